Source: an optimization exercise on an open RTL-to-GDS flow (aim: small area and a short achievable clock period). Production flows keep margins and buffers that such runs may drop. Where RTL was checked, it was by simulation tests only, not by an equivalence proof against the original. The runs stand in the order in which they began. Some may have run side by side, so a run need not build on the results above it, and the first need not be the original design. Some runs may be left out. An edit can pass the tests and still lose a function that they never use. For runs 2 to 5, only the layout was checked, not whether the RTL still works. Power and IR drop assume default switching activity.

$ cat flow/design.v
module alu_issue #(
  parameter int IMEM_DEPTH  = 64,
  parameter int PC_W        = 6,
  parameter int HOLD_CYCLES = 4
) (
  input  logic            clk,
  input  logic            rst_n,
  input  logic            start,
  input  logic            prog_we,
  input  logic [PC_W-1:0] prog_addr,
  input  logic [28:0]     prog_data,
  input  logic            ovf_in,
  output logic [28:0]     inst,
  output logic            inst_valid,
  output logic [PC_W-1:0] pc,
  output logic            busy,
  output logic            done,
  output logic [15:0]     issue_cnt,
  output logic [7:0]      ovf_cnt
);
  localparam int HC_W = (HOLD_CYCLES > 1) ? $clog2(HOLD_CYCLES) : 1;
  typedef enum logic [1:0] {
    IDLE  = 2'd0,
    FETCH = 2'd1,
    HOLD  = 2'd2,
    DONE  = 2'd3
  } state_t;
  state_t          state, state_d;
  logic [28:0]     imem [IMEM_DEPTH];
  logic [28:0]     fetch_word;
  logic [HC_W-1:0] hold_cnt;
  logic            nop_active;
  logic            is_halt;
  logic            is_repeat;
  logic            last_hold;
  logic            at_end;
  logic            launch;
  logic            ovf_stop;
  assign fetch_word = imem[pc];
  assign is_halt    = (fetch_word[28:24] == 5'h1F);
  assign is_repeat  = (fetch_word == inst);
  assign last_hold  = (hold_cnt == HC_W'(HOLD_CYCLES - 1));
  assign at_end     = (pc == PC_W'(IMEM_DEPTH - 1));
  assign launch     = ((state == IDLE) || (state == DONE)) && start;
  assign busy       = (state == FETCH) || (state == HOLD);
  assign done       = (state == DONE);
  assign ovf_stop = 1'b0;
  always_ff @(posedge clk) begin
    if (prog_we && !busy) imem[prog_addr] <= prog_data;
  end
  always_ff @(posedge clk or negedge rst_n) begin
    if (!rst_n) state <= IDLE;
    else        state <= state_d;
  end
  always_comb begin
    state_d = state;
    unique case (state)
      IDLE, DONE: if (start) state_d = FETCH;
      FETCH:      state_d = is_halt ? DONE : HOLD;
      HOLD: begin
        if (last_hold && !nop_active) state_d = (at_end || ovf_stop) ? DONE : FETCH;
      end
      default:    state_d = IDLE;
    endcase
  end
  always_ff @(posedge clk or negedge rst_n) begin
    if (!rst_n) begin
      inst       <= '0;
      inst_valid <= 1'b0;
      pc         <= '0;
      issue_cnt  <= '0;
      ovf_cnt    <= '0;
      hold_cnt   <= '0;
      nop_active <= 1'b0;
    end else begin
      if (launch) begin
        pc        <= '0;
        issue_cnt <= '0;
        ovf_cnt   <= '0;
      end
      if (state == FETCH && !is_halt) begin
        inst       <= is_repeat ? 29'h0 : fetch_word;
        inst_valid <= !is_repeat;
        nop_active <= is_repeat;
        hold_cnt   <= '0;
        if (!is_repeat) issue_cnt <= issue_cnt + 16'd1;
      end
      if (state == HOLD) begin
        if (!last_hold) begin
          hold_cnt <= hold_cnt + HC_W'(1);
        end else if (nop_active) begin
          inst       <= fetch_word;
          inst_valid <= 1'b1;
          nop_active <= 1'b0;
          hold_cnt   <= '0;
          issue_cnt  <= issue_cnt + 16'd1;
        end else begin
          inst_valid <= 1'b0;
          if (ovf_in && ovf_cnt != 8'hFF) ovf_cnt <= ovf_cnt + 8'd1;
          if (!at_end && !ovf_stop) pc <= pc + PC_W'(1);
        end
      end
    end
  end
endmodule
$ cat flow/run.sh
#!/bin/bash
# synth_recipe.tcl (not shown) runs the flow's synth.tcl, then flattens the netlist and writes it again
# the make line also repeats each setting of config.mk as NAME=value (left out here)
make -C /OpenROAD-flow-scripts/flow DESIGN_CONFIG=/design/flow/config.mk WORK_HOME=/design/flow/orfs CLKGATE_MAP_FILE= SYNTH_SCRIPT=/design/flow/synth_recipe.tcl finish
$ cat flow/config.mk
export PLATFORM = sky130hd
export DESIGN_NAME = alu_issue
export DESIGN_NICKNAME = alu_issue
export VERILOG_FILES = /design/flow/design.v
export SDC_FILE = /design/flow/constraint.sdc
export NUM_CORES = 4
export LEC_CHECK = 0
export CAP_MARGIN = 20
export CORE_MARGIN = 2
export CORE_UTILIZATION = 40
export SLEW_MARGIN = 20
$ cat flow/constraint.sdc
create_clock -name core_clock -period 5.5 [get_ports {clk}]
set_input_delay 1.1000 -clock core_clock [delete_from_list [all_inputs] [get_ports {clk}]]
set_output_delay 1.1000 -clock core_clock [all_outputs]
set_load 0.01 [all_outputs]
==> results of run 1 <==
[cell usage after synthesis, types with 22 or more instances]
| library cell | n | share of area [%] |
|---|---|---|
| sky130_fd_sc_hd__buf_2 | 66 | 0.44 |
| sky130_fd_sc_hd__nor2_1 | 101 | 0.50 |
| sky130_fd_sc_hd__o211ai_1 | 24 | 0.24 |
| sky130_fd_sc_hd__xor2_1 | 22 | 0.26 |
| sky130_fd_sc_hd__nand3_1 | 49 | 0.33 |
| sky130_fd_sc_hd__buf_4 | 38 | 0.38 |
| sky130_fd_sc_hd__edfxtp_1 | 1856 | 74 |
| sky130_fd_sc_hd__o22ai_1 | 40 | 0.33 |
| sky130_fd_sc_hd__nor2b_1 | 33 | 0.27 |
| sky130_fd_sc_hd__mux4_2 | 362 | 11 |
| sky130_fd_sc_hd__o221ai_1 | 46 | 0.54 |
| sky130_fd_sc_hd__dfrtp_1 | 65 | 2.2 |
| sky130_fd_sc_hd__clkbuf_1 | 67 | 0.33 |
| sky130_fd_sc_hd__a21oi_1 | 44 | 0.29 |
| sky130_fd_sc_hd__a22o_1 | 57 | 0.66 |
| sky130_fd_sc_hd__a211oi_1 | 23 | 0.23 |
| sky130_fd_sc_hd__o21ai_0 | 63 | 0.42 |
| sky130_fd_sc_hd__mux2i_1 | 226 | 3.0 |
| sky130_fd_sc_hd__nand2_1 | 120 | 0.60 |
| sky130_fd_sc_hd__a22oi_1 | 66 | 0.66 |
[critical path, cell delays in order, from the launching register on]
cell	delay, ns
sky130_fd_sc_hd__dfrtp_4	0.74
sky130_fd_sc_hd__buf_12	0.29
sky130_fd_sc_hd__buf_4	0.31
sky130_fd_sc_hd__mux4_2	0.55
sky130_fd_sc_hd__a22o_1	0.25
sky130_fd_sc_hd__a211oi_1	0.64
sky130_fd_sc_hd__nor3_1	0.15
sky130_fd_sc_hd__nor4b_1	0.55
sky130_fd_sc_hd__buf_4	0.20
sky130_fd_sc_hd__nand4_1	0.08
sky130_fd_sc_hd__a222oi_1	0.41
sky130_fd_sc_hd__nand4_2	0.16
sky130_fd_sc_hd__and2_2	0.32
sky130_fd_sc_hd__buf_4	0.25
sky130_fd_sc_hd__o21ai_1	0.17
[power by group through the flow]
stage	combinational [mW]	sequential (mW)	clock (mW)
floorplan	0.955	16.8	0
global placement	1.98	17.0	0
detailed placement	2.01	17.0	0
CTS	2.01	16.7	12.8
global route	2.14	16.7	13.4
finish	2.03	16.7	12.7
[placed cells by master, fill, tap and decap left out, types with 14 or more instances in the layout]
cell	count
sky130_fd_sc_hd__edfxtp_1	1856
sky130_fd_sc_hd__nor2_1	38
sky130_fd_sc_hd__a21oi_1	44
sky130_fd_sc_hd__inv_1	19
sky130_fd_sc_hd__o221ai_1	46
sky130_fd_sc_hd__a22oi_1	66
sky130_fd_sc_hd__buf_4	212
sky130_fd_sc_hd__buf_12	28
sky130_fd_sc_hd__o21ai_0	63
sky130_fd_sc_hd__o211ai_1	24
sky130_fd_sc_hd__a22o_1	57
sky130_fd_sc_hd__mux4_2	362
sky130_fd_sc_hd__clkbuf_16	191
sky130_fd_sc_hd__xnor2_1	14
sky130_fd_sc_hd__a211oi_1	23
sky130_fd_sc_hd__o22ai_1	40
sky130_fd_sc_hd__buf_2	22
sky130_fd_sc_hd__and3_1	14
sky130_fd_sc_hd__nand3_1	49
sky130_fd_sc_hd__clkinv_1	49
sky130_fd_sc_hd__dfrtp_1	59
sky130_fd_sc_hd__xor2_1	22
sky130_fd_sc_hd__mux2i_1	226
sky130_fd_sc_hd__nor2b_1	31
sky130_fd_sc_hd__clkinv_2	25
sky130_fd_sc_hd__clkdlybuf4s50_1	71
sky130_fd_sc_hd__nand2_1	120
sky130_fd_sc_hd__mux2_2	21
sky130_fd_sc_hd__nor2_4	63
sky130_fd_sc_hd__clkbuf_1	53
sky130_fd_sc_hd__nor3_1	16
sky130_fd_sc_hd__o21ai_1	17
[per-stage QoR]
stage	cells	instance area, µm²	utilization (%)
2_1_floorplan	3694	75100	-
3_3_place_gp	6322	80600	43.1
3_5_place_dp	6322	80600	43.1
4_1_cts	6678	86700	46.3
5_1_grt	6679	86700	46.3
6_report	6683	86700	46.3
[area by class of cell]
type	instances	area (µm²)
Clock buffer	252	5090
Fill cell	15500	100000
Timing Repair Buffer	333	2970
Tap cell	2495	3120
Multi-Input combinational cell	1551	17100
Sequential cell	1921	57400
Clock inverter	104	968
Inverter	22	82.6
Antenna cell	5	12.5
[cell families after synthesis]
family	Yosys count	synth area share, %
XOR/XNOR	36	0.420
adder cells (fa/ha/maj)	7	0.117
multiplexers	610	14.2
flip-flops	1921	76.3
AND/OR/NAND/NOR	431	2.86
buffers and inverters	222	1.61
AO/OA/AOI/OAI	467	4.47
[sequential cells by signal (all words and copies together), names as in the netlist]
signal / count
hold_cnt: 2
imem: 1856
inst: 29
inst_valid: 1
issue_cnt: 16
nop_active: 1
ovf_cnt: 8
pc: 6
state: 2
[final timing paths]
| check | start | to | slack (ns) | depth (start not counted) |
|---|---|---|---|---|
| worst max-delay path | pc[0]$_DFF_PN0_ | issue_cnt[7]$_DFF_PN0_ | 0.29 | 14 |
| worst min-delay path | rst_n | ovf_cnt[6]$_DFF_PN0_ | 0.37 | 1 |
| worst max register to register | pc[0]$_DFF_PN0_ | issue_cnt[7]$_DFF_PN0_ | 0.29 | 14 |
| worst min register to register | hold_cnt[0]$_DFF_PN0_ | hold_cnt[0]$_DFF_PN0_ | 0.51 | 1 |
| max in group asynchronous | rst_n | pc[2]$_DFF_PN0_ | 4.38 | 1 |
| min in group core_clock | hold_cnt[0]$_DFF_PN0_ | hold_cnt[0]$_DFF_PN0_ | 0.51 | 1 |
[layer usage]
layer / GRT usage, % / up-vias
li1: - / 16100
met1: 32.8 / 21600
met2: 37.2 / 2308
met3: 4.52 / 402
met4: 8.62 / 10
met5: 0 / -
==> summary.log, run 1 <==
INFO  outcome        status=no timing/DRC/antenna violations
INFO  synth          syn_avg_cell_area=20.3µm²
INFO  sta            layout_worst_path_cycle_share=94.8%
INFO  sta            fin_tns_setup=0ns
INFO  power_and_ir_drop power=31.4mW
INFO  clocking       cts_buffer_depth=3
INFO  routing        drt_pre_antenna_iters=6
INFO  global_route   grt_first_pass_wirelength=315mm
INFO  placed_design  dp_slack=0.368ns
INFO  sta            grt_setup_unrepaired=no
INFO  global_route   initial_antenna_violation_count=14
INFO  routing        finalWirelength=227mm
INFO  synth          synth_edf_count=1856
INFO  global_route   grt_overflow=0
INFO  routing        detail-route-antenna-nets=0
INFO  routing        topRoutingLayerUsed=met5
INFO  sta            fmax=192MHz
INFO  global_route   grt_start_max_net_pins=66
INFO  die            core_region_area=187000µm²
INFO  clocking       clockRootBuffer=sky130_fd_sc_hd__clkbuf_16
INFO  die            fp.dieArea=191000µm²
INFO  worst_setup_path crit_path_end_kind=flip-flop
INFO  placed_design  dpl.hpwl=134mm
INFO  routing        met2_wirelength=107mm
INFO  placed_design  numPortBuffers=101
INFO  synth          yosysUniqueCellTypes=74
INFO  power_and_ir_drop seq_power_share=53.2%
INFO  clocking       tritoncts=done
INFO  layout         final_nets=4067
INFO  synth          fraction_of_the_yosys_area_taken_by_sequential_cells=76.3%
INFO  clocking       cts_sinks=1921
INFO  routing        route.detailed.drc=0
INFO  sta            period_needed=5.21ns
INFO  global_route   grt_use_total=23.6%
INFO  sta            hold_viol=0
INFO  run            cap_viol_max_count=0
INFO  worst_setup_path worstSetupStartpointType=flip-flop
INFO  placed_design  place.gp.congestion=0.857
INFO  die            start_util=40.1%
INFO  die            ios=102
INFO  synth          synth_seq_cells=1921
INFO  clocking       h-tree-depth=4
INFO  die            die_h=437µm
INFO  routing        wl_met1=90.0mm
INFO  power_and_ir_drop ir_drop=0.000372V
INFO  clocking       cts_made_buffers=191
INFO  clocking       post-cts-setup-buffer-count=0
INFO  clocking       later_pin_clock_latency_in_the_skew_report=0.87ns
INFO  power_and_ir_drop p_sw_share=23.4%
INFO  worst_setup_path crit_required=6.29ns
INFO  die            die_x=437µm
INFO  layout         layout-drive-gt1-share=23.9%
INFO  global_route   grt_pass1_vias=39200
INFO  synth          synth_fp_nets=3741
INFO  worst_setup_path worst_ep_arrival_time=6.00ns
INFO  worst_setup_path path_max_fanout=25
INFO  routing        routed_via_density=6.05
INFO  power_and_ir_drop power_frac_comb=6.5%
INFO  sta            slew_headroom=26.8%
INFO  clocking       cts.hold.buffers_added=0
INFO  routing        wl_per_cell=34.0µm
INFO  sta            final-max-slew-violation-count=0
INFO  synth          ys_async_sr_fraction=3.38%
INFO  power_and_ir_drop pwr_density_cell=362nW/µm²
INFO  synth          dominant_synthesized_flop_cell=sky130_fd_sc_hd__edfxtp_1
INFO  sta            layout_setup_ws=0.285ns
INFO  worst_setup_path crit_type=flip-flop to flip-flop
INFO  die            row_count=159
INFO  clocking       clk_pin_slew_worst_paths=0.06ns
INFO  synth          synthCells=3694
INFO  power_and_ir_drop power_share_of_the_clock_group=40.3%
INFO  power_and_ir_drop cellInternalPower=24.1mW
INFO  synth          syn-cell-area=75100µm²
INFO  routing        drtIter0Drc=5397
INFO  worst_hold_path timing.hold.worst.class=input port to asynchronous set/reset pin
INFO  synth          ys.warnings.count=1
INFO  routing        vias=40400
INFO  sta            timing_worst_slew_pin_value=1.10ns
INFO  power_and_ir_drop p_switching=7.35mW
INFO  sta            final_setup_violating_endpoints=0
INFO  power_and_ir_drop power.leakage=26.5nW
INFO  sta            timing.clock.skew=0.0416ns
INFO  clocking       cts_repair_resize_count=0
INFO  sta            whs=0.366ns
INFO  layout         synthToLayoutAreaGrowth=15.4%
INFO  routing        wl_met3=21.6mm
==> run 2: changes to the inputs <==
==> flow/design.v (replaced) <==
module alu_issue #(
  parameter int IMEM_DEPTH  = 64,
  parameter int PC_W        = 6,
  parameter int HOLD_CYCLES = 4
) (
  input  logic            clk,
  input  logic            rst_n,
  input  logic            start,
  input  logic            prog_we,
  input  logic [PC_W-1:0] prog_addr,
  input  logic [28:0]     prog_data,
  input  logic            ovf_in,
  output logic [28:0]     inst,
  output logic            inst_valid,
  output logic [PC_W-1:0] pc,
  output logic            busy,
  output logic            done,
  output logic [15:0]     issue_cnt,
  output logic [7:0]      ovf_cnt
);
  localparam int HC_W = (HOLD_CYCLES > 1) ? $clog2(HOLD_CYCLES) : 1;
  logic [28:0]     imem [IMEM_DEPTH];
  logic            fetch_q, hold_q, busy_q, done_q;
  logic [HC_W-1:0] hold_cnt;
  logic            nop_active;
  logic [PC_W-1:0] pc_nx;         
  logic [28:0]     pf;            
  logic            pf_halt;       
  logic            pf_rep;        
  logic [28:0]     rd_word;
  logic [28:0]     w0_nx;
  logic            wr, launch, last_hold, end_real, end_nop, at_end, stop, issue_go;
  logic            ovf_stop;
  assign busy = busy_q;
  assign done = done_q;
  assign wr        = prog_we && !busy_q;
  assign launch    = start && !busy_q;
  assign last_hold = hold_q && (hold_cnt == HC_W'(HOLD_CYCLES - 1));
  assign end_real  = last_hold && !nop_active;
  assign end_nop   = last_hold && nop_active;
  assign at_end    = (pc == PC_W'(IMEM_DEPTH - 1));
  assign issue_go  = fetch_q && !pf_halt;
  assign ovf_stop = 1'b0;
  assign stop = at_end || ovf_stop;
  always_ff @(posedge clk) begin
    if (wr) imem[prog_addr] <= prog_data;
  end
  always_comb begin
    rd_word = '0;
    for (int i = 0; i < IMEM_DEPTH; i++)
      rd_word = rd_word | ({29{pc_nx == PC_W'(i)}} & imem[i]);
  end
  assign w0_nx   = (wr && prog_addr == '0) ? prog_data : imem[0];
  always_ff @(posedge clk) begin
    if (!busy_q) begin
      pf      <= w0_nx;
      pf_halt <= (w0_nx[28:24] == 5'h1F);
      pf_rep  <= (w0_nx == inst);
    end else begin
      if (hold_q && !nop_active && !last_hold) pf <= rd_word;
      pf_halt <= (pf[28:24] == 5'h1F);
      pf_rep  <= (pf == inst);
    end
  end
  always_ff @(posedge clk or negedge rst_n) begin
    if (!rst_n) begin
      fetch_q <= 1'b0;
      hold_q  <= 1'b0;
      busy_q  <= 1'b0;
      done_q  <= 1'b0;
    end else begin
      fetch_q <= launch || (end_real && !stop);
      hold_q  <= issue_go || (hold_q && !end_real);
      busy_q  <= launch || (end_real && !stop) || issue_go || (hold_q && !end_real);
      done_q  <= (done_q && !start) || (fetch_q && pf_halt) || (end_real && stop);
    end
  end
  always_ff @(posedge clk or negedge rst_n) begin
    if (!rst_n) begin
      inst       <= '0;
      inst_valid <= 1'b0;
      pc         <= '0;
      pc_nx      <= PC_W'(1);
      issue_cnt  <= '0;
      ovf_cnt    <= '0;
      hold_cnt   <= '0;
      nop_active <= 1'b0;
    end else begin
      if (launch) begin
        pc        <= '0;
        pc_nx     <= PC_W'(1);
        issue_cnt <= '0;
        ovf_cnt   <= '0;
      end
      if (issue_go) begin
        inst       <= pf_rep ? 29'h0 : pf;
        inst_valid <= !pf_rep;
        nop_active <= pf_rep;
        if (!pf_rep) issue_cnt <= issue_cnt + 16'd1;
      end
      if (hold_q) hold_cnt <= (hold_cnt == HC_W'(HOLD_CYCLES - 1)) ? '0 : hold_cnt + HC_W'(1);
      if (end_nop) begin
        inst       <= pf;
        inst_valid <= 1'b1;
        nop_active <= 1'b0;
        issue_cnt  <= issue_cnt + 16'd1;
      end
      if (end_real) begin
        inst_valid <= 1'b0;
        if (ovf_in && ovf_cnt != 8'hFF) ovf_cnt <= ovf_cnt + 8'd1;
        if (!stop) begin
          pc    <= pc + PC_W'(1);
          pc_nx <= pc_nx + PC_W'(1);
        end
      end
    end
  end
endmodule
==> run 2 against run 1 <==
Net effect:
- non-clock buffer count is 39 higher
- total power is 12% higher
- still clean on timing, DRC and antenna
- die area is 3.5% lower
- clock-buffer cell count is 10 lower
- worst hold slack better by 0.0039 ns
- highest routed layer unchanged
- sequential power is 4% higher
- first-iteration DRC count is 100% higher
- synthesized cell count is 15% higher
- global-route usage is 10 points higher
==> summary.log, run 2 <==
INFO  outcome        status=no timing/DRC/antenna violations
INFO  routing        detail-route-antenna-nets=0 [unchanged]
INFO  sta            hold_viol=0 [unchanged]
INFO  sta            layout_setup_ws=0.926ns [+0.640 ns]
INFO  die            start_util=40.2% [about the same]
INFO  worst_setup_path crit_required=6.12ns [-0.17 ns]
INFO  power_and_ir_drop cellInternalPower=25.1mW [+4.5%]
INFO  clocking       cts_sinks=1960 [+2.0%]
INFO  global_route   grt_overflow=0 [unchanged]
INFO  layout         stdcell_count=7117 [+6.5%]
INFO  synth          fraction_of_the_yosys_area_taken_by_sequential_cells=80.7% [+4.4 points]
INFO  worst_setup_path crit_path_end_kind=flip-flop
INFO  routing        drt_pre_antenna_iters=9 [+3]
INFO  sta            whs=0.370ns [+0.00393 ns]
INFO  power_and_ir_drop ir_drop=0.000285V [-23%]
INFO  power_and_ir_drop pwr_density_cell=415nW/µm² [+14%]
INFO  sta            final_setup_violating_endpoints=0 [unchanged]
INFO  synth          yosysUniqueCellTypes=73 [-1.4%]
INFO  power_and_ir_drop p_sw_share=28.5% [+5.1 points]
INFO  sta            final-max-slew-violation-count=0 [unchanged]
INFO  synth          synth_fp_nets=4295 [+15%]
INFO  worst_hold_path timing.hold.worst.class=input port to asynchronous set/reset pin
INFO  clocking       later_pin_clock_latency_in_the_skew_report=0.87ns [about the same]
INFO  layout         layout.cells.most_common=sky130_fd_sc_hd__edfxtp_1
INFO  worst_setup_path path_max_fanout=11 [-56%]
INFO  routing        drtIter0Drc=10900 [+100%]
INFO  synth          syn-cell-area=72500µm² [-3.6%]
INFO  worst_setup_path r2r_setup_slack=0.93ns [+0.64 ns]
INFO  die            ios=102 [unchanged]
INFO  placed_design  numPortBuffers=101 [unchanged]
INFO  placed_design  dp_slack=1.05ns [+0.680 ns]
INFO  worst_setup_path critical_path.reg2reg.startpoint=pc_nx[0]$_DFF_PN1_
INFO  clocking       clockRootBuffer=sky130_fd_sc_hd__clkbuf_16
INFO  layout         reg_top3=imem x1856, inst x29, pf x29
INFO  routing        finalWirelength=321mm [+41%]
INFO  synth          leading_cell_type_by_number_of_instances_after_synthesis=sky130_fd_sc_hd__edfxtp_1
INFO  clocking       cts_buffer_depth=3 [unchanged]
INFO  layout         largest_register_ffs=1856 [unchanged]
INFO  synth          syn_avg_cell_area=17.1µm² [-16%]
INFO  synth          synthCells=4247 [+15%]
INFO  sta            grt_setup_unrepaired=no
INFO  layout         n_fill_cell=15200 [-1.6%]
INFO  worst_setup_path crit_type=flip-flop to flip-flop
INFO  run            cap_viol_max_count=0 [unchanged]
INFO  layout         mostFrequentLayoutCells=1885 x sky130_fd_sc_hd__edfxtp_1, 850 x sky130_fd_sc_hd__a22oi_1, 346 x sky130_fd_sc_hd__nand2_1
INFO  layout         synthToLayoutAreaGrowth=17.0%
INFO  die            die_h=430µm [-1.8%]
INFO  die            core_region_area=180000µm² [-3.7%]
INFO  synth          netlist_top_cells_count=1885 x sky130_fd_sc_hd__edfxtp_1, 850 x sky130_fd_sc_hd__a22oi_1, 346 x sky130_fd_sc_hd__nand2_1
INFO  die            fp.dieArea=185000µm² [-3.5%]
INFO  synth          synth_top_cells_by_area=sky130_fd_sc_hd__edfxtp_1 78%, sky130_fd_sc_hd__a22oi_1 8.8%, sky130_fd_sc_hd__dfrtp_1 2.5%
INFO  sta            period_needed=4.57ns [-0.640 ns]
INFO  die            row_count=156 [-1.9%]
INFO  power_and_ir_drop seq_power_share=49.1% [-4.1 points]
INFO  power_and_ir_drop power=35.1mW [+12%]
INFO  placed_design  place.gp.congestion=0.976 [+14%]
INFO  sta            timing_worst_slew_pin_value=1.31ns [+0.216 ns]
INFO  global_route   grt_pass1_vias=44200 [+13%]
INFO  clocking       post-cts-setup-buffer-count=0 [unchanged]
INFO  synth          dominant_synthesized_flop_cell=sky130_fd_sc_hd__edfxtp_1
INFO  layout         layout-drive-gt1-share=15.1% [-8.7 points]
INFO  routing        route.detailed.drc=0 [unchanged]
INFO  sta            fin_tns_setup=0ns [unchanged]
INFO  worst_setup_path worst_ep_arrival_time=5.19ns [-0.81 ns]
INFO  clocking       cts.hold.buffers_added=0 [unchanged]
INFO  synth          synth_edf_count=1885 [+1.6%]
INFO  power_and_ir_drop power_share_of_the_clock_group=35.6% [-4.7 points]
INFO  synth          top_area_cell_type_share_of_the_netlist_area=78.1% [+4.0 points]
INFO  synth          synth_seq_cells=1960 [+2.0%]
INFO  clocking       cts_made_buffers=188 [-1.6%]
INFO  sta            layout_worst_path_cycle_share=83.2% [-12 points]
INFO  sta            timing.clock.skew=0.0444ns [+0.00281 ns]
INFO  global_route   initial_antenna_violation_count=31 [+17]
INFO  layout         largest-register=imem
INFO  routing        wl_per_cell=45.1µm [+33%]
INFO  synth          synth_largest_area_cell=sky130_fd_sc_hd__edfxtp_1
INFO  layout         final_nets=4623 [+14%]
INFO  routing        routed_via_density=6.96 [+15%]
INFO  worst_setup_path timing.reg2reg.worst_path_depth=10 [-4]
INFO  clocking       h-tree-depth=4 [unchanged]
INFO  worst_setup_path worstSetupStartpointType=flip-flop
INFO  global_route   grt_use_total=34.0% [+10 points]
INFO  clocking       clk_pin_slew_worst_paths=0.06ns [about the same]
INFO  global_route   grt_start_max_net_pins=74 [+12%]
INFO  clocking       cts_repair_resize_count=0 [unchanged]
INFO  worst_setup_path regToRegEndpoint=pf[13]$_DFFE_PP_
INFO  die            die_x=430µm [-1.8%]
INFO  power_and_ir_drop p_switching=10.0mW [+36%]
INFO  routing        vias=49500 [+22%]
INFO  clocking       tritoncts=done
INFO  placed_design  dpl.hpwl=196mm [+46%]
INFO  global_route   grt_first_pass_wirelength=417mm [+32%]
INFO  synth          ys.warnings.count=1 [unchanged]
INFO  power_and_ir_drop power.leakage=27.2nW [+2.5%]
INFO  power_and_ir_drop power_frac_comb=15.2% [+8.7 points]
INFO  sta            slew_headroom=12.3% [-15 points]
INFO  synth          ys_async_sr_fraction=3.72% [+0.34 points]
INFO  sta            fmax=219MHz [+14%]
INFO  placed_design  place.detailed.instances=6753 [+6.8%]
==> run 2: final cells by class <==
| class | count | area [µm²] | share of cell area [%] |
|---|---|---|---|
| antenna | 19 | 47.5 | 0.0561 |
| inverter | 37 | 139 | 0.164 |
| clock buffer | 242 | 5010 | 5.91 |
| multi-input combinational | 2016 | 13800 | 16.3 |
| clock inverter | 101 | 767 | 0.905 |
| tap | 2370 | 2970 | 3.50 |
| sequential | 1960 | 58500 | 69.0 |
| timing repair buffer | 372 | 3520 | 4.15 |
==> run 2: worst max-delay path by stage <==
stage | from | to | slack, ns | cells past startpoint
after floorplan | prog_addr[5] | imem[37][0]$_DFFE_PP_ | 1.96 | 4
after global placement | pc_nx[0]$_DFF_PN1_ | pf[26]$_DFFE_PP_ | 0.99 | 10
after detailed placement | prog_addr[1] | imem[44][23]$_DFFE_PP_ | 1.05 | 5
after CTS | pc_nx[0]$_DFF_PN1_ | pf[16]$_DFFE_PP_ | 1.23 | 11
after global routing | pc_nx[0]$_DFF_PN1_ | pf[13]$_DFFE_PP_ | 1.0 | 10
final | pc_nx[0]$_DFF_PN1_ | pf[13]$_DFFE_PP_ | 0.93 | 10
==> run 2: routing by layer <==
layer  vias to the layer above  wire [µm]  track usage (%)
met1                     24900     107000             43.0
met4                        28      23200             19.7
met3                      1180      57900             15.7
met5                         -        520             1.25
met2                      5376     133000             47.9
li1                      18100          -                -
==> run 2: cells by family (layout without fill, tap and decap cells) <==
| family | Yosys count | in the layout | share of synthesized area, % |
|---|---|---|---|
| flops | 1960 | 1960 | 80.7 |
| compound gates | 1085 | 1085 | 11.2 |
| simple gates | 886 | 886 | 5.85 |
| buf+inv | 271 | 752 | 1.59 |
| mux | 19 | 19 | 0.276 |
| xor+xnor | 18 | 18 | 0.218 |
| fa+ha+maj | 8 | 8 | 0.138 |
| other cells | 0 | 19 | 0 |
==> run 2: through the flow <==
step | util (%) | instance area [µm²]
2_1_floorplan | - | 72500
3_3_place_gp | 43.6 | 78700
3_5_place_dp | 43.7 | 78900
4_1_cts | 46.9 | 84700
5_1_grt | 47.0 | 84700
6_report | 47.0 | 84800
==> run 2: power by group through the flow <==
stage	Sequential [mW]	Combinational, mW	Clock [mW]
2_1_floorplan	17.5	2.04	0
3_3_place_gp	17.6	4.92	0
3_5_place_dp	17.6	5.03	0
4_1_cts	17.3	5.05	12.5
5_1_grt	17.3	5.38	13.0
6_report	17.3	5.36	12.5
==> run 2: worst max-delay path: stages, from the launching register on <==
cell	delay [ns]
sky130_fd_sc_hd__dfstp_2	0.59
sky130_fd_sc_hd__inv_1	0.07
sky130_fd_sc_hd__ha_1	0.24
sky130_fd_sc_hd__nand2b_1	0.65
sky130_fd_sc_hd__nor2_4	0.36
sky130_fd_sc_hd__buf_4	0.34
sky130_fd_sc_hd__a22oi_1	0.37
sky130_fd_sc_hd__nand2_1	0.09
sky130_fd_sc_hd__nor3_1	0.95
sky130_fd_sc_hd__and4_1	0.57
sky130_fd_sc_hd__nor2_1	0.07
==> run 3: changes to the inputs <==
--- a/flow/design.v
+++ b/flow/design.v
@@ -27,6 +27,7 @@
   logic [28:0]     pf;            
   logic            pf_halt;       
   logic            pf_rep;        
+  logic [IMEM_DEPTH-1:0] rd_sel;
   logic [28:0]     rd_word;
   logic [28:0]     w0_nx;
   logic            wr, launch, last_hold, end_real, end_nop, at_end, stop, issue_go;
@@ -45,10 +46,13 @@
   always_ff @(posedge clk) begin
     if (wr) imem[prog_addr] <= prog_data;
   end
+  always_ff @(posedge clk) begin
+    for (int i = 0; i < IMEM_DEPTH; i++) rd_sel[i] <= (pc_nx == PC_W'(i));
+  end
   always_comb begin
     rd_word = '0;
     for (int i = 0; i < IMEM_DEPTH; i++)
-      rd_word = rd_word | ({29{pc_nx == PC_W'(i)}} & imem[i]);
+      rd_word = rd_word | ({29{rd_sel[i]}} & imem[i]);
   end
   assign w0_nx   = (wr && prog_addr == '0) ? prog_data : imem[0];
   always_ff @(posedge clk) begin
--- a/flow/config.mk
+++ b/flow/config.mk
@@ -8,4 +8,5 @@
 export CAP_MARGIN = 20
 export CORE_MARGIN = 2
 export CORE_UTILIZATION = 40
+export SETUP_SLACK_MARGIN = 3.0
 export SLEW_MARGIN = 20
==> run 3 against run 2 <==
Net effect:
- combinational power increased by 14%
- still clean on timing, DRC and antenna
- clock power rose by 7%
- via count up 3.0%
- first-iteration DRC count is 2.2% lower
- global-route usage up 0.61 points
- area after synthesis grew 0.76%
- total power grew 5.8%
- sequential power is 2% higher
- maximum frequency is 60% higher
==> summary.log, run 3 <==
INFO  layout         final_nets=4760 [+3.0%]
INFO  worst_setup_path worstSetupStartpointType=input port
INFO  sta            hold_viol=0 [unchanged]
INFO  worst_setup_path crit_required=6.25ns [+0.13 ns]
INFO  layout         postLayoutCellArea=91100µm² [+7.5%]
INFO  clocking       cts_sinks=2024 [+3.3%]
INFO  placed_design  dpl.hpwl=190mm [-2.7%]
INFO  layout         largest-register=imem
INFO  layout         n_fill_cell=14600 [-4.3%]
INFO  synth          top_area_cell_type_share_of_the_netlist_area=77.5% [-0.59 points]
INFO  power_and_ir_drop pwr_density_cell=408nW/µm² [-1.6%]
INFO  clocking       clk_pin_slew_worst_paths=0.06ns [about the same]
INFO  die            core_region_area=181000µm² [+0.43%]
INFO  sta            fin_tns_setup=0ns [unchanged]
INFO  die            die_x=431µm [+0.38%]
INFO  layout         sequential_cell_area=59900µm² [+2.5%]
INFO  synth          synth_seq_cells=2024 [+3.3%]
INFO  global_route   globalRouteMet3Util=18.0% [+2.3 points]
INFO  clocking       later_pin_clock_latency_in_the_skew_report=0.86ns [about the same]
INFO  synth          synth_edf_count=1885 [unchanged]
INFO  global_route   grt_start_max_net_pins=66 [-11%]
INFO  global_route   grt_most_used_layer=met2
INFO  layout         reg_top3=imem x1856, rd_sel x64
INFO  placed_design  numPortBuffers=101 [unchanged]
INFO  synth          synth_fp_nets=4105 [-4.4%]
INFO  sta            grt_setup_unrepaired=yes
INFO  worst_setup_path crit_path_end_kind=flip-flop
INFO  power_and_ir_drop power.leakage=29.9nW [+10%]
INFO  die            ios=102 [unchanged]
INFO  global_route   grt_pass1_vias=45600 [+3.1%]
INFO  routing        drt_pre_antenna_iters=10 [+1]
INFO  die            start_util=40.3% [+0.13 points]
INFO  worst_setup_path path_max_fanout=11 [unchanged]
INFO  synth          netlist_top_cells_count=1885 x sky130_fd_sc_hd__edfxtp_1, 459 x sky130_fd_sc_hd__a22oi_1, 230 x sky130_fd_sc_hd__a22o_1
INFO  routing        detail-route-antenna-nets=0 [unchanged]
INFO  synth          ys.warnings.count=1 [unchanged]
INFO  synth          synth_largest_area_cell=sky130_fd_sc_hd__edfxtp_1
INFO  clocking       clockRootBuffer=sky130_fd_sc_hd__clkbuf_16
INFO  global_route   groute.layer.met2.usage=47.4% [-0.43 points]
INFO  power_and_ir_drop ir_drop=0.000324V [+14%]
INFO  synth          leading_cell_type_by_number_of_instances_after_synthesis=sky130_fd_sc_hd__edfxtp_1
INFO  synth          dominant_synthesized_flop_cell=sky130_fd_sc_hd__edfxtp_1
INFO  routing        route.detailed.drc=0 [unchanged]
INFO  placed_design  place.detailed.instances=6536 [-3.2%]
INFO  sta            final-max-slew-violation-count=0 [unchanged]
INFO  synth          syn_avg_cell_area=18.0µm² [+5.5%]
INFO  synth          synthCells=4057 [-4.5%]
INFO  layout         synthToLayoutAreaGrowth=24.8%
INFO  global_route   grt_first_pass_wirelength=427mm [+2.3%]
INFO  layout         multi_input_area=14300µm² [+3.4%]
INFO  sta            final_setup_violating_endpoints=0 [unchanged]
INFO  layout         mostFrequentLayoutCells=1885 x sky130_fd_sc_hd__edfxtp_1, 432 x sky130_fd_sc_hd__a22oi_1, 369 x sky130_fd_sc_hd__buf_4
INFO  placed_design  place.gp.congestion=0.975 [-0.10%]
INFO  worst_setup_path critical_path.reg2reg.startpoint=busy_q$_DFF_PN0_
INFO  clocking       tritoncts=done
INFO  worst_setup_path cp-startpoint=prog_addr[3]
INFO  synth          syn-cell-area=73000µm² [+0.76%]
INFO  routing        drtIter0Drc=10600 [-2.2%]
INFO  sta            period_needed=2.86ns [-1.71 ns]
INFO  layout         layout-drive-gt1-share=27.3% [+12 points]
INFO  routing        routed_via_density=7.02 [+0.89%]
INFO  synth          fraction_of_the_yosys_area_taken_by_sequential_cells=81.8% [+1.1 points]
INFO  outcome        status=no timing/DRC/antenna violations
INFO  placed_design  dp_slack=1.15ns [+0.106 ns]
INFO  layout         final_core_utilization=50.3% [+3.3 points]
INFO  die            row_count=156 [unchanged]
INFO  global_route   initial_antenna_violation_count=27 [-13%]
INFO  layout         largest_register_ffs=1856 [unchanged]
INFO  routing        vias=51000 [+3.0%]
INFO  placed_design  place_area=78800µm² [about the same]
INFO  clocking       cts_buffer_depth=3 [unchanged]
INFO  run            cap_viol_max_count=0 [unchanged]
INFO  sta            whs=0.266ns [-0.104 ns]
INFO  worst_hold_path timing.hold.worst.class=input port to asynchronous set/reset pin
INFO  sta            layout_setup_ws=2.64ns [+1.71 ns]
INFO  routing        finalWirelength=335mm [+4.4%]
INFO  synth          synth_top_cells_by_area=sky130_fd_sc_hd__edfxtp_1 78%, sky130_fd_sc_hd__a22oi_1 4.7%, sky130_fd_sc_hd__a22o_1 2.8%
INFO  power_and_ir_drop power=37.2mW [+5.8%]
INFO  synth          ys_async_sr_fraction=3.61% [-0.12 points]
INFO  clocking       h-tree-depth=4 [unchanged]
INFO  sta            slew_headroom=30.0% [+18 points]
INFO  sta            layout_worst_path_cycle_share=52.0% [-31 points]
INFO  sta            timing.clock.skew=0.0463ns [+0.00196 ns]
INFO  layout         layout.cells.most_common=sky130_fd_sc_hd__edfxtp_1
INFO  routing        wl_per_cell=46.1µm [+2.2%]
INFO  synth          yosysUniqueCellTypes=69 [-5.5%]
INFO  die            fp.dieArea=186000µm² [+0.75%]
INFO  global_route   grt_overflow=0 [unchanged]
INFO  global_route   grt_use_total=34.6% [+0.61 points]
INFO  sta            fmax=349MHz [+60%]
INFO  layout         stdcell_count=7269 [+2.1%]
INFO  clocking       cts_made_buffers=197 [+4.8%]
INFO  die            die_h=431µm [+0.38%]
INFO  global_route   gr-usage-met1=43.6% [+0.64 points]
INFO  worst_setup_path crit_type=input port to flip-flop
INFO  worst_setup_path worst_ep_arrival_time=3.62ns [-1.57 ns]
INFO  sta            timing_worst_slew_pin_value=1.05ns [-0.263 ns]
run 3: where the power goes:
group	switching (mW)	leakage, nW	internal, mW
Sequential	0.364	18.5	17.3
Clock	5.93	3.06	7.45
Combinational	4.07	8.39	2.06
Total	10.4	29.9	26.8
run 3: per-layer routing:
layer  routed length (µm)  part of all wire (%)
met5                  355                  0.11
met4                27100                   8.1
met3                67100                    20
met2               133000                    40
met1               108000                    32
run 3: logic make-up after synthesis:
logic type	Yosys count	synth area share [%]
XOR/XNOR	21	0.252
buffers and inverters	258	1.36
adder cells (fa/ha/maj)	8	0.137
AND/OR/NAND/NOR	652	4.48
AO/OA/AOI/OAI	1077	11.7
multiplexers	17	0.254
flip-flops	2024	81.8
run 3: cell type report:
| cell class | count | area share [%] |
|---|---|---|
| clock buffers | 247 | 5.79 |
| multi-input cells | 1775 | 15.7 |
| well taps | 2370 | 3.26 |
| flip-flops and latches | 2024 | 65.8 |
| repair inverters | 1 | 0.00962 |
| clock inverters | 117 | 1.09 |
| inverters | 26 | 0.121 |
| diodes | 22 | 0.0604 |
| repair buffers | 687 | 8.14 |
run 3: critical path, stage by stage:
cell	delay [ns]
sky130_fd_sc_hd__clkbuf_2	0.25
sky130_fd_sc_hd__or4_4	0.63
sky130_fd_sc_hd__buf_4	0.21
sky130_fd_sc_hd__buf_4	0.17
sky130_fd_sc_hd__nor3_4	0.19
sky130_fd_sc_hd__a21oi_4	0.06
sky130_fd_sc_hd__a222oi_1	0.31
sky130_fd_sc_hd__o2111a_1	0.28
sky130_fd_sc_hd__nand4_1	0.12
sky130_fd_sc_hd__nor4_2	0.28
run 3: final timing paths:
check	slack (ns)	depth (start not counted)	end
max	2.64	10	pf_rep$_DFF_P_
min	0.27	1	ovf_cnt[1]$_DFF_PN0_
max reg2reg	2.67	11	pf_rep$_DFF_P_
min reg2reg	0.50	1	hold_cnt[0]$_DFFE_PN0P_
max in group asynchronous	4.40	2	inst[16]$_DFFE_PN0P_
min in group core_clock	0.50	1	hold_cnt[0]$_DFFE_PN0P_
run 3: repair_timing:
action                                  4_1_cts  5_1_grt
endpoints found under the setup margin     1844      572
setup buffers                               217      111
gates resized for setup                     623      231
gates cloned                                  4       14
hold buffers                                  0        0
pin swaps                                   109       83
==> run 4: changes to the inputs <==
--- a/flow/design.v
+++ b/flow/design.v
@@ -20,7 +20,7 @@
 );
   localparam int HC_W = (HOLD_CYCLES > 1) ? $clog2(HOLD_CYCLES) : 1;
   logic [28:0]     imem [IMEM_DEPTH];
-  logic            fetch_q, hold_q, busy_q, done_q;
+  logic            fetch_q, hold_q, busy_q, ready_q, done_q;
   logic [HC_W-1:0] hold_cnt;
   logic            nop_active;
   logic [PC_W-1:0] pc_nx;         
@@ -34,8 +34,8 @@
   logic            ovf_stop;
   assign busy = busy_q;
   assign done = done_q;
-  assign wr        = prog_we && !busy_q;
-  assign launch    = start && !busy_q;
+  assign wr        = prog_we && ready_q;
+  assign launch    = start && ready_q;
   assign last_hold = hold_q && (hold_cnt == HC_W'(HOLD_CYCLES - 1));
   assign end_real  = last_hold && !nop_active;
   assign end_nop   = last_hold && nop_active;
@@ -56,26 +56,23 @@
   end
   assign w0_nx   = (wr && prog_addr == '0) ? prog_data : imem[0];
   always_ff @(posedge clk) begin
-    if (!busy_q) begin
-      pf      <= w0_nx;
-      pf_halt <= (w0_nx[28:24] == 5'h1F);
-      pf_rep  <= (w0_nx == inst);
-    end else begin
-      if (hold_q && !nop_active && !last_hold) pf <= rd_word;
-      pf_halt <= (pf[28:24] == 5'h1F);
-      pf_rep  <= (pf == inst);
-    end
+    if (ready_q) pf <= w0_nx;
+    else if (hold_q && !nop_active) pf <= rd_word;
   end
+  assign pf_halt = (pf[28:24] == 5'h1F);
+  assign pf_rep  = (pf == inst);
   always_ff @(posedge clk or negedge rst_n) begin
     if (!rst_n) begin
       fetch_q <= 1'b0;
       hold_q  <= 1'b0;
       busy_q  <= 1'b0;
+      ready_q <= 1'b1;
       done_q  <= 1'b0;
     end else begin
       fetch_q <= launch || (end_real && !stop);
       hold_q  <= issue_go || (hold_q && !end_real);
       busy_q  <= launch || (end_real && !stop) || issue_go || (hold_q && !end_real);
+      ready_q <= !(launch || (end_real && !stop) || issue_go || (hold_q && !end_real));
       done_q  <= (done_q && !start) || (fetch_q && pf_halt) || (end_real && stop);
     end
   end
==> run 4 against run 3 <==
Net effect:
- still clean on timing, DRC and antenna
- critical path depth decreased by 4
- global-route usage down 1.6 points
- first-iteration DRC count fell by 0.37%
- combinational power decreased by 28%
- synthesized cell count is 1.2% lower
- setup slack better by 0.24 ns
- wire length fell by 6.8%
- non-clock buffer count fell by 172
- clock power down 5%
- clock skew is 0.022 ns lower
- sequential power is essentially flat
- worst hold slack improved by 0.15 ns
- critical endpoint is now pf[7]$_DFFE_PP_
==> summary.log, run 4 <==
INFO  synth          fraction_of_the_yosys_area_taken_by_sequential_cells=82.2% [+0.31 points]
INFO  die            die_h=430µm [-0.20%]
INFO  sta            final-max-slew-violation-count=0 [unchanged]
INFO  synth          ys_async_sr_fraction=3.66% [+0.051 points]
INFO  run            cap_viol_max_count=0 [unchanged]
INFO  global_route   grt_start_max_net_pins=75 [+14%]
INFO  routing        vias=49100 [-3.9%]
INFO  worst_setup_path critical-path-slowest-cell=sky130_fd_sc_hd__dfxtp_2
INFO  synth          syn-cell-area=72700µm² [-0.40%]
INFO  placed_design  dpl.hpwl=180mm [-5.2%]
INFO  synth          synth_seq_cells=2023 [-0.049%]
INFO  clocking       cts_buffer_depth=3 [unchanged]
INFO  synth          synth_edf_count=1885 [unchanged]
INFO  sta            timing_worst_slew_pin_value=1.10ns [+0.0528 ns]
INFO  routing        wl_met1=103mm [-4.1%]
INFO  die            row_count=156 [unchanged]
INFO  layout         layout.cells.most_common=sky130_fd_sc_hd__edfxtp_1
INFO  global_route   initial_antenna_violation_count=20 [-26%]
INFO  global_route   grt_overflow=0 [unchanged]
INFO  placed_design  place.gp.congestion=0.930 [-4.6%]
INFO  die            ios=102 [unchanged]
INFO  power_and_ir_drop ir_drop=0.000252V [-22%]
INFO  layout         largest-register=imem
INFO  sta            grt_setup_unrepaired=yes
INFO  clocking       cts.hold.buffers_added=0 [unchanged]
INFO  sta            whs=0.418ns [+0.152 ns]
INFO  clocking       cts_sinks=2023 [-0.049%]
INFO  clocking       tritoncts=done
INFO  synth          ys.warnings.count=1 [unchanged]
INFO  synth          leading_cell_type_by_number_of_instances_after_synthesis=sky130_fd_sc_hd__edfxtp_1
INFO  routing        wl_per_cell=44.5µm [-3.5%]
INFO  sta            final_setup_violating_endpoints=0 [unchanged]
INFO  die            core_region_area=181000µm² [-0.22%]
INFO  sta            hold_viol=0 [unchanged]
INFO  clocking       cts_made_buffers=193 [-2.0%]
INFO  worst_hold_path timing.hold.worst.class=input port to asynchronous set/reset pin
INFO  routing        finalWirelength=312mm [-6.8%]
INFO  clocking       clk_pin_slew_worst_paths=0.06ns [about the same]
INFO  layout         final_nets=4528 [-4.9%]
INFO  routing        wl_met3=58.8mm [-12%]
INFO  routing        met2_wirelength=129mm [-3.1%]
INFO  sta            fin_tns_setup=0ns [unchanged]
INFO  worst_setup_path worstPathCellList=buf_6 -> a22oi_2 -> nand4_1 -> nor4_4 -> buf_4 -> a32oi_1
INFO  worst_setup_path crit_path_end_kind=flip-flop
INFO  clocking       h-tree-depth=4 [unchanged]
INFO  sta            period_needed=2.62ns [-0.240 ns]
INFO  routing        drtIter0Drc=10600 [-0.37%]
INFO  worst_setup_path timing.critical_path.slowest_cell_delay=0.50ns [-0.13 ns]
INFO  die            die_x=430µm [-0.20%]
INFO  sta            layout_setup_ws=2.88ns [+0.240 ns]
INFO  worst_setup_path worst_ep_arrival_time=3.20ns [-0.42 ns]
INFO  global_route   grt_pass1_vias=44800 [-1.7%]
INFO  routing        routed_via_density=6.99 [-0.42%]
INFO  global_route   grt_first_pass_wirelength=410mm [-3.9%]
INFO  synth          top_area_cell_type_share_of_the_netlist_area=77.8% [+0.31 points]
INFO  sta            layout_worst_path_cycle_share=47.7% [-4.4 points]
INFO  layout         largest_register_ffs=1856 [unchanged]
INFO  clocking       clockRootBuffer=sky130_fd_sc_hd__clkbuf_16
INFO  routing        drt_pre_antenna_iters=8 [-2]
INFO  routing        topRoutingLayerUsed=met5
INFO  routing        route.detailed.drc=0 [unchanged]
INFO  outcome        status=no timing/DRC/antenna violations
INFO  layout         layout-drive-gt1-share=21.5% [-5.8 points]
INFO  synth          synth_fp_nets=4055 [-1.2%]
INFO  power_and_ir_drop pwr_density_cell=400nW/µm² [-2.0%]
INFO  worst_setup_path crit_required=6.08ns [-0.17 ns]
INFO  worst_setup_path worstSetupStartpointType=flip-flop
INFO  layout         mostFrequentLayoutCells=1885 x sky130_fd_sc_hd__edfxtp_1, 404 x sky130_fd_sc_hd__a22oi_1, 284 x sky130_fd_sc_hd__buf_4
INFO  synth          dominant_synthesized_flop_cell=sky130_fd_sc_hd__edfxtp_1
INFO  die            fp.dieArea=185000µm² [-0.39%]
INFO  global_route   grt_use_total=33.0% [-1.6 points]
INFO  power_and_ir_drop power.leakage=28.2nW [-5.6%]
INFO  sta            timing.clock.skew=0.0241ns [-0.0223 ns]
INFO  synth          synth_top_cells_by_area=sky130_fd_sc_hd__edfxtp_1 78%, sky130_fd_sc_hd__a22oi_1 4.2%, sky130_fd_sc_hd__a22o_1 3.1%
INFO  sta            fmax=381MHz [+9.2%]
INFO  layout         synthToLayoutAreaGrowth=20.1%
INFO  layout         reg_top3=imem x1856, rd_sel x64
INFO  placed_design  dp_slack=1.31ns [+0.151 ns]
INFO  synth          yosysUniqueCellTypes=57 [-17%]
INFO  worst_setup_path crit_type=flip-flop to flip-flop
INFO  synth          syn_avg_cell_area=18.1µm² [+0.85%]
INFO  clocking       later_pin_clock_latency_in_the_skew_report=0.85ns [about the same]
INFO  sta            slew_headroom=26.5% [-3.5 points]
INFO  synth          netlist_top_cells_count=1885 x sky130_fd_sc_hd__edfxtp_1, 406 x sky130_fd_sc_hd__a22oi_1, 261 x sky130_fd_sc_hd__a22o_1
INFO  worst_setup_path path_max_fanout=20 [+9]
INFO  synth          synthCells=4007 [-1.2%]
INFO  routing        detail-route-antenna-nets=0 [unchanged]
INFO  placed_design  numPortBuffers=101 [unchanged]
INFO  synth          synth_largest_area_cell=sky130_fd_sc_hd__edfxtp_1
INFO  die            start_util=40.2% [-0.074 points]
-- run 4: cell count changes after synthesis, moves of 24 or more --
cell,before,now
sky130_fd_sc_hd__clkbuf_1,173,207
sky130_fd_sc_hd__nand3_1,97,155
sky130_fd_sc_hd__nand4_1,151,97
sky130_fd_sc_hd__nand2_1,105,129
sky130_fd_sc_hd__buf_1,52,19
sky130_fd_sc_hd__o21ai_0,62,14
sky130_fd_sc_hd__a22oi_1,459,406
sky130_fd_sc_hd__a22o_1,230,261
sky130_fd_sc_hd__a32oi_1,1,30
-- run 4: what timing repair did --
action | 4_1_cts | 5_1_grt
setup buffers | 143 | 58
pin swaps | 53 | 26
endpoints found under the setup margin | 1977 | 955
cloned | 0 | 3
resized for setup | 477 | 130
-- run 4: cell type report --
class                      instances  area (µm²)
tap                             2370        2970
timing repair buffer             515        5030
clock inverter                    90         636
fill                           14900       93400
clock buffer                     259        5220
antenna                           12        30.0
multi-input combinational       1739       13500
inverter                           8        56.3
sequential                      2023       59900
-- run 4: final timing paths --
kind | startpoint | end | slack, ns | cells after the start
setup reg to reg | rd_sel[38]$_DFF_P_ | pf[7]$_DFFE_PP_ | 2.88 | 6
max in group asynchronous | rst_n | issue_cnt[10]$_DFF_PN0_ | 4.42 | 1
setup / recovery | rd_sel[38]$_DFF_P_ | pf[7]$_DFFE_PP_ | 2.88 | 6
hold reg to reg | hold_cnt[0]$_DFFE_PN0P_ | hold_cnt[0]$_DFFE_PN0P_ | 0.49 | 1
min in group core_clock | hold_cnt[0]$_DFFE_PN0P_ | hold_cnt[0]$_DFFE_PN0P_ | 0.49 | 1
hold / removal | rst_n | pc_nx[4]$_DFF_PN0_ | 0.42 | 1
-- run 4: logic make-up after synthesis --
kind of cell,after synthesis,share of synthesized area [%]
flops,2023,82.2
xor+xnor,34,0.410
simple gates,639,4.28
mux,4,0.0568
compound gates,1054,11.6
buf+inv,245,1.31
fa+ha+maj,8,0.138
-- run 4: through the flow --
step                      instance area, µm²  cells  total power [mW]  utilization, %
after floorplan                        73400   4007              19.6               -
after global placement                 78100   6450              21.8            43.2
after detailed placement               78100   6450              21.8            43.2
after CTS                              86100   6942              34.5            47.6
after global routing                   87300   7008              35.5            48.3
final                                  87300   7016              34.9            48.3
-- run 4: worst max-delay path: cells and delay by family (launching register included) --
family,cells,cell delay [ns]
AND/OR/NAND/NOR,2,0.95
AO/OA/AOI/OAI,2,0.31
buffers and inverters,2,0.52
flip-flops,1,0.50
-- run 4: layer usage --
| metal | track usage, % | vias up |
|---|---|---|
| li1 | - | 17800 |
| met1 | 42.9 | 24600 |
| met2 | 46.9 | 5489 |
| met3 | 14.1 | 1118 |
| met4 | 17.4 | 24 |
| met5 | 0 | - |
-- run 4: where the power goes --
group / total [mW] / switching (mW) / leakage (nW) / internal, mW
clock network: 12.7 / 5.80 / 2.83 / 6.92
registers: 17.8 / 0.476 / 18.5 / 17.3
logic: 4.44 / 2.85 / 6.93 / 1.59
==> run 5: changes to the inputs <==
--- a/flow/config.mk
+++ b/flow/config.mk
@@ -7,6 +7,6 @@
 export LEC_CHECK = 0
 export CAP_MARGIN = 20
 export CORE_MARGIN = 2
-export CORE_UTILIZATION = 40
+export CORE_UTILIZATION = 55
 export SETUP_SLACK_MARGIN = 3.0
 export SLEW_MARGIN = 20
==> run 5 against run 4 <==
Net effect:
- total power grew 2.3%
- flip-flop and latch count stayed put
- area after synthesis unchanged
- wire length is 1.0% lower
- final area is 1.4% lower
- critical path type unchanged
==> summary.log, run 5 <==
INFO  outcome        status=no timing/DRC/antenna violations
INFO  power_and_ir_drop power.leakage=28.1nW [-0.56%]
INFO  die            core_region_area=131000µm² [-27%]
INFO  routing        vias=48900 [-0.35%]
INFO  synth          synth_edf_count=1885 [unchanged]
INFO  sta            period_needed=2.73ns [+0.112 ns]
INFO  global_route   grt_pass1_vias=44700 [-0.30%]
INFO  layout         mostFrequentLayoutCells=1885 x sky130_fd_sc_hd__edfxtp_1, 406 x sky130_fd_sc_hd__a22oi_1, 260 x sky130_fd_sc_hd__a22o_1
INFO  sta            final_setup_violating_endpoints=0 [unchanged]
INFO  clocking       tritoncts=done
INFO  global_route   grt_start_max_net_pins=75 [unchanged]
INFO  layout         layout.cells.most_common=sky130_fd_sc_hd__edfxtp_1
INFO  layout         largest_register_ffs=1856 [unchanged]
INFO  die            die_x=368µm [-15%]
INFO  layout         final_core_utilization=65.6% [+17 points]
INFO  clocking       clk_pin_slew_worst_paths=0.06ns [about the same]
INFO  synth          ys.warnings.count=1 [unchanged]
INFO  worst_setup_path timing.critical_path.slowest_cell_delay=0.63ns [+0.13 ns]
INFO  placed_design  numPortBuffers=101 [unchanged]
INFO  placed_design  place.detailed.instances=5827 [-9.7%]
INFO  synth          synth_seq_cells=2023 [unchanged]
INFO  power_and_ir_drop pwr_density_cell=415nW/µm² [+3.7%]
INFO  worst_setup_path path_delay_family=simple AND/OR/NAND/NOR gates
INFO  global_route   grt_overflow=0 [unchanged]
INFO  layout         final_nets=4477 [-1.1%]
INFO  sta            fin_tns_setup=0ns [unchanged]
INFO  worst_setup_path critical_path_buf_inv_count=1 [-1]
INFO  synth          ys_async_sr_fraction=3.66% [unchanged]
INFO  clocking       cts_sinks=2023 [unchanged]
INFO  sta            final-max-slew-violation-count=0 [unchanged]
INFO  synth          netlist_top_cells_count=1885 x sky130_fd_sc_hd__edfxtp_1, 406 x sky130_fd_sc_hd__a22oi_1, 261 x sky130_fd_sc_hd__a22o_1
INFO  die            row_count=133 [-15%]
INFO  global_route   initial_antenna_violation_count=8 [-60%]
INFO  clocking       clockRootBuffer=sky130_fd_sc_hd__clkbuf_16
INFO  clocking       cts_made_buffers=198 [+2.6%]
INFO  synth          top_area_cell_type_share_of_the_netlist_area=77.8% [unchanged]
INFO  die            die_h=368µm [-15%]
INFO  die            fp.dieArea=135000µm² [-27%]
INFO  clocking       cts_buffer_depth=3 [unchanged]
INFO  sta            layout_worst_path_cycle_share=49.7% [+2.0 points]
INFO  sta            timing.clock.skew=0.0232ns [-0.000915 ns]
INFO  sta            fmax=366MHz [-4.1%]
INFO  global_route   grt_use_total=45.6% [+13 points]
INFO  clocking       h-tree-depth=4 [unchanged]
INFO  synth          syn_avg_cell_area=18.1µm² [unchanged]
INFO  synth          leading_cell_type_by_number_of_instances_after_synthesis=sky130_fd_sc_hd__edfxtp_1
INFO  layout         stdcell_count=6362 [-9.3%]
INFO  sta            timing_worst_slew_pin_value=1.15ns [+0.0508 ns]
INFO  synth          yosysUniqueCellTypes=57 [unchanged]
INFO  routing        routed_via_density=7.68 [+9.9%]
INFO  routing        wl_per_cell=48.6µm [+9.2%]
INFO  clocking       later_pin_clock_latency_in_the_skew_report=0.85ns [about the same]
INFO  die            ios=102 [unchanged]
INFO  worst_setup_path path_max_fanout=17 [-15%]
INFO  synth          synthCells=4007 [unchanged]
INFO  routing        route.detailed.drc=0 [unchanged]
INFO  sta            hold_viol=0 [unchanged]
INFO  worst_setup_path crit_required=6.05ns [-0.03 ns]
INFO  synth          fraction_of_the_yosys_area_taken_by_sequential_cells=82.2% [unchanged]
INFO  run            cap_viol_max_count=0 [unchanged]
INFO  layout         largest-register=imem
INFO  placed_design  place.gp.congestion=0.929 [-0.12%]
INFO  worst_setup_path crit_path_end_kind=flip-flop
INFO  sta            grt_setup_unrepaired=yes
INFO  synth          synth_top_cells_by_area=sky130_fd_sc_hd__edfxtp_1 78%, sky130_fd_sc_hd__a22oi_1 4.2%, sky130_fd_sc_hd__a22o_1 3.1%
INFO  worst_hold_path timing.hold.worst.class=input port to asynchronous set/reset pin
INFO  worst_setup_path worst_ep_arrival_time=3.28ns [+0.08 ns]
INFO  worst_setup_path crit_type=flip-flop to flip-flop
INFO  worst_setup_path worstPathCellList=buf_6 -> a22o_1 -> a221oi_1 -> nand4_1 -> nor4_2 -> a32oi_1
INFO  worst_setup_path worstSetupStartpointType=flip-flop
INFO  layout         reg_top3=imem x1856, rd_sel x64
INFO  die            start_util=55.4% [+15 points]
INFO  routing        finalWirelength=309mm [-1.0%]
INFO  routing        detail-route-antenna-nets=0 [unchanged]
INFO  layout         layout-drive-gt1-share=21.0% [-0.51 points]
INFO  synth          dominant_synthesized_flop_cell=sky130_fd_sc_hd__edfxtp_1
INFO  power_and_ir_drop ir_drop=0.000301V [+19%]
INFO  placed_design  dpl.hpwl=175mm [-2.8%]
INFO  sta            slew_headroom=23.1% [-3.4 points]
INFO  synth          syn-cell-area=72700µm² [unchanged]
INFO  layout         synthToLayoutAreaGrowth=18.4%
INFO  synth          synth_largest_area_cell=sky130_fd_sc_hd__edfxtp_1
INFO  global_route   grt_first_pass_wirelength=406mm [-0.99%]
INFO  sta            whs=0.409ns [-0.00905 ns]
INFO  synth          synth_fp_nets=4055 [unchanged]
INFO  routing        drtIter0Drc=10400 [-1.4%]
INFO  worst_setup_path critical-path-slowest-cell=sky130_fd_sc_hd__nor4_2
INFO  routing        drt_pre_antenna_iters=7 [-1]
==> run 5: cell counts after synthesis <==
Identical to the previous run, type by type.
==> run 5: layer usage <==
metal | wire (µm) | part of all wire, % | GRT usage, % | vias up
met3 | 58100 | 19 | 19.5 | 1081
met1 | 102000 | 33 | 61.1 | 24600
li1 | - | - | - | 17700
met5 | 40 | 0.013 | 0 | -
met2 | 128000 | 41 | 63.1 | 5539
met4 | 20500 | 6.6 | 24.4 | 6
==> run 5: kinds of logic after synthesis <==
| kind of cell | share of synthesized area, % |
|---|---|
| adder cells (fa/ha/maj) | 0.138 |
| buffers and inverters | 1.31 |
| flip-flops | 82.2 |
| multiplexers | 0.0568 |
| AO/OA/AOI/OAI | 11.6 |
| XOR/XNOR | 0.410 |
| AND/OR/NAND/NOR | 4.28 |
==> run 5: repair_timing <==
item                                   in CTS  in global routing
resized for setup                         435                 73
gates cloned                                4                  2
hold buffers                                0                  0
setup endpoints to repair                1898                625
pin swaps                                  50                 26
endpoints found under the hold margin       0                  0
setup buffers                             133                 18
==> run 5: final timing paths <==
check                                        startpoint                       to  slack (ns)  cells past startpoint
worst max-delay path                 rd_sel[12]$_DFF_P_         pf[10]$_DFFE_PP_        2.77                      6
worst max register to register       rd_sel[12]$_DFF_P_         pf[10]$_DFFE_PP_        2.77                      6
worst min-delay path                              rst_n     ovf_cnt[5]$_DFF_PN0_        0.41                      1
min in group core_clock         hold_cnt[0]$_DFFE_PN0P_  hold_cnt[0]$_DFFE_PN0P_        0.49                      1
worst min register to register  hold_cnt[0]$_DFFE_PN0P_  hold_cnt[0]$_DFFE_PN0P_        0.49                      1
max in group asynchronous                         rst_n  issue_cnt[10]$_DFF_PN0_        4.40                      1
==> run 5: where the power goes <==
part / switching, mW / leakage (nW) / internal [mW]
registers: 0.532 / 18.5 / 17.3
logic: 2.76 / 6.48 / 1.51
clock network: 5.90 / 3.13 / 7.74
==> run 5: area by class of cell <==
type                            count  area, µm²
Antenna cell                       13       32.5
Clock buffer                      257       5360
Clock inverter                    108       1040
Fill cell                        8871      45200
Inverter                            8       56.3
Multi-Input combinational cell   1741      13300
Sequential cell                  2023      59900
Tap cell                         1755       2200
Timing Repair Buffer              455       4220
Timing Repair inverter              2       22.5
==> run 5: stage by stage <==
| stage | power, mW | worst slack [ns] | area, µm² |
|---|---|---|---|
| finish | 35.7 | 2.77 | 86100 |
| detailed placement | 21.8 | 1.22 | 77300 |
| CTS | 35.3 | 2.75 | 85600 |
| floorplan | 19.6 | 2.62 | 73400 |
| global route | 36.3 | 2.93 | 86100 |
| global placement | 21.7 | 1.24 | 77300 |
==> run 5: worst register-to-register path: cells and delay by family, from the launching register on <==
kind	cells	cell delay, ns
and+or+nand+nor	2	0.92
AOI/OAI and AO/OA	3	0.75
buffers and inverters	1	0.29
DFF	1	0.48
==> run 6: changes to the inputs <==
--- a/flow/design.v
+++ b/flow/design.v
@@ -28,8 +28,16 @@
   logic            pf_halt;       
   logic            pf_rep;        
   logic [IMEM_DEPTH-1:0] rd_sel;
-  logic [28:0]     rd_word;
+  logic [28:0]     rd_word, rd_lo, rd_hi;
   logic [28:0]     w0_nx;
+  localparam int LO_W = PC_W / 2;
+  localparam int HI_W = PC_W - LO_W;
+  localparam int LO_N = 1 << LO_W;
+  localparam int HI_N = 1 << HI_W;
+  logic            stg_hit0;
+  logic [HI_N-1:0] stg_hi;
+  logic [LO_N-1:0] stg_lo;
+  logic [28:0]     stg_data;
   logic            wr, launch, last_hold, end_real, end_nop, at_end, stop, issue_go;
   logic            ovf_stop;
   assign busy = busy_q;
@@ -44,17 +52,26 @@
   assign ovf_stop = 1'b0;
   assign stop = at_end || ovf_stop;
   always_ff @(posedge clk) begin
-    if (wr) imem[prog_addr] <= prog_data;
+    for (int h = 0; h < HI_N; h++) stg_hi[h] <= wr && (prog_addr[PC_W-1:LO_W] == HI_W'(h));
+    for (int l = 0; l < LO_N; l++) stg_lo[l] <= (prog_addr[LO_W-1:0] == LO_W'(l));
+    stg_data <= prog_data;
+    stg_hit0 <= wr && (prog_addr == '0);
+    for (int i = 0; i < IMEM_DEPTH; i++)
+      if (stg_hi[i / LO_N] && stg_lo[i % LO_N]) imem[i] <= stg_data;
   end
   always_ff @(posedge clk) begin
     for (int i = 0; i < IMEM_DEPTH; i++) rd_sel[i] <= (pc_nx == PC_W'(i));
   end
   always_comb begin
-    rd_word = '0;
-    for (int i = 0; i < IMEM_DEPTH; i++)
-      rd_word = rd_word | ({29{rd_sel[i]}} & imem[i]);
+    rd_lo = '0;
+    rd_hi = '0;
+    for (int i = 0; i < IMEM_DEPTH / 2; i++)
+      rd_lo = rd_lo | ({29{rd_sel[i]}} & imem[i]);
+    for (int i = IMEM_DEPTH / 2; i < IMEM_DEPTH; i++)
+      rd_hi = rd_hi | ({29{rd_sel[i]}} & imem[i]);
   end
-  assign w0_nx   = (wr && prog_addr == '0) ? prog_data : imem[0];
+  assign rd_word = (hold_cnt == '0) ? rd_lo : (pf | rd_hi);
+  assign w0_nx   = (wr && prog_addr == '0) ? prog_data : stg_hit0 ? stg_data : imem[0];
   always_ff @(posedge clk) begin
     if (ready_q) pf <= w0_nx;
     else if (hold_q && !nop_active) pf <= rd_word;
--- a/flow/config.mk
+++ b/flow/config.mk
@@ -7,6 +7,8 @@
 export LEC_CHECK = 0
 export CAP_MARGIN = 20
 export CORE_MARGIN = 2
-export CORE_UTILIZATION = 55
+export CORE_UTILIZATION = 40
+export CTS_CLUSTER_DIAMETER = 100
+export CTS_CLUSTER_SIZE = 20
 export SETUP_SLACK_MARGIN = 3.0
 export SLEW_MARGIN = 20
==> run 6 against run 5 <==
Net effect:
- utilization down 21 points
- sequential share of layout area up 3.6 points
- critical path type unchanged
- combinational power down 4%
- clock skew up 0.060 ns
- clock power down 33%
- setup slack better by 0.22 ns
- synthesized cell count up 2.4%
- flip-flop and latch count up 46
- final area down 3.4%
==> summary.log, run 6 <==
INFO  worst_setup_path crit_path_end_kind=flip-flop
INFO  sta            hold_viol=0 [unchanged]
INFO  layout         largest_register_ffs=1856 [unchanged]
INFO  worst_setup_path crit_type=flip-flop to flip-flop
INFO  synth          dominant_combinational_cell_family_by_area_after_synthesis=compound AO/OA/AOI/OAI gates
INFO  sta            timing.clock.skew=0.0836ns [+0.0604 ns]
INFO  synth          synth_compound_area_share=11.5% [-0.14 points]
INFO  routing        wl_per_cell=37.4µm [-23%]
INFO  worst_setup_path worstPathCellList=buf_6 -> a22o_1 -> a221oi_1 -> nand4_1 -> nor3_4 -> o31ai_1
INFO  synth          syn_avg_cell_area=18.1µm² [-0.27%]
INFO  die            start_util=40.2% [-15 points]
INFO  synth          ys_async_sr_fraction=3.58% [-0.081 points]
INFO  routing        routed_via_density=6.45 [-16%]
INFO  clocking       cts_sinks=2069 [+2.3%]
INFO  synth          top_area_cell_type_share_of_the_netlist_area=76.2% [-1.7 points]
INFO  clocking       cts_made_buffers=114 [-42%]
INFO  sta            period_needed=2.52ns [-0.216 ns]
INFO  placed_design  dpl.hpwl=132mm [-25%]
INFO  sta            final_setup_violating_endpoints=0 [unchanged]
INFO  synth          synth.mux.area_fraction=0.421% [+0.36 points]
INFO  die            die_h=435µm [+18%]
INFO  synth          synth_edf_count=1885 [unchanged]
INFO  routing        drtIter0Drc=7779 [-25%]
INFO  layout         layout.cells.most_common=sky130_fd_sc_hd__edfxtp_1
INFO  clocking       cts_buffer_depth=3 [unchanged]
INFO  sta            layout_setup_ws=2.98ns [+0.216 ns]
INFO  worst_setup_path timing.critical_path.slowest_cell_delay=0.56ns [-0.07 ns]
INFO  clocking       h-tree-depth=3 [-1]
INFO  clocking       clockRootBuffer=sky130_fd_sc_hd__clkbuf_16
INFO  global_route   initial_antenna_violation_count=4 [-4]
INFO  outcome        status=no timing/DRC/antenna violations
INFO  routing        finalWirelength=257mm [-17%]
INFO  layout         n_fill_cell=15900 [+79%]
INFO  synth          synth_top_cells_by_area=sky130_fd_sc_hd__edfxtp_1 76%, sky130_fd_sc_hd__a22oi_1 3.1%, sky130_fd_sc_hd__a22o_1 3.0%
INFO  worst_setup_path worstSetupStartpointType=flip-flop
INFO  layout         postLayoutCellArea=83200µm² [-3.4%]
INFO  synth          leading_cell_type_by_number_of_instances_after_synthesis=sky130_fd_sc_hd__edfxtp_1
INFO  worst_hold_path timing.hold.worst.class=input port to asynchronous set/reset pin
INFO  clocking       later_pin_clock_latency_in_the_skew_report=0.81ns [-0.04 ns]
INFO  power_and_ir_drop ir_drop=0.000272V [-9.8%]
INFO  synth          dominant_synthesized_flop_cell=sky130_fd_sc_hd__edfxtp_1
INFO  sta            final-max-slew-violation-count=0 [unchanged]
INFO  run            cap_viol_max_count=0 [unchanged]
INFO  worst_setup_path crit_required=6.03ns [-0.02 ns]
INFO  layout         largest-register=imem
INFO  layout         multi_input_area=13200µm² [-1.2%]
INFO  placed_design  place.detailed.instances=6585 [+13%]
INFO  global_route   grt_use_total=26.6% [-19 points]
INFO  layout         stdcell_count=6883 [+8.2%]
INFO  synth          netlist_top_cells_count=1885 x sky130_fd_sc_hd__edfxtp_1, 310 x sky130_fd_sc_hd__a22oi_1, 252 x sky130_fd_sc_hd__a22o_1
INFO  global_route   grt_overflow=0 [unchanged]
INFO  worst_setup_path path_max_fanout=16 [-1]
INFO  routing        route.detailed.drc=0 [unchanged]
INFO  power_and_ir_drop power.leakage=26.0nW [-7.5%]
INFO  routing        vias=44400 [-9.2%]
INFO  placed_design  numPortBuffers=101 [unchanged]
INFO  worst_setup_path r2r_setup_slack=2.98ns [+0.22 ns]
INFO  placed_design  place.gp.congestion=0.846 [-8.9%]
INFO  synth          synth_fp_nets=4154 [+2.4%]
INFO  routing        detail-route-antenna-nets=0 [unchanged]
INFO  synth          yosysUniqueCellTypes=56 [-1.8%]
INFO  clocking       tritoncts=done
INFO  die            ios=102 [unchanged]
INFO  sta            slew_headroom=25.9% [+2.8 points]
INFO  clocking       clk_pin_slew_worst_paths=0.09ns [+0.03 ns]
INFO  synth          fraction_of_the_yosys_area_taken_by_sequential_cells=81.6% [-0.50 points]
INFO  global_route   grt_start_max_net_pins=75 [unchanged]
INFO  die            core_region_area=185000µm² [+41%]
INFO  synth          synth_seq_cells=2069 [+2.3%]
INFO  die            fp.dieArea=189000µm² [+40%]
INFO  sta            fin_tns_setup=0ns [unchanged]
INFO  synth          post_synth_fa_ha_maj_area_fraction=0.152% [+0.014 points]
INFO  layout         final_nets=4353 [-2.8%]
INFO  synth          syn-cell-area=74300µm² [+2.2%]
INFO  placed_design  dp_slack=1.81ns [+0.590 ns]
INFO  synth          synth_largest_area_cell=sky130_fd_sc_hd__edfxtp_1
INFO  routing        drt_pre_antenna_iters=6 [-1]
INFO  sta            whs=0.303ns [-0.107 ns]
INFO  layout         sequential_cell_area=60900µm² [+1.7%]
INFO  layout         synthToLayoutAreaGrowth=12.0%
INFO  layout         layout-drive-gt1-share=14.4% [-6.6 points]
INFO  worst_setup_path critical-path-slowest-cell=sky130_fd_sc_hd__dfxtp_2
INFO  synth          share_of_the_synthesized_netlist_area_taken_by_xor_and_xnor_gates=0.377% [-0.032 points]
INFO  synth          synthCells=4105 [+2.4%]
INFO  synth          ys.warnings.count=2 [+1]
INFO  die            die_x=435µm [+18%]
INFO  sta            fmax=397MHz [+8.6%]
INFO  sta            timing_worst_slew_pin_value=1.11ns [-0.0426 ns]
INFO  global_route   grt_first_pass_wirelength=350mm [-14%]
INFO  global_route   grt_pass1_vias=41600 [-7.0%]
INFO  die            row_count=158 [+19%]
INFO  power_and_ir_drop pwr_density_cell=380nW/µm² [-8.4%]
INFO  sta            grt_setup_unrepaired=yes
INFO  sta            layout_worst_path_cycle_share=45.8% [-3.9 points]
INFO  placed_design  place_area=78700µm² [+1.9%]
INFO  layout         mostFrequentLayoutCells=1885 x sky130_fd_sc_hd__edfxtp_1, 310 x sky130_fd_sc_hd__a22oi_1, 252 x sky130_fd_sc_hd__a22o_1
INFO  worst_setup_path worst_ep_arrival_time=3.05ns [-0.23 ns]
INFO  synth          post_synth_and_or_nand_nor_area_fraction=4.58% [+0.30 points]
INFO  layout         reg_top3=imem x1856, rd_sel x64
## run 6: cell count changes in the layout (fill, tap and decap cells not counted), sizes merged, moves of 29 or more
| cell | delta |
|---|---|
| a32oi | -30 |
| nand4 | +56 |
| nand3 | -84 |
| buf | -158 |
| clkbuf | -55 |
| dfxtp | +46 |
| and2 | +61 |
| a211oi | +29 |
| clkinv | -77 |
| nand2 | +36 |
| nor2 | -60 |
| a222oi | +29 |
| clkdlybuf4s50 | +34 |
| a22oi | -96 |
## run 6: layout make-up
class	instances	share of cell area (%)
clock inverters	10	0.223
inverters	10	0.0451
clock buffers	203	3.88
diodes	2	0.00602
repair buffers	324	3.14
multi-input cells	1785	15.8
well taps	2480	3.73
flip-flops and latches	2069	73.2
## run 6: cells by family (layout without fill, tap and decap cells)
| kind of cell | Yosys count | after routing |
|---|---|---|
| adder cells (fa/ha/maj) | 9 | 9 |
| AO/OA/AOI/OAI | 1050 | 1051 |
| AND/OR/NAND/NOR | 661 | 662 |
| XOR/XNOR | 32 | 32 |
| flip-flops | 2069 | 2069 |
| multiplexers | 31 | 31 |
| other | 0 | 2 |
| buffers and inverters | 253 | 547 |
## run 6: critical path: cells and delay by family (launching register included)
family	cells	cell delay (ns)
and+or+nand+nor	2	0.71
AOI/OAI and AO/OA	3	0.61
DFF	1	0.56
buffers and inverters	1	0.32
## run 6: timing repair
item	4_1_cts	5_1_grt
setup endpoints to repair	126	49
resized for setup	299	51
pin swaps	4	9
gates cloned	2	0
hold buffers	0	0
setup buffers	72	9
## run 6: per-stage QoR
| stage | power [mW] | utilization (%) |
|---|---|---|
| 2_1_floorplan | 20.2 | - |
| 3_3_place_gp | 22.1 | 42.6 |
| 3_5_place_dp | 22.2 | 42.6 |
| 4_1_cts | 31.4 | 44.7 |
| 5_1_grt | 32.4 | 45.0 |
| 6_report | 31.6 | 45.0 |
## run 6: final timing paths
check,cells after the start,startpoint,to
min,1,rst_n,issue_cnt[4]$_DFF_PN0_
max reg2reg,6,rd_sel[60]$_DFF_P_,pf[6]$_DFFE_PP_
max in group asynchronous,1,rst_n,pc[4]$_DFF_PN0_
min in group core_clock,2,inst[16]$_DFFE_PN0P_,inst[16]$_DFFE_PN0P_
min reg2reg,2,inst[16]$_DFFE_PN0P_,inst[16]$_DFFE_PN0P_
max,6,rd_sel[60]$_DFF_P_,pf[6]$_DFFE_PP_
## run 6: routing by layer
metal  vias up  wire [µm]  track usage, %
met5         -         55               0
met4         8      13100            12.1
met3       516      30300            4.67
met2      3098     119000            41.7
met1     23300      95200            36.3
li1      17500          -               -
## run 6: power by group
part	internal, mW	switching, mW	leakage (nW)
Sequential	17.6	0.739	18.9
Combinational	1.51	2.60	5.50
Clock	4.05	5.10	1.62
Total	23.2	8.44	26.0
==> run 7: changes to the inputs <==
==> flow/flow/run.sh (new file) <==
#!/bin/bash
# The standard layout (standard.sh: ORFS synthesis through finish, unchanged), except
# that the port buffers ORFS inserts before global placement are sky130_fd_sc_hd__buf_4 instead
# of the delay-type buffer buffer_ports picks by default. Every port still gets its buffer.
set -euo pipefail
export BUFFER_PORTS_ARGS="-buffer_cell sky130_fd_sc_hd__buf_4"
bash standard.sh > standard.log 2>&1
==> flow/standard.sh (new file) <==
#!/bin/bash
# synth_recipe.tcl (not shown) runs the flow's synth.tcl, then flattens the netlist and writes it again
# the make line also repeats each setting of config.mk as NAME=value (left out here)
make -C /OpenROAD-flow-scripts/flow DESIGN_CONFIG=/design/flow/config.mk WORK_HOME=/design/flow/orfs CLKGATE_MAP_FILE= SYNTH_SCRIPT=/design/flow/synth_recipe.tcl "${@:-finish}"
removed: flow/run.sh
==> run 7 against run 6 <==
Net effect:
- still clean on timing, DRC and antenna
- setup slack worse by 0.031 ns
- area after synthesis unchanged
- sequential share of layout area up 0.32 points
- die area unchanged
- clock power decreased by 2.8%
- final area down 0.46%
- critical endpoint is now pf[8]$_DFFE_PP_
- largest cell class unchanged
==> summary.log, run 7 <==
INFO  outcome        status=no timing/DRC/antenna violations
INFO  layout         reg_top3=imem x1856, rd_sel x64
INFO  worst_setup_path worstSetupStartpointType=flip-flop
INFO  sta            period_needed=2.55ns [+0.0307 ns]
INFO  sta            layout_setup_ws=2.95ns [-0.0307 ns]
INFO  global_route   grt_first_pass_wirelength=347mm [-0.89%]
INFO  run            cap_viol_max_count=0 [unchanged]
INFO  synth          synth_largest_area_cell=sky130_fd_sc_hd__edfxtp_1
INFO  layout         postLayoutCellArea=82800µm² [-0.46%]
INFO  synth          syn-cell-area=74300µm² [unchanged]
INFO  power_and_ir_drop cellInternalPower=23.1mW [-0.24%]
INFO  sta            timing_worst_slew_pin_value=1.09ns [-0.0160 ns]
INFO  synth          syn_avg_cell_area=18.1µm² [unchanged]
INFO  worst_setup_path cp-startpoint=hold_cnt[1]$_DFFE_PN0P_
INFO  sta            hold_viol=0 [unchanged]
INFO  routing        drtIter0Drc=8107 [+4.2%]
INFO  placed_design  numPortBuffers=101 [unchanged]
INFO  clocking       cts_buffer_depth=3 [unchanged]
INFO  synth          dominant_synthesized_flop_cell=sky130_fd_sc_hd__edfxtp_1
INFO  global_route   initial_antenna_violation_count=4 [unchanged]
INFO  routing        drt_pre_antenna_iters=6 [unchanged]
INFO  clocking       clockRootBuffer=sky130_fd_sc_hd__clkbuf_16
INFO  placed_design  place_area=78500µm² [-0.28%]
INFO  die            row_count=158 [unchanged]
INFO  clocking       later_pin_clock_latency_in_the_skew_report=0.78ns [-0.03 ns]
INFO  clocking       cts_made_buffers=113 [-0.88%]
INFO  clocking       tritoncts=done
INFO  layout         stdcell_count=6844 [-0.57%]
INFO  layout         mostFrequentLayoutCells=1885 x sky130_fd_sc_hd__edfxtp_1, 310 x sky130_fd_sc_hd__a22oi_1, 304 x sky130_fd_sc_hd__buf_4
INFO  global_route   grt_start_max_net_pins=75 [unchanged]
INFO  layout         largest_register_ffs=1856 [unchanged]
INFO  worst_setup_path timing.reg2reg.worst_path_depth=7 [+1]
INFO  worst_setup_path crit_required=6.02ns [about the same]
INFO  synth          top_area_cell_type_share_of_the_netlist_area=76.2% [unchanged]
INFO  synth          fraction_of_the_yosys_area_taken_by_sequential_cells=81.6% [unchanged]
INFO  synth          synth_seq_cells=2069 [unchanged]
INFO  sta            slew_headroom=27.0% [+1.1 points]
INFO  die            ios=102 [unchanged]
INFO  worst_setup_path critical_path.reg2reg.startpoint=hold_cnt[1]$_DFFE_PN0P_
INFO  routing        route.detailed.drc=0 [unchanged]
INFO  clocking       cts_sinks=2069 [unchanged]
INFO  worst_setup_path path_max_fanout=16 [unchanged]
INFO  clocking       clk_pin_slew_worst_paths=0.09ns [about the same]
INFO  layout         layout-drive-gt1-share=15.2% [+0.72 points]
INFO  sta            final_setup_violating_endpoints=0 [unchanged]
INFO  die            die_x=435µm [unchanged]
INFO  routing        finalWirelength=256mm [-0.41%]
INFO  synth          ys.warnings.count=2 [unchanged]
INFO  routing        wl_per_cell=37.4µm [+0.16%]
INFO  layout         synthToLayoutAreaGrowth=11.5%
INFO  sta            fin_tns_setup=0ns [unchanged]
INFO  placed_design  dp_slack=2.61ns [+0.803 ns]
INFO  die            fp.dieArea=189000µm² [unchanged]
INFO  global_route   grt_overflow=0 [unchanged]
INFO  power_and_ir_drop pwr_density_cell=379nW/µm² [-0.10%]
INFO  layout         n_fill_cell=15900 [+0.13%]
INFO  sta            final-max-slew-violation-count=0 [unchanged]
INFO  sta            grt_setup_unrepaired=yes
INFO  placed_design  dpl.hpwl=133mm [+0.29%]
INFO  power_and_ir_drop seq_power_share=58.2% [+0.2 points]
INFO  synth          synth_top_cells_by_area=sky130_fd_sc_hd__edfxtp_1 76%, sky130_fd_sc_hd__a22oi_1 3.1%, sky130_fd_sc_hd__a22o_1 3.0%
INFO  die            die_h=435µm [unchanged]
INFO  layout         largest-register=imem
INFO  routing        detail-route-antenna-nets=0 [unchanged]
INFO  worst_hold_path timing.hold.worst.class=input port to asynchronous set/reset pin
INFO  worst_setup_path crit_path_end_kind=flip-flop
INFO  sta            timing.clock.skew=0.0359ns [-0.0476 ns]
INFO  power_and_ir_drop ir_drop=0.000274V [+0.74%]
INFO  global_route   grt_use_total=26.3% [-0.26 points]
INFO  synth          synth_fp_nets=4154 [unchanged]
INFO  synth          synth_edf_count=1885 [unchanged]
INFO  power_and_ir_drop power_share_of_the_clock_group=28.3% [-0.7 points]
INFO  worst_setup_path crit_type=flip-flop to flip-flop
INFO  layout         final_core_utilization=44.8% [-0.21 points]
INFO  layout         final_nets=4345 [-0.18%]
INFO  worst_setup_path r2r_setup_slack=2.95ns [-0.03 ns]
INFO  global_route   grt_pass1_vias=41500 [-0.25%]
INFO  routing        vias=44600 [+0.57%]
INFO  power_and_ir_drop power_frac_comb=13.4% [+0.4 points]
INFO  placed_design  place.detailed.instances=6589 [+0.061%]
INFO  worst_setup_path regToRegEndpoint=pf[8]$_DFFE_PP_
INFO  sta            layout_worst_path_cycle_share=46.3% [+0.56 points]
INFO  synth          ys_async_sr_fraction=3.58% [unchanged]
INFO  synth          netlist_top_cells_count=1885 x sky130_fd_sc_hd__edfxtp_1, 310 x sky130_fd_sc_hd__a22oi_1, 252 x sky130_fd_sc_hd__a22o_1
INFO  clocking       cts.hold.buffers_added=0 [unchanged]
INFO  synth          leading_cell_type_by_number_of_instances_after_synthesis=sky130_fd_sc_hd__edfxtp_1
INFO  sta            whs=0.340ns [+0.0378 ns]
INFO  routing        routed_via_density=6.52 [+1.1%]
INFO  worst_setup_path cp-endpoint=pf[8]$_DFFE_PP_
INFO  power_and_ir_drop power=31.4mW [-0.56%]
INFO  synth          yosysUniqueCellTypes=56 [unchanged]
INFO  power_and_ir_drop p_sw_share=26.5% [-0.23 points]
INFO  synth          synthCells=4105 [unchanged]
INFO  die            start_util=40.2% [unchanged]
INFO  die            core_region_area=185000µm² [unchanged]
INFO  worst_setup_path worst_ep_arrival_time=3.06ns [about the same]
INFO  layout         layout.cells.most_common=sky130_fd_sc_hd__edfxtp_1
INFO  clocking       h-tree-depth=3 [unchanged]
INFO  power_and_ir_drop p_switching=8.32mW [-1.4%]
INFO  sta            fmax=392MHz [-1.2%]
INFO  placed_design  place.gp.congestion=0.847 [+0.12%]
INFO  power_and_ir_drop power.leakage=25.9nW [-0.47%]
-- run 7: cell counts after synthesis --
No cell type changed its count.
-- run 7: metal layers --
layer | vias to the layer above | part of all wire [%] | GRT usage [%]
met5 | - | 0.010 | 0
met4 | 4 | 5.0 | 11.1
met1 | 23500 | 37 | 36.1
met3 | 506 | 11 | 4.43
li1 | 17400 | - | -
met2 | 3174 | 47 | 41.6
-- run 7: repair_timing --
item                                    CTS  global route
resized for setup                        40            36
setup buffers                            57            14
pin swaps                                 2             2
endpoints found under the setup margin  106            48
cloned                                    1             0
-- run 7: final cells by class --
type | instances | area (µm²) | area share (%)
antenna | 1 | 2.50 | 0.00302
inverter | 10 | 37.5 | 0.0453
clock inverter | 4 | 32.5 | 0.0393
multi-input combinational | 1784 | 13100 | 15.8
clock buffer | 178 | 3160 | 3.81
timing repair buffer | 318 | 2520 | 3.04
tap | 2480 | 3100 | 3.75
sequential | 2069 | 60900 | 73.5
-- run 7: cells by family after synthesis --
family          count (synthesis)  share of synthesized area [%]
flops                        2069                           81.6
buf+inv                       253                           1.32
compound gates               1050                           11.5
fa+ha+maj                       9                          0.152
simple gates                  661                           4.58
xor+xnor                       32                          0.377
mux                            31                          0.421
-- run 7: critical path, stage by stage, from the launching register on --
cell	delay, ns
sky130_fd_sc_hd__dfrtp_1	0.39
sky130_fd_sc_hd__inv_1	0.10
sky130_fd_sc_hd__ha_4	0.31
sky130_fd_sc_hd__buf_12	0.24
sky130_fd_sc_hd__a211oi_1	0.43
sky130_fd_sc_hd__nand3_1	0.16
sky130_fd_sc_hd__nor3_2	0.48
sky130_fd_sc_hd__o31ai_1	0.15
-- run 7: worst min-delay path by stage --
stage	end	slack (ns)	cells past startpoint
after floorplan	pc_nx[5]$_DFF_PN0_	0.49	1
after global placement	pc[2]$_DFF_PN0_	0.50	1
after detailed placement	pc[2]$_DFF_PN0_	0.50	1
after CTS	stg_data[28]$_DFF_P_	0.41	1
after global routing	issue_cnt[8]$_DFF_PN0_	0.40	1
final	issue_cnt[5]$_DFF_PN0_	0.34	1
-- run 7: power groups by stage --
| stage | clock network [mW] | registers, mW | logic [mW] |
|---|---|---|---|
| 2_1_floorplan | 0 | 18.4 | 1.80 |
| 3_3_place_gp | 0 | 18.8 | 3.24 |
| 6_report | 8.90 | 18.3 | 4.23 |
| 5_1_grt | 9.44 | 18.3 | 4.41 |
| 3_5_place_dp | 0 | 18.8 | 3.27 |
| 4_1_cts | 8.92 | 18.3 | 3.94 |
==> run 8: changes to the inputs <==
==> flow/run.sh (new file) <==
#!/bin/bash
# synth_recipe.tcl (not shown) runs the flow's synth.tcl, then flattens the netlist and writes it again
# the make line also repeats each setting of config.mk as NAME=value (left out here)
make -C /OpenROAD-flow-scripts/flow DESIGN_CONFIG=/design/flow/config.mk WORK_HOME=/design/flow/orfs CLKGATE_MAP_FILE= SYNTH_SCRIPT=/design/flow/synth_recipe.tcl finish
--- a/flow/config.mk
+++ b/flow/config.mk
@@ -7,7 +7,7 @@
 export LEC_CHECK = 0
 export CAP_MARGIN = 20
 export CORE_MARGIN = 2
-export CORE_UTILIZATION = 40
+export CORE_UTILIZATION = 65
 export CTS_CLUSTER_DIAMETER = 100
 export CTS_CLUSTER_SIZE = 20
 export SETUP_SLACK_MARGIN = 3.0
removed: flow/flow/run.sh
removed: flow/standard.sh
==> run 8 against run 7 <==
Net effect:
- area after synthesis did not move
- flip-flop and latch count stayed put
- still clean
- highest routed layer unchanged
- critical path depth fell by 1
- final area fell by 0.85%
==> summary.log, run 8 <==
INFO  synth          synth_top_cells_by_area=sky130_fd_sc_hd__edfxtp_1 76%, sky130_fd_sc_hd__a22oi_1 3.1%, sky130_fd_sc_hd__a22o_1 3.0%
INFO  worst_setup_path worst_ep_arrival_time=3.00ns [-0.06 ns]
INFO  die            core_region_area=114000µm² [-38%]
INFO  sta            slew_headroom=16.7% [-10 points]
INFO  global_route   grt_first_pass_wirelength=341mm [-1.8%]
INFO  routing        detail-route-antenna-nets=0 [unchanged]
INFO  placed_design  place_area=77600µm² [-1.2%]
INFO  synth          ys_async_sr_fraction=3.58% [unchanged]
INFO  power_and_ir_drop ir_drop=0.000297V [+8.4%]
INFO  layout         largest-register=imem
INFO  synth          fraction_of_the_yosys_area_taken_by_sequential_cells=81.6% [unchanged]
INFO  synth          netlist_top_cells_count=1885 x sky130_fd_sc_hd__edfxtp_1, 310 x sky130_fd_sc_hd__a22oi_1, 252 x sky130_fd_sc_hd__a22o_1
INFO  clocking       cts.hold.buffers_added=0 [unchanged]
INFO  worst_hold_path timing.hold.worst.class=input port to asynchronous set/reset pin
INFO  sta            final-max-slew-violation-count=0 [unchanged]
INFO  die            fp.dieArea=117000µm² [-38%]
INFO  outcome        status=no timing/DRC/antenna violations
INFO  die            row_count=124 [-22%]
INFO  synth          synth_edf_count=1885 [unchanged]
INFO  synth          syn_avg_cell_area=18.1µm² [unchanged]
INFO  sta            final_setup_violating_endpoints=0 [unchanged]
INFO  placed_design  dpl.hpwl=135mm [+1.7%]
INFO  synth          synth_seq_cells=2069 [unchanged]
INFO  clocking       cts_sinks=2069 [unchanged]
INFO  layout         final_core_utilization=72.1% [+27 points]
INFO  routing        wl_per_cell=42.5µm [+14%]
INFO  synth          synth_largest_area_cell=sky130_fd_sc_hd__edfxtp_1
INFO  synth          syn-cell-area=74300µm² [unchanged]
INFO  layout         synthToLayoutAreaGrowth=10.5%
INFO  layout         reg_top3=imem x1856, rd_sel x64
INFO  clocking       later_pin_clock_latency_in_the_skew_report=0.74ns [-0.04 ns]
INFO  sta            timing_worst_slew_pin_value=1.25ns [+0.154 ns]
INFO  synth          synth_fp_nets=4154 [unchanged]
INFO  synth          leading_cell_type_by_number_of_instances_after_synthesis=sky130_fd_sc_hd__edfxtp_1
INFO  sta            fmax=395MHz [+0.74%]
INFO  sta            grt_setup_unrepaired=yes
INFO  sta            fin_tns_setup=0ns [unchanged]
INFO  sta            period_needed=2.53ns [-0.0188 ns]
INFO  sta            whs=0.261ns [-0.0798 ns]
INFO  worst_setup_path crit_type=flip-flop to flip-flop
INFO  clocking       clockRootBuffer=sky130_fd_sc_hd__clkbuf_16
INFO  routing        vias=45800 [+2.5%]
INFO  worst_setup_path worstSetupStartpointType=flip-flop
INFO  clocking       cts_buffer_depth=3 [unchanged]
INFO  layout         sequential_cell_area=60900µm² [about the same]
INFO  worst_setup_path crit_path_end_kind=flip-flop
INFO  synth          ys.warnings.count=2 [unchanged]
INFO  sta            hold_viol=0 [unchanged]
INFO  global_route   grt_overflow=0 [unchanged]
INFO  routing        finalWirelength=252mm [-1.7%]
INFO  power_and_ir_drop pwr_density_cell=384nW/µm² [+1.3%]
INFO  clocking       clk_pin_slew_worst_paths=0.09ns [about the same]
INFO  layout         mostFrequentLayoutCells=1885 x sky130_fd_sc_hd__edfxtp_1, 310 x sky130_fd_sc_hd__a22oi_1, 252 x sky130_fd_sc_hd__a22o_1
INFO  placed_design  place.gp.congestion=0.912 [+7.6%]
INFO  worst_setup_path path_max_fanout=16 [unchanged]
INFO  die            start_util=65.2% [+25 points]
INFO  routing        drt_pre_antenna_iters=8 [+2]
INFO  layout         multi_input_area=13100µm² [-0.12%]
INFO  layout         layout-drive-gt1-share=13.7% [-1.5 points]
INFO  sta            layout_worst_path_cycle_share=46.0% [-0.34 points]
INFO  worst_setup_path crit_required=5.97ns [-0.05 ns]
INFO  layout         layout.cells.most_common=sky130_fd_sc_hd__edfxtp_1
INFO  layout         postLayoutCellArea=82100µm² [-0.85%]
INFO  clocking       h-tree-depth=3 [unchanged]
INFO  clocking       cts_made_buffers=113 [unchanged]
INFO  routing        routed_via_density=7.73 [+18%]
INFO  power_and_ir_drop power=31.6mW [+0.44%]
INFO  global_route   grt_pass1_vias=43200 [+4.1%]
INFO  synth          dominant_synthesized_flop_cell=sky130_fd_sc_hd__edfxtp_1
INFO  die            die_x=342µm [-21%]
INFO  run            cap_viol_max_count=0 [unchanged]
INFO  power_and_ir_drop power.leakage=26.0nW [+0.54%]
INFO  global_route   grt_start_max_net_pins=66 [-12%]
INFO  sta            timing.clock.skew=0.0281ns [-0.00787 ns]
INFO  die            ios=102 [unchanged]
INFO  die            die_h=342µm [-21%]
INFO  routing        drtIter0Drc=8736 [+7.8%]
INFO  layout         largest_register_ffs=1856 [unchanged]
INFO  clocking       tritoncts=done
INFO  synth          synthCells=4105 [unchanged]
INFO  synth          yosysUniqueCellTypes=56 [unchanged]
INFO  global_route   grt_use_total=42.9% [+17 points]
INFO  placed_design  numPortBuffers=101 [unchanged]
INFO  global_route   initial_antenna_violation_count=8 [+4]
INFO  synth          top_area_cell_type_share_of_the_netlist_area=76.2% [unchanged]
INFO  routing        route.detailed.drc=0 [unchanged]
INFO  layout         final_nets=4374 [+0.67%]
INFO  layout         n_fill_cell=6980 [-56%]
run 8: repair_timing:
item,CTS,global route
endpoints found under the setup margin,132,58
setup buffers,82,12
gates resized for setup,208,47
cloned,1,1
pin swaps,6,12
run 8: path summary, 6_finish.rpt:
kind / from / endpoint / slack [ns] / depth (start not counted)
max: rd_sel[49]$_DFF_P_ / pf[3]$_DFFE_PP_ / 2.97 / 6
min: rst_n / issue_cnt[14]$_DFF_PN0_ / 0.26 / 1
max reg2reg: rd_sel[49]$_DFF_P_ / pf[3]$_DFFE_PP_ / 2.97 / 6
min reg2reg: pc[3]$_DFF_PN0_ / pc[3]$_DFF_PN0_ / 0.55 / 1
max in group asynchronous: rst_n / pc[5]$_DFF_PN0_ / 4.12 / 2
min in group core_clock: pc[3]$_DFF_PN0_ / pc[3]$_DFF_PN0_ / 0.55 / 1
run 8: cell type report:
type / instances / area share (%)
Antenna cell: 1 / 0.00305
Clock inverter: 3 / 0.0503
Inverter: 10 / 0.0457
Tap cell: 1512 / 2.30
Clock buffer: 197 / 3.91
Multi-Input combinational cell: 1785 / 15.9
Timing Repair Buffer: 346 / 3.63
Sequential cell: 2069 / 74.1
run 8: metrics by stage:
step | setup slack [ns] | std cells
CTS | 2.91 | 5909
detailed placement | 1.92 | 5626
finish | 2.97 | 5923
global route | 2.91 | 5922
global placement | 1.65 | 5625
floorplan | 3.08 | 4105
run 8: routing by layer:
layer	vias up	track usage, %	share of wire, %
met5	-	0	0.0052
met4	2	24.4	7.2
met3	870	10.4	15
met2	4341	64.6	45
met1	23000	58.5	33
li1	17500	-	-
run 8: kinds of logic (layout without fill, tap and decap cells):
group | count (synthesis) | after routing | share of synthesized area, %
flip-flops | 2069 | 2069 | 81.6
AO/OA/AOI/OAI | 1050 | 1051 | 11.5
multiplexers | 31 | 31 | 0.421
buffers and inverters | 253 | 556 | 1.32
AND/OR/NAND/NOR | 661 | 662 | 4.58
XOR/XNOR | 32 | 32 | 0.377
other | 0 | 1 | 0
adder cells (fa/ha/maj) | 9 | 9 | 0.152
run 8: critical path: stages, from the launching register on:
cell	delay (ns)
sky130_fd_sc_hd__dfxtp_2	0.58
sky130_fd_sc_hd__buf_4	0.37
sky130_fd_sc_hd__a22o_1	0.22
sky130_fd_sc_hd__a221oi_1	0.26
sky130_fd_sc_hd__nand4_1	0.26
sky130_fd_sc_hd__nor3_4	0.43
sky130_fd_sc_hd__o31ai_1	0.13
run 8: power by group:
group | internal, mW | leakage [nW] | switching (mW)
sequential | 17.6 | 18.9 | 0.554
combinational | 1.69 | 5.59 | 2.95
clock | 3.96 | 1.54 | 4.81
total | 23.2 | 26.0 | 8.31
==> run 9: changes to the inputs <==
--- a/flow/config.mk
+++ b/flow/config.mk
@@ -10,5 +10,5 @@
 export CORE_UTILIZATION = 65
 export CTS_CLUSTER_DIAMETER = 100
 export CTS_CLUSTER_SIZE = 20
-export SETUP_SLACK_MARGIN = 3.0
+export SETUP_SLACK_MARGIN = 3.3
 export SLEW_MARGIN = 20
==> run 9 against run 8 <==
Net effect:
- maximum frequency up 4.2%
- via count grew 1.3%
- cell count grew 1.7%
- die area stayed put
- clock-buffer cell count unchanged
- synthesized cell count unchanged
- clock skew rose by 0.0011 ns
- critical endpoint is now inst[6]
- largest cell class unchanged
- highest routed layer unchanged
==> summary.log, run 9 <==
INFO  global_route   initial_antenna_violation_count=6 [-2]
INFO  clocking       cts_buffer_depth=3 [unchanged]
INFO  clocking       h-tree-depth=3 [unchanged]
INFO  placed_design  dpl.hpwl=133mm [-1.7%]
INFO  power_and_ir_drop pwr_density_cell=381nW/µm² [-0.73%]
INFO  worst_setup_path critical_path.reg2reg.startpoint=stg_lo[2]$_DFF_P_
INFO  synth          yosysUniqueCellTypes=56 [unchanged]
INFO  worst_setup_path worstSetupStartpointType=flip-flop
INFO  clocking       later_pin_clock_latency_in_the_skew_report=0.75ns [about the same]
INFO  outcome        status=no timing/DRC/antenna violations
INFO  worst_setup_path critical-path-slowest-cell=sky130_fd_sc_hd__dfrtp_1
INFO  synth          netlist_top_cells_count=1885 x sky130_fd_sc_hd__edfxtp_1, 310 x sky130_fd_sc_hd__a22oi_1, 252 x sky130_fd_sc_hd__a22o_1
INFO  sta            fin_tns_setup=0ns [unchanged]
INFO  power_and_ir_drop ir_drop=0.000318V [+7.4%]
INFO  die            start_util=65.2% [unchanged]
INFO  routing        detail-route-antenna-nets=0 [unchanged]
INFO  worst_setup_path critical_path_buf_inv_count=1 [unchanged]
INFO  layout         largest-register=imem
INFO  routing        vias=46400 [+1.3%]
INFO  worst_setup_path crit_path_end_kind=primary output
INFO  die            die_h=342µm [unchanged]
INFO  sta            layout_worst_path_cycle_share=44.1% [-1.8 points]
INFO  worst_setup_path path_delay_family=flip-flops
INFO  layout         final_nets=4475 [+2.3%]
INFO  sta            timing.clock.skew=0.0291ns [+0.00108 ns]
INFO  clocking       cts_made_buffers=113 [unchanged]
INFO  die            die_x=342µm [unchanged]
INFO  synth          synthCells=4105 [unchanged]
INFO  worst_setup_path regToRegEndpoint=imem[18][25]$_DFFE_PP_
INFO  worst_setup_path timing.reg2reg.worst_path_depth=2 [-4]
INFO  power_and_ir_drop power.leakage=26.9nW [+3.4%]
INFO  clocking       tritoncts=done
INFO  routing        drt_pre_antenna_iters=7 [-1]
INFO  die            row_count=124 [unchanged]
INFO  sta            period_needed=2.43ns [-0.101 ns]
INFO  worst_setup_path crit_type=flip-flop to primary output
INFO  layout         postLayoutCellArea=83800µm² [+2.1%]
INFO  placed_design  place.gp.congestion=0.912 [about the same]
INFO  synth          synth_seq_cells=2069 [unchanged]
INFO  synth          syn-cell-area=74300µm² [unchanged]
INFO  worst_setup_path worst_ep_arrival_time=1.33ns [-1.67 ns]
INFO  synth          synth_top_cells_by_area=sky130_fd_sc_hd__edfxtp_1 76%, sky130_fd_sc_hd__a22oi_1 3.1%, sky130_fd_sc_hd__a22o_1 3.0%
INFO  placed_design  numPortBuffers=101 [unchanged]
INFO  routing        drtIter0Drc=9435 [+8.0%]
INFO  worst_setup_path worstPathCellList=buf_2
INFO  sta            final-max-slew-violation-count=0 [unchanged]
INFO  clocking       clockRootBuffer=sky130_fd_sc_hd__clkbuf_16
INFO  worst_setup_path crit_required=4.40ns [-1.57 ns]
INFO  layout         reg_top3=imem x1856, rd_sel x64
INFO  sta            slew_headroom=19.6% [+2.9 points]
INFO  sta            fmax=412MHz [+4.2%]
INFO  worst_setup_path timing.critical_path.slowest_cell_delay=0.42ns [-0.16 ns]
INFO  clocking       cts_sinks=2069 [unchanged]
INFO  synth          top_area_cell_type_share_of_the_netlist_area=76.2% [unchanged]
INFO  worst_setup_path worst-path-stages=1 [-5]
INFO  sta            final_setup_violating_endpoints=0 [unchanged]
INFO  die            fp.dieArea=117000µm² [unchanged]
INFO  routing        finalWirelength=258mm [+2.3%]
INFO  routing        routed_via_density=7.70 [-0.37%]
INFO  global_route   grt_overflow=0 [unchanged]
INFO  clocking       cts.hold.buffers_added=0 [unchanged]
INFO  global_route   grt_start_max_net_pins=66 [unchanged]
INFO  synth          dominant_synthesized_flop_cell=sky130_fd_sc_hd__edfxtp_1
INFO  routing        wl_per_cell=42.8µm [+0.56%]
INFO  clocking       clk_pin_slew_worst_paths=0.09ns [about the same]
INFO  sta            hold_viol=0 [unchanged]
INFO  global_route   grt_first_pass_wirelength=348mm [+2.1%]
INFO  synth          ys.warnings.count=2 [unchanged]
INFO  die            core_region_area=114000µm² [unchanged]
INFO  synth          ys_async_sr_fraction=3.58% [unchanged]
INFO  routing        route.detailed.drc=0 [unchanged]
INFO  die            ios=102 [unchanged]
INFO  synth          synth_largest_area_cell=sky130_fd_sc_hd__edfxtp_1
INFO  worst_setup_path path_max_fanout=3 [-13]
INFO  layout         synthToLayoutAreaGrowth=12.8%
INFO  layout         layout.cells.most_common=sky130_fd_sc_hd__edfxtp_1
INFO  layout         n_fill_cell=6724 [-3.7%]
INFO  global_route   grt_pass1_vias=43900 [+1.7%]
INFO  layout         largest_register_ffs=1856 [unchanged]
INFO  sta            whs=0.257ns [-0.00338 ns]
INFO  run            cap_viol_max_count=0 [unchanged]
INFO  synth          synth_edf_count=1885 [unchanged]
INFO  sta            grt_setup_unrepaired=yes
INFO  worst_hold_path timing.hold.worst.class=input port to asynchronous set/reset pin
INFO  global_route   grt_use_total=43.9% [+0.98 points]
INFO  layout         mostFrequentLayoutCells=1885 x sky130_fd_sc_hd__edfxtp_1, 310 x sky130_fd_sc_hd__a22oi_1, 252 x sky130_fd_sc_hd__a22o_1
INFO  placed_design  place_area=77600µm² [about the same]
INFO  synth          fraction_of_the_yosys_area_taken_by_sequential_cells=81.6% [unchanged]
INFO  synth          leading_cell_type_by_number_of_instances_after_synthesis=sky130_fd_sc_hd__edfxtp_1
INFO  synth          synth_fp_nets=4154 [unchanged]
INFO  worst_setup_path r2r_setup_slack=3.20ns [+0.23 ns]
INFO  sta            timing_worst_slew_pin_value=1.21ns [-0.0435 ns]
INFO  layout         layout-drive-gt1-share=17.6% [+4.0 points]
INFO  synth          syn_avg_cell_area=18.1µm² [unchanged]
## run 9: cell counts after synthesis
No cell type changed its count.
## run 9: repair_timing
action / CTS / global route
setup endpoints to repair: 156 / 176
setup buffers: 132 / 50
gates cloned: 9 / 1
pin swaps: 44 / 56
gates resized for setup: 451 / 115
## run 9: routing by layer
metal	part of all wire [%]	wire, µm	up-vias	GRT usage [%]
met4	7.7	19900	4	27.1
met2	45	115000	4429	65.2
li1	-	-	17700	-
met3	16	40200	904	11.4
met1	32	82500	23300	59.0
met5	0.0089	23	-	0
## run 9: logic make-up (layout without fill, tap and decap cells)
logic type / count (synthesis) / count (layout) / synth area share (%)
other: 0 / 2 / 0
and+or+nand+nor: 661 / 664 / 4.58
DFF: 2069 / 2069 / 81.6
AOI/OAI and AO/OA: 1050 / 1052 / 11.5
muxes: 31 / 31 / 0.421
buffers and inverters: 253 / 654 / 1.32
adders and majority gates: 9 / 9 / 0.152
xor gates and xnor gates: 32 / 32 / 0.377
## run 9: worst max-delay path by stage
| stage | endpoint | startpoint |
|---|---|---|
| 2_1_floorplan | pf[19]$_DFFE_PP_ | prog_addr[3] |
| 3_3_place_gp | pf[12]$_DFFE_PP_ | prog_addr[3] |
| 3_5_place_dp | pf[26]$_DFFE_PP_ | prog_addr[1] |
| 4_1_cts | inst[6] | inst[6]$_DFFE_PN0P_ |
| 5_1_grt | issue_cnt[7] | issue_cnt[7]$_DFF_PN0_ |
| 6_report | inst[6] | inst[6]$_DFFE_PN0P_ |
## run 9: final cells by class
cell class,count,area [µm²],share of cell area [%]
Multi-Input combinational cell,1788,13600,16.3
Inverter,10,37.5,0.0448
Clock buffer,197,3230,3.85
Sequential cell,2069,60900,72.7
Timing Repair Buffer,444,4070,4.86
Tap cell,1512,1890,2.26
Clock inverter,3,33.8,0.0403
Antenna cell,2,5.00,0.00597
## run 9: metrics by stage
step / worst slack, ns / std cells / utilization, % / total power, mW
3_3_place_gp: 1.93 / 5631 / 68.2 / 22.0
2_1_floorplan: 3.18 / 4105 / - / 20.2
5_1_grt: 3.05 / 6023 / 73.6 / 32.6
6_report: 3.07 / 6025 / 73.6 / 32.0
3_5_place_dp: 1.93 / 5631 / 68.2 / 22.1
4_1_cts: 3.06 / 5972 / 72.7 / 31.5
## run 9: power by group
group          internal, mW  switching (mW)  total, mW
clock                  3.99            4.83       8.81
combinational          1.88            3.14       5.02
sequential             17.6           0.559       18.1
total                  23.4            8.52       32.0
==> run 10: changes to the inputs <==
--- a/flow/config.mk
+++ b/flow/config.mk
@@ -7,8 +7,8 @@
 export LEC_CHECK = 0
 export CAP_MARGIN = 20
 export CORE_MARGIN = 2
-export CORE_UTILIZATION = 65
-export CTS_CLUSTER_DIAMETER = 100
-export CTS_CLUSTER_SIZE = 20
+export CORE_UTILIZATION = 72
+export CTS_CLUSTER_DIAMETER = 80
+export CTS_CLUSTER_SIZE = 25
 export SETUP_SLACK_MARGIN = 3.3
 export SLEW_MARGIN = 20
==> run 10 against run 9 <==
Net effect:
- flip-flop and latch count is the same
- sequential share of layout area grew 1.5 points
- maximum frequency grew 0.47%
- clock-buffer cell count shrank 60
- die area shrank 9.6%
- setup slack gained 0.011 ns
- critical path type unchanged
- highest routed layer unchanged
==> summary.log, run 10 <==
INFO  outcome        status=no timing/DRC/antenna violations
INFO  placed_design  dpl.hpwl=120mm [-9.8%]
INFO  clocking       clk_pin_slew_worst_paths=0.10ns [about the same]
INFO  synth          synthCells=4105 [unchanged]
INFO  clocking       cts_sinks=2069 [unchanged]
INFO  placed_design  place.gp.congestion=0.943 [+3.4%]
INFO  power_and_ir_drop pwr_density_cell=376nW/µm² [-1.5%]
INFO  clocking       cts_buffer_depth=3 [unchanged]
INFO  layout         n_fill_cell=5206 [-23%]
INFO  synth          ys_async_sr_fraction=3.58% [unchanged]
INFO  routing        drt_pre_antenna_iters=9 [+2]
INFO  layout         stdcell_count=5752 [-4.5%]
INFO  sta            layout_worst_path_cycle_share=43.9% [-0.21 points]
INFO  synth          synth_edf_count=1885 [unchanged]
INFO  global_route   grt_start_max_net_pins=75 [+14%]
INFO  worst_setup_path worstPathCellList=buf_6
INFO  die            ios=102 [unchanged]
INFO  synth          syn-cell-area=74300µm² [unchanged]
INFO  synth          syn_avg_cell_area=18.1µm² [unchanged]
INFO  synth          synth_fp_nets=4154 [unchanged]
INFO  synth          dominant_synthesized_flop_cell=sky130_fd_sc_hd__edfxtp_1
INFO  clocking       tritoncts=done
INFO  synth          synth_seq_cells=2069 [unchanged]
INFO  global_route   initial_antenna_violation_count=4 [-2]
INFO  clocking       h-tree-depth=3 [unchanged]
INFO  sta            fmax=414MHz [+0.47%]
INFO  layout         synthToLayoutAreaGrowth=10.3%
INFO  synth          fraction_of_the_yosys_area_taken_by_sequential_cells=81.6% [unchanged]
INFO  clocking       cts_made_buffers=92 [-19%]
INFO  power_and_ir_drop ir_drop=0.000426V [+34%]
INFO  die            die_x=325µm [-4.9%]
INFO  power_and_ir_drop power.leakage=26.0nW [-3.1%]
INFO  global_route   grt_use_total=46.5% [+2.5 points]
INFO  sta            hold_viol=0 [unchanged]
INFO  worst_hold_path timing.hold.worst.class=input port to asynchronous set/reset pin
INFO  routing        wl_per_cell=42.9µm [+0.21%]
INFO  worst_setup_path critical_path_buf_inv_count=1 [unchanged]
INFO  worst_setup_path path_delay_family=flip-flops
INFO  sta            period_needed=2.42ns [-0.0113 ns]
INFO  routing        vias=46800 [+0.81%]
INFO  worst_setup_path worst_ep_arrival_time=1.32ns [about the same]
INFO  routing        route.detailed.drc=0 [unchanged]
INFO  synth          top_area_cell_type_share_of_the_netlist_area=76.2% [unchanged]
INFO  layout         layout-drive-gt1-share=14.9% [-2.7 points]
INFO  synth          netlist_top_cells_count=1885 x sky130_fd_sc_hd__edfxtp_1, 310 x sky130_fd_sc_hd__a22oi_1, 252 x sky130_fd_sc_hd__a22o_1
INFO  layout         final_nets=4381 [-2.1%]
INFO  layout         mostFrequentLayoutCells=1885 x sky130_fd_sc_hd__edfxtp_1, 310 x sky130_fd_sc_hd__a22oi_1, 252 x sky130_fd_sc_hd__a22o_1
INFO  die            fp.dieArea=106000µm² [-9.6%]
INFO  die            die_h=325µm [-4.9%]
INFO  sta            grt_setup_unrepaired=yes
INFO  worst_setup_path timing.critical_path.slowest_cell_delay=0.45ns [+0.03 ns]
INFO  layout         layout.cells.most_common=sky130_fd_sc_hd__edfxtp_1
INFO  power_and_ir_drop power=30.8mW [-3.7%]
INFO  layout         largest-register=imem
INFO  die            row_count=117 [-5.6%]
INFO  worst_setup_path worstSetupStartpointType=flip-flop
INFO  sta            final_setup_violating_endpoints=0 [unchanged]
INFO  sta            whs=0.528ns [+0.271 ns]
INFO  global_route   grt_overflow=0 [unchanged]
INFO  run            cap_viol_max_count=0 [unchanged]
INFO  worst_setup_path path_max_fanout=2 [-1]
INFO  routing        drtIter0Drc=10100 [+7.2%]
INFO  layout         reg_top3=imem x1856, rd_sel x64
INFO  sta            final-max-slew-violation-count=0 [unchanged]
INFO  sta            slew_headroom=21.3% [+1.7 points]
INFO  clocking       cts.hold.buffers_added=0 [unchanged]
INFO  clocking       clockRootBuffer=sky130_fd_sc_hd__clkbuf_16
INFO  global_route   grt_first_pass_wirelength=336mm [-3.5%]
INFO  synth          yosysUniqueCellTypes=56 [unchanged]
INFO  sta            timing_worst_slew_pin_value=1.18ns [-0.0256 ns]
INFO  placed_design  place.detailed.instances=5469 [-2.9%]
INFO  synth          ys.warnings.count=2 [unchanged]
INFO  placed_design  numPortBuffers=101 [unchanged]
INFO  die            core_region_area=102000µm² [-10%]
INFO  layout         largest_register_ffs=1856 [unchanged]
INFO  synth          synth_largest_area_cell=sky130_fd_sc_hd__edfxtp_1
INFO  worst_setup_path crit_path_end_kind=primary output
INFO  worst_setup_path critical-path-slowest-cell=sky130_fd_sc_hd__dfrtp_1
INFO  sta            fin_tns_setup=0ns [unchanged]
INFO  layout         final_core_utilization=80.3% [+6.7 points]
INFO  routing        routed_via_density=8.13 [+5.6%]
INFO  worst_setup_path crit_type=flip-flop to primary output
INFO  routing        finalWirelength=247mm [-4.3%]
INFO  sta            timing.clock.skew=0.0281ns [-0.00103 ns]
INFO  synth          synth_top_cells_by_area=sky130_fd_sc_hd__edfxtp_1 76%, sky130_fd_sc_hd__a22oi_1 3.1%, sky130_fd_sc_hd__a22o_1 3.0%
INFO  synth          leading_cell_type_by_number_of_instances_after_synthesis=sky130_fd_sc_hd__edfxtp_1
INFO  die            start_util=72.8% [+7.6 points]
INFO  worst_setup_path crit_required=4.40ns [about the same]
INFO  clocking       later_pin_clock_latency_in_the_skew_report=0.73ns [-0.02 ns]
INFO  routing        detail-route-antenna-nets=0 [unchanged]
INFO  global_route   grt_pass1_vias=44100 [+0.38%]
## run 10: changes by cell type in the layout (fill, tap and decap cells not counted), sizes merged, moves of 2 or more
cell / previous run / this run
nand2: 167 / 165
clkinv: 1 / 4
buf: 403 / 333
clkbuf: 199 / 138
## run 10: path summary, 6_finish.rpt
kind	from	end	slack, ns	cells past startpoint
min in group core_clock	fetch_q$_DFF_PN0_	done_q$_DFF_PN0_	0.57	2
min reg2reg	fetch_q$_DFF_PN0_	done_q$_DFF_PN0_	0.57	2
min	rst_n	hold_cnt[1]$_DFFE_PN0P_	0.53	1
max reg2reg	pf[0]$_DFFE_PP_	issue_cnt[5]$_DFF_PN0_	3.24	8
max	inst[8]$_DFFE_PN0P_	inst[8]	3.08	1
max in group asynchronous	rst_n	issue_cnt[4]$_DFF_PN0_	4.29	1
## run 10: cells by family (layout without fill, tap and decap cells)
kind of cell	count (synthesis)	count (layout)	synth area share, %
DFF	2069	2069	81.6
AOI/OAI and AO/OA	1050	1053	11.5
and+or+nand+nor	661	662	4.58
buffers and inverters	253	525	1.32
xor gates and xnor gates	32	32	0.377
muxes	31	31	0.421
adders and majority gates	9	9	0.152
other	0	3	0
## run 10: per-layer routing
layer | global-route usage [%] | routed length [µm]
met1 | 63.9 | 77300
met2 | 66.5 | 106000
met3 | 18.2 | 48500
met4 | 21.6 | 14600
met5 | 0 | 52
## run 10: through the flow
stage / worst slack [ns] / area, µm²
3_5_place_dp: 1.96 / 77300
3_3_place_gp: 2.02 / 77300
2_1_floorplan: 3.18 / 74300
5_1_grt: 3.09 / 82000
6_report: 3.08 / 82000
4_1_cts: 3.08 / 81000
## run 10: final cells by class
class / count / area, µm² / share of cell area, %
sequential: 2069 / 60800 / 74.2
multi-input combinational: 1787 / 13500 / 16.4
timing repair buffer: 372 / 3360 / 4.10
clock buffer: 137 / 2530 / 3.09
tap: 1368 / 1710 / 2.09
clock inverter: 6 / 58.8 / 0.0718
inverter: 10 / 37.5 / 0.0458
antenna: 3 / 7.51 / 0.00916
## run 10: power by group
part	leakage, nW	internal [mW]	switching (mW)
Combinational	5.95	1.78	3.03
Clock	1.25	3.22	4.59
Sequential	18.8	17.6	0.571
Total	26.0	22.6	8.19
## run 10: what timing repair did
item / 4_1_cts / 5_1_grt
cloned: 5 / 2
pin swaps: 15 / 38
resized for setup: 383 / 134
setup buffers: 95 / 35
setup endpoints to repair: 162 / 147
==> run 11: changes to the inputs <==
--- a/flow/config.mk
+++ b/flow/config.mk
@@ -7,8 +7,8 @@
 export LEC_CHECK = 0
 export CAP_MARGIN = 20
 export CORE_MARGIN = 2
-export CORE_UTILIZATION = 72
-export CTS_CLUSTER_DIAMETER = 80
-export CTS_CLUSTER_SIZE = 25
-export SETUP_SLACK_MARGIN = 3.3
+export CORE_UTILIZATION = 65
+export CTS_CLUSTER_DIAMETER = 100
+export CTS_CLUSTER_SIZE = 20
+export SETUP_SLACK_MARGIN = 3.1
 export SLEW_MARGIN = 20
==> run 11 against run 10 <==
Net effect:
- still clean on timing, DRC and antenna
- global-route usage down 3.5 points
- wire length up 1.9%
- area after synthesis unchanged
- via count down 2.3%
- register-to-register slack worse by 0.16 ns
- clock skew up 0.0037 ns
- flip-flop and latch count unchanged
- critical path depth up 5
- die area up 11%
- total power up 2.0%
- sequential power about the same
- largest power group unchanged
==> summary.log, run 11 <==
INFO  routing        routed_via_density=7.71 [-5.1%]
INFO  synth          synthCells=4105 [unchanged]
INFO  layout         reg_top3=imem x1856, rd_sel x64
INFO  die            core_region_area=114000µm² [+12%]
INFO  outcome        status=no timing/DRC/antenna violations
INFO  global_route   grt_start_max_net_pins=75 [unchanged]
INFO  synth          top_area_cell_type_share_of_the_netlist_area=76.2% [unchanged]
INFO  synth          leading_cell_type_by_number_of_instances_after_synthesis=sky130_fd_sc_hd__edfxtp_1
INFO  sta            final-max-slew-violation-count=0 [unchanged]
INFO  synth          dominant_synthesized_flop_cell=sky130_fd_sc_hd__edfxtp_1
INFO  layout         n_fill_cell=6976 [+34%]
INFO  routing        route.detailed.drc=0 [unchanged]
INFO  synth          synth_fp_nets=4154 [unchanged]
INFO  sta            grt_setup_unrepaired=yes
INFO  clocking       clk_pin_slew_worst_paths=0.09ns [about the same]
INFO  global_route   grt_first_pass_wirelength=341mm [+1.6%]
INFO  clocking       clockRootBuffer=sky130_fd_sc_hd__clkbuf_16
INFO  worst_setup_path crit_path_end_kind=flip-flop
INFO  synth          syn-cell-area=74300µm² [unchanged]
INFO  clocking       cts_buffer_depth=3 [unchanged]
INFO  synth          fraction_of_the_yosys_area_taken_by_sequential_cells=81.6% [unchanged]
INFO  worst_setup_path critical_path.reg2reg.startpoint=rd_sel[46]$_DFF_P_
INFO  placed_design  place.gp.congestion=0.884 [-6.2%]
INFO  sta            timing_worst_slew_pin_value=1.02ns [-0.158 ns]
INFO  worst_hold_path timing.hold.worst.class=input port to asynchronous set/reset pin
INFO  power_and_ir_drop pwr_density_cell=382nW/µm² [+1.9%]
INFO  worst_setup_path worstSetupStartpointType=flip-flop
INFO  sta            fmax=413MHz [-0.26%]
INFO  placed_design  place.detailed.instances=5616 [+2.7%]
INFO  layout         layout.cells.most_common=sky130_fd_sc_hd__edfxtp_1
INFO  layout         final_core_utilization=72.1% [-8.3 points]
INFO  synth          synth_edf_count=1885 [unchanged]
INFO  layout         mostFrequentLayoutCells=1885 x sky130_fd_sc_hd__edfxtp_1, 310 x sky130_fd_sc_hd__a22oi_1, 252 x sky130_fd_sc_hd__a22o_1
INFO  synth          synth_largest_area_cell=sky130_fd_sc_hd__edfxtp_1
INFO  sta            final_setup_violating_endpoints=0 [unchanged]
INFO  layout         stdcell_count=5923 [+3.0%]
INFO  global_route   initial_antenna_violation_count=7 [+3]
INFO  routing        detail-route-antenna-nets=0 [unchanged]
INFO  clocking       cts.hold.buffers_added=0 [unchanged]
INFO  run            cap_viol_max_count=0 [unchanged]
INFO  synth          synth_seq_cells=2069 [unchanged]
INFO  synth          netlist_top_cells_count=1885 x sky130_fd_sc_hd__edfxtp_1, 310 x sky130_fd_sc_hd__a22oi_1, 252 x sky130_fd_sc_hd__a22o_1
INFO  routing        vias=45700 [-2.3%]
INFO  worst_setup_path crit_required=5.97ns [+1.57 ns]
INFO  sta            period_needed=2.42ns [+0.00625 ns]
INFO  sta            layout_setup_ws=3.08ns [-0.00625 ns]
INFO  clocking       cts_made_buffers=113 [+23%]
INFO  global_route   grt_overflow=0 [unchanged]
INFO  global_route   grt_use_total=43.0% [-3.5 points]
INFO  synth          yosysUniqueCellTypes=56 [unchanged]
INFO  worst_setup_path path_max_fanout=29 [+27]
INFO  sta            slew_headroom=31.9% [+11 points]
INFO  synth          synth_top_cells_by_area=sky130_fd_sc_hd__edfxtp_1 76%, sky130_fd_sc_hd__a22oi_1 3.1%, sky130_fd_sc_hd__a22o_1 3.0%
INFO  synth          ys_async_sr_fraction=3.58% [unchanged]
INFO  layout         final_nets=4372 [-0.21%]
INFO  routing        wl_per_cell=42.4µm [-1.0%]
INFO  sta            layout_worst_path_cycle_share=44.0% [+0.11 points]
INFO  clocking       later_pin_clock_latency_in_the_skew_report=0.74ns [about the same]
INFO  power_and_ir_drop ir_drop=0.000341V [-20%]
INFO  routing        drt_pre_antenna_iters=9 [unchanged]
INFO  routing        finalWirelength=251mm [+1.9%]
INFO  placed_design  dp_slack=1.81ns [-0.147 ns]
INFO  die            row_count=124 [+6.0%]
INFO  routing        drtIter0Drc=9091 [-10%]
INFO  die            die_x=342µm [+5.2%]
INFO  synth          syn_avg_cell_area=18.1µm² [unchanged]
INFO  worst_setup_path timing.reg2reg.worst_path_depth=6 [-2]
INFO  sta            whs=0.505ns [-0.0231 ns]
INFO  sta            fin_tns_setup=0ns [unchanged]
INFO  layout         largest_register_ffs=1856 [unchanged]
INFO  sta            hold_viol=0 [unchanged]
INFO  layout         layout-drive-gt1-share=14.7% [-0.19 points]
INFO  global_route   grt_pass1_vias=43200 [-2.1%]
INFO  clocking       tritoncts=done
INFO  worst_setup_path crit_type=flip-flop to flip-flop
INFO  layout         synthToLayoutAreaGrowth=10.5%
INFO  power_and_ir_drop power.leakage=26.0nW [about the same]
INFO  die            fp.dieArea=117000µm² [+11%]
INFO  synth          ys.warnings.count=2 [unchanged]
INFO  layout         largest-register=imem
INFO  placed_design  dpl.hpwl=134mm [+12%]
INFO  clocking       cts_sinks=2069 [unchanged]
INFO  sta            timing.clock.skew=0.0318ns [+0.00372 ns]
INFO  placed_design  numPortBuffers=101 [unchanged]
INFO  die            start_util=65.2% [-7.6 points]
INFO  worst_setup_path worst_ep_arrival_time=2.89ns [+1.57 ns]
INFO  worst_setup_path r2r_setup_slack=3.08ns [-0.16 ns]
INFO  worst_setup_path regToRegEndpoint=pf[9]$_DFFE_PP_
INFO  die            ios=102 [unchanged]
INFO  clocking       h-tree-depth=3 [unchanged]
INFO  die            die_h=342µm [+5.2%]
-- run 11: cell type report --
type / instances / area, µm² / share of cell area (%)
Clock buffer: 199 / 3210 / 3.92
Tap cell: 1512 / 1890 / 2.30
Antenna cell: 1 / 2.50 / 0.00305
Timing Repair Buffer: 341 / 2740 / 3.34
Clock inverter: 3 / 41.3 / 0.0503
Inverter: 10 / 37.5 / 0.0457
Multi-Input combinational cell: 1788 / 13300 / 16.2
Sequential cell: 2069 / 60900 / 74.2
-- run 11: where the power goes --
group / switching [mW] / internal [mW]
Clock: 4.81 / 3.97
Sequential: 0.659 / 17.6
Combinational: 2.77 / 1.60
-- run 11: metrics by stage --
step / area [µm²] / power, mW
2_1_floorplan: 74300 / 20.2
3_3_place_gp: 77500 / 22.0
3_5_place_dp: 77500 / 22.1
4_1_cts: 81700 / 31.0
5_1_grt: 82100 / 32.1
6_report: 82100 / 31.4
-- run 11: worst max-delay path, stage by stage (launching register included) --
cell                       delay [ns]
sky130_fd_sc_hd__dfxtp_2         0.32
sky130_fd_sc_hd__buf_4           0.36
sky130_fd_sc_hd__a22o_1          0.30
sky130_fd_sc_hd__a221oi_1        0.30
sky130_fd_sc_hd__nand4_1         0.23
sky130_fd_sc_hd__nor3_2          0.47
sky130_fd_sc_hd__o31ai_1         0.13
-- run 11: timing repair --
item | 4_1_cts | 5_1_grt
gates cloned | 5 | 0
setup endpoints to repair | 137 | 49
pin swaps | 9 | 19
setup buffers | 91 | 7
resized for setup | 328 | 53
-- run 11: logic make-up after synthesis --
family / share of synthesized area (%)
compound gates: 11.5
fa+ha+maj: 0.152
flops: 81.6
xor+xnor: 0.377
buf+inv: 1.32
simple gates: 4.58
mux: 0.421
-- run 11: worst max path at each step --
stage                             from                 endpoint  slack (ns)  depth (start not counted)
floorplan                 prog_addr[3]         pf[19]$_DFFE_PP_        3.12                          7
global placement          prog_addr[3]         pf[15]$_DFFE_PP_        1.83                          7
detailed placement        prog_addr[3]          pf[2]$_DFFE_PP_        1.81                          7
CTS                    pc[1]$_DFF_PN0_                    pc[1]        3.08                          1
global route          pf[17]$_DFFE_PP_  issue_cnt[14]$_DFF_PN0_        3.01                          8
finish              rd_sel[46]$_DFF_P_          pf[9]$_DFFE_PP_        3.08                          6
-- run 11: metal layers --
layer,wire [µm],vias up,global-route usage (%),share of wire (%)
met5,18,-,0,0.0072
met4,16400,2,22.6,6.5
met3,39900,816,10.8,16
met2,113000,4416,64.8,45
met1,82200,22900,58.9,33
li1,-,17500,-,-
==> run 12: changes to the inputs <==
--- a/flow/config.mk
+++ b/flow/config.mk
@@ -7,8 +7,8 @@
 export LEC_CHECK = 0
 export CAP_MARGIN = 20
 export CORE_MARGIN = 2
-export CORE_UTILIZATION = 65
-export CTS_CLUSTER_DIAMETER = 100
-export CTS_CLUSTER_SIZE = 20
+export CORE_UTILIZATION = 72
+export CTS_CLUSTER_DIAMETER = 80
+export CTS_CLUSTER_SIZE = 25
 export SETUP_SLACK_MARGIN = 3.1
 export SLEW_MARGIN = 20
==> run 12 against run 11 <==
Net effect:
- utilization grew 7.3 points
- final area shrank 1.3%
- clock skew shrank 0.013 ns
==> summary.log, run 12 <==
INFO  clocking       tritoncts=done
INFO  placed_design  dpl.hpwl=120mm [-11%]
INFO  worst_setup_path worstSetupStartpointType=flip-flop
INFO  global_route   grt_most_used_layer=met2
INFO  sta            slew_headroom=22.3% [-9.6 points]
INFO  clocking       cts_sinks=2069 [unchanged]
INFO  synth          top_area_cell_type_share_of_the_netlist_area=76.2% [unchanged]
INFO  worst_setup_path crit_path_end_kind=flip-flop
INFO  sta            final_setup_violating_endpoints=0 [unchanged]
INFO  synth          syn-cell-area=74300µm² [unchanged]
INFO  routing        finalWirelength=242mm [-3.7%]
INFO  power_and_ir_drop power.leakage=25.7nW [-1.3%]
INFO  placed_design  place.detailed.instances=5470 [-2.6%]
INFO  global_route   grt_start_max_net_pins=75 [unchanged]
INFO  die            die_x=325µm [-4.9%]
INFO  synth          fraction_of_the_yosys_area_taken_by_sequential_cells=81.6% [unchanged]
INFO  global_route   gr-usage-met1=62.1% [+3.2 points]
INFO  synth          leading_cell_type_by_number_of_instances_after_synthesis=sky130_fd_sc_hd__edfxtp_1
INFO  sta            timing.clock.skew=0.0186ns [-0.0132 ns]
INFO  synth          synth_seq_cells=2069 [unchanged]
INFO  layout         mostFrequentLayoutCells=1885 x sky130_fd_sc_hd__edfxtp_1, 310 x sky130_fd_sc_hd__a22oi_1, 252 x sky130_fd_sc_hd__a22o_1
INFO  routing        drt_pre_antenna_iters=9 [unchanged]
INFO  sta            timing_worst_slew_pin_value=1.17ns [+0.144 ns]
INFO  routing        routed_via_density=8.09 [+4.8%]
INFO  routing        detail-route-antenna-nets=0 [unchanged]
INFO  worst_setup_path worst_ep_arrival_time=3.08ns [+0.19 ns]
INFO  sta            fmax=407MHz [-1.4%]
INFO  synth          synth_fp_nets=4154 [unchanged]
INFO  placed_design  numPortBuffers=101 [unchanged]
INFO  layout         synthToLayoutAreaGrowth=9.04%
INFO  die            start_util=72.8% [+7.6 points]
INFO  synth          synthCells=4105 [unchanged]
INFO  die            fp.dieArea=106000µm² [-9.6%]
INFO  worst_setup_path crit_required=6.12ns [+0.15 ns]
INFO  worst_setup_path crit_type=flip-flop to flip-flop
INFO  global_route   groute.layer.met2.usage=66.0% [+1.1 points]
INFO  sta            period_needed=2.46ns [+0.0340 ns]
INFO  synth          ys_async_sr_fraction=3.58% [unchanged]
INFO  die            ios=102 [unchanged]
INFO  worst_setup_path path_max_fanout=7 [-76%]
INFO  layout         final_nets=4354 [-0.41%]
INFO  global_route   grt_use_total=45.5% [+2.5 points]
INFO  run            cap_viol_max_count=0 [unchanged]
INFO  routing        route.detailed.drc=0 [unchanged]
INFO  worst_hold_path timing.hold.worst.class=input port to asynchronous set/reset pin
INFO  routing        wl_per_cell=42.3µm [-0.41%]
INFO  routing        drtIter0Drc=9973 [+9.7%]
INFO  routing        vias=46300 [+1.4%]
INFO  layout         stdcell_count=5729 [-3.3%]
INFO  synth          netlist_top_cells_count=1885 x sky130_fd_sc_hd__edfxtp_1, 310 x sky130_fd_sc_hd__a22oi_1, 252 x sky130_fd_sc_hd__a22o_1
INFO  layout         largest_register_ffs=1856 [unchanged]
INFO  synth          synth_largest_area_cell=sky130_fd_sc_hd__edfxtp_1
INFO  global_route   grt_overflow=0 [unchanged]
INFO  placed_design  place.gp.congestion=0.952 [+7.6%]
INFO  synth          yosysUniqueCellTypes=56 [unchanged]
INFO  outcome        status=no timing/DRC/antenna violations
INFO  sta            fin_tns_setup=0ns [unchanged]
INFO  die            row_count=117 [-5.6%]
INFO  sta            hold_viol=0 [unchanged]
INFO  global_route   initial_antenna_violation_count=4 [-3]
INFO  synth          syn_avg_cell_area=18.1µm² [unchanged]
INFO  sta            grt_setup_unrepaired=yes
INFO  layout         layout.cells.most_common=sky130_fd_sc_hd__edfxtp_1
INFO  power_and_ir_drop pwr_density_cell=374nW/µm² [-2.2%]
INFO  sta            final-max-slew-violation-count=0 [unchanged]
INFO  power_and_ir_drop ir_drop=0.000414V [+22%]
INFO  clocking       cts_made_buffers=92 [-19%]
INFO  die            core_region_area=102000µm² [-10%]
INFO  synth          dominant_synthesized_flop_cell=sky130_fd_sc_hd__edfxtp_1
INFO  synth          ys.warnings.count=2 [unchanged]
INFO  layout         reg_top3=imem x1856, rd_sel x64
INFO  clocking       cts_buffer_depth=3 [unchanged]
INFO  die            die_h=325µm [-4.9%]
INFO  global_route   globalRouteMet3Util=17.8% [+7.0 points]
INFO  clocking       clockRootBuffer=sky130_fd_sc_hd__clkbuf_16
INFO  clocking       later_pin_clock_latency_in_the_skew_report=0.73ns [about the same]
INFO  global_route   grt_first_pass_wirelength=329mm [-3.6%]
INFO  layout         layout-drive-gt1-share=13.5% [-1.3 points]
INFO  clocking       clk_pin_slew_worst_paths=0.10ns [about the same]
INFO  layout         largest-register=imem
INFO  sta            layout_worst_path_cycle_share=44.7% [+0.62 points]
INFO  synth          synth_top_cells_by_area=sky130_fd_sc_hd__edfxtp_1 76%, sky130_fd_sc_hd__a22oi_1 3.1%, sky130_fd_sc_hd__a22o_1 3.0%
INFO  synth          synth_edf_count=1885 [unchanged]
INFO  global_route   grt_pass1_vias=43100 [-0.086%]
INFO  clocking       h-tree-depth=3 [unchanged]
[run 12: worst paths after layout]
kind	start	endpoint	slack, ns	cells past startpoint
worst min register to register	ovf_cnt[3]$_DFF_PN0_	ovf_cnt[3]$_DFF_PN0_	0.56	2
worst max-delay path	pf[6]$_DFFE_PP_	issue_cnt[5]$_DFF_PN0_	3.04	7
worst max register to register	pf[6]$_DFFE_PP_	issue_cnt[5]$_DFF_PN0_	3.04	7
worst min-delay path	rst_n	pc[5]$_DFF_PN0_	0.50	1
max in group asynchronous	rst_n	issue_cnt[8]$_DFF_PN0_	4.32	1
min in group core_clock	ovf_cnt[3]$_DFF_PN0_	ovf_cnt[3]$_DFF_PN0_	0.56	2
[run 12: per-stage QoR]
step / worst slack [ns] / power [mW] / hold slack, ns / utilization, % / cell area (µm²)
after detailed placement: 1.87 / 22.0 / 0.516 / 75.7 / 77300
after CTS: 3.07 / 29.7 / 0.538 / 78.8 / 80400
after floorplan: 3.12 / 20.2 / 0.487 / - / 74300
after global placement: 1.88 / 21.9 / 0.497 / 75.7 / 77300
after global routing: 3.02 / 30.8 / 0.575 / 79.4 / 81000
final: 3.04 / 30.3 / 0.502 / 79.4 / 81000
[run 12: kinds of logic after synthesis]
| family | synth area share [%] |
|---|---|
| simple gates | 4.58 |
| flops | 81.6 |
| xor+xnor | 0.377 |
| compound gates | 11.5 |
| fa+ha+maj | 0.152 |
| mux | 0.421 |
| buf+inv | 1.32 |
[run 12: timing repair]
item                                    in CTS  in global routing
endpoints found under the setup margin     133                 96
hold buffers                                 0                  0
resized for setup                          299                 41
setup buffers                               77                 28
gates cloned                                 3                  0
pin swaps                                    5                  9
[run 12: critical path, stage by stage, from the launching register on]
cell and delay [ns]:
sky130_fd_sc_hd__edfxtp_1 0.80, sky130_fd_sc_hd__xnor2_1 0.20, sky130_fd_sc_hd__nand4_1 0.16, sky130_fd_sc_hd__nor4_4 0.31, sky130_fd_sc_hd__buf_4 0.21, sky130_fd_sc_hd__a21oi_4 0.11, sky130_fd_sc_hd__mux2_1 0.36, sky130_fd_sc_hd__a22o_1 0.19
[run 12: layout make-up]
class	instances	area (µm²)
Fill cell	5365	21000
Tap cell	1368	1710
Multi-Input combinational cell	1786	13100
Sequential cell	2069	60800
Inverter	10	37.5
Clock inverter	5	51.3
Clock buffer	140	2550
Antenna cell	5	12.5
Timing Repair Buffer	346	2780
[run 12: routing by layer]
metal / routed length, µm / vias to the layer above
met5: 39 / -
met2: 105000 / 5160
met1: 76600 / 22800
met3: 46600 / 933
met4: 14000 / 6
li1: - / 17400
[run 12: power breakdown]
group	switching [mW]	internal, mW
registers	0.613	17.6
clock network	4.59	3.23
logic	2.72	1.56
total	7.92	22.4
==> run 13: changes to the inputs <==
--- a/flow/config.mk
+++ b/flow/config.mk
@@ -10,5 +10,5 @@
 export CORE_UTILIZATION = 72
 export CTS_CLUSTER_DIAMETER = 80
 export CTS_CLUSTER_SIZE = 25
-export SETUP_SLACK_MARGIN = 3.1
+export SETUP_SLACK_MARGIN = 3.2
 export SLEW_MARGIN = 20
==> run 13 against run 12 <==
Net effect:
- total power up 1.1%
- sequential share of layout area down 0.72 points
- first-iteration DRC count up 7.7%
- clock power up 2%
- wire length up 3.3%
- setup slack better by 0.025 ns
- still clean on timing, DRC and antenna
- clock skew up 0.021 ns
- critical endpoint is now issue_cnt[2]$_DFF_PN0_
- utilization up 0.79 points
- largest cell class unchanged
==> summary.log, run 13 <==
INFO  layout         layout.cells.most_common=sky130_fd_sc_hd__edfxtp_1
INFO  layout         synthToLayoutAreaGrowth=10.1%
INFO  worst_setup_path critical_path.reg2reg.startpoint=pf[4]$_DFFE_PP_
INFO  sta            fin_tns_setup=0ns [unchanged]
INFO  global_route   grt_overflow=0 [unchanged]
INFO  synth          ys.warnings.count=2 [unchanged]
INFO  sta            timing.clock.skew=0.0396ns [+0.0210 ns]
INFO  synth          dominant_synthesized_flop_cell=sky130_fd_sc_hd__edfxtp_1
INFO  power_and_ir_drop pwr_density_cell=374nW/µm² [about the same]
INFO  routing        routed_via_density=8.15 [+0.76%]
INFO  layout         stdcell_count=5751 [+0.38%]
INFO  run            cap_viol_max_count=0 [unchanged]
INFO  die            core_region_area=102000µm² [unchanged]
INFO  die            ios=102 [unchanged]
INFO  placed_design  place.detailed.instances=5471 [+0.018%]
INFO  global_route   grt_first_pass_wirelength=340mm [+3.2%]
INFO  worst_setup_path crit_type=flip-flop to flip-flop
INFO  synth          netlist_top_cells_count=1885 x sky130_fd_sc_hd__edfxtp_1, 310 x sky130_fd_sc_hd__a22oi_1, 252 x sky130_fd_sc_hd__a22o_1
INFO  routing        met2_wirelength=106mm [+1.3%]
INFO  layout         antenna-diode-count=0 [-5]
INFO  routing        wl_met1=76.4mm [-0.24%]
INFO  worst_setup_path worstSetupStartpointType=flip-flop
INFO  power_and_ir_drop power=30.6mW [+1.1%]
INFO  synth          synth_largest_area_cell=sky130_fd_sc_hd__edfxtp_1
INFO  global_route   grt_start_max_net_pins=66 [-12%]
INFO  die            fp.dieArea=106000µm² [unchanged]
INFO  placed_design  place.gp.congestion=0.970 [+1.9%]
INFO  synth          top_area_cell_type_share_of_the_netlist_area=76.2% [unchanged]
INFO  synth          leading_cell_type_by_number_of_instances_after_synthesis=sky130_fd_sc_hd__edfxtp_1
INFO  synth          synth_fp_nets=4154 [unchanged]
INFO  layout         reg_top3=imem x1856, rd_sel x64
INFO  sta            grt_setup_unrepaired=yes
INFO  die            die_x=325µm [unchanged]
INFO  layout         largest_register_ffs=1856 [unchanged]
INFO  worst_hold_path timing.hold.worst.class=input port to asynchronous set/reset pin
INFO  placed_design  numPortBuffers=101 [unchanged]
INFO  synth          yosysUniqueCellTypes=56 [unchanged]
INFO  routing        wl_met3=52.2mm [+12%]
INFO  clocking       clk_pin_slew_worst_paths=0.10ns [about the same]
INFO  sta            layout_worst_path_cycle_share=44.2% [-0.46 points]
INFO  routing        detail-route-antenna-nets=0 [unchanged]
INFO  sta            whs=0.201ns [-0.301 ns]
INFO  routing        finalWirelength=250mm [+3.3%]
INFO  worst_setup_path cp-startpoint=pf[4]$_DFFE_PP_
INFO  sta            layout_setup_ws=3.07ns [+0.0253 ns]
INFO  worst_setup_path worstPathCellList=xnor2_1 -> nand4_1 -> nor4_4 -> buf_4 -> a21oi_4 -> buf_12 -> and3b_1 -> a221o_1
INFO  worst_setup_path path_max_fanout=8 [+1]
INFO  clocking       cts_buffer_depth=3 [unchanged]
INFO  power_and_ir_drop power.leakage=26.0nW [+1.1%]
INFO  sta            period_needed=2.43ns [-0.0253 ns]
INFO  layout         layout-drive-gt1-share=14.4% [+0.99 points]
INFO  routing        topRoutingLayerUsed=met5
INFO  sta            final-max-slew-violation-count=0 [unchanged]
INFO  synth          synthCells=4105 [unchanged]
INFO  die            die_h=325µm [unchanged]
INFO  layout         final_nets=4364 [+0.23%]
INFO  clocking       cts.hold.buffers_added=0 [unchanged]
INFO  synth          synth_seq_cells=2069 [unchanged]
INFO  sta            fmax=411MHz [+1.0%]
INFO  clocking       tritoncts=done
INFO  synth          synth_edf_count=1885 [unchanged]
INFO  clocking       later_pin_clock_latency_in_the_skew_report=0.76ns [+0.03 ns]
INFO  layout         postLayoutCellArea=81800µm² [+0.99%]
INFO  clocking       cts_sinks=2069 [unchanged]
INFO  clocking       cts_made_buffers=93 [+1.1%]
INFO  worst_setup_path crit_path_end_kind=flip-flop
INFO  worst_setup_path timing.reg2reg.worst_path_depth=8 [+1]
INFO  sta            slew_headroom=18.4% [-3.8 points]
INFO  clocking       clockRootBuffer=sky130_fd_sc_hd__clkbuf_16
INFO  routing        vias=46900 [+1.1%]
INFO  synth          fraction_of_the_yosys_area_taken_by_sequential_cells=81.6% [unchanged]
INFO  placed_design  dp_slack=1.86ns [-0.00978 ns]
INFO  global_route   grt_pass1_vias=44200 [+2.4%]
INFO  die            start_util=72.8% [unchanged]
INFO  sta            hold_viol=0 [unchanged]
INFO  worst_setup_path worst_ep_arrival_time=3.05ns [-0.03 ns]
INFO  worst_setup_path regToRegEndpoint=issue_cnt[2]$_DFF_PN0_
INFO  routing        drtIter0Drc=10700 [+7.7%]
INFO  routing        wl_per_cell=43.5µm [+2.9%]
INFO  worst_setup_path r2r_setup_slack=3.07ns [+0.03 ns]
INFO  power_and_ir_drop ir_drop=0.000300V [-28%]
INFO  routing        drt_pre_antenna_iters=9 [unchanged]
INFO  sta            timing_worst_slew_pin_value=1.22ns [+0.0577 ns]
INFO  worst_setup_path cp-endpoint=issue_cnt[2]$_DFF_PN0_
INFO  outcome        status=no timing/DRC/antenna violations
INFO  sta            final_setup_violating_endpoints=0 [unchanged]
INFO  placed_design  dpl.hpwl=126mm [+5.1%]
INFO  layout         final_core_utilization=80.2% [+0.79 points]
INFO  global_route   initial_antenna_violation_count=5 [+1]
INFO  synth          syn_avg_cell_area=18.1µm² [unchanged]
INFO  synth          ys_async_sr_fraction=3.58% [unchanged]
INFO  layout         mostFrequentLayoutCells=1885 x sky130_fd_sc_hd__edfxtp_1, 310 x sky130_fd_sc_hd__a22oi_1, 252 x sky130_fd_sc_hd__a22o_1
INFO  worst_setup_path timing.critical_path.slowest_cell_delay=0.59ns [-0.21 ns]
INFO  worst_setup_path crit_required=6.11ns [about the same]
INFO  global_route   grt_use_total=47.1% [+1.5 points]
INFO  synth          syn-cell-area=74300µm² [unchanged]
INFO  synth          synth_top_cells_by_area=sky130_fd_sc_hd__edfxtp_1 76%, sky130_fd_sc_hd__a22oi_1 3.1%, sky130_fd_sc_hd__a22o_1 3.0%
INFO  layout         largest-register=imem
INFO  placed_design  place_area=77300µm² [about the same]
INFO  routing        route.detailed.drc=0 [unchanged]
INFO  die            row_count=117 [unchanged]
INFO  worst_setup_path critical-path-slowest-cell=sky130_fd_sc_hd__edfxtp_1
INFO  clocking       h-tree-depth=3 [unchanged]
## run 13: cell types whose count changed in the layout (fill, tap and decap cells not counted), sizes merged
cell           change
a21oi              -1
dlymetal6s2s       +6
buf                +5
clkinv             +2
clkdlybuf4s50      -6
and2               +1
nand2              +2
diode              -5
clkbuf            +18
## run 13: power breakdown
group / total, mW / internal [mW] / switching [mW]
sequential: 18.2 / 17.6 / 0.651
clock: 7.94 / 3.29 / 4.64
combinational: 4.44 / 1.66 / 2.78
## run 13: timing repair
action / CTS / global route
setup endpoints to repair: 139 / 106
pin swaps: 22 / 28
gates resized for setup: 433 / 77
gates cloned: 4 / 3
setup buffers: 80 / 28
## run 13: how the worst min path moves through the flow
| stage | to | from | cells past startpoint | slack (ns) |
|---|---|---|---|---|
| 3_5_place_dp | pc[3]$_DFF_PN0_ | pc[3]$_DFF_PN0_ | 1 | 0.51 |
| 5_1_grt | ovf_cnt[3]$_DFF_PN0_ | rst_n | 1 | 0.19 |
| 3_3_place_gp | pc[2]$_DFF_PN0_ | pc[2]$_DFF_PN0_ | 1 | 0.50 |
| 4_1_cts | ovf_cnt[5]$_DFF_PN0_ | rst_n | 1 | 0.18 |
| 6_report | ovf_cnt[3]$_DFF_PN0_ | rst_n | 1 | 0.20 |
| 2_1_floorplan | pc_nx[5]$_DFF_PN0_ | pc_nx[5]$_DFF_PN0_ | 1 | 0.49 |
## run 13: final cells by class
type | count | area, µm²
clock buffer | 156 | 2610
clock inverter | 7 | 87.6
fill | 5155 | 20200
inverter | 10 | 37.5
multi-input combinational | 1788 | 13400
sequential | 2069 | 60800
tap | 1368 | 1710
timing repair buffer | 353 | 3180
## run 13: worst max-delay path: cells and delay by family (launching register included)
kind	cells	cell delay (ns)
simple gates	3	0.65
flops	1	0.59
compound gates	2	0.39
buf+inv	2	0.35
xor+xnor	1	0.31
## run 13: cells by family (layout without fill, tap and decap cells)
logic type,count (synthesis),count (layout),share of synthesized area (%)
fa+ha+maj,9,9,0.152
xor+xnor,32,32,0.377
mux,31,31,0.421
simple gates,661,665,4.58
flops,2069,2069,81.6
buf+inv,253,526,1.32
compound gates,1050,1051,11.5
## run 13: layer usage
layer | global-route usage [%] | up-vias
met5 | 0 | -
met2 | 66.1 | 5504
met4 | 22.0 | 4
li1 | - | 17500
met3 | 19.0 | 980
met1 | 65.5 | 22900

port drivers added, routing unchanged:
Ports are ideal in the flow. The routed layouts listed here were re-timed in OpenROAD. Step 1 sets driving cells, clkbuf_16 on the clock port and buf_2 on the other inputs (assumed; they add their load-dependent delay and slew). Step 2 adds t to the input delays and takes it off the output delays; t is the mean of the earliest and latest rising clock arrival at the registers after step 1. Input paths then give back, and output paths get back, about the clock's delay inside the block. a / b / c = no drivers / after step 1 / after step 2; a / b = the first two.
| run | shift t [ns] | setup WS [ns] | worst setup path after step 2 | latest minus earliest clock arrival (ns) | worst data-port slew with drivers (ns) |
|---|---|---|---|---|---|
| run 1 | 0.934 | 0.285 / 0.285 / 0.285 | register to register | 0.042 / 0.042 | 0.18 |
| run 2 | 0.940 | 0.926 / 0.926 / 0.876 | input to register | 0.054 / 0.054 | 0.06 |
| run 3 | 0.926 | 2.638 / 2.556 / 1.775 | input to register | 0.048 / 0.048 | 0.16 |
| run 4 | 0.936 | 2.879 / 2.879 / 2.125 | input to register | 0.037 / 0.036 | 0.20 |
| run 5 | 0.925 | 2.767 / 2.767 / 2.141 | input to register | 0.026 / 0.027 | 0.15 |
| run 6 | 0.855 | 2.983 / 2.928 / 2.336 | input to register | 0.084 / 0.083 | 0.10 |
| run 7 | 0.852 | 2.952 / 2.945 / 2.646 | input to register | 0.036 / 0.036 | 0.07 |
| run 8 | 0.802 | 2.971 / 2.941 / 2.229 | input to register | 0.030 / 0.030 | 0.12 |
| run 9 | 0.820 | 3.072 / 2.992 / 2.552 | input to register | 0.031 / 0.031 | 0.10 |
| run 10 | 0.786 | 3.084 / 3.013 / 2.598 | input to register | 0.034 / 0.034 | 0.05 |
| run 11 | 0.801 | 3.077 / 3.035 / 2.417 | input to register | 0.033 / 0.033 | 0.12 |
| run 12 | 0.793 | 3.043 / 3.013 / 2.402 | input to register | 0.025 / 0.024 | 0.05 |
| run 13 | 0.805 | 3.069 / 3.016 / 2.473 | input to register | 0.043 / 0.043 | 0.05 |
After both steps setup and hold are still met in every run listed. The setup slack of run 3, which loses most, moves by -0.082 ns with the drivers and by -0.863 ns with both steps.
